From an optimization exercise on the open Yosys and OpenROAD flow, aimed at small area, a short achievable clock period and few clock cycles per item; shortcuts taken in it are not production practice.
In this exercise RTL edits were held to simulation tests only and were not proved equivalent to the original.
The runs stand in the order in which they began. Some may have run side by side, so a run need not build on the results above it, and the first need not be the original design.
Some runs may be left out. An edit can pass the tests and still lose a function that they never use.
Power and IR drop assume default switching activity.

### flow/config.mk
export PLATFORM = sky130hd
export DESIGN_NAME = cnn_top
export DESIGN_NICKNAME = cnn_top
export VERILOG_FILES = /design/flow/design.v
export SDC_FILE = /design/flow/constraint.sdc
export NUM_CORES = 4
export LEC_CHECK = 0
export CAP_MARGIN = 20
export CORE_MARGIN = 2
export CORE_UTILIZATION = 40
export SLEW_MARGIN = 20
### flow/constraint.sdc
create_clock -name core_clock -period 12.0 [get_ports {clk}]
set_input_delay 2.4000 -clock core_clock [delete_from_list [all_inputs] [get_ports {clk}]]
set_output_delay 2.4000 -clock core_clock [all_outputs]
set_load 0.01 [all_outputs]
### flow/design.v
`default_nettype none
module window_scanner (
    input  logic                      clk,
    input  logic                      rst,
    input  logic                      start,        
    input  logic                      frame_done,   
    input  logic                      load_en,
    input  logic [7-1:0]       load_addr,
    input  logic signed [7:0]         load_data,
    output logic                      win_valid,
    output logic [8*3*3-1:0] win,    
    output logic                      win_last,
    output logic                      busy
);
    localparam logic [1:0] IDLE  = 2'd0;
    localparam logic [1:0] SCAN  = 2'd1;
    localparam logic [1:0] FLUSH = 2'd2;
    logic [7:0]  img_mem [0:8 * 8 - 1];
    logic [1:0]  state;
    logic [2:0]  row_q;       
    logic [2:0]  col_q;
    logic        emit;
    logic        last_origin;
    always_ff @(posedge clk)
    begin
        if (load_en && state == IDLE && load_addr < 7'(64))
            img_mem[load_addr[5:0]] <= load_data;
    end
    assign last_origin = (row_q == 3'(6 - 1)) && (col_q == 3'(6 - 1));
    assign emit        = (state == IDLE && start) || state == SCAN;  
    assign busy        = (state != IDLE);
    always_ff @(posedge clk)
    begin
        if (rst)
        begin
            state     <= IDLE;
            row_q     <= '0;
            col_q     <= '0;
            win_valid <= 1'b0;
            win_last  <= 1'b0;
        end
        else
        begin
            win_valid <= emit;
            win_last  <= emit && last_origin;
            if (emit)
            begin
                if (col_q == 3'(6 - 1))
                begin
                    col_q <= '0;
                    row_q <= last_origin ? 3'd0 : row_q + 3'd1;  
                end
                else
                    col_q <= col_q + 3'd1;
            end
            case (state)
                IDLE:    if (start) state <= SCAN;
                SCAN:    if (last_origin) state <= FLUSH;
                FLUSH:   if (frame_done) state <= IDLE;   
                default: state <= IDLE;
            endcase
        end
    end
    always_ff @(posedge clk)
    begin
        if (emit)
        begin
            for (int i = 0; i < 3; i++)
                for (int j = 0; j < 3; j++)
                    win[8*(i * 3 + j) +: 8] <= img_mem[6'((row_q + i) * 8 + col_q + j)];
        end
    end
endmodule
`default_nettype wire
`default_nettype none
module conv_stage (
    input  logic                      clk,
    input  logic                      rst,
    input  logic                      start,
    input  logic                      load_en,
    input  logic [7-1:0]       load_addr,
    input  logic signed [7:0]         load_data,
    input  logic                      win_valid,
    input  logic [8*3*3-1:0] win,
    input  logic                      win_last,
    output logic                      conv_done,
    output logic                      out_valid,
    output logic signed [7:0]         out_data,
    output logic [2:0]                out_row,
    output logic [2:0]                out_col,
    output logic                      out_last
);
    function automatic [7:0] requant(input signed [23:0] acc, input signed [7:0] bias, input integer shift);
        reg signed [23:0] q;
        begin
            q = (acc + bias) >>> shift;
            if (q > 24'sd127)
                requant = 8'sd127;
            else if (q < -24'sd128)
                requant = 8'h80;
            else
                requant = q[7:0];
        end
    endfunction
    logic signed [7:0]  ker [0:3 * 3 - 1];
    logic signed [7:0]  cbias;
    logic signed [15:0] prod [0:3 * 3 - 1];   
    logic               prod_valid;
    logic               prod_last;
    logic signed [23:0] sum;
    logic [2:0]         cnt_row;    
    logic [2:0]         cnt_col;
    always_ff @(posedge clk)
    begin
        if (load_en && load_addr >= 7'(64) && load_addr < 7'((64 + 3 * 3)))
            ker[4'(load_addr - 7'(64))] <= load_data;
        if (load_en && load_addr == 7'(73))
            cbias <= load_data;
    end
    always_ff @(posedge clk)
    begin
        if (win_valid)
        begin
            for (int k = 0; k < 3 * 3; k++)
                prod[k] <= $signed(win[8*k +: 8]) * ker[k];
        end
    end
    always_comb
    begin
        sum = '0;
        for (int k = 0; k < 3 * 3; k++)
            sum = sum + prod[k];   
    end
    always_ff @(posedge clk)
    begin
        if (prod_valid)
        begin
            out_data <= requant(sum, cbias, 6);
            out_row  <= cnt_row;
            out_col  <= cnt_col;
        end
    end
    always_ff @(posedge clk)
    begin
        if (rst)
        begin
            prod_valid <= 1'b0;
            prod_last  <= 1'b0;
            out_valid  <= 1'b0;
            out_last   <= 1'b0;
            cnt_row    <= '0;
            cnt_col    <= '0;
            conv_done  <= 1'b0;
        end
        else
        begin
            prod_valid <= win_valid;
            prod_last  <= win_valid && win_last;
            out_valid  <= prod_valid;
            out_last   <= prod_valid && prod_last;
            if (start)
            begin
                cnt_row <= '0;
                cnt_col <= '0;
            end
            else if (prod_valid)
            begin
                if (cnt_col == 3'(6 - 1))
                begin
                    cnt_col <= '0;
                    cnt_row <= cnt_row + 3'd1;
                end
                else
                    cnt_col <= cnt_col + 3'd1;
            end
            if (start)
                conv_done <= 1'b0;
            else if (out_valid && out_last)
                conv_done <= 1'b1;   
        end
    end
endmodule
`default_nettype wire
`default_nettype none
module pool_stage (
    input  logic              clk,
    input  logic              rst,
    input  logic              start,
    output logic              pool_done,
    input  logic              in_valid,
    input  logic signed [7:0] in_data,
    input  logic [2:0]        in_row,
    input  logic [2:0]        in_col,
    input  logic              in_last,
    output logic              out_valid,
    output logic signed [7:0] out_data,
    output logic [2:0]        out_row,
    output logic [2:0]        out_col,
    output logic              out_last
);
    logic signed [7:0] pair_lo;                         
    logic signed [7:0] rowbuf [0:3 - 1];        
    logic signed [7:0] pair_max;
    logic              odd_pos;                         
    function automatic signed [7:0] max2(input signed [7:0] a, input signed [7:0] b);
        max2 = (a > b) ? a : b;       
    endfunction
    assign pair_max = max2(pair_lo, in_data);
    assign odd_pos  = in_row[0] && in_col[0];
    always_ff @(posedge clk)
    begin
        if (in_valid)
        begin
            if (!in_col[0])
                pair_lo <= in_data;
            else if (!in_row[0])
                rowbuf[in_col[2:1]] <= pair_max;   
        end
    end
    always_ff @(posedge clk)
    begin
        if (in_valid && odd_pos)
        begin
            out_data <= max2(rowbuf[in_col[2:1]], pair_max);
            out_row  <= in_row >> 1;
            out_col  <= in_col >> 1;
        end
    end
    always_ff @(posedge clk)
    begin
        if (rst)
        begin
            out_valid <= 1'b0;
            out_last  <= 1'b0;
            pool_done <= 1'b0;
        end
        else
        begin
            out_valid <= in_valid && odd_pos;
            out_last  <= in_valid && odd_pos && in_last;  
            if (start)
                pool_done <= 1'b0;
            else if (out_valid && out_last)
                pool_done <= 1'b1;
        end
    end
endmodule
`default_nettype wire
`default_nettype none
module dense_stage (
    input  logic                clk,
    input  logic                rst,
    input  logic                start,
    input  logic                load_en,
    input  logic [7-1:0] load_addr,
    input  logic signed [7:0]   load_data,
    input  logic [1:0]          class_sel,
    output logic signed [7:0]   score,
    output logic                dense_done,
    input  logic                in_valid,
    input  logic signed [7:0]   in_data,
    input  logic [2:0]          in_row,
    input  logic [2:0]          in_col,
    input  logic                in_last
);
    function automatic [7:0] requant(input signed [23:0] acc, input signed [7:0] bias, input integer shift);
        reg signed [23:0] q;
        begin
            q = (acc + bias) >>> shift;
            if (q > 24'sd127)
                requant = 8'sd127;
            else if (q < -24'sd128)
                requant = 8'h80;
            else
                requant = q[7:0];
        end
    endfunction
    logic signed [7:0]  dw [0:4 * 9 - 1];   
    logic signed [7:0]  dbias [0:4 - 1];
    logic signed [23:0] acc [0:4 - 1];
    logic signed [23:0] acc_next [0:4 - 1];
    logic signed [7:0]  score_q [0:4 - 1];
    logic [3:0]         pos;                             
    always_ff @(posedge clk)
    begin
        if (load_en && load_addr >= 7'(80) && load_addr < 7'((80 + 4 * 9)))
            dw[6'(load_addr - 7'(80))] <= load_data;
        if (load_en && load_addr >= 7'(116) && load_addr < 7'((116 + 4)))
            dbias[2'(load_addr - 7'(116))] <= load_data;
    end
    assign pos = 4'(in_row * 3 + in_col);
    always_comb
    begin
        for (int c = 0; c < 4; c++)
            acc_next[c] = acc[c] + in_data * dw[6'(c * 9 + 32'(pos))];
    end
    always_ff @(posedge clk)
    begin
        if (start)
        begin
            for (int c = 0; c < 4; c++)
                acc[c] <= '0;
        end
        else if (in_valid)
        begin
            for (int c = 0; c < 4; c++)
                acc[c] <= acc_next[c];
        end
    end
    always_ff @(posedge clk)
    begin
        if (in_valid && in_last)
        begin
            for (int c = 0; c < 4; c++)
                score_q[c] <= requant(acc_next[c], dbias[c], 5);
        end
    end
    always_ff @(posedge clk)
    begin
        if (rst)
            dense_done <= 1'b0;
        else if (start)
            dense_done <= 1'b0;
        else if (in_valid && in_last)
            dense_done <= 1'b1;   
    end
    assign score = score_q[class_sel];   
endmodule
`default_nettype wire
`default_nettype none
module cnn_top (
    input  logic                clk,
    input  logic                rst,
    input  logic                load_en,
    input  logic [7-1:0] load_addr,
    input  logic signed [7:0]   load_data,
    input  logic                start,
    input  logic [1:0]          class_sel,
    output logic signed [7:0]   score,
    output logic                conv_done,
    output logic                pool_done,
    output logic                dense_done
);
    logic [8*3*3-1:0] win;
    logic    win_valid;
    logic    win_last;
    logic    busy;
    logic    frame_start;   
    logic              conv_valid;
    logic signed [7:0] conv_data;
    logic [2:0]        conv_row;
    logic [2:0]        conv_col;
    logic              conv_last;
    logic              pool_valid;
    logic signed [7:0] pool_data;
    logic [2:0]        pool_row;
    logic [2:0]        pool_col;
    logic              pool_last;
    assign frame_start = start && !busy;
    window_scanner u_scan (
        .clk(clk), .rst(rst), .start(frame_start), .frame_done(dense_done),
        .load_en(load_en), .load_addr(load_addr), .load_data(load_data),
        .win_valid(win_valid), .win(win), .win_last(win_last), .busy(busy)
    );
    conv_stage u_conv (
        .clk(clk), .rst(rst), .start(frame_start),
        .load_en(load_en), .load_addr(load_addr), .load_data(load_data),
        .win_valid(win_valid), .win(win), .win_last(win_last),
        .conv_done(conv_done),
        .out_valid(conv_valid), .out_data(conv_data), .out_row(conv_row),
        .out_col(conv_col), .out_last(conv_last)
    );
    pool_stage u_pool (
        .clk(clk), .rst(rst), .start(frame_start), .pool_done(pool_done),
        .in_valid(conv_valid), .in_data(conv_data), .in_row(conv_row),
        .in_col(conv_col), .in_last(conv_last),
        .out_valid(pool_valid), .out_data(pool_data), .out_row(pool_row),
        .out_col(pool_col), .out_last(pool_last)
    );
    dense_stage u_dense (
        .clk(clk), .rst(rst), .start(frame_start),
        .load_en(load_en), .load_addr(load_addr), .load_data(load_data),
        .class_sel(class_sel), .score(score), .dense_done(dense_done),
        .in_valid(pool_valid), .in_data(pool_data), .in_row(pool_row),
        .in_col(pool_col), .in_last(pool_last)
    );
endmodule
`default_nettype wire
### flow/run.sh
#!/bin/bash
# synth_recipe.tcl (not shown) runs the flow's synth.tcl, then flattens the netlist and writes it again
# the make line also repeats each setting of config.mk as NAME=value (left out here)
make -C /OpenROAD-flow-scripts/flow DESIGN_CONFIG=/design/flow/config.mk WORK_HOME=/design/flow/orfs CLKGATE_MAP_FILE= SYNTH_SCRIPT=/design/flow/synth_recipe.tcl finish
==> results of run 1 <==
registers in the layout (all words and copies together) (netlist names), 8 cells and up, named ones only:
register and cells:
u_conv.out_data 8, u_scan.img_mem 512, u_pool.out_data 8, u_pool.pair_lo 8
u_conv.ker 72, u_scan.win 72, u_dense.dw 288, u_pool.rowbuf 24
u_conv.cbias 8, u_dense.acc 96, u_conv.prod 144, u_dense.score_q 32
u_dense.dbias 32
worst paths after layout:
path | from | endpoint | slack [ps] | cells after the start
max | u_pool.out_row[0] | u_dense.score_q[2][6] | 480 | 44
min | u_scan.win_last | u_conv.prod_last | 430 | 1
max reg2reg | u_pool.out_row[0] | u_dense.score_q[2][6] | 480 | 44
min reg2reg | u_scan.win_last | u_conv.prod_last | 430 | 1
through the flow:
stage | util, % | cells | hold WS, ps | worst slack, ps
detailed placement | 42.06 | 11990 | 422.9 | -36.17
finish | 44.11 | 12300 | 434.8 | 484.1
floorplan | - | 8530 | 400.3 | 30.31
global route | 44.10 | 12290 | 455.4 | -26.71
CTS | 43.93 | 12260 | 437.7 | 24.30
global placement | 42.05 | 11990 | 418.6 | 102.6
layout make-up:
class,instances,area (sq um)
fillers,24280,149300
multi-input cells,5708,62970
flip-flops and latches,1340,39040
inverters,1199,4503
well taps,3552,4444
clock buffers,174,3874
repair buffers,217,1887
clock inverters,98,1126
diodes,8,20.02
per-layer routing:
metal,up-vias,wire (um)
li1,30240,-
met1,35360,126400
met2,2643,135600
met3,490,23690
met4,12,11360
met5,-,96
cell usage in the layout, fill, tap and decap left out, types with 111 or more instances in the layout:
master,instances
sky130_fd_sc_hd__nor2_1,403
sky130_fd_sc_hd__ha_1,613
sky130_fd_sc_hd__o21ai_0,166
sky130_fd_sc_hd__dfxtp_1,116
sky130_fd_sc_hd__a21oi_1,276
sky130_fd_sc_hd__buf_4,175
sky130_fd_sc_hd__and2_1,487
sky130_fd_sc_hd__inv_1,1195
sky130_fd_sc_hd__fa_1,843
sky130_fd_sc_hd__a21o_1,123
sky130_fd_sc_hd__nand2_1,447
sky130_fd_sc_hd__clkbuf_16,151
sky130_fd_sc_hd__xnor2_1,301
sky130_fd_sc_hd__nor2b_1,111
sky130_fd_sc_hd__mux4_2,643
sky130_fd_sc_hd__edfxtp_1,1218
sky130_fd_sc_hd__mux2i_1,401
cells by family after synthesis:
logic type                 count (synthesis)  synth area share (%)
AOI/OAI and AO/OA                        838                 4.977
buffers and inverters                   1482                 5.231
muxes                                   1136                 18.21
adders and majority gates               1469                 23.06
DFF                                     1340                 36.40
xor gates and xnor gates                 414                 3.444
and+or+nand+nor                         1851                 8.687
timing repair:
action / 4_1_cts / 5_1_grt
setup endpoints to repair: 14 / 23
endpoints found under the hold margin: 0 / 0
gates cloned: 0 / 1
resized for setup: 3 / 47
pin swaps: 0 / 12
setup buffers: 0 / 25
==> implementation parameters, run 1 <==
Parameter                              Value

Clock network
  Max clock buf depth    3
  Clock network latency to the later pin of the worst-skew pair    850 ps
  Clock tree from TritonCTS    done
  Clock H-tree levels    4
  Buffer cell driving the clock tree root    sky130_fd_sc_hd__clkbuf_16
  Hold buffers post-CTS    0
  Post-CTS clock slew at the launch and capture registers of the worst setup and hold paths    60 ps
  CTS Sinks    1340
  Number of buffers added by the clock tree synthesis step    149

Worst setup path
  Critical Path Slowest Stage Cell    sky130_fd_sc_hd__fa_1
  Dominant delay contributor by cell family on the critical path    adder cells
  Buffering stage count on the worst path with inverters included    8
  Kind of launch point of the worst setup path    register
  Required time of the worst setup path    12590 ps
  Most common cell type on the critical path    sky130_fd_sc_hd__inv_1
  Arrival time of data at the critical path endpoint    12100 ps
  Critical path's largest stage delay    600 ps
  CP max FO    8
  Crit. End Element    register
  CP Class    register to register

GRT
  Remaining Overflow, GRT    0
  Pin count of the biggest net entering global routing    125
  GRT met1 Usage    30.50%
  Total routing usage reported by global routing    21.80%
  Global-route layer with the greatest usage    met2
  Via count of the first global-routing pass    69860
  Met3 layer usage reported by global route    3.789%
  Initial antenna violation count    27
  First-pass GRT wire length    445300 um
  Met2 track demand over resource    34.07%

Synthesis
  Post-synth EDFFs    1218
  Count leader, synth    sky130_fd_sc_hd__edfxtp_1
  Synthesized area per cell    12.57 sq um
  Post-synth ARST share    0%
  Synth area leader    sky130_fd_sc_hd__edfxtp_1
  Fraction of synthesized cell area taken by the top area cell type    34.12%
  Flip-flop cell with the highest count after synthesis    sky130_fd_sc_hd__edfxtp_1
  Register area share after synthesis    36.40%
  Flops & latches, synth    1340
  Count of mapped cells out of synthesis    8530
  Yosys warning count    8
  Top cells by area in the synthesized netlist    sky130_fd_sc_hd__edfxtp_1 (34%), sky130_fd_sc_hd__fa_1 (16%), sky130_fd_sc_hd__mux4_2 (14%), sky130_fd_sc_hd__ha_1 (7.3%), sky130_fd_sc_hd__inv_1 (4.2%)
  Cell area after synthesis    107200 sq um
  Post-synth top cells    sky130_fd_sc_hd__edfxtp_1 (1218), sky130_fd_sc_hd__inv_1 (1198), sky130_fd_sc_hd__fa_1 (844)
  Number of distinct library cells after synthesis    91

Die
  DIE HEIGHT    521.7 um
  Site Rows    190
  Effective utilization at floorplan    40.12%
  Die Wd    521.7 um
  Core area    267200 sq um
  Floorplan die area    272200 sq um
  I/O pin cnt    32

Placement
  Number of buffer cells added on primary ports    31
  Estimated wirelength of the detail-placed design    223400 um
  Area post-placement    112400 sq um
  Final estimated routing congestion in global placement    0.9381

Timing
  Final setup violating endpoints    0
  Highest attainable clock frequency    86.84 MHz
  Final-layout setup total negative slack    0 ps
  Final hold violation count    0
  Transition time at the pin with the least slew margin    1211 ps
  Final period utilization    95.97%
  Worst relative slew slack    18.99%
  Max-slew violation count    0
  Worst clock skew on the final layout    56.67 ps
  Min Tclk post-route    11520 ps

Finish
  Share of cells above drive strength 1    14.53%
  Fin nets    10110
  Area added between synthesis and finish    9.937%
  Final design area excluding fillers    117900 sq um

Detailed routing
  Number of design rule violations left after detail routing    0
  Post-DR wirelength/cell    24.16 um
  Residual antenna-violating net count after detailed routing    0
  Total wire length after detailed routing    297100 um
  Initial DRT Pass Iterations    6
  Number of DRC markers in iteration 0    7043
  Vias after detailed routing    68740
  Via-per-instance ratio    5.591

Min path
  Path type of the worst min-delay path    register to register

Outcome
  Status    complete, no violations

Flow run
  Number of max-cap violations    0
Testbench counts, summed over its fixed seeds: cycles 13,840, frames 128.
Power of run 1 is not shown: the default activity estimate is doubtful for this run.
==> run 2: changes to the inputs <==
==> flow/design.v (replaced) <==
`default_nettype none
module cnn_top (
    input  logic              clk,
    input  logic              rst,
    input  logic              load_en,
    input  logic [6:0]        load_addr,
    input  logic signed [7:0] load_data,
    input  logic              start,
    input  logic [1:0]        class_sel,
    output logic signed [7:0] score,
    output logic              conv_done,
    output logic              pool_done,
    output logic              dense_done
);
    function automatic logic [15:0] bwrow(input logic [7:0] a, input logic [7:0] b, input integer j);
        logic [15:0] r;
        r = '0;
        for (int i = 0; i < 8; i++)
            if ((i == 7) != (j == 7))
                r[i+j] = ~(a[i] & b[j]);
            else
                r[i+j] = a[i] & b[j];
        bwrow = r;
    endfunction
    logic [7:0]        ring  [0:63];    
    logic [5:0]        off;
    logic signed [7:0] ker   [0:8];
    logic signed [7:0] cbias;
    logic signed [7:0] dw    [0:35];
    logic signed [7:0] dbias [0:3];
    logic       rp;         
    logic       wr_img;
    logic       shift;
    logic [7:0] sdata;
    logic [5:0] wpos;
    assign wr_img = load_en && !load_addr[6];
    assign shift  = rp || (wr_img && load_addr[5:0] == off);
    assign sdata  = rp ? ring[0] : load_data;
    assign wpos   = load_addr[5:0] - off;
    logic [7:0] wlo, whi0, whi1, cy;
    always_comb
    begin
        for (int t = 0; t < 8; t++)
        begin
            wlo[t]  = load_addr[2:0] == 3'(t + 32'(off[2:0]));
            cy[t]   = (t + 32'(off[2:0])) >= 8;
            whi0[t] = load_addr[5:3] == 3'(t + 32'(off[5:3]));
            whi1[t] = load_addr[5:3] == 3'(t + 32'(off[5:3]) + 1);
        end
    end
    logic [63:0] we;
    logic [63:0] hold;
    logic [7:0]  ring_d [0:63];
    always_comb
    begin
        for (int j = 0; j < 64; j++)
        begin
            we[j]   = wr_img && !shift && (wlo[j%8] && (cy[j%8] ? whi1[j/8] : whi0[j/8]));
            hold[j] = !(shift || we[j]);
        end
        for (int j = 0; j < 63; j++)
            ring_d[j] = ({8{shift}} & ring[j+1]) | ({8{we[j]}} & load_data) | ({8{hold[j]}} & ring[j]);
        ring_d[63] = ({8{shift}} & sdata) | ({8{we[63]}} & load_data) | ({8{hold[63]}} & ring[63]);
    end
    always_ff @(posedge clk)
    begin
        for (int j = 0; j < 64; j++)
            ring[j] <= ring_d[j];
    end
    always_ff @(posedge clk)
    begin
        if (rst)
            off <= 6'd0;
        else if (shift)
            off <= off + 6'd1;
    end
    always_ff @(posedge clk)
    begin
        if (load_en)
        begin
            for (int k = 0; k < 9; k++)
                if (load_addr == 7'(64 + k))
                    ker[k] <= load_data;
            if (load_addr == 7'd73)
                cbias <= load_data;
            for (int k = 0; k < 36; k++)
                if (load_addr == 7'(80 + k))
                    dw[k] <= load_data;
            for (int k = 0; k < 4; k++)
                if (load_addr == 7'(116 + k))
                    dbias[k] <= load_data;
        end
    end
    logic sact;       
    logic scomp;      
    logic rdy;        
    logic busy;
    logic done;
    logic v1;         
    logic [5:0] n1;
    logic [18:0]        x1_d, x2_d, x3_d, csum;
    logic [18:0]        x1, x2, x3;
    logic signed [12:0] csh;
    logic signed [7:0]  c8_d;
    logic signed [7:0]  c8;
    logic               v2;
    logic [2:0]         r2, c2;
    always_comb
    begin
        x1_d = 19'(524288 - 3 * 32512);
        for (int j = 0; j < 3; j++)
            for (int b = 0; b < 8; b++)
                x1_d = x1_d + 19'(bwrow(ring[48 + j], ker[j], b));
        x2_d = x1 + 19'(524288 - 3 * 32512);
        for (int j = 0; j < 3; j++)
            for (int b = 0; b < 8; b++)
                x2_d = x2_d + 19'(bwrow(ring[55 + j], ker[3 + j], b));
        x3_d = x2 + 19'(524288 - 2 * 32512);
        for (int j = 0; j < 2; j++)
            for (int b = 0; b < 8; b++)
                x3_d = x3_d + 19'(bwrow(ring[62 + j], ker[6 + j], b));
        csum = x3 + 19'(524288 - 32512) + 19'($signed(cbias));
        for (int b = 0; b < 8; b++)
            csum = csum + 19'(bwrow(ring[63], ker[8], b));
        csh  = csum[18:6];
        c8_d = (csh > 13'sd127) ? 8'sd127 : (csh < -13'sd128) ? -8'sd128 : csh[7:0];
    end
    always_ff @(posedge clk)
    begin
        x1 <= x1_d;
        x2 <= x2_d;
        x3 <= x3_d;
        c8 <= c8_d;
        r2 <= n1[5:3] - 3'd2;
        c2 <= n1[2:0] - 3'd2;
    end
    logic signed [7:0]  pair_lo;
    logic signed [7:0]  pm;
    logic signed [7:0]  rb [0:2];
    logic signed [7:0]  pool;
    logic               v3;
    logic [3:0]         k3;
    logic               kfirst;
    assign pm = (c8 > pair_lo) ? c8 : pair_lo;
    always_ff @(posedge clk)
    begin
        if (v2 && !c2[0])
            pair_lo <= c8;
        if (v2 && c2[0])
        begin
            rb[0] <= pm;
            rb[1] <= rb[0];
            rb[2] <= rb[1];
        end
        if (v2 && c2[0] && r2[0])
        begin
            pool   <= (pm > rb[2]) ? pm : rb[2];
            k3     <= 4'(r2[2:1] * 3 + c2[2:1]);
            kfirst <= r2[2:1] == 2'd0 && c2[2:1] == 2'd0;
        end
    end
    logic        ph;
    logic        mac;
    logic [18:0] acur, aalt, bcur, balt;
    logic [18:0] abase, bbase;
    logic [18:0] anext, bnext;
    logic [7:0]  wa, wb;
    logic [3:0]  kn;
    assign mac = v3 || ph;
    assign kn  = 4'(r2[2:1] * 3 + c2[2:1]);
    always_ff @(posedge clk)
    begin
        if (v2 && c2[0] && r2[0])
        begin
            wa <= dw[kn];
            wb <= dw[9 + 32'(kn)];
        end
        else if (v3)
        begin
            wa <= dw[18 + 32'(k3)];
            wb <= dw[27 + 32'(k3)];
        end
    end
    always_comb
    begin
        abase = kfirst ? 19'($signed(ph ? dbias[2] : dbias[0])) : aalt;
        bbase = kfirst ? 19'($signed(ph ? dbias[3] : dbias[1])) : balt;
        anext = abase + 19'(524288 - 32512);
        bnext = bbase + 19'(524288 - 32512);
        for (int b = 0; b < 8; b++)
        begin
            anext = anext + 19'(bwrow(pool, wa, b));
            bnext = bnext + 19'(bwrow(pool, wb, b));
        end
    end
    always_ff @(posedge clk)
    begin
        if (mac)
        begin
            acur <= anext;
            aalt <= acur;
            bcur <= bnext;
            balt <= bcur;
        end
    end
    logic signed [7:0] score_q [0:3];
    function automatic logic [7:0] sat5(input logic [18:0] a);
        logic signed [13:0] s;
        s = a[18:5];
        sat5 = (s > 14'sd127) ? 8'sd127 : (s < -14'sd128) ? 8'h80 : s[7:0];
    endfunction
    logic fin;    
    assign fin = ph && k3 == 4'd8;
    always_ff @(posedge clk)
    begin
        if (rst)
        begin
            sact  <= 1'b0;
            scomp <= 1'b0;
            rdy   <= 1'b0;
            rp    <= 1'b0;
            busy  <= 1'b0;
            done  <= 1'b0;
            v1    <= 1'b0;
            v2    <= 1'b0;
            v3    <= 1'b0;
            ph    <= 1'b0;
            n1    <= 6'd0;
        end
        else
        begin
            sact <= shift && (off == 6'd0 || sact) && off != 6'd63;
            v1   <= shift && (off == 6'd0 || sact);
            n1   <= off;
            if (load_en && !shift)
            begin
                scomp <= 1'b0;
                rdy   <= 1'b0;
            end
            else if (shift && (off == 6'd0 || sact))
            begin
                scomp <= off == 6'd63;
                rdy   <= 1'b0;
                if (off == 6'd63)
                    rp <= 1'b0;
            end
            else if (shift)
            begin
                scomp <= 1'b0;
                rdy   <= 1'b0;
            end
            else if (fin && scomp)
                rdy <= 1'b1;
            v2 <= v1 && n1[5:4] != 2'b00 && n1[2:1] != 2'b00;
            v3 <= v2 && c2[0] && r2[0];
            ph <= v3;
            if (start && !busy)
            begin
                busy <= 1'b1;
                done <= 1'b0;
                if (!rdy && !scomp)
                    rp <= 1'b1;
            end
            else if (busy && rdy)
            begin
                busy <= 1'b0;
                done <= 1'b1;
            end
        end
    end
    always_ff @(posedge clk)
    begin
        if (busy && rdy && !rst)
        begin
            score_q[0] <= sat5(aalt);
            score_q[2] <= sat5(acur);
            score_q[1] <= sat5(balt);
            score_q[3] <= sat5(bcur);
        end
    end
    assign score      = score_q[class_sel];
    assign conv_done  = done;
    assign pool_done  = done;
    assign dense_done = done;
endmodule
`default_nettype wire
--- a/flow/config.mk
+++ b/flow/config.mk
@@ -9,3 +9,4 @@
 export CORE_MARGIN = 2
 export CORE_UTILIZATION = 40
+export SETUP_SLACK_MARGIN = 5
 export SLEW_MARGIN = 20
==> run 2 against run 1 <==
Compared with the run above: setup slack better by 4900 ps; final cell count down 24%; global-route usage up 3.1 points; largest cell class unchanged; routed wire length down 22%; synthesized cell count down 19%.
==> implementation parameters, run 2 <==
Parameter                              Value

Worst setup path
  Critical path cell sequence    clkdlybuf4s50_1 > mux4_2 > clkdlybuf4s50_1
  Most common cell type on the critical path    sky130_fd_sc_hd__clkdlybuf4s50_1
  Buffering stage count on the worst path with inverters included    2 (-6)
  RR Startpoint    ker[2][4]
  Required time of the worst setup path    9600 ps (-2990 ps)
  Crit. End Element    primary output
  CP Class    input pin to primary output
  Setup slack on the worst flop-to-flop path    5370 ps (+4890 ps)
  Dominant delay contributor by cell family on the critical path    buffers and inverters
  Kind of launch point of the worst setup path    input pin
  CP max FO    8 (unchanged)
  Critical Path Slowest Stage Cell    sky130_fd_sc_hd__clkdlybuf4s50_1
  Worst Reg2Reg Path Length in Cells    22 (-50%)
  Critical path's largest stage delay    780 ps (+180 ps)
  Arrival time of data at the critical path endpoint    4260 ps (-7840 ps)
  End of the worst register-to-register path    x1[17]

Detailed routing
  Number of DRC markers in iteration 0    5803 (-18%)
  Met2 routed wirelength    103700 um (-24%)
  Residual antenna-violating net count after detailed routing    0 (unchanged)
  Total wire length after detailed routing    230500 um (-22%)
  Via-per-instance ratio    5.648 (+1.0%)
  Vias after detailed routing    52960 (-23%)
  Met1 Wirelength    97820 um (-23%)
  Initial DRT Pass Iterations    10 (+4)
  Top metal layer carrying routed signals    met5
  Length of routed met3 wiring    17250 um (-27%)
  Number of design rule violations left after detail routing    0 (unchanged)
  Post-DR wirelength/cell    24.58 um (+1.7%)

GRT
  Remaining Overflow, GRT    0 (unchanged)
  Via count of the first global-routing pass    53190 (-24%)
  Total routing usage reported by global routing    24.92% (+3.1 points)
  Initial antenna violation count    13 (-52%)
  First-pass GRT wire length    346500 um (-22%)
  Pin count of the biggest net entering global routing    211 (+69%)

Min path
  Path type of the worst min-delay path    register to register
  Instance count along the most critical hold path    0 (-1)
  Origin of the worst min-delay path    n1[3]
  WHS Endpoint    r2[0]

Synthesis
  Post-synthesis share of cell area spent on xor and xnor gates    1.553% (-1.9 points)
  Top cells by area in the synthesized netlist    sky130_fd_sc_hd__edfxtp_1 (24%), sky130_fd_sc_hd__fa_1 (17%), sky130_fd_sc_hd__dfxtp_1 (17%), sky130_fd_sc_hd__nand2_1 (6.0%), sky130_fd_sc_hd__ha_1 (5.9%)
  Simple logic cell fraction of the synthesized area    13.86% (+5.2 points)
  Yosys warning count    8 (unchanged)
  Synthesized area per cell    10.38 sq um (-17%)
  Fraction of synthesized area in multiplexers    1.754% (-16 points)
  Synth area leader    sky130_fd_sc_hd__edfxtp_1
  Count of mapped cells out of synthesis    6942 (-19%)
  Flip-flop cell with the highest count after synthesis    sky130_fd_sc_hd__dfxtp_1
  Post-synth EDFFs    569 (-53%)
  Dominant combinational cell family by area after synthesis    adder cells
  Cell area after synthesis    72050 sq um (-33%)
  Register area share after synthesis    40.53% (+4.1 points)
  Post-synth top cells    sky130_fd_sc_hd__nand2_1 (1153), sky130_fd_sc_hd__inv_1 (782), sky130_fd_sc_hd__fa_1 (619)
  Flops & latches, synth    1174 (-12%)
  Fraction of synthesized cell area taken by the top area cell type    23.72% (-10 points)
  Post-synthesis share of cell area spent on full adders, half adders and majority gates    23.05% (about the same)
  Post-synth ARST share    0% (unchanged)
  Number of distinct library cells after synthesis    95 (+4.4%)
  Complex-gate fraction of the synthesized area    13.38% (+8.4 points)
  Count leader, synth    sky130_fd_sc_hd__nand2_1

Die
  DIE HEIGHT    428.4 um (-18%)
  Effective utilization at floorplan    40.34% (+0.22 points)
  Die Wd    428.4 um (-18%)
  Site Rows    155 (-18%)
  Floorplan die area    183500 sq um (-33%)
  I/O pin cnt    32 (unchanged)
  Core area    178600 sq um (-33%)

Clock network
  Max clock buf depth    3 (unchanged)
  Clock tree from TritonCTS    done
  Post-CTS clock slew at the launch and capture registers of the worst setup and hold paths    60 ps (about the same)
  CTS Sinks    1174 (-12%)
  Buffer cell driving the clock tree root    sky130_fd_sc_hd__clkbuf_16
  Clock network latency to the later pin of the worst-skew pair    810 ps (-40 ps)
  Number of buffers added by the clock tree synthesis step    136 (-8.7%)
  Clock H-tree levels    4 (unchanged)
  Hold buffers post-CTS    0 (unchanged)

Timing
  Final-layout setup total negative slack    0 ps (unchanged)
  Final hold violation count    0 (unchanged)
  Highest attainable clock frequency    150.1 MHz (+73%)
  Final period utilization    55.51% (-40 points)
  Worst clock skew on the final layout    36.94 ps (-19.73 ps)
  Min Tclk post-route    6662 ps (-4854 ps)
  Final setup violating endpoints    0 (unchanged)
  Transition time at the pin with the least slew margin    1251 ps (+40.28 ps)
  Max-slew violation count    0 (unchanged)
  Worst relative slew slack    16.27% (-2.7 points)
  RSZ-0062 raised after global routing    no

Finish
  Number of inserted filler cells in the final layout    16790 (-31%)
  Share of cells above drive strength 1    7.124% (-7.4 points)
  Fin nets    7884 (-22%)
  Area of combinational cells with multiple inputs    38840 sq um (-38%)
  Register Area    29200 sq um (-25%)
  Flip-flop count of the largest register after layout    512 (unchanged)
  Area added between synthesis and finish    10.51%
  Commonest non-fill, non-tap cells in the layout    sky130_fd_sc_hd__nand2_1 (1153), sky130_fd_sc_hd__inv_1 (782), sky130_fd_sc_hd__fa_1 (619), sky130_fd_sc_hd__dfxtp_1 (605), sky130_fd_sc_hd__edfxtp_1 (569)
  Most common cell after layout, fill and taps aside    sky130_fd_sc_hd__nand2_1

Placement
  Final estimated routing congestion in global placement    1.046 (+11%)
  Number of buffer cells added on primary ports    31 (unchanged)
  Estimated wirelength of the detail-placed design    165500 um (-26%)

Outcome
  Status    complete, no violations

Flow run
  Number of max-cap violations    0 (unchanged)
==> run 2: cell types whose count changed after synthesis, moves of 114 or more <==
cell and change:
sky130_fd_sc_hd__nand2_1 +706, sky130_fd_sc_hd__edfxtp_1 -649, sky130_fd_sc_hd__mux4_2 -625, sky130_fd_sc_hd__dfxtp_1 +483
sky130_fd_sc_hd__a22oi_1 +473, sky130_fd_sc_hd__inv_1 -416, sky130_fd_sc_hd__mux2i_1 -346, sky130_fd_sc_hd__ha_1 -288
sky130_fd_sc_hd__fa_1 -225, sky130_fd_sc_hd__xnor2_1 -219, sky130_fd_sc_hd__nor2_1 -128, sky130_fd_sc_hd__o21ai_0 -118
sky130_fd_sc_hd__a22o_1 +116, sky130_fd_sc_hd__and2_1 -114
==> run 2: worst max-delay path by stage <==
stage | start | endpoint | slack, ps | cells after the start
after floorplan | ker[2][7] | x1[17] | 5610 | 21
after global placement | ker[2][4] | x1[17] | 5140 | 22
after detailed placement | ker[2][4] | x1[17] | 5200 | 22
after CTS | ker[2][4] | x1[17] | 5160 | 22
after global routing | ker[2][4] | x1[17] | 5030 | 22
final | class_sel[0] | score[7] | 5340 | 3
==> run 2: logic make-up after synthesis <==
family,count (synthesis)
AOI/OAI and AO/OA,1309
xor gates and xnor gates,123
adders and majority gates,956
buffers and inverters,1099
DFF,1174
muxes,101
and+or+nand+nor,2180
==> run 2: timing repair <==
action | CTS | global route
endpoints found under the hold margin | 0 | 0
setup endpoints to repair | 0 | 1
gates resized for setup | 0 | 2
setup buffers | 0 | 4
==> run 2: routing by layer <==
layer  global-route usage, %  vias to the layer above
met2                   39.10                     2143
li1                        -                    23720
met4                   11.24                        8
met1                   33.72                    26530
met3                   4.283                      564
met5                  0.3643                        -
==> run 2: final cells by class <==
class	instances	share of cell area [%]
repair buffers	144	1.455
flip-flops and latches	1174	36.67
clock buffers	195	4.894
inverters	782	3.687
diodes	3	0.009429
well taps	2355	3.701
multi-input cells	4669	48.79
clock inverters	55	0.7936
==> run 2: per-stage QoR <==
stage / setup WS (ps) / utilization (%) / area (sq um) / hold WS, ps / cells
after floorplan: 5609 / - / 72050 / 309.6 / 6942
after global placement: 5138 / 41.99 / 75000 / 315.0 / 9118
after detailed placement: 5198 / 42.01 / 75040 / 320.7 / 9120
after CTS: 5160 / 44.55 / 79570 / 334.9 / 9370
after global routing: 5029 / 44.58 / 79620 / 354.6 / 9377
final: 5338 / 44.58 / 79620 / 338.6 / 9377
Testbench counts for the RTL of run 2, summed over its fixed seeds: cycles 9,360, frames 128.
Power of run 2 is not shown: the default activity estimate is doubtful for this run.
==> run 3: changes to the inputs <==
--- a/flow/config.mk
+++ b/flow/config.mk
@@ -9,4 +9,3 @@
 export CORE_MARGIN = 2
 export CORE_UTILIZATION = 40
-export SETUP_SLACK_MARGIN = 5
 export SLEW_MARGIN = 20
==> run 3 against run 2 <==
Compared with the run above: register-to-register slack worse by 170 ps; routed wire length about the same; critical path depth is 19 higher; count of clock-buffer cells in the layout did not move; fmax decreased by 2.0%; die area unchanged; clock skew hardly changed; setup slack worse by 130 ps.
==> implementation parameters, run 3 <==
Parameter                              Value

Outcome
  Status    complete, no violations

Clock network
  Clock H-tree levels    4 (unchanged)
  Max clock buf depth    3 (unchanged)
  Post-cts repair resize count    0 (unchanged)
  Post-CTS clock slew at the launch and capture registers of the worst setup and hold paths    60 ps (about the same)
  CTS Sinks    1174 (unchanged)
  Number of setup buffers added after CTS    0 (unchanged)
  Number of buffers added by the clock tree synthesis step    136 (unchanged)
  Hold buffers post-CTS    0 (unchanged)
  Buffer cell driving the clock tree root    sky130_fd_sc_hd__clkbuf_16
  Clock network latency to the later pin of the worst-skew pair    800 ps (about the same)
  Clock tree from TritonCTS    done

Synthesis
  Fraction of synthesized cell area taken by the top area cell type    23.72% (unchanged)
  Top cells by area in the synthesized netlist    sky130_fd_sc_hd__edfxtp_1 (24%), sky130_fd_sc_hd__fa_1 (17%), sky130_fd_sc_hd__dfxtp_1 (17%), sky130_fd_sc_hd__nand2_1 (6.0%), sky130_fd_sc_hd__ha_1 (5.9%)
  Post-synth top cells    sky130_fd_sc_hd__nand2_1 (1153), sky130_fd_sc_hd__inv_1 (782), sky130_fd_sc_hd__fa_1 (619)
  Register area share after synthesis    40.53% (unchanged)
  Synthesized area per cell    10.38 sq um (unchanged)
  Count of mapped cells out of synthesis    6942 (unchanged)
  Synth area leader    sky130_fd_sc_hd__edfxtp_1
  Flops & latches, synth    1174 (unchanged)
  Post-synth EDFFs    569 (unchanged)
  Count leader, synth    sky130_fd_sc_hd__nand2_1
  Yosys warning count    8 (unchanged)
  Post-synth ARST share    0% (unchanged)
  Number of distinct library cells after synthesis    95 (unchanged)
  Flip-flop cell with the highest count after synthesis    sky130_fd_sc_hd__dfxtp_1
  Cell area after synthesis    72050 sq um (unchanged)

GRT
  Remaining Overflow, GRT    0 (unchanged)
  First-pass GRT wire length    346500 um (unchanged)
  Pin count of the biggest net entering global routing    211 (unchanged)
  Total routing usage reported by global routing    24.92% (unchanged)
  Initial antenna violation count    13 (unchanged)
  Via count of the first global-routing pass    53190 (unchanged)

Timing
  Final-layout setup total negative slack    0 ps (unchanged)
  Final period utilization    56.63% (+1.1 points)
  Final setup violating endpoints    0 (unchanged)
  Max-slew violation count    0 (unchanged)
  Transition time at the pin with the least slew margin    1194 ps (-57.62 ps)
  Worst clock skew on the final layout    36.98 ps (+0.04160 ps)
  Final hold violation count    0 (unchanged)
  Worst relative slew slack    20.12% (+3.9 points)
  Highest attainable clock frequency    147.2 MHz (-2.0%)
  Min Tclk post-route    6795 ps (+133.7 ps)
  RSZ-0062 raised after global routing    no

Placement
  Final estimated routing congestion in global placement    1.046 (unchanged)
  Number of buffer cells added on primary ports    31 (unchanged)
  Estimated wirelength of the detail-placed design    165500 um (unchanged)

Worst setup path
  Crit. End Element    register
  Arrival time of data at the critical path endpoint    7510 ps (+3250 ps)
  CP max FO    8 (unchanged)
  End of the critical path    x1[17]
  Required time of the worst setup path    12720 ps (+3120 ps)
  Kind of launch point of the worst setup path    register
  RR Startpoint    ker[2][4]
  Start point of the critical path    ker[2][4]
  Setup slack on the worst flop-to-flop path    5200 ps (-170 ps)
  Worst Reg2Reg Path Length in Cells    22 (unchanged)
  End of the worst register-to-register path    x1[17]
  CP Class    register to register

Detailed routing
  Number of design rule violations left after detail routing    0 (unchanged)
  Residual antenna-violating net count after detailed routing    0 (unchanged)
  Initial DRT Pass Iterations    9 (-1)
  Post-DR wirelength/cell    24.60 um (about the same)
  Vias after detailed routing    52960 (-0.0019%)
  Via-per-instance ratio    5.650 (about the same)
  Total wire length after detailed routing    230600 um (about the same)
  Number of DRC markers in iteration 0    5820 (+0.29%)

Finish
  Share of cells above drive strength 1    7.042% (-0.081 points)
  Flip-flop count of the largest register after layout    512 (unchanged)
  Area added between synthesis and finish    10.46% (about the same)
  Commonest non-fill, non-tap cells in the layout    sky130_fd_sc_hd__nand2_1 (1153), sky130_fd_sc_hd__inv_1 (782), sky130_fd_sc_hd__fa_1 (619), sky130_fd_sc_hd__dfxtp_1 (605), sky130_fd_sc_hd__edfxtp_1 (569)
  Final core utilization    44.55% (about the same)
  Most common cell after layout, fill and taps aside    sky130_fd_sc_hd__nand2_1
  Fin nets    7880 (-0.051%)

Die
  Site Rows    155 (unchanged)
  Die Wd    428.4 um (unchanged)
  Core area    178600 sq um (unchanged)
  Effective utilization at floorplan    40.34% (unchanged)
  I/O pin cnt    32 (unchanged)
  DIE HEIGHT    428.4 um (unchanged)
  Floorplan die area    183500 sq um (unchanged)

Min path
  Path type of the worst min-delay path    register to register

Flow run
  Number of max-cap violations    0 (unchanged)
run 3: worst max-delay path, cell delays in order (launching register included):
cell and delay [ps]:
sky130_fd_sc_hd__edfxtp_1 520, sky130_fd_sc_hd__and2_1 240, sky130_fd_sc_hd__fa_1 530, sky130_fd_sc_hd__inv_1 50
sky130_fd_sc_hd__fa_1 480, sky130_fd_sc_hd__fa_1 560, sky130_fd_sc_hd__inv_1 60, sky130_fd_sc_hd__fa_1 500
sky130_fd_sc_hd__inv_1 50, sky130_fd_sc_hd__fa_1 480, sky130_fd_sc_hd__fa_1 480, sky130_fd_sc_hd__inv_1 40
sky130_fd_sc_hd__ha_1 270, sky130_fd_sc_hd__ha_1 220, sky130_fd_sc_hd__fa_1 450, sky130_fd_sc_hd__a21o_1 170
sky130_fd_sc_hd__a21oi_1 220, sky130_fd_sc_hd__o21bai_1 90, sky130_fd_sc_hd__a21oi_1 230, sky130_fd_sc_hd__o21bai_1 90
sky130_fd_sc_hd__a21oi_1 260, sky130_fd_sc_hd__or4b_2 610, sky130_fd_sc_hd__o211ai_1 100
run 3: cell families after synthesis:
family	count (synthesis)	share of synthesized area, %
DFF	1174	40.53
buffers and inverters	1099	5.875
xor gates and xnor gates	123	1.553
adders and majority gates	956	23.05
muxes	101	1.754
and+or+nand+nor	2180	13.86
AOI/OAI and AO/OA	1309	13.38
run 3: how the worst min path moves through the flow:
stage | depth (start not counted) | to | startpoint
after floorplan | 0 | c2[0] | n1[0]
after global placement | 0 | r2[0] | n1[3]
after detailed placement | 0 | r2[0] | n1[3]
after CTS | 0 | r2[0] | n1[3]
after global routing | 0 | r2[0] | n1[3]
final | 0 | r2[0] | n1[3]
run 3: metrics by stage:
| stage | setup WS (ps) | cells | cell area, sq um | hold slack, ps |
|---|---|---|---|---|
| after floorplan | 5609 | 6942 | 72050 | 309.6 |
| after global placement | 5138 | 9118 | 75000 | 315.0 |
| after detailed placement | 5198 | 9120 | 75040 | 320.7 |
| after CTS | 5160 | 9370 | 79570 | 334.9 |
| after global routing | 4825 | 9373 | 79580 | 354.6 |
| final | 5205 | 9373 | 79580 | 337.4 |
run 3: final cells by class:
cell class | instances | area [sq um]
clock inverters | 55 | 631.9
well taps | 2355 | 2947
inverters | 782 | 2935
fillers | 16780 | 99030
flip-flops and latches | 1174 | 29200
clock buffers | 195 | 3896
multi-input cells | 4669 | 38840
repair buffers | 140 | 1129
diodes | 3 | 7.507
run 3: layer usage:
layer,global-route usage (%),vias to the layer above,part of all wire (%)
met5,0.3643,-,0.059
met4,11.24,10,5.0
met3,4.283,577,7.9
met2,39.10,2244,45
met1,33.72,26430,42
li1,-,23700,-
Power of run 3 is not shown: the default activity estimate is doubtful for this run.
--- run 4: outline of the changes from run 3 ---
flow/design.v: 286 -> 2976 lines; modules unchanged: 0
  conv_cs3: new, 737 lines, not shown
  conv_cs3c: new, 899 lines, shown in part
  conv_cs2c: new, 617 lines, not shown
  conv_cs1cb: new, 396 lines, not shown
  cnn_top: edited, 284 -> 323 lines
  code outside the modules changed too, not shown
==> module conv_cs3c as of run 4, first 100 of 899 lines <==
module conv_cs3c (
    input  logic [7:0]  p0,
    input  logic [7:0]  k0,
    input  logic [7:0]  p1,
    input  logic [7:0]  k1,
    input  logic [7:0]  p2,
    input  logic [7:0]  k2,
    input  logic [18:0] si,
    input  logic [18:0] ci,
    output logic [18:0] so,
    output logic [18:0] co
);
    logic t_w1;
    logic t_w2;
    logic t_w3;
    logic t_w4;
    logic t_w5;
    logic t_w6;
    logic t_w7;
    logic t_w8;
    logic t_w9;
    logic t_w10;
    logic t_w11;
    logic t_w12;
    logic t_w13;
    logic t_w14;
    logic t_w15;
    logic t_w16;
    logic t_w17;
    logic t_w18;
    logic t_w19;
    logic t_w20;
    logic t_w21;
    logic t_w22;
    logic t_w23;
    logic t_w24;
    logic t_w25;
    logic t_w26;
    logic t_w27;
    logic t_w28;
    logic t_w29;
    logic t_w30;
    logic t_w31;
    logic t_w32;
    logic t_w33;
    logic t_w34;
    logic t_w35;
    logic t_w36;
    logic t_w37;
    logic t_w38;
    logic t_w39;
    logic t_w40;
    logic t_w41;
    logic t_w42;
    logic t_w43;
    logic t_w44;
    logic t_w45;
    logic t_w46;
    logic t_w47;
    logic t_w48;
    logic t_w49;
    logic t_w50;
    logic t_w51;
    logic t_w52;
    logic t_w53;
    logic t_w54;
    logic t_w55;
    logic t_w56;
    logic t_w57;
    logic t_w58;
    logic t_w59;
    logic t_w60;
    logic t_w61;
    logic t_w62;
    logic t_w63;
    logic t_w64;
    logic t_w65;
    logic t_w66;
    logic t_w67;
    logic t_w68;
    logic t_w69;
    logic t_w70;
    logic t_w71;
    logic t_w72;
    logic t_w73;
    logic t_w74;
    logic t_w75;
    logic t_w76;
    logic t_w77;
    logic t_w78;
    logic t_w79;
    logic t_w80;
    logic t_w81;
    logic t_w82;
    logic t_w83;
    logic t_w84;
    logic t_w85;
    logic t_w86;
    logic t_w87;
    logic t_w88;
==> module cnn_top, changes in run 4 <==
@@ -98,48 +98,56 @@
     logic v1;         
     logic [5:0] n1;
-    logic [18:0]        x1_d, x2_d, x3_d, csum;
-    logic [18:0]        x1, x2, x3;
+    logic [18:0]        s1_d, cy1_d, s2_d, cy2_d, s3_d, cy3_d, s4_d, cy4_d;
+    logic [18:0]        s1, cy1, s2, cy2, s3, cy3, s4, cy4;
+    logic [18:0]        csum;
     logic signed [12:0] csh;
-    logic signed [7:0]  c8_d;
     logic signed [7:0]  c8;
     logic               v2;
     logic [2:0]         r2, c2;
-    always_comb
-    begin
-        x1_d = 19'(524288 - 3 * 32512);
-        for (int j = 0; j < 3; j++)
-            for (int b = 0; b < 8; b++)
-                x1_d = x1_d + 19'(bwrow(ring[48 + j], ker[j], b));
-        x2_d = x1 + 19'(524288 - 3 * 32512);
-        for (int j = 0; j < 3; j++)
-            for (int b = 0; b < 8; b++)
-                x2_d = x2_d + 19'(bwrow(ring[55 + j], ker[3 + j], b));
-        x3_d = x2 + 19'(524288 - 2 * 32512);
-        for (int j = 0; j < 2; j++)
-            for (int b = 0; b < 8; b++)
-                x3_d = x3_d + 19'(bwrow(ring[62 + j], ker[6 + j], b));
-        csum = x3 + 19'(524288 - 32512) + 19'($signed(cbias));
-        for (int b = 0; b < 8; b++)
-            csum = csum + 19'(bwrow(ring[63], ker[8], b));
-        csh  = csum[18:6];
-        c8_d = (csh > 13'sd127) ? 8'sd127 : (csh < -13'sd128) ? -8'sd128 : csh[7:0];
-    end
+    conv_cs3 u_cs1 (
+        .p0(ring[48]), .k0(ker[0]), .p1(ring[49]), .k1(ker[1]), .p2(ring[50]), .k2(ker[2]),
+        .so(s1_d), .co(cy1_d)
+    );
+    conv_cs3c u_cs2 (
+        .p0(ring[55]), .k0(ker[3]), .p1(ring[56]), .k1(ker[4]), .p2(ring[57]), .k2(ker[5]),
+        .si(s1), .ci(cy1), .so(s2_d), .co(cy2_d)
+    );
+    conv_cs2c u_cs3 (
+        .p0(ring[62]), .k0(ker[6]), .p1(ring[63]), .k1(ker[7]),
+        .si(s2), .ci(cy2), .so(s3_d), .co(cy3_d)
+    );
+    conv_cs1cb u_cs4 (
+        .p0(ring[63]), .k0(ker[8]), .bias(cbias),
+        .si(s3), .ci(cy3), .so(s4_d), .co(cy4_d)
+    );
     always_ff @(posedge clk)
     begin
-        x1 <= x1_d;
-        x2 <= x2_d;
-        x3 <= x3_d;
-        c8 <= c8_d;
-        r2 <= n1[5:3] - 3'd2;
-        c2 <= n1[2:0] - 3'd2;
+        s1  <= s1_d;
+        cy1 <= cy1_d;
+        s2  <= s2_d;
+        cy2 <= cy2_d;
+        s3  <= s3_d;
+        cy3 <= cy3_d;
+        s4  <= s4_d;
+        cy4 <= cy4_d;
+        r2  <= n1[5:3] - 3'd2;
+        c2  <= n1[2:0] - 3'd2;
     end
     logic signed [7:0]  pair_lo;
-    logic signed [7:0]  pm;
     logic signed [7:0]  rb [0:2];
+    logic signed [7:0]  cmpv;
+    logic signed [7:0]  mres;
+    logic               gt;
     logic signed [7:0]  pool;
     logic               v3;
-    logic [3:0]         k3;
-    logic               kfirst;
-    assign pm = (c8 > pair_lo) ? c8 : pair_lo;
+    always_comb
+    begin
+        csum = s4 + cy4;
+        csh  = csum[18:6];
+        c8   = (csh > 13'sd127) ? 8'sd127 : (csh < -13'sd128) ? -8'sd128 : csh[7:0];
+        cmpv = (r2[0] && rb[2] > pair_lo) ? rb[2] : pair_lo;
+        gt   = csh > 13'(cmpv);
+        mres = gt ? c8 : cmpv;
+    end
     always_ff @(posedge clk)
     begin
@@ -148,5 +156,5 @@
         if (v2 && c2[0])
         begin
-            rb[0] <= pm;
+            rb[0] <= mres;
             rb[1] <= rb[0];
             rb[2] <= rb[1];
@@ -154,7 +162,5 @@
         if (v2 && c2[0] && r2[0])
         begin
-            pool   <= (pm > rb[2]) ? pm : rb[2];
-            k3     <= 4'(r2[2:1] * 3 + c2[2:1]);
-            kfirst <= r2[2:1] == 2'd0 && c2[2:1] == 2'd0;
+            pool   <= mres;
         end
     end
@@ -165,26 +171,52 @@
     logic [18:0] anext, bnext;
     logic [7:0]  wa, wb;
-    logic [3:0]  kn;
+    logic [7:0]  dba, dbb;
     assign mac = v3 || ph;
-    assign kn  = 4'(r2[2:1] * 3 + c2[2:1]);
+    logic [8:0] knext, kcur;
+    logic [7:0] wsa0, wsb0, wsa1, wsb1;
+    always_comb
+    begin
+        wsa0 = '0;
+        wsb0 = '0;
+        wsa1 = '0;
+        wsb1 = '0;
+        for (int k = 0; k < 9; k++)
+        begin
+            wsa0 = wsa0 | ({8{knext[k]}} & dw[k]);
+            wsb0 = wsb0 | ({8{knext[k]}} & dw[9 + k]);
+            wsa1 = wsa1 | ({8{kcur[k]}} & dw[18 + k]);
+            wsb1 = wsb1 | ({8{kcur[k]}} & dw[27 + k]);
+        end
+    end
     always_ff @(posedge clk)
     begin
+        if (v1 && n1 == 6'd0)
+            knext <= 9'd1;
+        else if (v2 && c2[0] && r2[0])
+        begin
+            knext <= {knext[7:0], 1'b0};
+            kcur  <= knext;
+        end
         if (v2 && c2[0] && r2[0])
         begin
-            wa <= dw[kn];
-            wb <= dw[9 + 32'(kn)];
+            wa  <= wsa0;
+            wb  <= wsb0;
+            dba <= knext[0] ? dbias[0] : 8'd0;
+            dbb <= knext[0] ? dbias[1] : 8'd0;
         end
         else if (v3)
         begin
-            wa <= dw[18 + 32'(k3)];
-            wb <= dw[27 + 32'(k3)];
+            wa  <= wsa1;
+            wb  <= wsb1;
+            dba <= kcur[0] ? dbias[2] : 8'd0;
+            dbb <= kcur[0] ? dbias[3] : 8'd0;
         end
     end
     always_comb
     begin
-        abase = kfirst ? 19'($signed(ph ? dbias[2] : dbias[0])) : aalt;
-        bbase = kfirst ? 19'($signed(ph ? dbias[3] : dbias[1])) : balt;
-        anext = abase + 19'(524288 - 32512);
-        bnext = bbase + 19'(524288 - 32512);
+        abase = aalt;
+        bbase = balt;
+        anext = abase + 19'({~dba[7], dba[6:0]}) + 19'(524288 - 32512 - 128);
+        bnext = bbase + 19'({~dbb[7], dbb[6:0]}) + 19'(524288 - 32512 - 128);
         for (int b = 0; b < 8; b++)
         begin
@@ -195,5 +227,12 @@
     always_ff @(posedge clk)
     begin
-        if (mac)
+        if (v2 && c2[0] && r2[0] && knext[0])
+        begin
+            acur <= '0;
+            aalt <= '0;
+            bcur <= '0;
+            balt <= '0;
+        end
+        else if (mac)
         begin
             acur <= anext;
@@ -210,5 +249,5 @@
     endfunction
     logic fin;    
-    assign fin = ph && k3 == 4'd8;
+    assign fin = ph && kcur[8];
     always_ff @(posedge clk)
     begin
--- a/flow/config.mk
+++ b/flow/config.mk
@@ -9,3 +9,4 @@
 export CORE_MARGIN = 2
 export CORE_UTILIZATION = 40
+export SETUP_SLACK_MARGIN = 5
 export SLEW_MARGIN = 20
==> run 4 against run 3 <==
Compared with the run above: synthesized cell count is 6.9% lower; hold slack worse by 11 ps; sequential cell count is 106 higher; die area is 2.8% lower; highest routed layer is now met4; largest cell class unchanged; design area is 3.2% lower; final cell count is 5.8% lower; first-iteration DRC count is 37% lower; setup slack better by 140 ps; area after synthesis is 2.9% lower; critical endpoint is now score[4]; sequential share of layout area is 3.2 points higher; still clean on timing, DRC and antenna.
==> implementation parameters, run 4 <==
Parameter                              Value

Worst setup path
  Kind of launch point of the worst setup path    input pin
  Worst Reg2Reg Path Length in Cells    17 (-23%)
  Crit. End Element    primary output
  End of the worst register-to-register path    acur[18]
  Required time of the worst setup path    9600 ps (-3120 ps)
  Setup slack on the worst flop-to-flop path    6070 ps (+870 ps)
  CP max FO    8 (unchanged)
  Arrival time of data at the critical path endpoint    4260 ps (-3250 ps)
  CP Class    input pin to primary output
  RR Startpoint    pool[4]

Finish
  Commonest non-fill, non-tap cells in the layout    sky130_fd_sc_hd__nand2_1 (918), sky130_fd_sc_hd__inv_1 (879), sky130_fd_sc_hd__dfxtp_1 (767), sky130_fd_sc_hd__fa_1 (661), sky130_fd_sc_hd__edfxtp_1 (513)
  Most common cell after layout, fill and taps aside    sky130_fd_sc_hd__nand2_1
  Flip-flop count of the largest register after layout    512 (unchanged)
  Final core utilization    44.32% (-0.24 points)
  Share of cells above drive strength 1    5.214% (-1.8 points)
  Post-layout instance count excluding filler cells    8830 (-5.8%)
  Final design area excluding fillers    77030 sq um (-3.2%)
  Area added between synthesis and finish    10.07%
  Fin nets    7309 (-7.2%)

Die
  Site Rows    153 (-1.3%)
  Core area    173800 sq um (-2.7%)
  Effective utilization at floorplan    40.26% (-0.073 points)
  DIE HEIGHT    422.3 um (-1.4%)
  I/O pin cnt    32 (unchanged)
  Die Wd    422.3 um (-1.4%)
  Floorplan die area    178300 sq um (-2.8%)

Clock network
  Clock H-tree levels    4 (unchanged)
  Clock tree from TritonCTS    done
  Buffer cell driving the clock tree root    sky130_fd_sc_hd__clkbuf_16
  Max clock buf depth    3 (unchanged)
  Post-cts repair resize count    0 (unchanged)
  Number of setup buffers added after CTS    0 (unchanged)
  Clock network latency to the later pin of the worst-skew pair    760 ps (-40 ps)
  Hold buffers post-CTS    0 (unchanged)
  Post-CTS clock slew at the launch and capture registers of the worst setup and hold paths    60 ps (about the same)
  CTS Sinks    1280 (+9.0%)
  Number of buffers added by the clock tree synthesis step    139 (+2.2%)

GRT
  First-pass GRT wire length    271600 um (-22%)
  Total routing usage reported by global routing    19.24% (-5.7 points)
  Via count of the first global-routing pass    47340 (-11%)
  Pin count of the biggest net entering global routing    214 (+1.4%)
  Remaining Overflow, GRT    0 (unchanged)
  Initial antenna violation count    4 (-9)

Synthesis
  Count leader, synth    sky130_fd_sc_hd__nand2_1
  Post-synth EDFFs    513 (-9.8%)
  Post-synth top cells    sky130_fd_sc_hd__nand2_1 (918), sky130_fd_sc_hd__inv_1 (879), sky130_fd_sc_hd__dfxtp_1 (767)
  Count of mapped cells out of synthesis    6465 (-6.9%)
  Number of distinct library cells after synthesis    80 (-16%)
  Cell area after synthesis    69990 sq um (-2.9%)
  Synthesized area per cell    10.83 sq um (+4.3%)
  Synth area leader    sky130_fd_sc_hd__edfxtp_1
  Yosys warning count    15 (+7)
  Flip-flop cell with the highest count after synthesis    sky130_fd_sc_hd__dfxtp_1
  Register area share after synthesis    43.95% (+3.4 points)
  Flops & latches, synth    1280 (+9.0%)
  Fraction of synthesized cell area taken by the top area cell type    22.01% (-1.7 points)
  Post-synth ARST share    0% (unchanged)
  Top cells by area in the synthesized netlist    sky130_fd_sc_hd__edfxtp_1 (22%), sky130_fd_sc_hd__dfxtp_1 (22%), sky130_fd_sc_hd__fa_1 (19%), sky130_fd_sc_hd__nand2_1 (4.9%), sky130_fd_sc_hd__inv_1 (4.7%)

Placement
  Placed Cells incl. Taps    8581 (-5.9%)
  Number of buffer cells added on primary ports    31 (unchanged)
  Place WS    5342 ps (+144.0 ps)
  Area post-placement    72470 sq um (-3.4%)
  Estimated wirelength of the detail-placed design    120800 um (-27%)
  Final estimated routing congestion in global placement    0.8256 (-21%)

Detailed routing
  Vias after detailed routing    46180 (-13%)
  Number of DRC markers in iteration 0    3683 (-37%)
  Number of design rule violations left after detail routing    0 (unchanged)
  Residual antenna-violating net count after detailed routing    0 (unchanged)
  Initial DRT Pass Iterations    6 (-3)
  Total wire length after detailed routing    171900 um (-25%)
  Via-per-instance ratio    5.230 (-7.4%)
  Post-DR wirelength/cell    19.47 um (-21%)

Timing
  Final period utilization    55.49% (-1.1 points)
  Min Tclk post-route    6659 ps (-136.5 ps)
  Worst clock skew on the final layout    20.40 ps (-16.58 ps)
  Transition time at the pin with the least slew margin    1102 ps (-91.41 ps)
  Final hold violation count    0 (unchanged)
  Worst relative slew slack    26.11% (+6.0 points)
  Final setup violating endpoints    0 (unchanged)
  Crit path setup slack, layout    5341 ps (+136.5 ps)
  Worst hold slack across all endpoints    326.7 ps (-10.66 ps)
  Max-slew violation count    0 (unchanged)
  Highest attainable clock frequency    150.2 MHz (+2.1%)
  Final-layout setup total negative slack    0 ps (unchanged)
  RSZ-0062 raised after global routing    no

Power
  Power density over cell area    248.9 nW/um^2
  Total chip power    19.17 mW
  Peak supply drop    0.0002050 V
  Leakage power of the design    33.12 nW

Min path
  WHS Endpoint    cy2[0]
  Instance count along the most critical hold path    0 (unchanged)
  Origin of the worst min-delay path    cy1[0]
  Path type of the worst min-delay path    register to register

Outcome
  Status    complete, no violations

Flow run
  Number of max-cap violations    0 (unchanged)
[run 4: layer usage]
| layer | vias up | GRT usage (%) | wire, um |
|---|---|---|---|
| li1 | 21460 | - | - |
| met1 | 23340 | 24.94 | 73730 |
| met2 | 1082 | 33.08 | 85390 |
| met3 | 293 | 2.556 | 7451 |
| met4 | 0 | 6.482 | 5332 |
| met5 | - | 0 | 0 |
[run 4: cells by family (layout without fill, tap and decap cells)]
| group | Yosys count | in the layout | share of synthesized area [%] |
|---|---|---|---|
| compound gates | 1202 | 1202 | 12.96 |
| xor+xnor | 67 | 67 | 0.9672 |
| fa+ha+maj | 891 | 891 | 23.02 |
| buf+inv | 1163 | 1200 | 6.345 |
| flops | 1280 | 1280 | 43.95 |
| mux | 24 | 24 | 0.4863 |
| other cells | 0 | 3 | 0 |
| simple gates | 1838 | 1838 | 12.27 |
[run 4: power breakdown]
group          internal [mW]  leakage, nW  switching, mW
Combinational           3.61         19.9           4.85
Sequential              5.72         10.9          0.694
Clock                   2.53         2.25           1.76
[run 4: area by class of cell]
type                            instances  area [sq um]
Fill cell                           16370         96790
Multi-Input combinational cell       4022         34850
Sequential cell                      1280         30760
Clock buffer                          191          3971
Inverter                              880          3303
Tap cell                             2325          2909
Timing Repair Buffer                   74         641.9
Clock inverter                         55         588.1
Antenna cell                            3         7.507
[run 4: how the worst max path moves through the flow]
stage                  from        to  slack [ps]  depth (start not counted)
3_3_place_gp   class_sel[0]  score[6]        5380                          3
2_1_floorplan  class_sel[0]  score[0]        6180                          2
3_5_place_dp   class_sel[0]  score[7]        5340                          3
4_1_cts        class_sel[0]  score[7]        5340                          3
6_report       class_sel[0]  score[4]        5340                          3
5_1_grt        class_sel[0]  score[7]        5250                          3
[run 4: worst max-delay path, stage by stage]
cell	delay (ps)
sky130_fd_sc_hd__clkdlybuf4s50_1	780
sky130_fd_sc_hd__mux4_2	570
sky130_fd_sc_hd__clkdlybuf4s50_1	510
Testbench counts for the RTL of run 4, summed over its fixed seeds: cycles 9,360, frames 128.
==> run 5: changes to the inputs <==
--- a/flow/config.mk
+++ b/flow/config.mk
@@ -8,5 +8,5 @@
 export CAP_MARGIN = 20
 export CORE_MARGIN = 2
-export CORE_UTILIZATION = 40
+export CORE_UTILIZATION = 60
 export SETUP_SLACK_MARGIN = 5
 export SLEW_MARGIN = 20
==> run 5 against run 4 <==
Compared with the run above: still clean; die area is 33% lower; design area is 1.2% lower; combinational power is 0.7% higher; area after synthesis stayed put; hold slack better by 16 ps; register-to-register slack worse by 80 ps; final cell count is 9.0% lower; core utilization is 21 points higher; largest power group unchanged; highest routed layer is now met5.
==> implementation parameters, run 5 <==
Parameter                              Value

Power
  Power density over cell area    253.4 nW/um^2 (+1.8%)
  Combinational fraction of design power    44.2% (about the same)
  Leakage power of the design    33.12 nW (about the same)
  Sequential fraction of design power    33.2% (-0.3 points)
  Peak supply drop    0.0003030 V (+48%)
  Cell-internal power    11.92 mW (+0.42%)
  Switching Fraction    38.19% (+0.099 points)
  Clock group share of total power    22.6% (+0.2 points)
  Net Sw Power    7.364 mW (+0.84%)

Die
  Effective utilization at floorplan    60.39% (+20 points)
  Core area    115900 sq um (-33%)
  DIE HEIGHT    345.5 um (-18%)
  Floorplan die area    119400 sq um (-33%)
  Die Wd    345.5 um (-18%)
  I/O pin cnt    32 (unchanged)
  Site Rows    125 (-18%)

Placement
  Estimated wirelength of the detail-placed design    117700 um (-2.5%)
  Final estimated routing congestion in global placement    0.8691 (+5.3%)
  Place WS    5299 ps (-42.81 ps)
  Number of buffer cells added on primary ports    31 (unchanged)

Clock network
  Buffer cell driving the clock tree root    sky130_fd_sc_hd__clkbuf_16
  Post-cts repair resize count    0 (unchanged)
  Number of setup buffers added after CTS    0 (unchanged)
  Clock H-tree levels    4 (unchanged)
  Max clock buf depth    3 (unchanged)
  Clock network latency to the later pin of the worst-skew pair    760 ps (about the same)
  CTS Sinks    1280 (unchanged)
  Number of buffers added by the clock tree synthesis step    139 (unchanged)
  Post-CTS clock slew at the launch and capture registers of the worst setup and hold paths    60 ps (about the same)
  Hold buffers post-CTS    0 (unchanged)
  Clock tree from TritonCTS    done

Detailed routing
  Via-per-instance ratio    5.736 (+9.7%)
  Initial DRT Pass Iterations    8 (+2)
  Total wire length after detailed routing    167200 um (-2.7%)
  Number of DRC markers in iteration 0    3828 (+3.9%)
  Residual antenna-violating net count after detailed routing    0 (unchanged)
  Number of design rule violations left after detail routing    0 (unchanged)
  Post-DR wirelength/cell    20.82 um (+6.9%)
  Vias after detailed routing    46060 (-0.26%)

Synthesis
  Post-synth ARST share    0% (unchanged)
  Synth area leader    sky130_fd_sc_hd__edfxtp_1
  Complex-gate fraction of the synthesized area    12.96% (unchanged)
  Post-synthesis share of cell area spent on xor and xnor gates    0.9672% (unchanged)
  Register area share after synthesis    43.95% (unchanged)
  Dominant combinational cell family by area after synthesis    adder cells
  Synthesized area per cell    10.83 sq um (unchanged)
  Top cells by area in the synthesized netlist    sky130_fd_sc_hd__edfxtp_1 (22%), sky130_fd_sc_hd__dfxtp_1 (22%), sky130_fd_sc_hd__fa_1 (19%), sky130_fd_sc_hd__nand2_1 (4.9%), sky130_fd_sc_hd__inv_1 (4.7%)
  Count of mapped cells out of synthesis    6465 (unchanged)
  Simple logic cell fraction of the synthesized area    12.27% (unchanged)
  Yosys warning count    15 (unchanged)
  Count leader, synth    sky130_fd_sc_hd__nand2_1
  Fraction of synthesized cell area taken by the top area cell type    22.01% (unchanged)
  Number of distinct library cells after synthesis    80 (unchanged)
  Flops & latches, synth    1280 (unchanged)
  Post-synth EDFFs    513 (unchanged)
  Post-synth top cells    sky130_fd_sc_hd__nand2_1 (918), sky130_fd_sc_hd__inv_1 (879), sky130_fd_sc_hd__dfxtp_1 (767)
  Fraction of synthesized area in multiplexers    0.4863% (unchanged)
  Cell area after synthesis    69990 sq um (unchanged)
  Flip-flop cell with the highest count after synthesis    sky130_fd_sc_hd__dfxtp_1
  Post-synthesis share of cell area spent on full adders, half adders and majority gates    23.02% (unchanged)

GRT
  Initial antenna violation count    7 (+3)
  Remaining Overflow, GRT    0 (unchanged)
  Total routing usage reported by global routing    28.35% (+9.1 points)
  Via count of the first global-routing pass    46820 (-1.1%)
  Pin count of the biggest net entering global routing    261 (+22%)
  First-pass GRT wire length    266300 um (-1.9%)

Worst setup path
  Setup slack on the worst flop-to-flop path    5990 ps (-80 ps)
  Worst Reg2Reg Path Length in Cells    16 (-1)
  Kind of launch point of the worst setup path    input pin
  CP max FO    8 (unchanged)
  Start point of the critical path    class_sel[0]
  End of the worst register-to-register path    acur[18]
  Arrival time of data at the critical path endpoint    4270 ps (about the same)
  CP Class    input pin to primary output
  Crit. End Element    primary output
  RR Startpoint    pool[6]
  End of the critical path    score[3]
  Required time of the worst setup path    9600 ps (about the same)

Timing
  Crit path setup slack, layout    5332 ps (-9.650 ps)
  Final hold violation count    0 (unchanged)
  Transition time at the pin with the least slew margin    1149 ps (+46.80 ps)
  Final period utilization    55.57% (+0.080 points)
  Highest attainable clock frequency    150.0 MHz (-0.14%)
  RSZ-0062 raised after global routing    no
  Min Tclk post-route    6668 ps (+9.650 ps)
  Final setup violating endpoints    0 (unchanged)
  Final-layout setup total negative slack    0 ps (unchanged)
  Worst clock skew on the final layout    27.50 ps (+7.099 ps)
  Max-slew violation count    0 (unchanged)
  Worst relative slew slack    23.11% (-3.0 points)

Flow run
  Number of max-cap violations    0 (unchanged)

Finish
  Area added between synthesis and finish    8.731%
  Share of cells above drive strength 1    5.029% (-0.18 points)
  Area of combinational cells with multiple inputs    34830 sq um (about the same)
  Most common cell after layout, fill and taps aside    sky130_fd_sc_hd__nand2_1
  Flip-flop count of the largest register after layout    512 (unchanged)
  Register Area    30760 sq um (unchanged)
  Commonest non-fill, non-tap cells in the layout    sky130_fd_sc_hd__nand2_1 (918), sky130_fd_sc_hd__inv_1 (879), sky130_fd_sc_hd__dfxtp_1 (767), sky130_fd_sc_hd__fa_1 (661), sky130_fd_sc_hd__edfxtp_1 (513)
  Number of inserted filler cells in the final layout    9232 (-44%)
  Fin nets    7307 (-0.027%)

Min path
  Path type of the worst min-delay path    register to register

Outcome
  Status    complete, no violations
[run 5: cell counts after synthesis]
Identical to the previous run, type by type.
[run 5: per-layer routing]
layer  wire length (um)  GRT usage [%]
met3               9824          4.179
met4               4672          8.915
met1              73210          39.16
met2              79480          46.50
met5                 27              0
[run 5: area by class of cell]
class / instances / area share (%)
clock buffers: 182 / 5.043
well taps: 1524 / 2.506
clock inverters: 66 / 1.049
diodes: 5 / 0.01644
repair buffers: 72 / 0.8500
multi-input cells: 4022 / 45.77
flip-flops and latches: 1280 / 40.42
inverters: 880 / 4.341
[run 5: how the worst min path moves through the flow]
stage	startpoint	to	cells past startpoint
CTS	cy1[0]	cy2[0]	0
global route	cy2[0]	cy3[0]	0
global placement	cy2[0]	cy3[0]	0
floorplan	cy1[0]	cy2[0]	0
detailed placement	cy1[0]	cy2[0]	0
finish	cy2[0]	cy3[0]	0
[run 5: cells by family (layout without fill, tap and decap cells)]
| logic type | count (synthesis) | in the layout |
|---|---|---|
| adders and majority gates | 891 | 891 |
| buffers and inverters | 1163 | 1200 |
| AOI/OAI and AO/OA | 1202 | 1202 |
| and+or+nand+nor | 1838 | 1838 |
| DFF | 1280 | 1280 |
| other | 0 | 5 |
| xor gates and xnor gates | 67 | 67 |
| muxes | 24 | 24 |
[run 5: critical path, stage by stage]
cell,delay (ps)
sky130_fd_sc_hd__clkdlybuf4s50_1,800
sky130_fd_sc_hd__mux4_2,570
sky130_fd_sc_hd__clkdlybuf4s50_1,490
[run 5: power groups by stage]
stage / clock, mW / sequential [mW] / combinational [mW]
2_1_floorplan: 0 / 6.12 / 6.54
4_1_cts: 4.43 / 6.39 / 8.76
3_3_place_gp: 0 / 6.47 / 8.33
3_5_place_dp: 0 / 6.48 / 8.70
6_report: 4.36 / 6.41 / 8.52
5_1_grt: 4.60 / 6.49 / 10.2
[run 5: stage by stage]
stage	instance area, sq um	instances	util (%)	total power [mW]	hold WS, ps
global route	76100	8030	65.66	21.33	345.6
finish	76100	8031	65.66	19.28	342.6
floorplan	69990	6465	-	12.66	309.6
global placement	71410	7777	61.62	14.80	311.8
CTS	76050	8025	65.62	19.58	345.3
detailed placement	71420	7777	61.62	15.18	332.0
==> run 6: changes to the inputs <==
==> flow/flow/run.sh (new file) <==
#!/bin/bash
set -euo pipefail
bash standard.sh SETUP_SLACK_MARGIN=6.4 "BUFFER_PORTS_ARGS=-buffer_cell sky130_fd_sc_hd__buf_4" finish > standard_flow.log 2>&1
==> flow/standard.sh (new file) <==
#!/bin/bash
# synth_recipe.tcl (not shown) runs the flow's synth.tcl, then flattens the netlist and writes it again
# the make line also repeats each setting of config.mk as NAME=value (left out here)
make -C /OpenROAD-flow-scripts/flow DESIGN_CONFIG=/design/flow/config.mk WORK_HOME=/design/flow/orfs CLKGATE_MAP_FILE= SYNTH_SCRIPT=/design/flow/synth_recipe.tcl "${@:-finish}"
removed: flow/run.sh
==> run 6 against run 5 <==
Compared with the run above: count of clock-buffer cells in the layout increased by 10; via count decreased by 0.18%; non-clock buffer count increased by 18; combinational power increased by 1%; area after synthesis unchanged; first-iteration DRC count decreased by 11%; global-route usage increased by 0.19 points; routed wire length increased by 1.1%; setup slack improved by 1000 ps; fmax increased by 18%; register-to-register slack improved by 650 ps; core utilization about the same; still clean on timing, DRC and antenna.
==> implementation parameters, run 6 <==
Parameter                              Value

Outcome
  Status    complete, no violations

GRT
  Pin count of the biggest net entering global routing    214 (-18%)
  First-pass GRT wire length    267500 um (+0.44%)
  Via count of the first global-routing pass    46970 (+0.31%)
  Total routing usage reported by global routing    28.54% (+0.19 points)
  Remaining Overflow, GRT    0 (unchanged)
  Initial antenna violation count    8 (+1)

Clock network
  Buffer cell driving the clock tree root    sky130_fd_sc_hd__clkbuf_16
  Clock network latency to the later pin of the worst-skew pair    750 ps (about the same)
  CTS Sinks    1280 (unchanged)
  Hold buffers post-CTS    0 (unchanged)
  Clock tree from TritonCTS    done
  Clock H-tree levels    4 (unchanged)
  Number of buffers added by the clock tree synthesis step    137 (-1.4%)
  Max clock buf depth    3 (unchanged)
  Post-CTS clock slew at the launch and capture registers of the worst setup and hold paths    60 ps (about the same)

Timing
  Final-layout setup total negative slack    0 ps (unchanged)
  Worst clock skew on the final layout    30.79 ps (+3.292 ps)
  Final hold violation count    0 (unchanged)
  Final period utilization    47.00% (-8.6 points)
  Worst relative slew slack    25.63% (+2.5 points)
  Min Tclk post-route    5640 ps (-1029 ps)
  RSZ-0062 raised after global routing    yes
  Transition time at the pin with the least slew margin    1116 ps (-33.62 ps)
  Final setup violating endpoints    0 (unchanged)
  Crit path setup slack, layout    6360 ps (+1029 ps)
  Max-slew violation count    0 (unchanged)
  Highest attainable clock frequency    177.3 MHz (+18%)

Power
  Net Sw Power    7.425 mW (+0.82%)
  Switching Fraction    38.67% (+0.48 points)
  Clock group share of total power    21.7% (-0.9 points)
  Leakage power of the design    33.21 nW (+0.26%)
  Combinational fraction of design power    44.9% (+0.7 points)
  Cell-internal power    11.77 mW (-1.2%)
  Total chip power    19.20 mW (-0.43%)
  Power density over cell area    252.1 nW/um^2 (-0.50%)
  Peak supply drop    0.0003017 V (-0.44%)
  Sequential fraction of design power    33.4% (+0.2 points)

Finish
  Area added between synthesis and finish    8.806% (about the same)
  Most common cell after layout, fill and taps aside    sky130_fd_sc_hd__nand2_1
  Flip-flop count of the largest register after layout    512 (unchanged)
  Share of cells above drive strength 1    5.904% (+0.87 points)
  Number of inserted filler cells in the final layout    9275 (+0.47%)
  Commonest non-fill, non-tap cells in the layout    sky130_fd_sc_hd__nand2_1 (918), sky130_fd_sc_hd__inv_1 (879), sky130_fd_sc_hd__dfxtp_1 (767), sky130_fd_sc_hd__fa_1 (661), sky130_fd_sc_hd__edfxtp_1 (513)
  Fin nets    7323 (+0.22%)

Die
  Effective utilization at floorplan    60.39% (unchanged)
  Core area    115900 sq um (unchanged)
  Site Rows    125 (unchanged)
  Floorplan die area    119400 sq um (unchanged)
  Die Wd    345.5 um (unchanged)
  DIE HEIGHT    345.5 um (unchanged)
  I/O pin cnt    32 (unchanged)

Detailed routing
  Length of routed met3 wiring    9243 um (-5.9%)
  Top metal layer carrying routed signals    met5
  Number of design rule violations left after detail routing    0 (unchanged)
  Residual antenna-violating net count after detailed routing    0 (unchanged)
  Met2 routed wirelength    80680 um (+1.5%)
  Via-per-instance ratio    5.712 (-0.41%)
  Total wire length after detailed routing    169100 um (+1.1%)
  Number of DRC markers in iteration 0    3419 (-11%)
  Post-DR wirelength/cell    21.01 um (+0.88%)
  Initial DRT Pass Iterations    8 (unchanged)
  Vias after detailed routing    45980 (-0.18%)
  Met1 Wirelength    74570 um (+1.9%)

Placement
  Final estimated routing congestion in global placement    0.8573 (-1.4%)
  Estimated wirelength of the detail-placed design    118800 um (+0.89%)
  Number of buffer cells added on primary ports    31 (unchanged)
  Place WS    5520 ps (+221.1 ps)

Synthesis
  Synth area leader    sky130_fd_sc_hd__edfxtp_1
  Synthesized area per cell    10.83 sq um (unchanged)
  Flip-flop cell with the highest count after synthesis    sky130_fd_sc_hd__dfxtp_1
  Post-synth top cells    sky130_fd_sc_hd__nand2_1 (918), sky130_fd_sc_hd__inv_1 (879), sky130_fd_sc_hd__dfxtp_1 (767)
  Count leader, synth    sky130_fd_sc_hd__nand2_1
  Fraction of synthesized cell area taken by the top area cell type    22.01% (unchanged)
  Count of mapped cells out of synthesis    6465 (unchanged)
  Post-synth EDFFs    513 (unchanged)
  Cell area after synthesis    69990 sq um (unchanged)
  Number of distinct library cells after synthesis    80 (unchanged)
  Flops & latches, synth    1280 (unchanged)
  Yosys warning count    15 (unchanged)
  Register area share after synthesis    43.95% (unchanged)
  Post-synth ARST share    0% (unchanged)
  Top cells by area in the synthesized netlist    sky130_fd_sc_hd__edfxtp_1 (22%), sky130_fd_sc_hd__dfxtp_1 (22%), sky130_fd_sc_hd__fa_1 (19%), sky130_fd_sc_hd__nand2_1 (4.9%), sky130_fd_sc_hd__inv_1 (4.7%)

Flow run
  Number of max-cap violations    0 (unchanged)

Worst setup path
  Required time of the worst setup path    9600 ps (about the same)
  CP max FO    8 (unchanged)
  Arrival time of data at the critical path endpoint    3240 ps (-1030 ps)
  Setup slack on the worst flop-to-flop path    6640 ps (+650 ps)
  CP Class    input pin to primary output
  Kind of launch point of the worst setup path    input pin
  Crit. End Element    primary output

Min path
  Path type of the worst min-delay path    register to register
## run 6: cell counts after synthesis
No cell type changed its count.
## run 6: power groups by stage
stage                     clock network (mW)  logic, mW  registers [mW]
after floorplan                            0       6.54            6.12
after global placement                     0       8.38            6.47
after detailed placement                   0       8.74            6.48
after CTS                               4.24       8.80            6.39
after global routing                    4.42       10.3            6.49
final                                   4.17       8.62            6.41
## run 6: repair_timing
| item | in CTS | in global routing |
|---|---|---|
| gates cloned | 0 | 1 |
| setup endpoints to repair | 40 | 97 |
| resized for setup | 16 | 12 |
| setup buffers | 12 | 5 |
## run 6: final timing paths
check / cells past startpoint / startpoint / endpoint
hold reg to reg: 0 / cy1[0] / cy2[0]
setup / recovery: 3 / class_sel[0] / score[2]
setup reg to reg: 17 / pool[3] / acur[18]
hold / removal: 0 / cy1[0] / cy2[0]
## run 6: metrics by stage
step / std cells / hold WS (ps) / cell area (sq um) / utilization, %
6_report: 8050 / 325.8 / 76150 / 65.71
5_1_grt: 8048 / 333.7 / 76150 / 65.70
3_5_place_dp: 7778 / 312.8 / 71350 / 61.57
2_1_floorplan: 6465 / 309.6 / 69990 / -
3_3_place_gp: 7778 / 313.7 / 71350 / 61.57
4_1_cts: 8039 / 324.7 / 75990 / 65.57
## run 6: cells by family after synthesis
family          after synthesis  share of synthesized area, %
simple gates               1838                         12.27
flops                      1280                         43.95
compound gates             1202                         12.96
buf+inv                    1163                         6.345
fa+ha+maj                   891                         23.02
xor+xnor                     67                        0.9672
mux                          24                        0.4863
## run 6: final cells by class
type	count	area (sq um)	share of cell area, %
multi-input cells	4022	34930	45.87
diodes	5	12.51	0.01643
well taps	1524	1907	2.504
repair buffers	90	784.5	1.030
clock buffers	192	3889	5.107
flip-flops and latches	1280	30760	40.39
clock inverters	57	564.3	0.7410
inverters	880	3303	4.338
## run 6: critical path, cell delays in order
cell	delay, ps
sky130_fd_sc_hd__buf_12	110
sky130_fd_sc_hd__mux4_2	570
sky130_fd_sc_hd__buf_6	150
## run 6: per-layer routing
layer	track usage, %	vias to the layer above
li1	-	21490
met4	8.575	6
met3	4.206	282
met1	39.32	23030
met2	47.12	1177
met5	0	-
--- run 7: outline of the changes from run 6 ---
flow/design.v: 2976 -> 2564 lines; modules unchanged: 0
  csa_fa: new, 10 lines
  csa_ha: new, 9 lines
  conv_cs3: edited, 737 -> 568 lines, not shown
  conv_cs3c: edited, 899 -> 692 lines, not shown
  conv_cs3cb: new, 705 lines, shown in part
  dense_mac: new, 256 lines
  cnn_top: edited, 323 -> 307 lines
  ring_sel: new, 11 lines
  removed: conv_cs2c, conv_cs1cb
  code outside the modules changed too, not shown
==> module csa_fa as of run 7 <==
module csa_fa (
    input  logic a,
    input  logic b,
    input  logic c,
    output logic s,
    output logic co
);
    assign s  = a ^ b ^ c;
    assign co = (a & b) | (a & c) | (b & c);
endmodule
==> module csa_ha as of run 7 <==
module csa_ha (
    input  logic a,
    input  logic b,
    output logic s,
    output logic co
);
    assign s  = a ^ b;
    assign co = a & b;
endmodule
==> module conv_cs3cb as of run 7, first 99 of 705 lines <==
module conv_cs3cb (
    input  logic [7:0]  p0,
    input  logic [7:0]  k0,
    input  logic [7:0]  p1,
    input  logic [7:0]  k1,
    input  logic [7:0]  p2,
    input  logic [7:0]  k2,
    input  logic [18:0] si,
    input  logic [18:0] ci,
    input  logic [7:0]  bias,
    output logic [18:0] so,
    output logic [18:0] co
);
    logic t_w1;
    logic t_w2;
    logic t_w3;
    logic t_w4;
    logic t_w5;
    logic t_w6;
    logic t_w7;
    logic t_w8;
    logic t_w9;
    logic t_w10;
    logic t_w11;
    logic t_w12;
    logic t_w13;
    logic t_w14;
    logic t_w15;
    logic t_w16;
    logic t_w17;
    logic t_w18;
    logic t_w19;
    logic t_w20;
    logic t_w21;
    logic t_w22;
    logic t_w23;
    logic t_w24;
    logic t_w25;
    logic t_w26;
    logic t_w27;
    logic t_w28;
    logic t_w29;
    logic t_w30;
    logic t_w31;
    logic t_w32;
    logic t_w33;
    logic t_w34;
    logic t_w35;
    logic t_w36;
    logic t_w37;
    logic t_w38;
    logic t_w39;
    logic t_w40;
    logic t_w41;
    logic t_w42;
    logic t_w43;
    logic t_w44;
    logic t_w45;
    logic t_w46;
    logic t_w47;
    logic t_w48;
    logic t_w49;
    logic t_w50;
    logic t_w51;
    logic t_w52;
    logic t_w53;
    logic t_w54;
    logic t_w55;
    logic t_w56;
    logic t_w57;
    logic t_w58;
    logic t_w59;
    logic t_w60;
    logic t_w61;
    logic t_w62;
    logic t_w63;
    logic t_w64;
    logic t_w65;
    logic t_w66;
    logic t_w67;
    logic t_w68;
    logic t_w69;
    logic t_w70;
    logic t_w71;
    logic t_w72;
    logic t_w73;
    logic t_w74;
    logic t_w75;
    logic t_w76;
    logic t_w77;
    logic t_w78;
    logic t_w79;
    logic t_w80;
    logic t_w81;
    logic t_w82;
    logic t_w83;
    logic t_w84;
    logic t_w85;
    logic t_w86;
==> module dense_mac as of run 7 <==
module dense_mac (
    input  logic [7:0]  x,
    input  logic [7:0]  w,
    input  logic [7:0]  bias,
    input  logic [18:0] acc,
    output logic [18:0] so,
    output logic [18:0] co
);
    logic t_w1;
    logic t_w2;
    logic t_w3;
    logic t_w4;
    logic t_w5;
    logic t_w6;
    logic t_w7;
    logic t_w8;
    logic t_w9;
    logic t_w10;
    logic t_w11;
    logic t_w12;
    logic t_w13;
    logic t_w14;
    logic t_w15;
    logic t_w16;
    logic t_w17;
    logic t_w18;
    logic t_w19;
    logic t_w20;
    logic t_w21;
    logic t_w22;
    logic t_w23;
    logic t_w24;
    logic t_w25;
    logic t_w26;
    logic t_w27;
    logic t_w28;
    logic t_w29;
    logic t_w30;
    logic t_w31;
    logic t_w32;
    logic t_w33;
    logic t_w34;
    logic t_w35;
    logic t_w36;
    logic t_w37;
    logic t_w38;
    logic t_w39;
    logic t_w40;
    logic t_w41;
    logic t_w42;
    logic t_w43;
    logic t_w44;
    logic t_w45;
    logic t_w46;
    logic t_w47;
    logic t_w48;
    logic t_w49;
    logic t_w50;
    logic t_w51;
    logic t_w52;
    logic t_w53;
    logic t_w54;
    logic t_w55;
    logic t_w56;
    logic t_w57;
    logic t_w58;
    logic t_w59;
    logic t_w60;
    logic t_w61;
    logic t_w62;
    logic t_w63;
    logic t_w64;
    logic t_w65;
    logic t_w66;
    logic t_w67;
    logic t_w68;
    logic t_w69;
    logic t_w70;
    logic t_w71;
    logic t_w72;
    logic t_w73;
    logic t_w74;
    logic t_w75;
    logic t_w76;
    logic t_w77;
    logic t_w78;
    logic t_w79;
    logic t_w80;
    logic t_w81;
    logic t_w82;
    logic t_w83;
    logic t_w84;
    logic t_w85;
    logic t_w86;
    logic t_w87;
    logic t_w88;
    logic t_w89;
    logic t_w90;
    logic t_w91;
    logic t_w92;
    logic t_w93;
    logic t_w94;
    logic t_w95;
    logic t_w96;
    logic t_w97;
    logic t_w98;
    logic t_w99;
    logic t_w100;
    logic t_w101;
    logic t_w102;
    logic t_w103;
    logic t_w104;
    logic t_w105;
    logic t_w106;
    logic t_w107;
    logic t_w108;
    logic t_w109;
    logic t_w110;
    logic t_w111;
    logic t_w112;
    logic t_w113;
    logic t_w114;
    logic t_w115;
    logic t_w116;
    logic t_w117;
    logic t_w118;
    logic t_w119;
    logic t_w120;
    logic t_w121;
    logic t_w122;
    logic t_w123;
    logic t_w124;
    logic t_w125;
    logic t_w126;
    logic t_w127;
    logic t_w128;
    logic t_w129;
    logic t_w130;
    logic t_w131;
    logic t_w132;
    logic t_w133;
    logic t_w134;
    logic t_w135;
    logic t_w136;
    csa_fa u_fa1 (.a(~(x[7] & w[0])), .b((x[6] & w[1])), .c((x[5] & w[2])), .s(t_w1), .co(t_w2));
    csa_ha u_ha2 (.a((x[4] & w[0])), .b((x[3] & w[1])), .s(t_w3), .co(t_w4));
    csa_fa u_fa3 (.a((x[5] & w[0])), .b((x[4] & w[1])), .c((x[3] & w[2])), .s(t_w5), .co(t_w6));
    csa_ha u_ha4 (.a((x[2] & w[3])), .b((x[1] & w[4])), .s(t_w7), .co(t_w8));
    csa_fa u_fa5 (.a((x[6] & w[0])), .b((x[5] & w[1])), .c((x[4] & w[2])), .s(t_w9), .co(t_w10));
    csa_fa u_fa6 (.a((x[3] & w[3])), .b((x[2] & w[4])), .c((x[1] & w[5])), .s(t_w11), .co(t_w12));
    csa_ha u_ha7 (.a((x[0] & w[6])), .b(acc[6]), .s(t_w13), .co(t_w14));
    csa_fa u_fa8 (.a(t_w1), .b((x[4] & w[3])), .c((x[3] & w[4])), .s(t_w15), .co(t_w16));
    csa_fa u_fa9 (.a((x[2] & w[5])), .b((x[1] & w[6])), .c(~(x[0] & w[7])), .s(t_w17), .co(t_w18));
    assign t_w19 = ~(acc[7] ^ ~bias[7]);
    assign t_w20 = acc[7] | ~bias[7];
    csa_fa u_fa10 (.a(t_w2), .b(~(x[7] & w[1])), .c((x[6] & w[2])), .s(t_w21), .co(t_w22));
    csa_fa u_fa11 (.a((x[5] & w[3])), .b((x[4] & w[4])), .c((x[3] & w[5])), .s(t_w23), .co(t_w24));
    csa_fa u_fa12 (.a((x[2] & w[6])), .b(~(x[1] & w[7])), .c(acc[8]), .s(t_w25), .co(t_w26));
    csa_fa u_fa13 (.a(~(x[7] & w[2])), .b((x[6] & w[3])), .c((x[5] & w[4])), .s(t_w27), .co(t_w28));
    csa_fa u_fa14 (.a((x[4] & w[5])), .b((x[3] & w[6])), .c(~(x[2] & w[7])), .s(t_w29), .co(t_w30));
    csa_fa u_fa15 (.a(~(x[7] & w[3])), .b((x[6] & w[4])), .c((x[5] & w[5])), .s(t_w31), .co(t_w32));
    csa_ha u_ha16 (.a((x[2] & w[0])), .b((x[1] & w[1])), .s(t_w33), .co(t_w34));
    csa_fa u_fa17 (.a((x[3] & w[0])), .b((x[2] & w[1])), .c((x[1] & w[2])), .s(t_w35), .co(t_w36));
    csa_ha u_ha18 (.a((x[0] & w[3])), .b(acc[3]), .s(t_w37), .co(t_w38));
    csa_fa u_fa19 (.a(t_w3), .b((x[2] & w[2])), .c((x[1] & w[3])), .s(t_w39), .co(t_w40));
    csa_fa u_fa20 (.a((x[0] & w[4])), .b(acc[4]), .c(bias[4]), .s(t_w41), .co(t_w42));
    csa_fa u_fa21 (.a(t_w4), .b(t_w5), .c(t_w7), .s(t_w43), .co(t_w44));
    csa_fa u_fa22 (.a((x[0] & w[5])), .b(acc[5]), .c(bias[5]), .s(t_w45), .co(t_w46));
    csa_fa u_fa23 (.a(t_w6), .b(t_w8), .c(t_w9), .s(t_w47), .co(t_w48));
    csa_fa u_fa24 (.a(t_w11), .b(t_w13), .c(bias[6]), .s(t_w49), .co(t_w50));
    csa_fa u_fa25 (.a(t_w10), .b(t_w12), .c(t_w14), .s(t_w51), .co(t_w52));
    csa_fa u_fa26 (.a(t_w15), .b(t_w17), .c(t_w19), .s(t_w53), .co(t_w54));
    csa_fa u_fa27 (.a(t_w16), .b(t_w18), .c(t_w20), .s(t_w55), .co(t_w56));
    csa_fa u_fa28 (.a(t_w21), .b(t_w23), .c(t_w25), .s(t_w57), .co(t_w58));
    csa_fa u_fa29 (.a(t_w22), .b(t_w24), .c(t_w26), .s(t_w59), .co(t_w60));
    csa_fa u_fa30 (.a(t_w27), .b(t_w29), .c(acc[9]), .s(t_w61), .co(t_w62));
    csa_fa u_fa31 (.a(t_w28), .b(t_w30), .c(t_w31), .s(t_w63), .co(t_w64));
    csa_fa u_fa32 (.a((x[4] & w[6])), .b(~(x[3] & w[7])), .c(acc[10]), .s(t_w65), .co(t_w66));
    csa_fa u_fa33 (.a(t_w32), .b(~(x[7] & w[4])), .c((x[6] & w[5])), .s(t_w67), .co(t_w68));
    csa_fa u_fa34 (.a((x[5] & w[6])), .b(~(x[4] & w[7])), .c(acc[11]), .s(t_w69), .co(t_w70));
    csa_fa u_fa35 (.a(~(x[7] & w[5])), .b((x[6] & w[6])), .c(~(x[5] & w[7])), .s(t_w71), .co(t_w72));
    csa_ha u_ha36 (.a((x[1] & w[0])), .b((x[0] & w[1])), .s(t_w73), .co(t_w74));
    csa_fa u_fa37 (.a(t_w33), .b((x[0] & w[2])), .c(acc[2]), .s(t_w75), .co(t_w76));
    csa_fa u_fa38 (.a(t_w34), .b(t_w35), .c(t_w37), .s(t_w77), .co(t_w78));
    csa_fa u_fa39 (.a(t_w36), .b(t_w38), .c(t_w39), .s(t_w79), .co(t_w80));
    csa_fa u_fa40 (.a(t_w40), .b(t_w42), .c(t_w43), .s(t_w81), .co(t_w82));
    csa_fa u_fa41 (.a(t_w44), .b(t_w46), .c(t_w47), .s(t_w83), .co(t_w84));
    csa_fa u_fa42 (.a(t_w48), .b(t_w50), .c(t_w51), .s(t_w85), .co(t_w86));
    csa_fa u_fa43 (.a(t_w52), .b(t_w54), .c(t_w55), .s(t_w87), .co(t_w88));
    csa_fa u_fa44 (.a(t_w56), .b(t_w58), .c(t_w59), .s(t_w89), .co(t_w90));
    csa_fa u_fa45 (.a(t_w60), .b(t_w62), .c(t_w63), .s(t_w91), .co(t_w92));
    csa_fa u_fa46 (.a(t_w64), .b(t_w66), .c(t_w67), .s(t_w93), .co(t_w94));
    csa_fa u_fa47 (.a(t_w68), .b(t_w70), .c(t_w71), .s(t_w95), .co(t_w96));
    csa_fa u_fa48 (.a(t_w72), .b(~(x[7] & w[6])), .c(~(x[6] & w[7])), .s(t_w97), .co(t_w98));
    csa_ha u_ha49 (.a((x[0] & w[0])), .b(acc[0]), .s(t_w99), .co(t_w100));
    csa_fa u_fa50 (.a(t_w73), .b(acc[1]), .c(bias[1]), .s(t_w101), .co(t_w102));
    csa_fa u_fa51 (.a(t_w74), .b(t_w75), .c(bias[2]), .s(t_w103), .co(t_w104));
    csa_fa u_fa52 (.a(t_w76), .b(t_w77), .c(bias[3]), .s(t_w105), .co(t_w106));
    csa_fa u_fa53 (.a(t_w78), .b(t_w79), .c(t_w41), .s(t_w107), .co(t_w108));
    csa_fa u_fa54 (.a(t_w80), .b(t_w81), .c(t_w45), .s(t_w109), .co(t_w110));
    csa_fa u_fa55 (.a(t_w82), .b(t_w83), .c(t_w49), .s(t_w111), .co(t_w112));
    csa_fa u_fa56 (.a(t_w84), .b(t_w85), .c(t_w53), .s(t_w113), .co(t_w114));
    csa_fa u_fa57 (.a(t_w86), .b(t_w87), .c(t_w57), .s(t_w115), .co(t_w116));
    csa_fa u_fa58 (.a(t_w88), .b(t_w89), .c(t_w61), .s(t_w117), .co(t_w118));
    csa_fa u_fa59 (.a(t_w90), .b(t_w91), .c(t_w65), .s(t_w119), .co(t_w120));
    csa_fa u_fa60 (.a(t_w92), .b(t_w93), .c(t_w69), .s(t_w121), .co(t_w122));
    csa_fa u_fa61 (.a(t_w94), .b(t_w95), .c(acc[12]), .s(t_w123), .co(t_w124));
    csa_fa u_fa62 (.a(t_w96), .b(t_w97), .c(acc[13]), .s(t_w125), .co(t_w126));
    csa_fa u_fa63 (.a(t_w98), .b((x[7] & w[7])), .c(acc[14]), .s(t_w127), .co(t_w128));
    assign t_w129 = ~acc[15];
    assign t_w130 = acc[15];
    assign t_w131 = ~acc[16];
    assign t_w132 = acc[16];
    assign t_w133 = ~acc[17];
    assign t_w134 = acc[17];
    assign t_w135 = ~acc[18];
    assign t_w136 = acc[18];
    assign so[0] = t_w99;
    assign co[0] = bias[0];
    assign so[1] = t_w100;
    assign co[1] = t_w101;
    assign so[2] = t_w102;
    assign co[2] = t_w103;
    assign so[3] = t_w104;
    assign co[3] = t_w105;
    assign so[4] = t_w106;
    assign co[4] = t_w107;
    assign so[5] = t_w108;
    assign co[5] = t_w109;
    assign so[6] = t_w110;
    assign co[6] = t_w111;
    assign so[7] = t_w112;
    assign co[7] = t_w113;
    assign so[8] = t_w114;
    assign co[8] = t_w115;
    assign so[9] = t_w116;
    assign co[9] = t_w117;
    assign so[10] = t_w118;
    assign co[10] = t_w119;
    assign so[11] = t_w120;
    assign co[11] = t_w121;
    assign so[12] = t_w122;
    assign co[12] = t_w123;
    assign so[13] = t_w124;
    assign co[13] = t_w125;
    assign so[14] = t_w126;
    assign co[14] = t_w127;
    assign so[15] = t_w128;
    assign co[15] = t_w129;
    assign so[16] = t_w130;
    assign co[16] = t_w131;
    assign so[17] = t_w132;
    assign co[17] = t_w133;
    assign so[18] = t_w134;
    assign co[18] = t_w135;
endmodule
==> module cnn_top, changes in run 7 <==
@@ -12,14 +12,4 @@
     output logic              dense_done
 );
-    function automatic logic [15:0] bwrow(input logic [7:0] a, input logic [7:0] b, input integer j);
-        logic [15:0] r;
-        r = '0;
-        for (int i = 0; i < 8; i++)
-            if ((i == 7) != (j == 7))
-                r[i+j] = ~(a[i] & b[j]);
-            else
-                r[i+j] = a[i] & b[j];
-        bwrow = r;
-    endfunction
     logic [7:0]        ring  [0:63];    
     logic [5:0]        off;
@@ -58,7 +48,15 @@
             hold[j] = !(shift || we[j]);
         end
-        for (int j = 0; j < 63; j++)
-            ring_d[j] = ({8{shift}} & ring[j+1]) | ({8{we[j]}} & load_data) | ({8{hold[j]}} & ring[j]);
-        ring_d[63] = ({8{shift}} & sdata) | ({8{we[63]}} & load_data) | ({8{hold[63]}} & ring[63]);
+    end
+    for (genvar j = 0; j < 64; j++)
+    begin : g_ring
+        for (genvar b = 0; b < 8; b++)
+        begin : g_bit
+            ring_sel u_sel (
+                .nb((j == 63) ? sdata[b] : ring[(j + 1) % 64][b]), .sh(shift),
+                .wd(load_data[b]), .we(we[j]), .q(ring[j][b]), .hold(hold[j]),
+                .d(ring_d[j][b])
+            );
+        end
     end
     always_ff @(posedge clk)
@@ -98,6 +96,6 @@
     logic v1;         
     logic [5:0] n1;
-    logic [18:0]        s1_d, cy1_d, s2_d, cy2_d, s3_d, cy3_d, s4_d, cy4_d;
-    logic [18:0]        s1, cy1, s2, cy2, s3, cy3, s4, cy4;
+    logic [18:0]        s1_d, cy1_d, s2_d, cy2_d, s3_d, cy3_d;
+    logic [18:0]        s1, cy1, s2, cy2, s3, cy3;
     logic [18:0]        csum;
     logic signed [12:0] csh;
@@ -106,18 +104,14 @@
     logic [2:0]         r2, c2;
     conv_cs3 u_cs1 (
-        .p0(ring[48]), .k0(ker[0]), .p1(ring[49]), .k1(ker[1]), .p2(ring[50]), .k2(ker[2]),
+        .p0(ring[47]), .k0(ker[0]), .p1(ring[48]), .k1(ker[1]), .p2(ring[49]), .k2(ker[2]),
         .so(s1_d), .co(cy1_d)
     );
     conv_cs3c u_cs2 (
-        .p0(ring[55]), .k0(ker[3]), .p1(ring[56]), .k1(ker[4]), .p2(ring[57]), .k2(ker[5]),
+        .p0(ring[54]), .k0(ker[3]), .p1(ring[55]), .k1(ker[4]), .p2(ring[56]), .k2(ker[5]),
         .si(s1), .ci(cy1), .so(s2_d), .co(cy2_d)
     );
-    conv_cs2c u_cs3 (
-        .p0(ring[62]), .k0(ker[6]), .p1(ring[63]), .k1(ker[7]),
-        .si(s2), .ci(cy2), .so(s3_d), .co(cy3_d)
-    );
-    conv_cs1cb u_cs4 (
-        .p0(ring[63]), .k0(ker[8]), .bias(cbias),
-        .si(s3), .ci(cy3), .so(s4_d), .co(cy4_d)
+    conv_cs3cb u_cs3 (
+        .p0(ring[61]), .k0(ker[6]), .p1(ring[62]), .k1(ker[7]), .p2(ring[63]), .k2(ker[8]),
+        .bias(cbias), .si(s2), .ci(cy2), .so(s3_d), .co(cy3_d)
     );
     always_ff @(posedge clk)
@@ -129,6 +123,4 @@
         s3  <= s3_d;
         cy3 <= cy3_d;
-        s4  <= s4_d;
-        cy4 <= cy4_d;
         r2  <= n1[5:3] - 3'd2;
         c2  <= n1[2:0] - 3'd2;
@@ -143,5 +135,5 @@
     always_comb
     begin
-        csum = s4 + cy4;
+        csum = s3 + cy3;
         csh  = csum[18:6];
         c8   = (csh > 13'sd127) ? 8'sd127 : (csh < -13'sd128) ? -8'sd128 : csh[7:0];
@@ -168,5 +160,4 @@
     logic        mac;
     logic [18:0] acur, aalt, bcur, balt;
-    logic [18:0] abase, bbase;
     logic [18:0] anext, bnext;
     logic [7:0]  wa, wb;
@@ -213,16 +204,9 @@
         end
     end
-    always_comb
-    begin
-        abase = aalt;
-        bbase = balt;
-        anext = abase + 19'({~dba[7], dba[6:0]}) + 19'(524288 - 32512 - 128);
-        bnext = bbase + 19'({~dbb[7], dbb[6:0]}) + 19'(524288 - 32512 - 128);
-        for (int b = 0; b < 8; b++)
-        begin
-            anext = anext + 19'(bwrow(pool, wa, b));
-            bnext = bnext + 19'(bwrow(pool, wb, b));
-        end
-    end
+    logic [18:0] as_, ac_, bs_, bc_;
+    dense_mac u_maca (.x(pool), .w(wa), .bias(dba), .acc(aalt), .so(as_), .co(ac_));
+    dense_mac u_macb (.x(pool), .w(wb), .bias(dbb), .acc(balt), .so(bs_), .co(bc_));
+    assign anext = as_ + ac_;
+    assign bnext = bs_ + bc_;
     always_ff @(posedge clk)
     begin
==> module ring_sel as of run 7 <==
module ring_sel (
    input  logic nb,
    input  logic sh,
    input  logic wd,
    input  logic we,
    input  logic q,
    input  logic hold,
    output logic d
);
    assign d = (sh & nb) | (we & wd) | (hold & q);
endmodule
--- a/flow/config.mk
+++ b/flow/config.mk
@@ -11,2 +11,4 @@
 export SETUP_SLACK_MARGIN = 5
 export SLEW_MARGIN = 20
+export SYNTH_HIERARCHICAL = 1
+export SYNTH_MINIMUM_KEEP_SIZE = 0
==> run 7 against run 6 <==
Compared with the run above: core utilization fell by 0.52 points; still clean on timing, DRC and antenna; via count down 5.8%; final cell count fell by 15%; register-to-register slack lost 50 ps; clock power barely moved; routed wire length is 0.33% higher; fmax increased by 1.2%; combinational power increased by 16%; count of clock-buffer cells in the layout is 5 lower; critical endpoint is now score[3].
==> implementation parameters, run 7 <==
Parameter                              Value

Outcome
  Status    complete, no violations

Power
  Leakage power of the design    30.61 nW (-7.8%)
  Combinational fraction of design power    49.2% (+4.3 points)
  Clock group share of total power    20.5% (-1.2 points)
  Power density over cell area    285.1 nW/um^2 (+13%)
  Net Sw Power    7.872 mW (+6.0%)
  Total chip power    20.26 mW (+5.5%)
  Sequential fraction of design power    30.3% (-3.1 points)
  Peak supply drop    0.0006498 V (+120%)
  Switching Fraction    38.85% (+0.18 points)
  Cell-internal power    12.39 mW (+5.2%)

Synthesis
  Flip-flop cell with the highest count after synthesis    sky130_fd_sc_hd__dfxtp_1
  Cell area after synthesis    65940 sq um (-5.8%)
  Post-synth top cells    sky130_fd_sc_hd__dfxtp_1 (735), sky130_fd_sc_hd__fa_1 (662), sky130_fd_sc_hd__inv_1 (614)
  Fraction of synthesized cell area taken by the top area cell type    23.36% (+1.3 points)
  Post-synth EDFFs    513 (unchanged)
  Count leader, synth    sky130_fd_sc_hd__dfxtp_1
  Synthesized area per cell    12.14 sq um (+12%)
  Top cells by area in the synthesized netlist    sky130_fd_sc_hd__edfxtp_1 (23%), sky130_fd_sc_hd__dfxtp_1 (22%), sky130_fd_sc_hd__fa_1 (20%), sky130_fd_sc_hd__a222oi_1 (8.3%), sky130_fd_sc_hd__and2_1 (5.3%)
  Number of distinct library cells after synthesis    78 (-2.5%)
  Register area share after synthesis    45.67% (+1.7 points)
  Flops & latches, synth    1248 (-2.5%)
  Post-synth ARST share    0% (unchanged)
  Synth area leader    sky130_fd_sc_hd__edfxtp_1
  Count of mapped cells out of synthesis    5431 (-16%)
  Yosys warning count    20 (+5)

GRT
  Global-route layer with the greatest usage    met2
  First-pass GRT wire length    261800 um (-2.1%)
  Total routing usage reported by global routing    30.53% (+2.0 points)
  GRT met1 Usage    44.99% (+5.7 points)
  Pin count of the biggest net entering global routing    197 (-7.9%)
  Initial antenna violation count    3 (-5)
  Via count of the first global-routing pass    43400 (-7.6%)
  Met3 layer usage reported by global route    4.343% (+0.14 points)
  Remaining Overflow, GRT    0 (unchanged)
  Met2 track demand over resource    47.61% (+0.49 points)

Finish
  Share of cells above drive strength 1    6.517% (+0.61 points)
  Commonest non-fill, non-tap cells in the layout    sky130_fd_sc_hd__dfxtp_1 (735), sky130_fd_sc_hd__fa_1 (662), sky130_fd_sc_hd__inv_1 (613), sky130_fd_sc_hd__and2_1 (557), sky130_fd_sc_hd__a222oi_1 (544)
  Most common cell after layout, fill and taps aside    sky130_fd_sc_hd__dfxtp_1
  Fin nets    6170 (-16%)
  Final core utilization    65.19% (-0.52 points)
  Flip-flop count of the largest register after layout    512 (unchanged)
  Area added between synthesis and finish    7.753%
  Post-layout instance count excluding filler cells    6864 (-15%)
  Final design area excluding fillers    71060 sq um (-6.7%)

Timing
  RSZ-0062 raised after global routing    no
  Final-layout setup total negative slack    0 ps (unchanged)
  Min Tclk post-route    5572 ps (-67.70 ps)
  Max-slew violation count    0 (unchanged)
  Highest attainable clock frequency    179.5 MHz (+1.2%)
  Final hold violation count    0 (unchanged)
  Final setup violating endpoints    0 (unchanged)
  Transition time at the pin with the least slew margin    1201 ps (+85.94 ps)
  Crit path setup slack, layout    6428 ps (+67.70 ps)
  Worst relative slew slack    19.61% (-6.0 points)
  Worst hold slack across all endpoints    338.0 ps (+12.12 ps)
  Worst clock skew on the final layout    43.31 ps (+12.52 ps)
  Final period utilization    46.43% (-0.56 points)

Clock network
  Hold buffers post-CTS    0 (unchanged)
  Max clock buf depth    3 (unchanged)
  Clock network latency to the later pin of the worst-skew pair    770 ps (+20 ps)
  Clock H-tree levels    4 (unchanged)
  Post-CTS clock slew at the launch and capture registers of the worst setup and hold paths    60 ps (about the same)
  Clock tree from TritonCTS    done
  Buffer cell driving the clock tree root    sky130_fd_sc_hd__clkbuf_16
  Number of buffers added by the clock tree synthesis step    133 (-2.9%)
  CTS Sinks    1248 (-2.5%)

Placement
  Place WS    5984 ps (+463.6 ps)
  Area post-placement    66450 sq um (-6.9%)
  Estimated wirelength of the detail-placed design    118900 um (about the same)
  Placed Cells incl. Taps    6613 (-15%)
  Final estimated routing congestion in global placement    0.8947 (+4.4%)
  Number of buffer cells added on primary ports    31 (unchanged)

Die
  DIE HEIGHT    335.5 um (-2.9%)
  Core area    109000 sq um (-5.9%)
  I/O pin cnt    32 (unchanged)
  Site Rows    121 (-3.2%)
  Die Wd    335.5 um (-2.9%)
  Effective utilization at floorplan    60.50% (+0.11 points)
  Floorplan die area    112600 sq um (-5.7%)

Worst setup path
  Buffering stage count on the worst path with inverters included    2 (unchanged)
  CP Class    input pin to primary output
  Kind of launch point of the worst setup path    input pin
  Arrival time of data at the critical path endpoint    3170 ps (-70 ps)
  Critical Path Slowest Stage Cell    sky130_fd_sc_hd__mux4_2
  Required time of the worst setup path    9600 ps (about the same)
  Critical path's largest stage delay    500 ps (-70 ps)
  Crit. End Element    primary output
  CP max FO    8 (unchanged)
  Critical path cell sequence    buf_12 > mux4_2 > buf_4
  Dominant delay contributor by cell family on the critical path    multiplexers

Detailed routing
  Number of design rule violations left after detail routing    0 (unchanged)
  Initial DRT Pass Iterations    14 (+6)
  Residual antenna-violating net count after detailed routing    0 (unchanged)
  Post-DR wirelength/cell    24.72 um (+18%)
  Total wire length after detailed routing    169700 um (+0.33%)
  Via-per-instance ratio    6.314 (+11%)
  Vias after detailed routing    43340 (-5.8%)
  Number of DRC markers in iteration 0    6377 (+87%)

Min path
  Path type of the worst min-delay path    register to register

Flow run
  Number of max-cap violations    0 (unchanged)
run 7: cell count changes after synthesis, moves of 48 or more:
cell	before	now
sky130_fd_sc_hd__a21o_1	194	18
sky130_fd_sc_hd__a222oi_1	40	544
sky130_fd_sc_hd__ha_1	230	148
sky130_fd_sc_hd__inv_1	879	614
sky130_fd_sc_hd__o21ai_0	86	33
sky130_fd_sc_hd__clkbuf_1	199	100
sky130_fd_sc_hd__and2_1	470	558
sky130_fd_sc_hd__a22o_1	216	48
sky130_fd_sc_hd__nand2_1	918	333
sky130_fd_sc_hd__a221o_1	48	0
sky130_fd_sc_hd__a22oi_1	280	0
sky130_fd_sc_hd__buf_4	3	191
run 7: modules after synthesis, one instance, submodules excluded:
module / copies in the design / cells
conv_cs3: 1 / 249
csa_ha: 53 / 1
csa_fa: 660 / 1
conv_cs3c: 1 / 250
ring_sel: 512 / 2
conv_cs3cb: 1 / 251
cnn_top: 1 / 2722
dense_mac: 2 / 111
run 7: area by class of cell:
type,instances,area [sq um]
clock buffer,187,3847
fill,8364,37950
inverter,616,2320
timing repair buffer,81,649.4
clock inverter,56,666.9
tap,1414,1769
antenna,3,7.507
multi-input combinational,3259,31680
sequential,1248,30120
run 7: final timing paths:
| path | slack [ps] | cells after the start | endpoint | from |
|---|---|---|---|---|
| hold / removal | 340 | 0 | cy2[0] | cy1[0] |
| setup reg to reg | 6590 | 16 | acur[17] | pool[6] |
| hold reg to reg | 340 | 0 | cy2[0] | cy1[0] |
| setup / recovery | 6430 | 3 | score[3] | class_sel[0] |
run 7: worst reg2reg max path: cells and delay by family (launching register included):
kind	cells	cell delay, ps
fa+ha+maj	6	2810
simple gates	6	1160
compound gates	3	600
flops	1	520
xor+xnor	1	170
run 7: logic make-up after synthesis:
kind of cell	after synthesis	synth area share, %
AO/OA/AOI/OAI	988	12.93
XOR/XNOR	60	0.7969
adder cells (fa/ha/maj)	810	22.90
buffers and inverters	933	6.434
flip-flops	1248	45.67
multiplexers	46	0.8747
other	3	0.01707
AND/OR/NAND/NOR	1343	10.37
run 7: repair_timing:
item	in CTS	in global routing
setup buffers	5	0
resized for setup	3	4
setup endpoints to repair	10	73
run 7: power groups by stage:
stage          combinational, mW  clock (mW)  sequential, mW
6_report                    9.97        4.15            6.14
5_1_grt                     11.2        4.40            6.20
4_1_cts                     10.0        4.22            6.12
3_5_place_dp                9.97           0            6.21
3_3_place_gp                9.77           0            6.20
2_1_floorplan               9.71           0            5.87
run 7: per-layer routing:
| layer | vias up | share of wire [%] |
|---|---|---|
| met5 | - | 0 |
| met4 | 0 | 2.3 |
| met3 | 237 | 7.4 |
| met2 | 1719 | 46 |
| met1 | 22180 | 44 |
| li1 | 19200 | - |
Testbench counts for the RTL of run 7, summed over its fixed seeds: cycles 9,360, frames 128.
==> run 8: changes to the inputs <==
--- a/flow/design.v
+++ b/flow/design.v
@@ -2546,5 +2546,11 @@
         end
     end
-    assign score      = score_q[class_sel];
+    logic [7:0] m01, m23;
+    for (genvar b = 0; b < 8; b++)
+    begin : g_score
+        inv_mux u_m01 (.a(score_q[0][b]), .b(score_q[1][b]), .s(class_sel[0]), .y(m01[b]));
+        inv_mux u_m23 (.a(score_q[2][b]), .b(score_q[3][b]), .s(class_sel[0]), .y(m23[b]));
+        inv_mux u_out (.a(m01[b]), .b(m23[b]), .s(class_sel[1]), .y(score[b]));
+    end
     assign conv_done  = done;
     assign pool_done  = done;
@@ -2562,3 +2568,11 @@
     assign d = (sh & nb) | (we & wd) | (hold & q);
 endmodule
+module inv_mux (
+    input  logic a,
+    input  logic b,
+    input  logic s,
+    output logic y
+);
+    assign y = ~(s ? b : a);
+endmodule
 `default_nettype wire
==> flow/flow/run.sh (replaced) <==
#!/bin/bash
set -euo pipefail
bash standard.sh SETUP_SLACK_MARGIN=6.6 "BUFFER_PORTS_ARGS=-buffer_cell sky130_fd_sc_hd__buf_4" finish > standard_flow.log 2>&1
--- a/flow/config.mk
+++ b/flow/config.mk
@@ -9,4 +9,5 @@
 export CORE_MARGIN = 2
 export CORE_UTILIZATION = 60
+export CTS_BUF_LIST = sky130_fd_sc_hd__clkbuf_8
 export SETUP_SLACK_MARGIN = 5
 export SLEW_MARGIN = 20
==> run 8 against run 7 <==
Compared with the run above: area after synthesis is 0.23% lower; setup slack better by 150 ps; power is 0.35% lower; final cell count is 1.8% higher; register-to-register slack better by 190 ps; sequential cell count stayed put; highest routed layer is now met5.
==> implementation parameters, run 8 <==
Parameter                              Value

Outcome
  Status    complete, no violations

Detailed routing
  Via-per-instance ratio    6.227 (-1.4%)
  Initial DRT Pass Iterations    13 (-1)
  Vias after detailed routing    43530 (+0.44%)
  Number of DRC markers in iteration 0    6432 (+0.86%)
  Post-DR wirelength/cell    24.44 um (-1.1%)
  Residual antenna-violating net count after detailed routing    0 (unchanged)
  Total wire length after detailed routing    170800 um (+0.70%)
  Number of design rule violations left after detail routing    0 (unchanged)

Finish
  Flip-flop count of the largest register after layout    512 (unchanged)
  Most common cell after layout, fill and taps aside    sky130_fd_sc_hd__dfxtp_1
  Final core utilization    65.05% (-0.13 points)
  Share of cells above drive strength 1    7.391% (+0.87 points)
  Fin nets    6240 (+1.1%)
  Post-layout instance count excluding filler cells    6990 (+1.8%)
  Area added between synthesis and finish    7.630%
  Number of inserted filler cells in the final layout    8482 (+1.4%)
  Final design area excluding fillers    70810 sq um (-0.35%)
  Commonest non-fill, non-tap cells in the layout    sky130_fd_sc_hd__dfxtp_1 (735), sky130_fd_sc_hd__inv_1 (695), sky130_fd_sc_hd__fa_1 (662), sky130_fd_sc_hd__and2_1 (556), sky130_fd_sc_hd__a222oi_1 (544)

Synthesis
  Post-synth ARST share    0% (unchanged)
  Post-synth top cells    sky130_fd_sc_hd__dfxtp_1 (735), sky130_fd_sc_hd__fa_1 (662), sky130_fd_sc_hd__inv_1 (611)
  Top cells by area in the synthesized netlist    sky130_fd_sc_hd__edfxtp_1 (23%), sky130_fd_sc_hd__dfxtp_1 (22%), sky130_fd_sc_hd__fa_1 (20%), sky130_fd_sc_hd__a222oi_1 (8.3%), sky130_fd_sc_hd__and2_1 (5.3%)
  Register area share after synthesis    45.78% (+0.11 points)
  Synthesized area per cell    12.14 sq um (about the same)
  Flops & latches, synth    1248 (unchanged)
  Post-synth EDFFs    513 (unchanged)
  Yosys warning count    20 (unchanged)
  Flip-flop cell with the highest count after synthesis    sky130_fd_sc_hd__dfxtp_1
  Cell area after synthesis    65790 sq um (-0.23%)
  Fraction of synthesized cell area taken by the top area cell type    23.41% (+0.054 points)
  Count of mapped cells out of synthesis    5418 (-0.24%)
  Count leader, synth    sky130_fd_sc_hd__dfxtp_1
  Number of distinct library cells after synthesis    67 (-14%)
  Synth area leader    sky130_fd_sc_hd__edfxtp_1

Worst setup path
  Critical Path Slowest Stage Cell    sky130_fd_sc_hd__mux2i_1
  Required time of the worst setup path    9600 ps (about the same)
  Dominant delay contributor by cell family on the critical path    multiplexers
  Setup slack on the worst flop-to-flop path    6780 ps (+190 ps)
  End of the worst register-to-register path    bcur[17]
  RR Startpoint    pool[6]
  CP max FO    8 (unchanged)
  Critical path cell sequence    buf_16 > mux2i_2 > mux2i_1 > buf_4
  Arrival time of data at the critical path endpoint    3020 ps (-150 ps)
  Critical path's largest stage delay    180 ps (-320 ps)
  Kind of launch point of the worst setup path    input pin
  Start point of the critical path    class_sel[0]
  Worst Reg2Reg Path Length in Cells    16 (unchanged)
  CP Class    input pin to primary output
  Buffering stage count on the worst path with inverters included    2 (unchanged)
  Crit. End Element    primary output

Flow run
  Number of max-cap violations    0 (unchanged)

Placement
  Estimated wirelength of the detail-placed design    118600 um (-0.19%)
  Number of buffer cells added on primary ports    31 (unchanged)
  Place WS    5620 ps (-364.0 ps)
  Placed Cells incl. Taps    6604 (-0.14%)
  Final estimated routing congestion in global placement    0.8945 (about the same)
  Area post-placement    66320 sq um (-0.20%)

Clock network
  Clock tree from TritonCTS    done
  Max clock buf depth    3 (unchanged)
  CTS Sinks    1248 (unchanged)
  Buffer cell driving the clock tree root    sky130_fd_sc_hd__clkbuf_8
  Clock H-tree levels    4 (unchanged)
  Post-CTS clock slew at the launch and capture registers of the worst setup and hold paths    60 ps (about the same)
  Number of buffers added by the clock tree synthesis step    203 (+53%)
  Clock network latency to the later pin of the worst-skew pair    900 ps (+130 ps)

Timing
  Highest attainable clock frequency    184.4 MHz (+2.8%)
  Final-layout setup total negative slack    0 ps (unchanged)
  Final setup violating endpoints    0 (unchanged)
  Max-slew violation count    0 (unchanged)
  Worst clock skew on the final layout    55.54 ps (+12.22 ps)
  Min Tclk post-route    5423 ps (-149.1 ps)
  Final hold violation count    0 (unchanged)
  Crit path setup slack, layout    6577 ps (+149.1 ps)
  RSZ-0062 raised after global routing    yes
  Worst relative slew slack    26.88% (+7.3 points)
  Transition time at the pin with the least slew margin    1097 ps (-104.7 ps)
  Worst hold slack across all endpoints    325.4 ps (-12.59 ps)
  Final period utilization    45.19% (-1.2 points)

Min path
  Origin of the worst min-delay path    cy1[0]
  Instance count along the most critical hold path    0 (unchanged)
  Path type of the worst min-delay path    register to register
  WHS Endpoint    cy2[0]

Power
  Total chip power    20.19 mW (-0.35%)
  Leakage power of the design    30.99 nW (+1.2%)
  Peak supply drop    0.0004864 V (-25%)
  Power density over cell area    285.1 nW/um^2 (about the same)

Die
  Die Wd    335.1 um (-0.11%)
  Core area    108900 sq um (-0.14%)
  Effective utilization at floorplan    60.44% (about the same)
  I/O pin cnt    32 (unchanged)
  Site Rows    121 (unchanged)
  Floorplan die area    112300 sq um (-0.23%)
  DIE HEIGHT    335.1 um (-0.11%)

GRT
  Pin count of the biggest net entering global routing    202 (+2.5%)
  Remaining Overflow, GRT    0 (unchanged)
  Initial antenna violation count    13 (+10)
  First-pass GRT wire length    262700 um (+0.33%)
  Total routing usage reported by global routing    30.66% (+0.13 points)
  Via count of the first global-routing pass    43550 (+0.35%)
run 8: what timing repair did:
item	4_1_cts	5_1_grt
cloned	1	0
pin swaps	0	2
setup endpoints to repair	18	355
resized for setup	10	15
setup buffers	4	9
hold buffers	0	0
run 8: worst max-delay path by stage:
stage,to,slack [ps],depth (start not counted)
floorplan,ring[1][0],6590,10
global placement,ring[56][0],5770,9
detailed placement,ring[56][1],5620,9
CTS,score[3],6550,4
global route,ring[29][3],6530,10
finish,score[3],6580,4
run 8: kinds of logic (layout without fill, tap and decap cells):
logic type	Yosys count	in the layout	synth area share, %
xor gates and xnor gates	74	74	0.9851
and+or+nand+nor	1326	1326	10.18
DFF	1248	1248	45.78
buffers and inverters	923	1070	6.390
adders and majority gates	809	809	22.94
other	3	14	0.01711
muxes	68	68	1.074
AOI/OAI and AO/OA	967	967	12.64
run 8: final cells by class:
cell class	instances	area (sq um)	share of cell area [%]
multi-input combinational	3256	31630	44.67
clock inverter	134	969.7	1.369
clock buffer	235	3234	4.568
inverter	613	2328	3.288
tap	1414	1769	2.498
antenna	2	5.005	0.007068
sequential	1248	30120	42.53
timing repair buffer	88	753.2	1.064
run 8: per-layer routing:
| layer | routed length [um] | vias up | part of all wire (%) | GRT usage [%] |
|---|---|---|---|---|
| met2 | 78490 | 1742 | 46 | 47.53 |
| li1 | - | 19360 | - | - |
| met5 | 74 | - | 0.043 | 0 |
| met1 | 74530 | 22170 | 44 | 44.52 |
| met3 | 13890 | 248 | 8.1 | 6.162 |
| met4 | 3851 | 10 | 2.3 | 7.786 |
run 8: power breakdown:
group | internal (mW) | switching, mW
clock network | 2.04 | 1.73
logic | 4.64 | 5.63
registers | 5.46 | 0.689
total | 12.1 | 8.05
run 8: worst reg2reg max path, cell delays in order (launching register included):
cell and delay, ps:
sky130_fd_sc_hd__edfxtp_1 500, sky130_fd_sc_hd__and2_1 230, sky130_fd_sc_hd__fa_1 490, sky130_fd_sc_hd__fa_1 470, sky130_fd_sc_hd__fa_1 500, sky130_fd_sc_hd__fa_1 610, sky130_fd_sc_hd__fa_1 430, sky130_fd_sc_hd__ha_1 360
sky130_fd_sc_hd__nand2_1 100, sky130_fd_sc_hd__nor2_1 170, sky130_fd_sc_hd__nand3_1 90, sky130_fd_sc_hd__or3_1 350, sky130_fd_sc_hd__nand2_1 80, sky130_fd_sc_hd__o221ai_1 200, sky130_fd_sc_hd__o21ai_1 280, sky130_fd_sc_hd__mux2i_1 220
sky130_fd_sc_hd__nor2_1 60
run 8: modules after synthesis (local to each module, per instance):
module      cell area, sq um  flops+latches  cells inside
cnn_top                38770           1248          2685
conv_cs3                1479              0           249
conv_cs3c               1491              0           250
conv_cs3cb              1495              0           251
csa_fa                 20.02              0             1
csa_ha                 12.51              0             1
dense_mac              694.4              0           111
inv_mux                10.01              0             1
ring_sel               13.76              0             2
Testbench counts for the RTL of run 8, summed over its fixed seeds: cycles 9,360, frames 128.
--- run 9: outline of the changes from run 8 ---
flow/design.v: 2578 -> 2485 lines; modules unchanged: 4
  conv_cs5: new, 975 lines, shown in part
  conv_cs4cb: new, 902 lines, not shown
  dense_mac: edited, 256 -> 231 lines
  cnn_top: edited, 313 -> 324 lines
  hold_sel: new, 9 lines
  removed: conv_cs3, conv_cs3c, conv_cs3cb
==> module conv_cs5 as of run 9, first 99 of 975 lines <==
module conv_cs5 (
    input  logic [7:0]  p0,
    input  logic [7:0]  k0,
    input  logic [7:0]  p1,
    input  logic [7:0]  k1,
    input  logic [7:0]  p2,
    input  logic [7:0]  k2,
    input  logic [7:0]  p3,
    input  logic [7:0]  k3,
    input  logic [7:0]  p4,
    input  logic [7:0]  k4,
    output logic [18:0] so,
    output logic [18:0] co
);
    logic t_w1;
    logic t_w2;
    logic t_w3;
    logic t_w4;
    logic t_w5;
    logic t_w6;
    logic t_w7;
    logic t_w8;
    logic t_w9;
    logic t_w10;
    logic t_w11;
    logic t_w12;
    logic t_w13;
    logic t_w14;
    logic t_w15;
    logic t_w16;
    logic t_w17;
    logic t_w18;
    logic t_w19;
    logic t_w20;
    logic t_w21;
    logic t_w22;
    logic t_w23;
    logic t_w24;
    logic t_w25;
    logic t_w26;
    logic t_w27;
    logic t_w28;
    logic t_w29;
    logic t_w30;
    logic t_w31;
    logic t_w32;
    logic t_w33;
    logic t_w34;
    logic t_w35;
    logic t_w36;
    logic t_w37;
    logic t_w38;
    logic t_w39;
    logic t_w40;
    logic t_w41;
    logic t_w42;
    logic t_w43;
    logic t_w44;
    logic t_w45;
    logic t_w46;
    logic t_w47;
    logic t_w48;
    logic t_w49;
    logic t_w50;
    logic t_w51;
    logic t_w52;
    logic t_w53;
    logic t_w54;
    logic t_w55;
    logic t_w56;
    logic t_w57;
    logic t_w58;
    logic t_w59;
    logic t_w60;
    logic t_w61;
    logic t_w62;
    logic t_w63;
    logic t_w64;
    logic t_w65;
    logic t_w66;
    logic t_w67;
    logic t_w68;
    logic t_w69;
    logic t_w70;
    logic t_w71;
    logic t_w72;
    logic t_w73;
    logic t_w74;
    logic t_w75;
    logic t_w76;
    logic t_w77;
    logic t_w78;
    logic t_w79;
    logic t_w80;
    logic t_w81;
    logic t_w82;
    logic t_w83;
    logic t_w84;
    logic t_w85;
==> module dense_mac as of run 9 <==
module dense_mac (
    input  logic [7:0]  x,
    input  logic [7:0]  w,
    input  logic [18:0] acc,
    output logic [18:0] so,
    output logic [18:0] co
);
    logic t_w1;
    logic t_w2;
    logic t_w3;
    logic t_w4;
    logic t_w5;
    logic t_w6;
    logic t_w7;
    logic t_w8;
    logic t_w9;
    logic t_w10;
    logic t_w11;
    logic t_w12;
    logic t_w13;
    logic t_w14;
    logic t_w15;
    logic t_w16;
    logic t_w17;
    logic t_w18;
    logic t_w19;
    logic t_w20;
    logic t_w21;
    logic t_w22;
    logic t_w23;
    logic t_w24;
    logic t_w25;
    logic t_w26;
    logic t_w27;
    logic t_w28;
    logic t_w29;
    logic t_w30;
    logic t_w31;
    logic t_w32;
    logic t_w33;
    logic t_w34;
    logic t_w35;
    logic t_w36;
    logic t_w37;
    logic t_w38;
    logic t_w39;
    logic t_w40;
    logic t_w41;
    logic t_w42;
    logic t_w43;
    logic t_w44;
    logic t_w45;
    logic t_w46;
    logic t_w47;
    logic t_w48;
    logic t_w49;
    logic t_w50;
    logic t_w51;
    logic t_w52;
    logic t_w53;
    logic t_w54;
    logic t_w55;
    logic t_w56;
    logic t_w57;
    logic t_w58;
    logic t_w59;
    logic t_w60;
    logic t_w61;
    logic t_w62;
    logic t_w63;
    logic t_w64;
    logic t_w65;
    logic t_w66;
    logic t_w67;
    logic t_w68;
    logic t_w69;
    logic t_w70;
    logic t_w71;
    logic t_w72;
    logic t_w73;
    logic t_w74;
    logic t_w75;
    logic t_w76;
    logic t_w77;
    logic t_w78;
    logic t_w79;
    logic t_w80;
    logic t_w81;
    logic t_w82;
    logic t_w83;
    logic t_w84;
    logic t_w85;
    logic t_w86;
    logic t_w87;
    logic t_w88;
    logic t_w89;
    logic t_w90;
    logic t_w91;
    logic t_w92;
    logic t_w93;
    logic t_w94;
    logic t_w95;
    logic t_w96;
    logic t_w97;
    logic t_w98;
    logic t_w99;
    logic t_w100;
    logic t_w101;
    logic t_w102;
    logic t_w103;
    logic t_w104;
    logic t_w105;
    logic t_w106;
    logic t_w107;
    logic t_w108;
    logic t_w109;
    logic t_w110;
    logic t_w111;
    logic t_w112;
    logic t_w113;
    logic t_w114;
    logic t_w115;
    logic t_w116;
    logic t_w117;
    logic t_w118;
    logic t_w119;
    logic t_w120;
    csa_ha u_ha1 (.a((x[5] & w[0])), .b((x[4] & w[1])), .s(t_w1), .co(t_w2));
    csa_fa u_fa2 (.a((x[6] & w[0])), .b((x[5] & w[1])), .c((x[4] & w[2])), .s(t_w3), .co(t_w4));
    csa_ha u_ha3 (.a((x[3] & w[3])), .b((x[2] & w[4])), .s(t_w5), .co(t_w6));
    csa_fa u_fa4 (.a(~(x[7] & w[0])), .b((x[6] & w[1])), .c((x[5] & w[2])), .s(t_w7), .co(t_w8));
    csa_fa u_fa5 (.a((x[4] & w[3])), .b((x[3] & w[4])), .c((x[2] & w[5])), .s(t_w9), .co(t_w10));
    csa_ha u_ha6 (.a((x[1] & w[6])), .b(~(x[0] & w[7])), .s(t_w11), .co(t_w12));
    csa_fa u_fa7 (.a(~(x[7] & w[1])), .b((x[6] & w[2])), .c((x[5] & w[3])), .s(t_w13), .co(t_w14));
    csa_fa u_fa8 (.a((x[4] & w[4])), .b((x[3] & w[5])), .c((x[2] & w[6])), .s(t_w15), .co(t_w16));
    assign t_w17 = ~(~(x[1] & w[7]) ^ acc[8]);
    assign t_w18 = ~(x[1] & w[7]) | acc[8];
    csa_fa u_fa9 (.a(~(x[7] & w[2])), .b((x[6] & w[3])), .c((x[5] & w[4])), .s(t_w19), .co(t_w20));
    csa_fa u_fa10 (.a((x[4] & w[5])), .b((x[3] & w[6])), .c(~(x[2] & w[7])), .s(t_w21), .co(t_w22));
    csa_fa u_fa11 (.a(~(x[7] & w[3])), .b((x[6] & w[4])), .c((x[5] & w[5])), .s(t_w23), .co(t_w24));
    csa_ha u_ha12 (.a((x[3] & w[0])), .b((x[2] & w[1])), .s(t_w25), .co(t_w26));
    csa_fa u_fa13 (.a((x[4] & w[0])), .b((x[3] & w[1])), .c((x[2] & w[2])), .s(t_w27), .co(t_w28));
    csa_ha u_ha14 (.a((x[1] & w[3])), .b((x[0] & w[4])), .s(t_w29), .co(t_w30));
    csa_fa u_fa15 (.a(t_w1), .b((x[3] & w[2])), .c((x[2] & w[3])), .s(t_w31), .co(t_w32));
    csa_fa u_fa16 (.a((x[1] & w[4])), .b((x[0] & w[5])), .c(acc[5]), .s(t_w33), .co(t_w34));
    csa_fa u_fa17 (.a(t_w2), .b(t_w3), .c(t_w5), .s(t_w35), .co(t_w36));
    csa_fa u_fa18 (.a((x[1] & w[5])), .b((x[0] & w[6])), .c(acc[6]), .s(t_w37), .co(t_w38));
    csa_fa u_fa19 (.a(t_w4), .b(t_w6), .c(t_w7), .s(t_w39), .co(t_w40));
    csa_fa u_fa20 (.a(t_w9), .b(t_w11), .c(acc[7]), .s(t_w41), .co(t_w42));
    csa_fa u_fa21 (.a(t_w8), .b(t_w10), .c(t_w12), .s(t_w43), .co(t_w44));
    csa_fa u_fa22 (.a(t_w13), .b(t_w15), .c(t_w17), .s(t_w45), .co(t_w46));
    csa_fa u_fa23 (.a(t_w14), .b(t_w16), .c(t_w18), .s(t_w47), .co(t_w48));
    csa_fa u_fa24 (.a(t_w19), .b(t_w21), .c(acc[9]), .s(t_w49), .co(t_w50));
    csa_fa u_fa25 (.a(t_w20), .b(t_w22), .c(t_w23), .s(t_w51), .co(t_w52));
    csa_fa u_fa26 (.a((x[4] & w[6])), .b(~(x[3] & w[7])), .c(acc[10]), .s(t_w53), .co(t_w54));
    csa_fa u_fa27 (.a(t_w24), .b(~(x[7] & w[4])), .c((x[6] & w[5])), .s(t_w55), .co(t_w56));
    csa_fa u_fa28 (.a((x[5] & w[6])), .b(~(x[4] & w[7])), .c(acc[11]), .s(t_w57), .co(t_w58));
    csa_fa u_fa29 (.a(~(x[7] & w[5])), .b((x[6] & w[6])), .c(~(x[5] & w[7])), .s(t_w59), .co(t_w60));
    csa_ha u_ha30 (.a((x[2] & w[0])), .b((x[1] & w[1])), .s(t_w61), .co(t_w62));
    csa_fa u_fa31 (.a(t_w25), .b((x[1] & w[2])), .c((x[0] & w[3])), .s(t_w63), .co(t_w64));
    csa_fa u_fa32 (.a(t_w26), .b(t_w27), .c(t_w29), .s(t_w65), .co(t_w66));
    csa_fa u_fa33 (.a(t_w28), .b(t_w30), .c(t_w31), .s(t_w67), .co(t_w68));
    csa_fa u_fa34 (.a(t_w32), .b(t_w34), .c(t_w35), .s(t_w69), .co(t_w70));
    csa_fa u_fa35 (.a(t_w36), .b(t_w38), .c(t_w39), .s(t_w71), .co(t_w72));
    csa_fa u_fa36 (.a(t_w40), .b(t_w42), .c(t_w43), .s(t_w73), .co(t_w74));
    csa_fa u_fa37 (.a(t_w44), .b(t_w46), .c(t_w47), .s(t_w75), .co(t_w76));
    csa_fa u_fa38 (.a(t_w48), .b(t_w50), .c(t_w51), .s(t_w77), .co(t_w78));
    csa_fa u_fa39 (.a(t_w52), .b(t_w54), .c(t_w55), .s(t_w79), .co(t_w80));
    csa_fa u_fa40 (.a(t_w56), .b(t_w58), .c(t_w59), .s(t_w81), .co(t_w82));
    csa_fa u_fa41 (.a(t_w60), .b(~(x[7] & w[6])), .c(~(x[6] & w[7])), .s(t_w83), .co(t_w84));
    csa_ha u_ha42 (.a((x[1] & w[0])), .b((x[0] & w[1])), .s(t_w85), .co(t_w86));
    csa_fa u_fa43 (.a(t_w61), .b((x[0] & w[2])), .c(acc[2]), .s(t_w87), .co(t_w88));
    csa_fa u_fa44 (.a(t_w62), .b(t_w63), .c(acc[3]), .s(t_w89), .co(t_w90));
    csa_fa u_fa45 (.a(t_w64), .b(t_w65), .c(acc[4]), .s(t_w91), .co(t_w92));
    csa_fa u_fa46 (.a(t_w66), .b(t_w67), .c(t_w33), .s(t_w93), .co(t_w94));
    csa_fa u_fa47 (.a(t_w68), .b(t_w69), .c(t_w37), .s(t_w95), .co(t_w96));
    csa_fa u_fa48 (.a(t_w70), .b(t_w71), .c(t_w41), .s(t_w97), .co(t_w98));
    csa_fa u_fa49 (.a(t_w72), .b(t_w73), .c(t_w45), .s(t_w99), .co(t_w100));
    csa_fa u_fa50 (.a(t_w74), .b(t_w75), .c(t_w49), .s(t_w101), .co(t_w102));
    csa_fa u_fa51 (.a(t_w76), .b(t_w77), .c(t_w53), .s(t_w103), .co(t_w104));
    csa_fa u_fa52 (.a(t_w78), .b(t_w79), .c(t_w57), .s(t_w105), .co(t_w106));
    csa_fa u_fa53 (.a(t_w80), .b(t_w81), .c(acc[12]), .s(t_w107), .co(t_w108));
    csa_fa u_fa54 (.a(t_w82), .b(t_w83), .c(acc[13]), .s(t_w109), .co(t_w110));
    csa_fa u_fa55 (.a(t_w84), .b((x[7] & w[7])), .c(acc[14]), .s(t_w111), .co(t_w112));
    assign t_w113 = ~acc[15];
    assign t_w114 = acc[15];
    assign t_w115 = ~acc[16];
    assign t_w116 = acc[16];
    assign t_w117 = ~acc[17];
    assign t_w118 = acc[17];
    assign t_w119 = ~acc[18];
    assign t_w120 = acc[18];
    assign so[0] = (x[0] & w[0]);
    assign co[0] = acc[0];
    assign so[1] = t_w85;
    assign co[1] = acc[1];
    assign so[2] = t_w86;
    assign co[2] = t_w87;
    assign so[3] = t_w88;
    assign co[3] = t_w89;
    assign so[4] = t_w90;
    assign co[4] = t_w91;
    assign so[5] = t_w92;
    assign co[5] = t_w93;
    assign so[6] = t_w94;
    assign co[6] = t_w95;
    assign so[7] = t_w96;
    assign co[7] = t_w97;
    assign so[8] = t_w98;
    assign co[8] = t_w99;
    assign so[9] = t_w100;
    assign co[9] = t_w101;
    assign so[10] = t_w102;
    assign co[10] = t_w103;
    assign so[11] = t_w104;
    assign co[11] = t_w105;
    assign so[12] = t_w106;
    assign co[12] = t_w107;
    assign so[13] = t_w108;
    assign co[13] = t_w109;
    assign so[14] = t_w110;
    assign co[14] = t_w111;
    assign so[15] = t_w112;
    assign co[15] = t_w113;
    assign so[16] = t_w114;
    assign co[16] = t_w115;
    assign so[17] = t_w116;
    assign co[17] = t_w117;
    assign so[18] = t_w118;
    assign co[18] = t_w119;
endmodule
==> module cnn_top, changes in run 9 <==
@@ -72,21 +72,41 @@
             off <= off + 6'd1;
     end
-    always_ff @(posedge clk)
+    logic [49:0] wwe;
+    logic [7:0]  wreg   [0:49];
+    logic [7:0]  wreg_d [0:49];
+    always_comb
     begin
-        if (load_en)
-        begin
-            for (int k = 0; k < 9; k++)
-                if (load_addr == 7'(64 + k))
-                    ker[k] <= load_data;
-            if (load_addr == 7'd73)
-                cbias <= load_data;
-            for (int k = 0; k < 36; k++)
-                if (load_addr == 7'(80 + k))
-                    dw[k] <= load_data;
-            for (int k = 0; k < 4; k++)
-                if (load_addr == 7'(116 + k))
-                    dbias[k] <= load_data;
+        for (int k = 0; k < 9; k++)
+            wwe[k] = load_en && load_addr == 7'(64 + k);
+        wwe[9] = load_en && load_addr == 7'd73;
+        for (int k = 0; k < 36; k++)
+            wwe[10 + k] = load_en && load_addr == 7'(80 + k);
+        for (int k = 0; k < 4; k++)
+            wwe[46 + k] = load_en && load_addr == 7'(116 + k);
+    end
+    for (genvar k = 0; k < 50; k++)
+    begin : g_wreg
+        for (genvar b = 0; b < 8; b++)
+        begin : g_bit
+            hold_sel u_sel (
+                .wd(load_data[b]), .we(wwe[k]), .nwe(!wwe[k]), .q(wreg[k][b]), .d(wreg_d[k][b])
+            );
         end
     end
+    always_ff @(posedge clk)
+    begin
+        for (int k = 0; k < 50; k++)
+            wreg[k] <= wreg_d[k];
+    end
+    always_comb
+    begin
+        for (int k = 0; k < 9; k++)
+            ker[k] = wreg[k];
+        cbias = wreg[9];
+        for (int k = 0; k < 36; k++)
+            dw[k] = wreg[10 + k];
+        for (int k = 0; k < 4; k++)
+            dbias[k] = wreg[46 + k];
+    end
     logic sact;       
     logic scomp;      
@@ -96,6 +116,6 @@
     logic v1;         
     logic [5:0] n1;
-    logic [18:0]        s1_d, cy1_d, s2_d, cy2_d, s3_d, cy3_d;
-    logic [18:0]        s1, cy1, s2, cy2, s3, cy3;
+    logic [18:0]        s2_d, cy2_d, s3_d, cy3_d;
+    logic [18:0]        s2, cy2, s3, cy3;
     logic [18:0]        csum;
     logic signed [12:0] csh;
@@ -103,20 +123,16 @@
     logic               v2;
     logic [2:0]         r2, c2;
-    conv_cs3 u_cs1 (
-        .p0(ring[47]), .k0(ker[0]), .p1(ring[48]), .k1(ker[1]), .p2(ring[49]), .k2(ker[2]),
-        .so(s1_d), .co(cy1_d)
-    );
-    conv_cs3c u_cs2 (
-        .p0(ring[54]), .k0(ker[3]), .p1(ring[55]), .k1(ker[4]), .p2(ring[56]), .k2(ker[5]),
-        .si(s1), .ci(cy1), .so(s2_d), .co(cy2_d)
+    conv_cs5 u_cs2 (
+        .p0(ring[46]), .k0(ker[0]), .p1(ring[47]), .k1(ker[1]), .p2(ring[48]), .k2(ker[2]),
+        .p3(ring[54]), .k3(ker[3]), .p4(ring[55]), .k4(ker[4]),
+        .so(s2_d), .co(cy2_d)
     );
-    conv_cs3cb u_cs3 (
-        .p0(ring[61]), .k0(ker[6]), .p1(ring[62]), .k1(ker[7]), .p2(ring[63]), .k2(ker[8]),
+    conv_cs4cb u_cs3 (
+        .p0(ring[55]), .k0(ker[5]),
+        .p1(ring[61]), .k1(ker[6]), .p2(ring[62]), .k2(ker[7]), .p3(ring[63]), .k3(ker[8]),
         .bias(cbias), .si(s2), .ci(cy2), .so(s3_d), .co(cy3_d)
     );
     always_ff @(posedge clk)
     begin
-        s1  <= s1_d;
-        cy1 <= cy1_d;
         s2  <= s2_d;
         cy2 <= cy2_d;
@@ -162,5 +178,4 @@
     logic [18:0] anext, bnext;
     logic [7:0]  wa, wb;
-    logic [7:0]  dba, dbb;
     assign mac = v3 || ph;
     logic [8:0] knext, kcur;
@@ -193,6 +208,4 @@
             wa  <= wsa0;
             wb  <= wsb0;
-            dba <= knext[0] ? dbias[0] : 8'd0;
-            dbb <= knext[0] ? dbias[1] : 8'd0;
         end
         else if (v3)
@@ -200,11 +213,9 @@
             wa  <= wsa1;
             wb  <= wsb1;
-            dba <= kcur[0] ? dbias[2] : 8'd0;
-            dbb <= kcur[0] ? dbias[3] : 8'd0;
         end
     end
     logic [18:0] as_, ac_, bs_, bc_;
-    dense_mac u_maca (.x(pool), .w(wa), .bias(dba), .acc(aalt), .so(as_), .co(ac_));
-    dense_mac u_macb (.x(pool), .w(wb), .bias(dbb), .acc(balt), .so(bs_), .co(bc_));
+    dense_mac u_maca (.x(pool), .w(wa), .acc(aalt), .so(as_), .co(ac_));
+    dense_mac u_macb (.x(pool), .w(wb), .acc(balt), .so(bs_), .co(bc_));
     assign anext = as_ + ac_;
     assign bnext = bs_ + bc_;
@@ -213,8 +224,8 @@
         if (v2 && c2[0] && r2[0] && knext[0])
         begin
-            acur <= '0;
-            aalt <= '0;
-            bcur <= '0;
-            balt <= '0;
+            aalt <= 19'($signed(dbias[0]));
+            acur <= 19'($signed(dbias[2]));
+            balt <= 19'($signed(dbias[1]));
+            bcur <= 19'($signed(dbias[3]));
         end
         else if (mac)
==> module hold_sel as of run 9 <==
module hold_sel (
    input  logic wd,
    input  logic we,
    input  logic nwe,
    input  logic q,
    output logic d
);
    assign d = (we & wd) | (nwe & q);
endmodule
==> flow/flow/run.sh (replaced) <==
#!/bin/bash
set -euo pipefail
bash standard.sh SETUP_SLACK_MARGIN=6.6 "BUFFER_PORTS_ARGS=-buffer_cell sky130_fd_sc_hd__buf_4" \
    "CTS_ARGS=-sink_clustering_enable -repair_clock_nets -buf_list sky130_fd_sc_hd__clkbuf_16 -sink_clustering_size 24 -sink_clustering_max_diameter 120 -dont_use_dummy_load" \
    finish > standard_flow.log 2>&1
--- a/flow/config.mk
+++ b/flow/config.mk
@@ -8,6 +8,8 @@
 export CAP_MARGIN = 20
 export CORE_MARGIN = 2
-export CORE_UTILIZATION = 60
-export CTS_BUF_LIST = sky130_fd_sc_hd__clkbuf_8
+export CORE_UTILIZATION = 50
+export CTS_BUF_LIST = sky130_fd_sc_hd__clkbuf_16
+export CTS_CLUSTER_DIAMETER = 120
+export CTS_CLUSTER_SIZE = 24
 export SETUP_SLACK_MARGIN = 5
 export SLEW_MARGIN = 20
==> run 9 against run 8 <==
Compared with the run above: design area decreased by 5.8%; routed wire length increased by 2.7%; sequential power decreased by 9.1%; register-to-register slack got worse by 30 ps; global-route usage decreased by 4.3 points; sequential cell count decreased by 54; largest power group is now sequential cells.
==> implementation parameters, run 9 <==
Parameter                              Value

Synthesis
  Yosys warning count    23 (+15%)
  Top cells by area in the synthesized netlist    sky130_fd_sc_hd__dfxtp_1 (32%), sky130_fd_sc_hd__fa_1 (20%), sky130_fd_sc_hd__a222oi_1 (8.5%), sky130_fd_sc_hd__edfxtp_1 (8.1%), sky130_fd_sc_hd__a22o_1 (5.9%)
  Synthesized area per cell    11.25 sq um (-7.3%)
  Cell area after synthesis    63800 sq um (-3.0%)
  Number of distinct library cells after synthesis    75 (+12%)
  Count of mapped cells out of synthesis    5669 (+4.6%)
  Register area share after synthesis    40.18% (-5.6 points)
  Post-synth EDFFs    173 (-66%)
  Post-synth top cells    sky130_fd_sc_hd__dfxtp_1 (1021), sky130_fd_sc_hd__inv_1 (652), sky130_fd_sc_hd__fa_1 (645)
  Flip-flop cell with the highest count after synthesis    sky130_fd_sc_hd__dfxtp_1
  Fraction of synthesized cell area taken by the top area cell type    32.04% (+8.6 points)
  Post-synth ARST share    0% (unchanged)
  Flops & latches, synth    1194 (-4.3%)
  Synth area leader    sky130_fd_sc_hd__dfxtp_1
  Count leader, synth    sky130_fd_sc_hd__dfxtp_1

Worst setup path
  Setup slack on the worst flop-to-flop path    6750 ps (-30 ps)
  CP max FO    8 (unchanged)
  Kind of launch point of the worst setup path    input pin
  End of the worst register-to-register path    cy3[9]
  Required time of the worst setup path    9600 ps (about the same)
  Worst Reg2Reg Path Length in Cells    9 (-7)
  Arrival time of data at the critical path endpoint    3030 ps (about the same)
  RR Startpoint    ring[55][6]
  Crit. End Element    primary output
  CP Class    input pin to primary output
  Start point of the critical path    class_sel[0]

Finish
  Area added between synthesis and finish    4.513%
  Area of combinational cells with multiple inputs    34240 sq um (+8.2%)
  Commonest non-fill, non-tap cells in the layout    sky130_fd_sc_hd__dfxtp_1 (1020), sky130_fd_sc_hd__inv_1 (651), sky130_fd_sc_hd__fa_1 (645), sky130_fd_sc_hd__and2_1 (557), sky130_fd_sc_hd__a222oi_1 (544)
  Share of cells above drive strength 1    3.650% (-3.7 points)
  Register Area    25640 sq um (-15%)
  Fin nets    6367 (+2.0%)
  Most common cell after layout, fill and taps aside    sky130_fd_sc_hd__dfxtp_1
  Flip-flop count of the largest register after layout    512 (unchanged)
  Number of inserted filler cells in the final layout    11190 (+32%)

Timing
  Transition time at the pin with the least slew margin    1138 ps (+40.90 ps)
  Worst clock skew on the final layout    77.12 ps (+21.59 ps)
  Max-slew violation count    0 (unchanged)
  Final period utilization    45.21% (about the same)
  Final setup violating endpoints    0 (unchanged)
  Final hold violation count    0 (unchanged)
  Final-layout setup total negative slack    0 ps (unchanged)
  Worst relative slew slack    23.74% (-3.1 points)
  Highest attainable clock frequency    184.3 MHz (about the same)
  Worst hold slack across all endpoints    348.1 ps (+22.74 ps)
  RSZ-0062 raised after global routing    yes
  Min Tclk post-route    5425 ps (+2.680 ps)

Die
  Site Rows    131 (+8.3%)
  Floorplan die area    130500 sq um (+16%)
  I/O pin cnt    32 (unchanged)
  DIE HEIGHT    361.2 um (+7.8%)
  Core area    127000 sq um (+17%)
  Effective utilization at floorplan    50.22% (-10 points)
  Die Wd    361.2 um (+7.8%)

Flow run
  Number of max-cap violations    0 (unchanged)

Clock network
  Clock H-tree levels    2 (-2)
  Buffer cell driving the clock tree root    sky130_fd_sc_hd__clkbuf_16
  Post-CTS clock slew at the launch and capture registers of the worst setup and hold paths    100 ps (+40 ps)
  Max clock buf depth    3 (unchanged)
  Number of buffers added by the clock tree synthesis step    56 (-72%)
  Clock network latency to the later pin of the worst-skew pair    720 ps (-180 ps)
  Hold buffers post-CTS    0 (unchanged)
  Clock tree from TritonCTS    done
  CTS Sinks    1194 (-4.3%)

GRT
  Remaining Overflow, GRT    0 (unchanged)
  First-pass GRT wire length    269200 um (+2.5%)
  Total routing usage reported by global routing    26.34% (-4.3 points)
  Pin count of the biggest net entering global routing    242 (+20%)
  Initial antenna violation count    5 (-8)
  Met3 layer usage reported by global route    2.386% (-3.8 points)
  GRT met1 Usage    36.64% (-7.9 points)
  Via count of the first global-routing pass    44520 (+2.2%)
  Met2 track demand over resource    43.47% (-4.1 points)
  Global-route layer with the greatest usage    met2

Min path
  Instance count along the most critical hold path    0 (unchanged)
  WHS Endpoint    cy3[0]
  Path type of the worst min-delay path    register to register
  Origin of the worst min-delay path    wreg[9][0]

Power
  Power density over cell area    171.5 nW/um^2 (-40%)
  Peak supply drop    0.0001602 V (-67%)
  Leakage power of the design    30.50 nW (-1.6%)

Placement
  Final estimated routing congestion in global placement    0.8906 (-0.44%)
  Number of buffer cells added on primary ports    31 (unchanged)
  Estimated wirelength of the detail-placed design    123400 um (+4.0%)

Detailed routing
  Post-DR wirelength/cell    24.28 um (-0.65%)
  Residual antenna-violating net count after detailed routing    0 (unchanged)
  Via-per-instance ratio    6.179 (-0.77%)
  Number of design rule violations left after detail routing    0 (unchanged)
  Total wire length after detailed routing    175500 um (+2.7%)
  Number of DRC markers in iteration 0    5910 (-8.1%)
  Vias after detailed routing    44660 (+2.6%)
  Initial DRT Pass Iterations    15 (+2)

Outcome
  Status    complete, no violations
-- run 9: changes by cell type after synthesis, sizes merged, moves of 17 or more --
cell | previous run | this run
buf | 207 | 178
nor2 | 259 | 227
inv | 611 | 653
clkbuf | 103 | 82
edfxtp | 513 | 173
nand2 | 358 | 379
a21oi | 161 | 119
xnor2 | 53 | 36
dfxtp | 735 | 1021
fa | 662 | 645
a22o | 48 | 432
-- run 9: cell families after synthesis --
kind of cell	Yosys count	share of synthesized area, %
other	3	0.01765
multiplexers	57	0.9139
AO/OA/AOI/OAI	1323	18.09
XOR/XNOR	66	0.9061
flip-flops	1194	40.18
adder cells (fa/ha/maj)	783	22.95
AND/OR/NAND/NOR	1329	10.61
buffers and inverters	914	6.331
-- run 9: routing by layer --
layer	part of all wire, %	wire (um)
met5	0	0
met4	3.2	5601
met2	47	83040
met1	44	77170
met3	5.5	9688
-- run 9: critical path: stages --
cell and delay (ps):
sky130_fd_sc_hd__buf_16 130, sky130_fd_sc_hd__mux2i_2 150, sky130_fd_sc_hd__mux2i_1 190, sky130_fd_sc_hd__buf_4 160
-- run 9: through the flow --
stage / setup WS [ps] / std cells / instance area (sq um) / utilization (%) / power (mW)
floorplan: 6613 / 5676 / 63850 / - / 9.202
global placement: 5950 / 7145 / 64900 / 51.09 / 9.337
detailed placement: 5867 / 7146 / 64920 / 51.11 / 9.445
CTS: 6554 / 7206 / 66420 / 52.28 / 11.51
global route: 6528 / 7228 / 66680 / 52.49 / 12.27
finish: 6575 / 7228 / 66680 / 52.49 / 11.44
-- run 9: cell type report --
type / instances / share of cell area [%]
clock buffers: 56 / 2.102
diodes: 5 / 0.01877
repair buffers: 89 / 1.265
well taps: 1662 / 3.119
multi-input cells: 3568 / 51.35
flip-flops and latches: 1194 / 38.45
inverters: 654 / 3.701
-- run 9: repair_timing --
item,in CTS,in global routing
setup buffers,3,14
endpoints found under the setup margin,9,389
resized for setup,7,12
pin swaps,0,0
gates cloned,1,2
-- run 9: where the power goes --
group | switching, mW | leakage [nW] | internal [mW]
sequential | 0.704 | 9.91 | 4.88
clock | 1.27 | 0.690 | 0.832
combinational | 1.98 | 19.9 | 1.77
total | 3.95 | 30.5 | 7.49
-- run 9: worst max path at each step --
stage	endpoint	cells past startpoint
after floorplan	ring[1][0]	10
after global placement	ring[37][7]	11
after detailed placement	ring[35][6]	11
after CTS	score[4]	4
after global routing	score[4]	4
final	score[4]	4
-- run 9: Yosys stat by module (local to each module, per instance) --
module	cell area (sq um)	flops+latches
hold_sel	8.758	0
ring_sel	13.76	0
csa_fa	20.02	0
conv_cs4cb	1889	0
csa_ha	12.51	0
dense_mac	689.4	0
cnn_top	34080	1194
conv_cs5	2223	0
inv_mux	10.01	0
Testbench counts for the RTL of run 9, summed over its fixed seeds: cycles 9,360, frames 128.
==> run 10: too many edits to list; what changed since run 9 <==
flow/design.v: 2485 -> 2527 lines; modules unchanged: 6
  conv_cs5: edited, 975 -> 997 lines, shown in part
  conv_cs4cb: edited, 902 -> 922 lines, not shown
  cnn_top: edited, 324 -> 324 lines
==> module conv_cs5 as of run 10, first 99 of 997 lines <==
module conv_cs5 (
    input  logic [7:0]  p0,
    input  logic [7:0]  k0,
    input  logic [7:0]  p1,
    input  logic [7:0]  k1,
    input  logic [7:0]  p2,
    input  logic [7:0]  k2,
    input  logic [7:0]  p3,
    input  logic [7:0]  k3,
    input  logic [7:0]  p4,
    input  logic [7:0]  k4,
    output logic [18:0] so,
    output logic [18:0] co
);
    logic t_w1;
    logic t_w2;
    logic t_w3;
    logic t_w4;
    logic t_w5;
    logic t_w6;
    logic t_w7;
    logic t_w8;
    logic t_w9;
    logic t_w10;
    logic t_w11;
    logic t_w12;
    logic t_w13;
    logic t_w14;
    logic t_w15;
    logic t_w16;
    logic t_w17;
    logic t_w18;
    logic t_w19;
    logic t_w20;
    logic t_w21;
    logic t_w22;
    logic t_w23;
    logic t_w24;
    logic t_w25;
    logic t_w26;
    logic t_w27;
    logic t_w28;
    logic t_w29;
    logic t_w30;
    logic t_w31;
    logic t_w32;
    logic t_w33;
    logic t_w34;
    logic t_w35;
    logic t_w36;
    logic t_w37;
    logic t_w38;
    logic t_w39;
    logic t_w40;
    logic t_w41;
    logic t_w42;
    logic t_w43;
    logic t_w44;
    logic t_w45;
    logic t_w46;
    logic t_w47;
    logic t_w48;
    logic t_w49;
    logic t_w50;
    logic t_w51;
    logic t_w52;
    logic t_w53;
    logic t_w54;
    logic t_w55;
    logic t_w56;
    logic t_w57;
    logic t_w58;
    logic t_w59;
    logic t_w60;
    logic t_w61;
    logic t_w62;
    logic t_w63;
    logic t_w64;
    logic t_w65;
    logic t_w66;
    logic t_w67;
    logic t_w68;
    logic t_w69;
    logic t_w70;
    logic t_w71;
    logic t_w72;
    logic t_w73;
    logic t_w74;
    logic t_w75;
    logic t_w76;
    logic t_w77;
    logic t_w78;
    logic t_w79;
    logic t_w80;
    logic t_w81;
    logic t_w82;
    logic t_w83;
    logic t_w84;
    logic t_w85;
==> module cnn_top, changes in run 10 <==
@@ -151,5 +151,5 @@
     always_comb
     begin
-        csum = s3 + cy3;
+        csum = (~s3) + (~cy3);
         csh  = csum[18:6];
         c8   = (csh > 13'sd127) ? 8'sd127 : (csh < -13'sd128) ? -8'sd128 : csh[7:0];
==> run 10 against run 9 <==
Compared with the run above: critical path depth did not move; global-route usage rose by 0.083 points; synthesized cell count rose by 1.0%; design area fell by 0.90%; sequential cell count did not move; sequential share of layout area rose by 0.35 points; power fell by 0.93%; still clean.
==> implementation parameters, run 10 <==
Parameter                              Value

Outcome
  Status    complete, no violations

Worst setup path
  CP Class    input pin to primary output
  Arrival time of data at the critical path endpoint    2980 ps (-50 ps)
  Required time of the worst setup path    9600 ps (about the same)
  RR Startpoint    ring[55][7]
  End of the worst register-to-register path    cy3[10]
  Start point of the critical path    class_sel[0]
  Kind of launch point of the worst setup path    input pin
  CP max FO    8 (unchanged)
  Crit. End Element    primary output
  Worst Reg2Reg Path Length in Cells    9 (unchanged)
  Setup slack on the worst flop-to-flop path    6850 ps (+100 ps)

Synthesis
  Cell area after synthesis    63330 sq um (-0.73%)
  Number of distinct library cells after synthesis    66 (-12%)
  Flip-flop cell with the highest count after synthesis    sky130_fd_sc_hd__dfxtp_1
  Yosys warning count    23 (unchanged)
  Synthesized area per cell    11.06 sq um (-1.7%)
  Flops & latches, synth    1194 (unchanged)
  Register area share after synthesis    40.48% (+0.30 points)
  Top cells by area in the synthesized netlist    sky130_fd_sc_hd__dfxtp_1 (32%), sky130_fd_sc_hd__fa_1 (20%), sky130_fd_sc_hd__a222oi_1 (8.6%), sky130_fd_sc_hd__edfxtp_1 (8.2%), sky130_fd_sc_hd__a22o_1 (6.0%)
  Post-synth top cells    sky130_fd_sc_hd__dfxtp_1 (1021), sky130_fd_sc_hd__inv_1 (730), sky130_fd_sc_hd__nand2_1 (661)
  Post-synth ARST share    0% (unchanged)
  Fraction of synthesized cell area taken by the top area cell type    32.27% (+0.24 points)
  Post-synth EDFFs    173 (unchanged)
  Count of mapped cells out of synthesis    5727 (+1.0%)
  Count leader, synth    sky130_fd_sc_hd__dfxtp_1
  Synth area leader    sky130_fd_sc_hd__dfxtp_1

Die
  Die Wd    359.9 um (-0.36%)
  I/O pin cnt    32 (unchanged)
  Effective utilization at floorplan    50.37% (+0.15 points)
  Site Rows    130 (-0.76%)
  Floorplan die area    129500 sq um (-0.72%)
  DIE HEIGHT    359.9 um (-0.36%)
  Core area    125700 sq um (-1.0%)

Timing
  Highest attainable clock frequency    185.9 MHz (+0.87%)
  Crit path setup slack, layout    6622 ps (+47.02 ps)
  Worst hold slack across all endpoints    357.4 ps (+9.269 ps)
  Max-slew violation count    0 (unchanged)
  Final hold violation count    0 (unchanged)
  Min Tclk post-route    5378 ps (-47.02 ps)
  Final period utilization    44.82% (-0.39 points)
  Worst relative slew slack    27.77% (+4.0 points)
  Transition time at the pin with the least slew margin    1083 ps (-54.22 ps)
  Worst clock skew on the final layout    80.28 ps (+3.154 ps)
  Final setup violating endpoints    0 (unchanged)
  RSZ-0062 raised after global routing    yes
  Final-layout setup total negative slack    0 ps (unchanged)

Power
  Total chip power    11.33 mW (-0.93%)
  Power density over cell area    171.5 nW/um^2 (about the same)
  Peak supply drop    0.0001351 V (-16%)
  Leakage power of the design    27.45 nW (-10%)

Detailed routing
  Residual antenna-violating net count after detailed routing    0 (unchanged)
  Vias after detailed routing    45020 (+0.82%)
  Number of DRC markers in iteration 0    6598 (+12%)
  Number of design rule violations left after detail routing    0 (unchanged)
  Via-per-instance ratio    6.205 (+0.43%)
  Initial DRT Pass Iterations    10 (-5)
  Total wire length after detailed routing    174200 um (-0.74%)
  Post-DR wirelength/cell    24.01 um (-1.1%)

Min path
  Instance count along the most critical hold path    0 (unchanged)
  Origin of the worst min-delay path    n1[3]
  Path type of the worst min-delay path    register to register
  WHS Endpoint    r2

Placement
  Final estimated routing congestion in global placement    0.9019 (+1.3%)
  Place WS    5781 ps (-86.19 ps)
  Estimated wirelength of the detail-placed design    123000 um (-0.34%)
  Area post-placement    64410 sq um (-0.80%)
  Placed Cells incl. Taps    7191 (+0.63%)
  Number of buffer cells added on primary ports    31 (unchanged)

Finish
  Post-layout instance count excluding filler cells    7256 (+0.39%)
  Number of inserted filler cells in the final layout    11040 (-1.4%)
  Fin nets    6410 (+0.68%)
  Final design area excluding fillers    66070 sq um (-0.90%)
  Area added between synthesis and finish    4.333%
  Most common cell after layout, fill and taps aside    sky130_fd_sc_hd__dfxtp_1
  Area of combinational cells with multiple inputs    33480 sq um (-2.2%)
  Commonest non-fill, non-tap cells in the layout    sky130_fd_sc_hd__dfxtp_1 (1018), sky130_fd_sc_hd__inv_1 (729), sky130_fd_sc_hd__nand2_1 (660), sky130_fd_sc_hd__fa_1 (645), sky130_fd_sc_hd__a222oi_1 (544)
  Share of cells above drive strength 1    3.140% (-0.51 points)
  Final core utilization    52.55% (+0.062 points)
  Register Area    25640 sq um (about the same)
  Flip-flop count of the largest register after layout    512 (unchanged)

Clock network
  Hold buffers post-CTS    0 (unchanged)
  Clock network latency to the later pin of the worst-skew pair    710 ps (about the same)
  Number of buffers added by the clock tree synthesis step    56 (unchanged)
  Max clock buf depth    3 (unchanged)
  Buffer cell driving the clock tree root    sky130_fd_sc_hd__clkbuf_16
  CTS Sinks    1194 (unchanged)
  Clock H-tree levels    2 (unchanged)
  Clock tree from TritonCTS    done
  Post-CTS clock slew at the launch and capture registers of the worst setup and hold paths    90 ps (about the same)

GRT
  Remaining Overflow, GRT    0 (unchanged)
  Total routing usage reported by global routing    26.42% (+0.083 points)
  Via count of the first global-routing pass    45120 (+1.4%)
  Initial antenna violation count    6 (+1)
  Pin count of the biggest net entering global routing    212 (-12%)
  First-pass GRT wire length    271000 um (+0.67%)

Flow run
  Number of max-cap violations    0 (unchanged)
run 10: metal layers:
layer	GRT usage [%]	wire length [um]	vias up
met3	2.875	11590	247
met5	0	53	-
met2	43.24	81230	1703
li1	-	-	20240
met1	37.73	77350	22830
met4	6.270	3988	8
run 10: how the worst max path moves through the flow:
stage / endpoint / slack [ps] / cells past startpoint
finish: score[1] / 6620 / 4
global route: score[1] / 6580 / 4
CTS: score[1] / 6560 / 4
detailed placement: ring[48][4] / 5780 / 9
global placement: ring[48][7] / 5920 / 9
floorplan: ring[1][0] / 6570 / 10
run 10: layout make-up:
| cell class | count | area share (%) |
|---|---|---|
| diodes | 1 | 0.003787 |
| clock buffers | 56 | 2.121 |
| inverters | 731 | 4.192 |
| multi-input cells | 3551 | 50.67 |
| flip-flops and latches | 1194 | 38.80 |
| well taps | 1650 | 3.124 |
| repair buffers | 72 | 1.070 |
| repair inverters | 1 | 0.01326 |
run 10: kinds of logic (layout without fill, tap and decap cells):
family | Yosys count | in the layout | synth area share (%)
other cells | 3 | 11 | 0.01778
simple gates | 1301 | 1301 | 9.317
buf+inv | 989 | 860 | 6.810
flops | 1194 | 1194 | 40.48
xor+xnor | 70 | 70 | 0.9918
mux | 60 | 60 | 0.9701
compound gates | 1328 | 1328 | 18.32
fa+ha+maj | 782 | 782 | 23.10
run 10: critical path, stage by stage:
cell and delay [ps]:
sky130_fd_sc_hd__buf_16 110, sky130_fd_sc_hd__mux2i_2 210, sky130_fd_sc_hd__mux2i_1 100, sky130_fd_sc_hd__buf_4 150
run 10: power breakdown:
part | internal (mW) | leakage (nW) | switching [mW]
clock network | 0.832 | 0.690 | 1.26
registers | 4.87 | 9.91 | 0.724
logic | 1.73 | 16.8 | 1.91
total | 7.43 | 27.4 | 3.90
run 10: modules after synthesis, one instance, submodules excluded, excerpt:
| module | area (sq um) | times used | cells | flops+latches |
|---|---|---|---|---|
| cnn_top | 34160 | 1 | 2628 | 1194 |
| conv_cs4cb | 1918 | 1 | 358 | 0 |
| dense_mac | 689.4 | 2 | 110 | 0 |
| hold_sel | 8.758 | 400 | 1 | 0 |
| inv_mux | 10.01 | 24 | 1 | 0 |
| csa_ha | 12.51 | 18 | 1 | 0 |
run 10: what timing repair did:
item / CTS / global route
endpoints found under the hold margin: 0 / 0
resized for setup: 6 / 13
setup buffers: 0 / 3
setup endpoints to repair: 17 / 379
cloned: 0 / 4
Testbench counts for the RTL of run 10, summed over its fixed seeds: cycles 9,360, frames 128.
==> run 11: changes to the inputs <==
==> flow/flow/run.sh (replaced) <==
#!/bin/bash
set -euo pipefail
bash standard.sh SETUP_SLACK_MARGIN=7.0 "BUFFER_PORTS_ARGS=-buffer_cell sky130_fd_sc_hd__buf_4" \
    "CTS_ARGS=-sink_clustering_enable -repair_clock_nets -buf_list sky130_fd_sc_hd__clkbuf_16 -sink_clustering_size 24 -sink_clustering_max_diameter 120 -dont_use_dummy_load" \
    finish > standard_flow.log 2>&1
==> run 11 against run 10 <==
Compared with the run above: clock skew is 21 ps lower; routed wire length up 0.23%; register-to-register slack better by 290 ps; critical path depth stayed put; global-route usage is 0.10 points higher; via count rose by 0.84%; still clean; critical endpoint unchanged.
==> implementation parameters, run 11 <==
Parameter                              Value

Outcome
  Status    complete, no violations

Placement
  Number of buffer cells added on primary ports    31 (unchanged)
  Final estimated routing congestion in global placement    0.9059 (+0.44%)
  Area post-placement    64600 sq um (+0.30%)
  Placed Cells incl. Taps    7201 (+0.14%)
  Place WS    6015 ps (+233.9 ps)
  Estimated wirelength of the detail-placed design    122500 um (-0.38%)

Detailed routing
  Vias after detailed routing    45400 (+0.84%)
  Number of DRC markers in iteration 0    6420 (-2.7%)
  Number of design rule violations left after detail routing    0 (unchanged)
  Initial DRT Pass Iterations    12 (+2)
  Total wire length after detailed routing    174600 um (+0.23%)
  Post-DR wirelength/cell    24.00 um (about the same)
  Residual antenna-violating net count after detailed routing    0 (unchanged)
  Via-per-instance ratio    6.241 (+0.58%)

Worst setup path
  End of the worst register-to-register path    cy2[11]
  RR Startpoint    ring[54][5]
  Arrival time of data at the critical path endpoint    3010 ps (+30 ps)
  Kind of launch point of the worst setup path    input pin
  Required time of the worst setup path    9600 ps (about the same)
  CP Class    input pin to primary output
  Crit. End Element    primary output
  CP max FO    8 (unchanged)
  Start point of the critical path    class_sel[0]
  Worst Reg2Reg Path Length in Cells    9 (unchanged)
  Setup slack on the worst flop-to-flop path    7140 ps (+290 ps)
  End of the critical path    score[1]

Synthesis
  Yosys warning count    23 (unchanged)
  Top cells by area in the synthesized netlist    sky130_fd_sc_hd__dfxtp_1 (32%), sky130_fd_sc_hd__fa_1 (20%), sky130_fd_sc_hd__a222oi_1 (8.6%), sky130_fd_sc_hd__edfxtp_1 (8.2%), sky130_fd_sc_hd__a22o_1 (6.0%)
  Cell area after synthesis    63330 sq um (unchanged)
  Flip-flop cell with the highest count after synthesis    sky130_fd_sc_hd__dfxtp_1
  Flops & latches, synth    1194 (unchanged)
  Number of distinct library cells after synthesis    66 (unchanged)
  Synth area leader    sky130_fd_sc_hd__dfxtp_1
  Post-synth top cells    sky130_fd_sc_hd__dfxtp_1 (1021), sky130_fd_sc_hd__inv_1 (730), sky130_fd_sc_hd__nand2_1 (661)
  Post-synth EDFFs    173 (unchanged)
  Count leader, synth    sky130_fd_sc_hd__dfxtp_1
  Register area share after synthesis    40.48% (unchanged)
  Synthesized area per cell    11.06 sq um (unchanged)
  Fraction of synthesized cell area taken by the top area cell type    32.27% (unchanged)
  Post-synth ARST share    0% (unchanged)
  Count of mapped cells out of synthesis    5727 (unchanged)

Flow run
  Number of max-cap violations    0 (unchanged)

Finish
  Area added between synthesis and finish    5.028%
  Share of cells above drive strength 1    4.535% (+1.4 points)
  Post-layout instance count excluding filler cells    7275 (+0.26%)
  Fin nets    6428 (+0.28%)
  Final core utilization    52.90% (+0.35 points)
  Most common cell after layout, fill and taps aside    sky130_fd_sc_hd__dfxtp_1
  Final design area excluding fillers    66520 sq um (+0.67%)
  Commonest non-fill, non-tap cells in the layout    sky130_fd_sc_hd__dfxtp_1 (985), sky130_fd_sc_hd__inv_1 (729), sky130_fd_sc_hd__nand2_1 (660), sky130_fd_sc_hd__fa_1 (645), sky130_fd_sc_hd__a222oi_1 (544)
  Flip-flop count of the largest register after layout    512 (unchanged)

Power
  Peak supply drop    0.0001436 V (+6.2%)
  Power density over cell area    170.7 nW/um^2 (-0.45%)
  Leakage power of the design    27.62 nW (+0.61%)

Clock network
  Clock H-tree levels    2 (unchanged)
  Number of buffers added by the clock tree synthesis step    57 (+1.8%)
  Clock network latency to the later pin of the worst-skew pair    700 ps (about the same)
  Buffer cell driving the clock tree root    sky130_fd_sc_hd__clkbuf_16
  CTS Sinks    1194 (unchanged)
  Hold buffers post-CTS    0 (unchanged)
  Max clock buf depth    3 (unchanged)
  Clock tree from TritonCTS    done
  Post-CTS clock slew at the launch and capture registers of the worst setup and hold paths    100 ps (about the same)

Die
  Effective utilization at floorplan    50.37% (unchanged)
  Floorplan die area    129500 sq um (unchanged)
  Die Wd    359.9 um (unchanged)
  DIE HEIGHT    359.9 um (unchanged)
  Core area    125700 sq um (unchanged)
  I/O pin cnt    32 (unchanged)
  Site Rows    130 (unchanged)

Timing
  Final setup violating endpoints    0 (unchanged)
  Final period utilization    45.08% (+0.26 points)
  Crit path setup slack, layout    6591 ps (-31.00 ps)
  Final hold violation count    0 (unchanged)
  Final-layout setup total negative slack    0 ps (unchanged)
  Worst clock skew on the final layout    59.35 ps (-20.93 ps)
  Min Tclk post-route    5409 ps (+31.00 ps)
  Worst relative slew slack    26.47% (-1.3 points)
  RSZ-0062 raised after global routing    yes
  Transition time at the pin with the least slew margin    1103 ps (+19.46 ps)
  Highest attainable clock frequency    184.9 MHz (-0.57%)
  Max-slew violation count    0 (unchanged)

GRT
  Pin count of the biggest net entering global routing    160 (-25%)
  Initial antenna violation count    1 (-5)
  Remaining Overflow, GRT    0 (unchanged)
  Via count of the first global-routing pass    45120 (-0.011%)
  First-pass GRT wire length    271800 um (+0.29%)
  Total routing usage reported by global routing    26.52% (+0.10 points)

Min path
  Instance count along the most critical hold path    0 (unchanged)
  Path type of the worst min-delay path    register to register
==> run 11: area by class of cell <==
class | count | area, sq um
diodes | 2 | 5.005
fillers | 11070 | 59220
inverters | 731 | 2770
repair buffers | 90 | 859.6
clock buffers | 57 | 1426
multi-input cells | 3551 | 33700
well taps | 1650 | 2064
flip-flops and latches | 1194 | 25690
==> run 11: worst max-delay path, stage by stage <==
cell                      delay, ps
sky130_fd_sc_hd__buf_16         110
sky130_fd_sc_hd__mux2i_2        230
sky130_fd_sc_hd__mux2i_1        100
sky130_fd_sc_hd__buf_4          150
==> run 11: logic make-up (layout without fill, tap and decap cells) <==
kind of cell	after synthesis	in the layout	share of synthesized area [%]
XOR/XNOR	70	70	0.9918
buffers and inverters	989	878	6.810
AND/OR/NAND/NOR	1301	1301	9.317
other	3	12	0.01778
adder cells (fa/ha/maj)	782	782	23.10
multiplexers	60	60	0.9701
flip-flops	1194	1194	40.48
AO/OA/AOI/OAI	1328	1328	18.32
==> run 11: modules after synthesis (local to each module, per instance), a selection <==
module | cell area, sq um | flops+latches
conv_cs5 | 2283 | 0
dense_mac | 689.4 | 0
hold_sel | 8.758 | 0
conv_cs4cb | 1918 | 0
csa_fa | 20.02 | 0
inv_mux | 10.01 | 0
==> run 11: how the worst min path moves through the flow <==
stage | startpoint | endpoint
CTS | n1[3] | r2
finish | n1[3] | r2
detailed placement | n1[0] | c2
floorplan | n1[0] | c2
global placement | n1[0] | c2
global route | n1[3] | r2
==> run 11: per-stage QoR <==
step	hold WS, ps	power (mW)
floorplan	331.4	9.085
global placement	337.5	9.199
detailed placement	343.6	9.338
CTS	355.7	11.43
global route	364.3	12.20
finish	353.6	11.35
==> run 11: routing by layer <==
layer / wire, um / vias to the layer above / GRT usage, %
met5: 10 / - / 0
met4: 3623 / 2 / 6.105
met3: 11420 / 219 / 2.914
met2: 81930 / 1741 / 43.72
met1: 77620 / 23170 / 37.66
li1: - / 20270 / -
==> run 11: repair_timing <==
action	4_1_cts	5_1_grt
pin swaps	0	5
endpoints found under the setup margin	383	200
cloned	3	0
setup buffers	7	5
gates resized for setup	21	57
==> run 11: power by group <==
part           leakage [nW]  switching (mW)  internal (mW)
clock network         0.702            1.26          0.846
registers              9.93           0.726           4.88
logic                  17.0            1.92           1.73
total                  27.6            3.90           7.45
==> run 12: changes to the inputs <==
==> flow/run.sh (new file) <==
#!/bin/bash
# synth_recipe.tcl (not shown) runs the flow's synth.tcl, then flattens the netlist and writes it again
# the make line also repeats each setting of config.mk as NAME=value (left out here)
make -C /OpenROAD-flow-scripts/flow DESIGN_CONFIG=/design/flow/config.mk WORK_HOME=/design/flow/orfs CLKGATE_MAP_FILE= SYNTH_SCRIPT=/design/flow/synth_recipe.tcl finish
removed: flow/flow/run.sh
removed: flow/standard.sh
==> run 12 against run 11 <==
Compared with the run above: core utilization shrank 0.28 points; global-route usage shrank 0.51 points; clock skew decreased by 18 ps; area after synthesis is the same; sequential cell count unchanged; final cell count hardly changed; critical path type unchanged; largest cell class unchanged; largest power group unchanged; highest routed layer unchanged.
==> implementation parameters, run 12 <==
Parameter                              Value

Finish
  Final core utilization    52.62% (-0.28 points)
  Number of inserted filler cells in the final layout    11290 (+2.0%)
  Final design area excluding fillers    66160 sq um (-0.54%)
  Fin nets    6410 (-0.28%)
  Commonest non-fill, non-tap cells in the layout    sky130_fd_sc_hd__dfxtp_1 (1021), sky130_fd_sc_hd__inv_1 (741), sky130_fd_sc_hd__nand2_1 (660), sky130_fd_sc_hd__fa_1 (645), sky130_fd_sc_hd__a222oi_1 (544)
  Share of cells above drive strength 1    2.719% (-1.8 points)
  Area added between synthesis and finish    4.465%
  Most common cell after layout, fill and taps aside    sky130_fd_sc_hd__dfxtp_1
  Flip-flop count of the largest register after layout    512 (unchanged)
  Antenna Diode Count    0 (-2)

Worst setup path
  RR Startpoint    ring[55][5]
  End of the worst register-to-register path    cy3[10]
  CP max FO    16 (+8)
  Required time of the worst setup path    9600 ps (about the same)
  CP Class    input pin to primary output
  Setup slack on the worst flop-to-flop path    6750 ps (-390 ps)
  Crit. End Element    primary output
  Kind of launch point of the worst setup path    input pin
  Worst Reg2Reg Path Length in Cells    9 (unchanged)
  Arrival time of data at the critical path endpoint    4370 ps (+1360 ps)

Detailed routing
  Number of DRC markers in iteration 0    6108 (-4.9%)
  Number of design rule violations left after detail routing    0 (unchanged)
  Post-DR wirelength/cell    23.54 um (-1.9%)
  Vias after detailed routing    44810 (-1.3%)
  Residual antenna-violating net count after detailed routing    0 (unchanged)
  Via-per-instance ratio    6.156 (-1.4%)
  Total wire length after detailed routing    171300 um (-1.9%)
  Initial DRT Pass Iterations    11 (-1)

Synthesis
  Post-synth top cells    sky130_fd_sc_hd__dfxtp_1 (1021), sky130_fd_sc_hd__inv_1 (730), sky130_fd_sc_hd__nand2_1 (661)
  Yosys warning count    23 (unchanged)
  Number of distinct library cells after synthesis    66 (unchanged)
  Synthesized area per cell    11.06 sq um (unchanged)
  Fraction of synthesized cell area taken by the top area cell type    32.27% (unchanged)
  Register area share after synthesis    40.48% (unchanged)
  Count leader, synth    sky130_fd_sc_hd__dfxtp_1
  Post-synth EDFFs    173 (unchanged)
  Post-synth ARST share    0% (unchanged)
  Top cells by area in the synthesized netlist    sky130_fd_sc_hd__dfxtp_1 (32%), sky130_fd_sc_hd__fa_1 (20%), sky130_fd_sc_hd__a222oi_1 (8.6%), sky130_fd_sc_hd__edfxtp_1 (8.2%), sky130_fd_sc_hd__a22o_1 (6.0%)
  Flip-flop cell with the highest count after synthesis    sky130_fd_sc_hd__dfxtp_1
  Synth area leader    sky130_fd_sc_hd__dfxtp_1
  Cell area after synthesis    63330 sq um (unchanged)
  Count of mapped cells out of synthesis    5727 (unchanged)
  Flops & latches, synth    1194 (unchanged)

GRT
  Pin count of the biggest net entering global routing    228 (+43%)
  First-pass GRT wire length    266900 um (-1.8%)
  Total routing usage reported by global routing    26.01% (-0.51 points)
  Via count of the first global-routing pass    44490 (-1.4%)
  Initial antenna violation count    3 (+2)
  Remaining Overflow, GRT    0 (unchanged)

Timing
  Final hold violation count    0 (unchanged)
  Min Tclk post-route    6773 ps (+1364 ps)
  Max-slew violation count    0 (unchanged)
  RSZ-0062 raised after global routing    no
  Highest attainable clock frequency    147.6 MHz (-20%)
  Final setup violating endpoints    0 (unchanged)
  Final-layout setup total negative slack    0 ps (unchanged)
  Transition time at the pin with the least slew margin    1104 ps (+1.530 ps)
  Final period utilization    56.44% (+11 points)
  Worst relative slew slack    26.37% (-0.10 points)
  Worst clock skew on the final layout    40.94 ps (-18.40 ps)
  Worst hold slack across all endpoints    360.8 ps (+7.258 ps)

Die
  Site Rows    130 (unchanged)
  Effective utilization at floorplan    50.37% (unchanged)
  Die Wd    359.9 um (unchanged)
  DIE HEIGHT    359.9 um (unchanged)
  Core area    125700 sq um (unchanged)
  Floorplan die area    129500 sq um (unchanged)
  I/O pin cnt    32 (unchanged)

Min path
  WHS Endpoint    c2
  Path type of the worst min-delay path    register to register
  Origin of the worst min-delay path    n1[0]
  Instance count along the most critical hold path    0 (unchanged)

Clock network
  Post-cts repair resize count    0 (-100%)
  Hold buffers post-CTS    0 (unchanged)
  CTS Sinks    1194 (unchanged)
  Post-CTS clock slew at the launch and capture registers of the worst setup and hold paths    100 ps (about the same)
  Number of buffers added by the clock tree synthesis step    58 (+1.8%)
  Buffer cell driving the clock tree root    sky130_fd_sc_hd__clkbuf_16
  Clock H-tree levels    2 (unchanged)
  Clock network latency to the later pin of the worst-skew pair    730 ps (+30 ps)
  Clock tree from TritonCTS    done
  Max clock buf depth    3 (unchanged)
  Number of setup buffers added after CTS    0 (-7)

Placement
  Final estimated routing congestion in global placement    0.8983 (-0.84%)
  Estimated wirelength of the detail-placed design    121500 um (-0.82%)
  Number of buffer cells added on primary ports    31 (unchanged)
  Area post-placement    64480 sq um (-0.18%)

Flow run
  Number of max-cap violations    0 (unchanged)

Outcome
  Status    complete, no violations

Power
  Power density over cell area    174.2 nW/um^2 (+2.1%)
  Leakage power of the design    27.51 nW (-0.39%)
  Peak supply drop    0.0001333 V (-7.1%)
## run 12: changes by cell type in the layout (fill, tap and decap cells not counted), sizes merged
cell           before  now
buf                88   48
bufbuf              2    0
clkbuf             57   59
clkdlybuf4s50       0   23
clkinv              2   10
diode               2    0
inv               729  743
## run 12: where the power goes
| group | switching [mW] | total (mW) | leakage, nW | internal, mW |
|---|---|---|---|---|
| Sequential | 0.692 | 5.56 | 9.91 | 4.87 |
| Clock | 1.33 | 2.23 | 0.853 | 0.902 |
| Combinational | 1.99 | 3.73 | 16.7 | 1.75 |
## run 12: per-module statistics from Yosys (local to each module, per instance), excerpt
module	copies in the design	flops+latches	cells inside
conv_cs4cb	1	0	358
conv_cs5	1	0	427
csa_fa	628	0	1
csa_ha	18	0	1
dense_mac	2	0	110
hold_sel	400	0	1
inv_mux	24	0	1
ring_sel	512	0	2
## run 12: layer usage
layer	vias up	part of all wire (%)	GRT usage, %
li1	20260	-	-
met1	22850	45	37.06
met2	1502	47	42.95
met3	192	6.2	2.909
met4	4	1.9	5.347
met5	-	0.016	0
## run 12: layout make-up
cell class	instances	area, sq um	area share [%]
well taps	1650	2064	3.121
multi-input cells	3551	33440	50.55
flip-flops and latches	1194	25630	38.75
repair buffers	71	606.8	0.9172
inverters	731	2751	4.159
clock inverters	22	183.9	0.2780
clock buffers	59	1476	2.232
## run 12: worst max-delay path by stage
stage / slack, ps / start / endpoint / cells past startpoint
4_1_cts: 5190 / class_sel[0] / score[4] / 4
6_report: 5230 / class_sel[0] / score[4] / 4
3_5_place_dp: 5080 / load_addr[3] / ring[48][1] / 11
3_3_place_gp: 5190 / load_addr[3] / ring[55][0] / 11
2_1_floorplan: 5770 / load_addr[4] / ring[1][0] / 10
5_1_grt: 5110 / class_sel[0] / score[2] / 4
## run 12: logic make-up after synthesis
logic type / Yosys count / synth area share [%]
xor+xnor: 70 / 0.9918
buf+inv: 989 / 6.810
other cells: 3 / 0.01778
flops: 1194 / 40.48
compound gates: 1328 / 18.32
mux: 60 / 0.9701
simple gates: 1301 / 9.317
fa+ha+maj: 782 / 23.10
## run 12: per-stage QoR
step	power (mW)	worst slack [ps]	instances
after CTS	11.64	5194	7278
after global placement	9.301	5187	7197
after detailed placement	9.426	5078	7197
final	11.53	5227	7278
after floorplan	9.082	5769	5734
after global routing	12.41	5106	7278
## run 12: critical path, cell delays in order
cell and delay, ps:
sky130_fd_sc_hd__clkdlybuf4s50_1 1030, sky130_fd_sc_hd__mux2i_1 190, sky130_fd_sc_hd__mux2i_1 190, sky130_fd_sc_hd__clkdlybuf4s50_1 560

==> afterwards: timing with drivers on the ports <==
Ports are ideal in the flow. The routed layouts listed here were re-timed in OpenROAD. Step 1 (the two cells are an assumption about what drives the block):
set clk [get_ports {clk}]
set_driving_cell -lib_cell sky130_fd_sc_hd__clkbuf_16 $clk
set_driving_cell -lib_cell sky130_fd_sc_hd__buf_2 [delete_from_list [all_inputs] $clk]
Step 2 moves the port delays by t, midway between the first and last clock arrival at a register: inputs arrive t later, outputs are due t later. That takes back most of the time a late clock gives input paths. Slacks: ideal / step 1 / step 2; pairs: ideal / step 1.
run | t, ns | slack for setup (ns) | worst setup path after step 2 | latest minus earliest clock arrival (ns) | worst data-port slew with drivers (ns)
run 1 | 0.926 | 0.484 / 0.484 / 0.484 | register to register | 0.057 / 0.057 | 0.24
run 2 | 0.866 | 5.338 / 5.303 / 5.045 | input to register | 0.047 / 0.048 | 0.20
run 3 | 0.864 | 5.205 / 5.205 / 5.058 | input to register | 0.048 / 0.048 | 0.20
run 4 | 0.827 | 5.341 / 5.309 / 5.309 | input to output | 0.022 / 0.023 | 0.15
run 5 | 0.824 | 5.332 / 5.302 / 5.222 | input to register | 0.029 / 0.029 | 0.17
run 6 | 0.814 | 6.360 / 6.294 / 5.939 | input to register | 0.035 / 0.036 | 0.18
run 7 | 0.829 | 6.428 / 6.361 / 5.902 | input to register | 0.044 / 0.044 | 0.15
run 8 | 0.950 | 6.577 / 6.422 / 5.749 | input to register | 0.065 / 0.065 | 0.17
run 9 | 0.758 | 6.575 / 6.424 / 6.132 | input to register | 0.080 / 0.080 | 0.21
run 10 | 0.746 | 6.622 / 6.492 / 6.148 | input to register | 0.086 / 0.086 | 0.16
run 11 | 0.745 | 6.591 / 6.436 / 6.344 | input to register | 0.070 / 0.070 | 0.16
run 12 | 0.776 | 5.227 / 5.200 / 4.901 | input to register | 0.045 / 0.045 | 0.08
After both steps every run listed still meets setup and hold. The setup slack of run 8, which loses most, moves by -0.155 ns with the drivers and by -0.828 ns with both steps.
